This design comes from an exercise in tuning for small area, a short achievable clock period and few clock cycles on the open sky130 flow, not from production work. Only simulation tests tie the RTL to the original design; equivalence was not proved. Runs are listed by start time; runs that overlapped did not see each other's results, and the first one shown may already differ from the original design. The series may have gaps, and a smaller design here may also do less where the tests do not look. Power is estimated from default activity; no workload was simulated.

`flow/config.mk`:
```
export PLATFORM = sky130hd
export DESIGN_NAME = exec_unit
export DESIGN_NICKNAME = exec_unit
export VERILOG_FILES = /design/flow/design.v
export SDC_FILE = /design/flow/constraint.sdc
export NUM_CORES = 4
export LEC_CHECK = 0
export CAP_MARGIN = 20
export CORE_MARGIN = 2
export CORE_UTILIZATION = 35
export SLEW_MARGIN = 20
```
`flow/constraint.sdc`:
```
create_clock -name core_clock -period 6.5 [get_ports {clk}]
set_input_delay 1.3000 -clock core_clock [delete_from_list [all_inputs] [get_ports {clk}]]
set_output_delay 1.3000 -clock core_clock [all_outputs]
set_load 0.01 [all_outputs]
```
`flow/design.v`:
```
package exec_pkg;
	localparam int xlen = 32;
	localparam int op_count = 37;
	localparam int op_add = 0;
	localparam int op_sub = 1;
	localparam int op_xor = 2;
	localparam int op_or = 3;
	localparam int op_and = 4;
	localparam int op_sll = 5;
	localparam int op_srl = 6;
	localparam int op_sra = 7;
	localparam int op_slt = 8;
	localparam int op_sltu = 9;
	localparam int op_addi = 10;
	localparam int op_xori = 11;
	localparam int op_ori = 12;
	localparam int op_andi = 13;
	localparam int op_slli = 14;
	localparam int op_srli = 15;
	localparam int op_srai = 16;
	localparam int op_slti = 17;
	localparam int op_sltiu = 18;
	localparam int op_lb = 19;
	localparam int op_lh = 20;
	localparam int op_lw = 21;
	localparam int op_lbu = 22;
	localparam int op_lhu = 23;
	localparam int op_sb = 24;
	localparam int op_sh = 25;
	localparam int op_sw = 26;
	localparam int op_beq = 27;
	localparam int op_bne = 28;
	localparam int op_blt = 29;
	localparam int op_bge = 30;
	localparam int op_bltu = 31;
	localparam int op_bgeu = 32;
	localparam int op_jal = 33;
	localparam int op_jalr = 34;
	localparam int op_lui = 35;
	localparam int op_auipc = 36;
	typedef logic [op_count-1:0] op_word_t;
	typedef enum logic [3:0] {
		alu_add, alu_sub, alu_sll, alu_slt, alu_sltu,
		alu_xor, alu_srl, alu_sra, alu_or, alu_and
	} alu_op_e;
	typedef enum logic [2:0] {
		cls_alu, cls_load, cls_store, cls_branch,
		cls_jal, cls_jalr, cls_lui, cls_auipc
	} op_class_e;
	typedef enum logic [2:0] {
		mem_byte = 3'b000,
		mem_half = 3'b001,
		mem_word = 3'b010,
		mem_byte_u = 3'b100,
		mem_half_u = 3'b101,
		mem_word_u = 3'b110
	} mem_kind_e;
	typedef union packed {
		logic [xlen-1:0] value;  
		struct packed {
			logic [19:0] upper;
			logic [11:0] zero;
		} u_form;
	} imm_u;
	typedef struct packed {
		op_word_t op;
		logic [xlen-1:0] rs1;
		logic [xlen-1:0] rs2;
		imm_u imm;
		logic [xlen-1:0] pc;
	} issue_t;
	typedef struct packed {
		logic [xlen-1:0] rd_value;
		logic rd_we;
		logic jump;
		logic [xlen-1:0] jump_target;
	} result_t;
	typedef struct packed {
		logic [xlen-1:0] addr;
		logic [xlen-1:0] wdata;
		logic we;
	} mem_req_t;
endpackage
`timescale 1ns/1ps
module op_decode (
	input exec_pkg::op_word_t op,
	output logic add_rs2,        
	output logic sub_rs2,        
	output logic sub_imm,        
	output logic logic_imm,      
	output logic shift_imm,      
	output logic op_add,
	output logic op_xor,
	output logic op_or,
	output logic op_and,
	output logic op_sll,
	output logic op_shr,
	output logic op_sra,
	output logic is_load,
	output logic is_store,
	output logic is_sw,
	output logic is_byte,
	output logic is_half,
	output logic is_uns,
	output logic is_branch,
	output logic is_link,        
	output logic is_jalr,
	output logic is_lui,
	output logic is_auipc,
	output logic c_eq,           
	output logic c_lt,           
	output logic c_ltu,          
	output logic c_inv,          
	output logic c_set           
);
	assign is_branch = |op[exec_pkg::op_bgeu:exec_pkg::op_beq];
	assign add_rs2 = op[exec_pkg::op_add] | op[exec_pkg::op_sub] | op[exec_pkg::op_slt] |
		op[exec_pkg::op_sltu] | is_branch;
	assign sub_rs2 = op[exec_pkg::op_sub] | op[exec_pkg::op_slt] | op[exec_pkg::op_sltu] | is_branch;
	assign sub_imm = op[exec_pkg::op_slti] | op[exec_pkg::op_sltiu];
	assign logic_imm = op[exec_pkg::op_xori] | op[exec_pkg::op_ori] | op[exec_pkg::op_andi];
	assign shift_imm = op[exec_pkg::op_slli] | op[exec_pkg::op_srli] | op[exec_pkg::op_srai];
	assign op_add = op[exec_pkg::op_add] | op[exec_pkg::op_sub] | op[exec_pkg::op_addi];
	assign op_xor = op[exec_pkg::op_xor] | op[exec_pkg::op_xori];
	assign op_or = op[exec_pkg::op_or] | op[exec_pkg::op_ori];
	assign op_and = op[exec_pkg::op_and] | op[exec_pkg::op_andi];
	assign op_sll = op[exec_pkg::op_sll] | op[exec_pkg::op_slli];
	assign op_sra = op[exec_pkg::op_sra] | op[exec_pkg::op_srai];
	assign op_shr = op[exec_pkg::op_srl] | op[exec_pkg::op_srli] | op_sra;
	assign is_load = |op[exec_pkg::op_lhu:exec_pkg::op_lb];
	assign is_store = |op[exec_pkg::op_sw:exec_pkg::op_sb];
	assign is_sw = op[exec_pkg::op_sw];
	assign is_byte = op[exec_pkg::op_lb] | op[exec_pkg::op_lbu] | op[exec_pkg::op_sb];
	assign is_half = op[exec_pkg::op_lh] | op[exec_pkg::op_lhu] | op[exec_pkg::op_sh];
	assign is_uns = op[exec_pkg::op_lbu] | op[exec_pkg::op_lhu];
	assign is_link = op[exec_pkg::op_jal] | op[exec_pkg::op_jalr];
	assign is_jalr = op[exec_pkg::op_jalr];
	assign is_lui = op[exec_pkg::op_lui];
	assign is_auipc = op[exec_pkg::op_auipc];
	assign c_eq = op[exec_pkg::op_beq] | op[exec_pkg::op_bne];
	assign c_lt = op[exec_pkg::op_blt] | op[exec_pkg::op_bge] | op[exec_pkg::op_slt] |
		op[exec_pkg::op_slti];
	assign c_ltu = op[exec_pkg::op_bltu] | op[exec_pkg::op_bgeu] | op[exec_pkg::op_sltu] |
		op[exec_pkg::op_sltiu];
	assign c_inv = op[exec_pkg::op_bne] | op[exec_pkg::op_bge] | op[exec_pkg::op_bgeu];
	assign c_set = op[exec_pkg::op_slt] | op[exec_pkg::op_slti] | op[exec_pkg::op_sltu] |
		op[exec_pkg::op_sltiu];
endmodule
`timescale 1ns/1ps
module alu (
	input exec_pkg::op_word_t op,
	input logic [31:0] rs1,
	input logic [31:0] rs2,
	input logic [31:0] imm,
	input logic [31:0] pc,
	output logic is_mem,
	output logic is_byte,
	output logic is_half,
	output logic is_uns,
	output logic is_store,
	output logic is_sw,
	output logic [31:0] addr,
	output logic [31:0] rd_value,
	output logic rd_we,
	output logic [31:0] jump_target,
	output logic eq,
	output logic lt_s,
	output logic lt_u,
	output logic c_eq,
	output logic c_lt,
	output logic c_ltu,
	output logic c_inv,
	output logic c_set,
	output logic c_br,
	output logic c_link
);
	logic add_rs2, sub_rs2, sub_imm, logic_imm, shift_imm;
	logic op_add, op_xor, op_or, op_and, op_sll, op_shr, op_sra;
	logic is_load, is_jalr, is_lui, is_auipc;
	op_decode u_dec (.op(op), .add_rs2(add_rs2), .sub_rs2(sub_rs2), .sub_imm(sub_imm),
		.logic_imm(logic_imm), .shift_imm(shift_imm), .op_add(op_add), .op_xor(op_xor),
		.op_or(op_or), .op_and(op_and), .op_sll(op_sll), .op_shr(op_shr), .op_sra(op_sra),
		.is_load(is_load), .is_store(is_store), .is_sw(is_sw), .is_byte(is_byte),
		.is_half(is_half), .is_uns(is_uns), .is_branch(c_br), .is_link(c_link),
		.is_jalr(is_jalr), .is_lui(is_lui), .is_auipc(is_auipc), .c_eq(c_eq), .c_lt(c_lt),
		.c_ltu(c_ltu), .c_inv(c_inv), .c_set(c_set));
	assign is_mem = is_load | is_store;
	logic [31:0] b;
	logic [31:0] bx;
	logic sub;
	logic [31:0] sum;
	logic cout;
	assign b = add_rs2 ? rs2 : imm;
	assign sub = add_rs2 ? sub_rs2 : sub_imm;
	assign bx = add_rs2 ? (rs2 ^ {32{sub_rs2}}) : (imm ^ {32{sub_imm}});
	assign {cout, sum} = {1'b0, rs1} + {1'b0, bx} + {32'b0, sub};
	assign lt_u = !cout;
	assign lt_s = (rs1[31] == b[31]) ? lt_u : rs1[31];
	assign eq = rs1 == rs2;
	assign addr = sum;
	logic [31:0] bl;
	assign bl = logic_imm ? imm : rs2;
	logic [31:0] upper;
	logic [31:0] tsum;
	logic [31:0] link;
	assign upper = {imm[31:12], 12'b0};
	assign tsum = pc + (is_auipc ? upper : imm);
	assign link = pc + 32'd4;
	assign jump_target = is_jalr ? {sum[31:1], 1'b0} : tsum;
	assign rd_we = !(is_store | c_br);
	logic [4:0] shamt;
	logic [4:0] rot_amt;
	logic [63:0] rot2;
	logic [31:0] rot, keep, sh;
	assign shamt = shift_imm ? imm[4:0] : rs2[4:0];
	assign rot_amt = op_sll ? 5'd0 - shamt : shamt;
	assign rot2 = {rs1, rs1} >> rot_amt;
	assign rot = rot2[31:0];
	always_comb begin
		for (int i = 0; i < 32; i++)
			keep[i] = op_sll ? (5'(i) >= shamt) : (5'(31 - i) >= shamt);
	end
	assign sh = (rot & keep) | (~keep & {32{op_sra & rs1[31]}});
	always_comb begin
		rd_value = '0;
		if (op_add) rd_value = rd_value | sum;
		if (op_xor) rd_value = rd_value | (rs1 ^ bl);
		if (op_or) rd_value = rd_value | (rs1 | bl);
		if (op_and) rd_value = rd_value | (rs1 & bl);
		if (op_sll | op_shr) rd_value = rd_value | sh;
		if (c_link) rd_value = rd_value | link;
		if (is_lui) rd_value = rd_value | upper;
		if (is_auipc) rd_value = rd_value | tsum;
	end
endmodule
`timescale 1ns/1ps
module branch_unit (
	input logic eq,
	input logic lt_s,
	input logic lt_u,
	input logic c_eq,
	input logic c_lt,
	input logic c_ltu,
	input logic c_inv,
	output logic cond
);
	assign cond = ((c_eq & eq) | (c_lt & lt_s) | (c_ltu & lt_u)) ^ c_inv;
endmodule
`timescale 1ns/1ps
module lsu (
	input logic [31:0] rdata,
	input logic [31:0] wdata,
	input logic [1:0] off,
	input logic is_byte,
	input logic is_half,
	input logic is_uns,
	output logic [31:0] load_value,
	output logic [31:0] merged
);
	logic [7:0] lane_b;
	logic [15:0] lane_h;
	assign lane_b = rdata[{off, 3'b000} +: 8];
	assign lane_h = rdata[{off[1], 4'b0000} +: 16];
	always_comb begin
		if (is_byte)
			load_value = {{24{lane_b[7] & !is_uns}}, lane_b};
		else if (is_half)
			load_value = {{16{lane_h[15] & !is_uns}}, lane_h};
		else
			load_value = rdata;
	end
	always_comb begin
		merged = rdata;
		if (is_byte)
			merged[{off, 3'b000} +: 8] = wdata[7:0];
		else if (is_half)
			merged[{off[1], 4'b0000} +: 16] = wdata[15:0];
	end
endmodule
`timescale 1ns/1ps
module exec_unit (
	input logic clk,
	input logic rst_n,
	input logic in_valid,
	output logic in_ready,
	input exec_pkg::issue_t in,
	output logic out_valid,
	input logic out_ready,
	output exec_pkg::result_t out,
	output logic mem_req_valid,
	output exec_pkg::mem_req_t mem_req,
	input logic mem_req_ready,
	input logic mem_rsp_valid,
	input logic [exec_pkg::xlen-1:0] mem_rdata
);
	logic r_res;             
	logic r_req;             
	logic rsp_wait;          
	logic [31:0] r_q;        
	logic [31:0] p_q;        
	logic we_q;              
	logic eq_q, lt_s_q, lt_u_q;                  
	logic c_eq_q, c_lt_q, c_ltu_q, c_inv_q;      
	logic c_set_q, c_br_q, c_link_q;            
	logic st_q;              
	logic byte_q;            
	logic half_q;            
	logic uns_q;             
	logic [1:0] off_q;       
	logic [31:0] o_rd;
	logic [31:0] o_tgt;
	logic o_we;
	logic o_jump;
	logic is_mem;
	logic [31:0] res_rd;
	logic [31:0] res_tgt;
	logic res_we;
	logic [31:0] addr;
	logic f_eq, f_lt_s, f_lt_u, f_c_eq, f_c_lt, f_c_ltu, f_c_inv, f_c_set, f_c_br, f_c_link;
	logic a_byte, a_half, a_uns, a_st, a_sw;
	alu u_alu (.op(in.op), .rs1(in.rs1), .rs2(in.rs2), .imm(in.imm.value), .pc(in.pc),
		.is_mem(is_mem), .is_byte(a_byte), .is_half(a_half), .is_uns(a_uns),
		.is_store(a_st), .is_sw(a_sw), .addr(addr), .rd_value(res_rd), .rd_we(res_we),
		.jump_target(res_tgt), .eq(f_eq), .lt_s(f_lt_s), .lt_u(f_lt_u), .c_eq(f_c_eq),
		.c_lt(f_c_lt), .c_ltu(f_c_ltu), .c_inv(f_c_inv), .c_set(f_c_set), .c_br(f_c_br),
		.c_link(f_c_link));
	logic cond;
	branch_unit u_br (.eq(eq_q), .lt_s(lt_s_q), .lt_u(lt_u_q), .c_eq(c_eq_q), .c_lt(c_lt_q),
		.c_ltu(c_ltu_q), .c_inv(c_inv_q), .cond(cond));
	logic [31:0] load_value;
	logic [31:0] merged;
	lsu u_lsu (.rdata(mem_rdata), .wdata(r_q), .off(off_q), .is_byte(byte_q), .is_half(half_q),
		.is_uns(uns_q), .load_value(load_value), .merged(merged));
	logic o_free;
	logic rsp;
	logic req_done;
	logic st_done;           
	logic r_move;            
	logic r_free;            
	logic accept;
	assign o_free = !out_valid || out_ready;
	assign rsp = rsp_wait && mem_rsp_valid;
	assign mem_req_valid = (r_req && o_free) || (rsp && st_q);
	assign req_done = mem_req_valid && mem_req_ready;
	assign st_done = req_done && mem_req.we;
	assign r_move = r_res && o_free;
	assign r_free = (!r_res && !r_req && !rsp_wait) || r_move || st_done || (rsp && !st_q);
	assign in_ready = r_free;
	assign accept = in_valid && in_ready;
	assign mem_req.addr = p_q;
	assign mem_req.wdata = rsp_wait ? merged : r_q;
	assign mem_req.we = we_q || rsp_wait;
	assign out.rd_value = o_rd;
	assign out.rd_we = o_we;
	assign out.jump = o_jump;
	assign out.jump_target = o_jump ? o_tgt : '0;
	always_ff @(posedge clk) begin
		if (!rst_n) begin
			r_res <= 1'b0;
			r_req <= 1'b0;
			rsp_wait <= 1'b0;
			out_valid <= 1'b0;
		end else begin
			if (r_move)
				r_res <= 1'b0;
			if (req_done) begin
				r_req <= 1'b0;
				rsp_wait <= !mem_req.we;
			end
			if (rsp) begin
				rsp_wait <= 1'b0;
				r_req <= st_q && !mem_req_ready;  
			end
			if (accept) begin
				r_res <= !is_mem;
				r_req <= is_mem;
			end
			if (out_valid && out_ready)
				out_valid <= 1'b0;
			if (r_move || st_done || (rsp && !st_q))
				out_valid <= 1'b1;
		end
	end
	always_ff @(posedge clk) begin
		if (accept) begin
			r_q <= is_mem ? in.rs2 : res_rd;
			p_q <= is_mem ? {addr[31:2], 2'b00} : res_tgt;
			we_q <= is_mem ? a_sw : res_we;
			eq_q <= f_eq;
			lt_s_q <= f_lt_s;
			lt_u_q <= f_lt_u;
			c_eq_q <= f_c_eq;
			c_lt_q <= f_c_lt;
			c_ltu_q <= f_c_ltu;
			c_inv_q <= f_c_inv;
			c_set_q <= f_c_set;
			c_br_q <= f_c_br;
			c_link_q <= f_c_link;
			st_q <= a_st;
			byte_q <= a_byte;
			half_q <= a_half;
			uns_q <= a_uns;
			off_q <= addr[1:0];
		end else if (rsp && st_q) begin
			r_q <= merged;
			we_q <= 1'b1;
		end
	end
	always_ff @(posedge clk) begin
		if (r_move) begin
			o_rd <= {r_q[31:1], r_q[0] | (c_set_q & cond)};
			o_tgt <= p_q;
			o_we <= we_q;
			o_jump <= c_link_q | (c_br_q & cond);
		end else if (st_done || (rsp && !st_q)) begin
			o_rd <= st_done ? '0 : load_value;
			o_we <= !st_done;
			o_jump <= 1'b0;
		end
	end
endmodule
```
`flow/run.sh`:
```
#!/bin/bash
# synth_recipe.tcl (not shown) runs the flow's synth.tcl, then flattens the netlist and writes it again
# the make line also repeats each setting of config.mk as NAME=value (left out here)
make -C /OpenROAD-flow-scripts/flow DESIGN_CONFIG=/design/flow/config.mk WORK_HOME=/design/flow/orfs CLKGATE_MAP_FILE= SYNTH_SCRIPT=/design/flow/synth_recipe.tcl finish
```
==> results of run 1 <==
==> routing by layer <==
metal	vias to the layer above	wire, um
li1	9922	-
met1	10729	41800
met2	1350	45300
met3	256	9280
met4	0	6390
met5	-	0
==> kinds of logic after synthesis <==
| family | after synthesis |
|---|---|
| fa+ha+maj | 140 |
| xor+xnor | 149 |
| mux | 189 |
| simple gates | 778 |
| buf+inv | 287 |
| compound gates | 787 |
| flops | 151 |
==> worst min path at each step <==
stage	to	slack [ns]	startpoint	cells after the start
final	o_tgt[8]$_DFFE_PP_	0.45	p_q[8]$_DFFE_PP_	0
after global routing	o_tgt[9]$_DFFE_PP_	0.47	p_q[9]$_DFFE_PP_	0
after CTS	o_tgt[1]$_DFFE_PP_	0.46	p_q[1]$_SDFFCE_PP0P_	0
after detailed placement	o_tgt[2]$_DFFE_PP_	0.45	p_q[2]$_DFFE_PP_	0
after global placement	o_tgt[9]$_DFFE_PP_	0.44	p_q[9]$_DFFE_PP_	0
after floorplan	r_res$_SDFFE_PN0P_	0.47	r_res$_SDFFE_PN0P_	2
==> registers in the layout (all words and copies together) (netlist names), 2 cells and up <==
name,cells
o_rd,32
o_tgt,32
off_q,2
p_q,32
r_q,32
==> through the flow <==
stage | setup TNS [ns] | total power [mW]
finish | 0 | 4.41
detailed placement | -0.529 | 3.32
floorplan | 0 | 2.40
global placement | -0.123 | 3.31
global route | 0 | 4.58
CTS | 0 | 4.37
==> Yosys cell counts (15+ instances only) <==
cell type	instances	area (sq um)
nand2_1	230	863
buf_2	20	100
nand4_1	21	131
nor2_1	155	582
mux2_2	53	597
inv_1	111	417
nand3_1	64	320
edfxtp_1	147	4410
o21ai_0	205	1030
nor2b_1	35	219
a31oi_1	21	131
mux4_2	22	495
xnor2_1	78	683
a211oi_1	101	758
o211ai_1	16	120
nor3b_1	34	255
or3_1	25	156
and2_1	40	250
o21a_1	15	113
and3_1	37	231
clkbuf_1	132	495
nor3_1	59	295
a22oi_1	53	398
nor4_1	16	100
a21oi_1	172	861
xor2_1	71	622
mux2i_1	107	1070
or2_2	24	150
a21o_1	34	255
a221oi_1	22	193
ha_1	136	1700
==> area by class of cell <==
class,instances,share of cell area
multi-input cells,2043,0.573
flip-flops and latches,151,0.178
repair buffers,465,0.173
well taps,756,0.0374
clock buffers,19,0.0171
inverters,112,0.0166
clock inverters,13,0.00549
==> worst reg2reg max path, delay by kind of cell (launching register included) <==
kind / cells / cell delay, ns
AOI/OAI and AO/OA: 6 / 1.46
buffers and inverters: 4 / 1.36
and+or+nand+nor: 3 / 0.69
DFF: 1 / 0.31
==> power breakdown <==
group,internal (mW),leakage [nW],total [mW],switching (mW)
clock network,0.540,0.277,1.05,0.511
registers,1.17,1.40,1.25,0.0774
logic,0.855,8.04,2.11,1.26
==> flow_metrics.tcl, run 1 <==
set metrics [dict create \
    synthDistinctLibCells 87 \
    finalCoreUtilization 0.447 \
    yosys_most_used_dff "edfxtp_1" \
    reg2reg_setup_slack_ns 2.43 \
    whs_ns 0.453 \
    asyncSetResetFlopFracSynth 0 \
    die-height_um 244 \
    path_common_cell "buf_4" \
    area.growth.synth_to_final_pct 25.9 \
    clkSlewWorstSetupHoldPaths_ns 0.08 \
    num_antenna_cells 0 \
    dr.first_iter.drc_count 2785 \
    worstSetupPathDepth 20 \
    ioPinCount 337 \
    dp_cells 3527 \
    synth.avg_cell_area_sq_um 8.10 \
    synth-xor-area-share 0.0650 \
    grt_util_met2 0.520 \
    syn-cell-area_sq_um 20100 \
    horizontal_die_dimension_um 244 \
    buffers_added_on_ports 336 \
    critPathKind "input pin to flop" \
    fin_area_sq_um 25300 \
    finish.cell_count_without_fillers 3559 \
    power-per-cell-area_nw_per_um2 175 \
    count_of_flip_flops_with_a_built_in_enable_after_synthesis 147 \
    cts_buffer_depth 2 \
    muxShareOfSynthArea 0.116 \
    layout_worst_path_cycle_share 0.964 \
    synth.ff_latch_count 151 \
    final_antenna_net_count 0 \
    report.final.setup_viol 0 \
    rsz0062_at_grt "false" \
    core.rowCount 87 \
    cts_htree_levels 4 \
    yosysSeqAreaShare 0.224 \
    num-nets-final 3132 \
    start_util 0.355 \
    timing.critical_path.from "in[156]" \
    fillers 5606 \
    detailed_place.area_sq_um 24700 \
    min_path_type "flop to flop" \
    first_global_vias 21074 \
    critPathSlowestCell "or4_2" \
    grt_start_max_net_pins 109 \
    tritoncts_buffer_count 17 \
    post_route_cells_drive_above_1_share 0.104 \
    worst_skew_pair.late_latency_ns 0.51 \
    leading_cell_type_in_the_layout_fill_and_taps_excluded "clkdlybuf4s50_1" \
    cts_tree "done" \
    worst_clock_skew_ns 0.0190 \
    via_per_inst 6.25 \
    p_leak_nw 9.72 \
    finalWorstSetupSlack_ns 0.235 \
    route.vias.total 22257 \
    post_cts.repair.setup_buffers 0 \
    maxClockFrequency_ghz 0.160 \
    detail_routed_net_length_per_standard_cell_um 28.9 \
    cp.arrival_ns 6.51 \
    groute.layer.met3.usage 0.0638 \
    start_kind "input pin" \
    maxCapViolations 0 \
    grt_first_pass_wirelength_um 148000 \
    grt.overflow.total 0 \
    worstRegToRegCells 13 \
    die-area_sq_um 59300 \
    grt.met1_usage 0.445 \
    slew_headroom 0.235 \
    run_status "complete, no violations" \
    path_delay_family "simple AND/OR/NAND/NOR gates" \
    cp.buffers_inverters 5 \
    synthCells 2481 \
    clock_sinks 151 \
    commonest_non_fill_non_tap_cells_in_the_layout "334 x clkdlybuf4s50_1, 230 x nand2_1, 203 x o21ai_0, 171 x a21oi_1, 152 x nor2_1" \
    final.min_clock_period_ns 6.26 \
    clock_tree.root_cell "clkbuf_16" \
    worstPathCellList "clkdlybuf4s50_1 > or2_2 > nand2b_1 > or4_2 > buf_4 > buf_4 > nor3b_1 > a211oi_1 > ha_1 > and3_1 > buf_4 > a221o_1 > a21oi_1 > o21ai_1 > a41oi_1 > xor2_1 > nor2_1 > a2111oi_0 > buf_4 > a21oi_1" \
    cp_slowest_stage_delay_ns 0.73 \
    cts-hold-fix-buffers 0 \
    r2r_end "r_q[27]$_DFFE_PP_" \
    critical_path.reg2reg.startpoint "rsp_wait$_SDFFE_PP0P_" \
    synth_simple_gate_area_frac 0.193 \
    timing_hold_violations_final 0 \
    antenna_found_initial 1 \
    crit_required_ns 6.75 \
    max-vdd-ir-drop_uv 184 \
    worst-slew-pin-transition_ns 1.15 \
    maximum_fanout_encountered_on_the_critical_timing_path 47 \
    gp_congestion 0.992 \
    synth_fa_ha_area_frac 0.0882 \
    grt.busiest_layer "met2" \
    place_worst_setup_slack_ns -0.167 \
    sequential_cell_area_sq_um 4490 \
    endpoint_of_the_most_critical_setup_path "r_q[21]$_DFFE_PP_" \
    drc_errors 0 \
    fp.coreArea_sq_um 56600 \
    drt_wl_total_um 103000 \
    slew_violations 0 \
    synth_comb_area_leader "compound AO/OA/AOI/OAI gates" \
    multi_input_area_sq_um 14500 \
    groute.usage.overall 0.337 \
    synthesized_area_fraction_occupied_by_ao_oa_aoi_and_oai_cells 0.255 \
    number_of_nets_in_the_synthesized_netlist 2823 \
    cp-end-kind "flop" \
    place.detailed.hpwl_um 80700 \
    synth_warnings 3 \
    post_cts_resize_count 0 \
    drt_pre_antenna_iters 7 \
]
Testbench counts, summed over its fixed seeds: cycles 4,069.
==> run 2: changes to the inputs <==
--- a/flow/design.v
+++ b/flow/design.v
@@ -85,10 +85,10 @@
 module op_decode (
 	input exec_pkg::op_word_t op,
-	output logic add_rs2,        
-	output logic sub_rs2,        
-	output logic sub_imm,        
+	output logic sub_r,          
+	output logic sub_i,          
 	output logic logic_imm,      
 	output logic shift_imm,      
-	output logic op_add,
+	output logic op_add_r,       
+	output logic op_add_i,       
 	output logic op_xor,
 	output logic op_or,
@@ -97,4 +97,7 @@
 	output logic op_shr,
 	output logic op_sra,
+	output logic op_slt_r,       
+	output logic op_slt_i,       
+	output logic uns_cmp,        
 	output logic is_load,
 	output logic is_store,
@@ -107,19 +110,12 @@
 	output logic is_jalr,
 	output logic is_lui,
-	output logic is_auipc,
-	output logic c_eq,           
-	output logic c_lt,           
-	output logic c_ltu,          
-	output logic c_inv,          
-	output logic c_set           
+	output logic is_auipc
 );
-	assign is_branch = |op[exec_pkg::op_bgeu:exec_pkg::op_beq];
-	assign add_rs2 = op[exec_pkg::op_add] | op[exec_pkg::op_sub] | op[exec_pkg::op_slt] |
-		op[exec_pkg::op_sltu] | is_branch;
-	assign sub_rs2 = op[exec_pkg::op_sub] | op[exec_pkg::op_slt] | op[exec_pkg::op_sltu] | is_branch;
-	assign sub_imm = op[exec_pkg::op_slti] | op[exec_pkg::op_sltiu];
+	assign sub_r = !op[exec_pkg::op_add];
+	assign sub_i = op[exec_pkg::op_slti] | op[exec_pkg::op_sltiu];
 	assign logic_imm = op[exec_pkg::op_xori] | op[exec_pkg::op_ori] | op[exec_pkg::op_andi];
 	assign shift_imm = op[exec_pkg::op_slli] | op[exec_pkg::op_srli] | op[exec_pkg::op_srai];
-	assign op_add = op[exec_pkg::op_add] | op[exec_pkg::op_sub] | op[exec_pkg::op_addi];
+	assign op_add_r = op[exec_pkg::op_add] | op[exec_pkg::op_sub];
+	assign op_add_i = op[exec_pkg::op_addi];
 	assign op_xor = op[exec_pkg::op_xor] | op[exec_pkg::op_xori];
 	assign op_or = op[exec_pkg::op_or] | op[exec_pkg::op_ori];
@@ -128,4 +124,7 @@
 	assign op_sra = op[exec_pkg::op_sra] | op[exec_pkg::op_srai];
 	assign op_shr = op[exec_pkg::op_srl] | op[exec_pkg::op_srli] | op_sra;
+	assign op_slt_r = op[exec_pkg::op_slt] | op[exec_pkg::op_sltu];
+	assign op_slt_i = op[exec_pkg::op_slti] | op[exec_pkg::op_sltiu];
+	assign uns_cmp = op[exec_pkg::op_sltu] | op[exec_pkg::op_sltiu];
 	assign is_load = |op[exec_pkg::op_lhu:exec_pkg::op_lb];
 	assign is_store = |op[exec_pkg::op_sw:exec_pkg::op_sb];
@@ -134,16 +133,9 @@
 	assign is_half = op[exec_pkg::op_lh] | op[exec_pkg::op_lhu] | op[exec_pkg::op_sh];
 	assign is_uns = op[exec_pkg::op_lbu] | op[exec_pkg::op_lhu];
+	assign is_branch = |op[exec_pkg::op_bgeu:exec_pkg::op_beq];
 	assign is_link = op[exec_pkg::op_jal] | op[exec_pkg::op_jalr];
 	assign is_jalr = op[exec_pkg::op_jalr];
 	assign is_lui = op[exec_pkg::op_lui];
 	assign is_auipc = op[exec_pkg::op_auipc];
-	assign c_eq = op[exec_pkg::op_beq] | op[exec_pkg::op_bne];
-	assign c_lt = op[exec_pkg::op_blt] | op[exec_pkg::op_bge] | op[exec_pkg::op_slt] |
-		op[exec_pkg::op_slti];
-	assign c_ltu = op[exec_pkg::op_bltu] | op[exec_pkg::op_bgeu] | op[exec_pkg::op_sltu] |
-		op[exec_pkg::op_sltiu];
-	assign c_inv = op[exec_pkg::op_bne] | op[exec_pkg::op_bge] | op[exec_pkg::op_bgeu];
-	assign c_set = op[exec_pkg::op_slt] | op[exec_pkg::op_slti] | op[exec_pkg::op_sltu] |
-		op[exec_pkg::op_sltiu];
 endmodule
 `timescale 1ns/1ps
@@ -155,4 +147,5 @@
 	input logic [31:0] pc,
 	output logic is_mem,
+	output logic is_load,
 	output logic is_byte,
 	output logic is_half,
@@ -163,50 +156,45 @@
 	output logic [31:0] rd_value,
 	output logic rd_we,
-	output logic [31:0] jump_target,
-	output logic eq,
-	output logic lt_s,
-	output logic lt_u,
-	output logic c_eq,
-	output logic c_lt,
-	output logic c_ltu,
-	output logic c_inv,
-	output logic c_set,
-	output logic c_br,
-	output logic c_link
+	output logic jump,
+	output logic [31:0] jump_target
 );
-	logic add_rs2, sub_rs2, sub_imm, logic_imm, shift_imm;
-	logic op_add, op_xor, op_or, op_and, op_sll, op_shr, op_sra;
-	logic is_load, is_jalr, is_lui, is_auipc;
-	op_decode u_dec (.op(op), .add_rs2(add_rs2), .sub_rs2(sub_rs2), .sub_imm(sub_imm),
-		.logic_imm(logic_imm), .shift_imm(shift_imm), .op_add(op_add), .op_xor(op_xor),
+	logic sub_r, sub_i, logic_imm, shift_imm, op_add_r, op_add_i;
+	logic op_xor, op_or, op_and, op_sll, op_shr, op_sra, op_slt_r, op_slt_i, uns_cmp;
+	logic is_branch, is_link, is_jalr, is_lui, is_auipc;
+	op_decode u_dec (.op(op), .sub_r(sub_r), .sub_i(sub_i), .logic_imm(logic_imm),
+		.shift_imm(shift_imm), .op_add_r(op_add_r), .op_add_i(op_add_i), .op_xor(op_xor),
 		.op_or(op_or), .op_and(op_and), .op_sll(op_sll), .op_shr(op_shr), .op_sra(op_sra),
-		.is_load(is_load), .is_store(is_store), .is_sw(is_sw), .is_byte(is_byte),
-		.is_half(is_half), .is_uns(is_uns), .is_branch(c_br), .is_link(c_link),
-		.is_jalr(is_jalr), .is_lui(is_lui), .is_auipc(is_auipc), .c_eq(c_eq), .c_lt(c_lt),
-		.c_ltu(c_ltu), .c_inv(c_inv), .c_set(c_set));
+		.op_slt_r(op_slt_r), .op_slt_i(op_slt_i), .uns_cmp(uns_cmp), .is_load(is_load),
+		.is_store(is_store), .is_sw(is_sw), .is_byte(is_byte), .is_half(is_half),
+		.is_uns(is_uns), .is_branch(is_branch), .is_link(is_link), .is_jalr(is_jalr),
+		.is_lui(is_lui), .is_auipc(is_auipc));
 	assign is_mem = is_load | is_store;
-	logic [31:0] b;
-	logic [31:0] bx;
-	logic sub;
-	logic [31:0] sum;
-	logic cout;
-	assign b = add_rs2 ? rs2 : imm;
-	assign sub = add_rs2 ? sub_rs2 : sub_imm;
-	assign bx = add_rs2 ? (rs2 ^ {32{sub_rs2}}) : (imm ^ {32{sub_imm}});
-	assign {cout, sum} = {1'b0, rs1} + {1'b0, bx} + {32'b0, sub};
-	assign lt_u = !cout;
-	assign lt_s = (rs1[31] == b[31]) ? lt_u : rs1[31];
+	logic [31:0] sum_r;
+	logic cout_r;
+	logic lt_u_r, lt_s_r, eq;
+	assign {cout_r, sum_r} = {1'b0, rs1} + {1'b0, rs2 ^ {32{sub_r}}} + {32'b0, sub_r};
+	assign lt_u_r = !cout_r;
+	assign lt_s_r = (rs1[31] == rs2[31]) ? lt_u_r : rs1[31];
 	assign eq = rs1 == rs2;
-	assign addr = sum;
-	logic [31:0] bl;
-	assign bl = logic_imm ? imm : rs2;
+	logic [31:0] sum_i;
+	logic cout_i;
+	logic lt_u_i, lt_s_i;
+	assign {cout_i, sum_i} = {1'b0, rs1} + {1'b0, imm ^ {32{sub_i}}} + {32'b0, sub_i};
+	assign lt_u_i = !cout_i;
+	assign lt_s_i = (rs1[31] == imm[31]) ? lt_u_i : rs1[31];
+	assign addr = sum_i;
+	logic set_bit;
+	assign set_bit = (op_slt_r & (uns_cmp ? lt_u_r : lt_s_r)) | (op_slt_i & (uns_cmp ? lt_u_i : lt_s_i));
 	logic [31:0] upper;
 	logic [31:0] tsum;
 	logic [31:0] link;
+	branch_unit u_br (.op(op), .eq(eq), .lt_s(lt_s_r), .lt_u(lt_u_r), .taken(jump));
 	assign upper = {imm[31:12], 12'b0};
 	assign tsum = pc + (is_auipc ? upper : imm);
 	assign link = pc + 32'd4;
-	assign jump_target = is_jalr ? {sum[31:1], 1'b0} : tsum;
-	assign rd_we = !(is_store | c_br);
+	assign jump_target = is_jalr ? {sum_i[31:1], 1'b0} : tsum;
+	assign rd_we = !(is_store | is_branch);
+	logic [31:0] bl;
+	assign bl = logic_imm ? imm : rs2;
 	logic [4:0] shamt;
 	logic [4:0] rot_amt;
@@ -222,28 +210,29 @@
 	end
 	assign sh = (rot & keep) | (~keep & {32{op_sra & rs1[31]}});
+	logic [31:0] other;
 	always_comb begin
-		rd_value = '0;
-		if (op_add) rd_value = rd_value | sum;
-		if (op_xor) rd_value = rd_value | (rs1 ^ bl);
-		if (op_or) rd_value = rd_value | (rs1 | bl);
-		if (op_and) rd_value = rd_value | (rs1 & bl);
-		if (op_sll | op_shr) rd_value = rd_value | sh;
-		if (c_link) rd_value = rd_value | link;
-		if (is_lui) rd_value = rd_value | upper;
-		if (is_auipc) rd_value = rd_value | tsum;
+		other = {31'b0, set_bit};
+		if (op_xor) other = other | (rs1 ^ bl);
+		if (op_or) other = other | (rs1 | bl);
+		if (op_and) other = other | (rs1 & bl);
+		if (op_sll | op_shr) other = other | sh;
+		if (is_link) other = other | link;
+		if (is_lui) other = other | upper;
+		if (is_auipc) other = other | tsum;
 	end
+	assign rd_value = op_add_r ? sum_r : (op_add_i ? sum_i : other);
 endmodule
 `timescale 1ns/1ps
 module branch_unit (
+	input exec_pkg::op_word_t op,
 	input logic eq,
 	input logic lt_s,
 	input logic lt_u,
-	input logic c_eq,
-	input logic c_lt,
-	input logic c_ltu,
-	input logic c_inv,
-	output logic cond
+	output logic taken
 );
-	assign cond = ((c_eq & eq) | (c_lt & lt_s) | (c_ltu & lt_u)) ^ c_inv;
+	assign taken = (op[exec_pkg::op_beq] & eq) | (op[exec_pkg::op_bne] & !eq) |
+		(op[exec_pkg::op_blt] & lt_s) | (op[exec_pkg::op_bge] & !lt_s) |
+		(op[exec_pkg::op_bltu] & lt_u) | (op[exec_pkg::op_bgeu] & !lt_u) |
+		op[exec_pkg::op_jal] | op[exec_pkg::op_jalr];
 endmodule
 `timescale 1ns/1ps
@@ -300,7 +289,5 @@
 	logic [31:0] p_q;        
 	logic we_q;              
-	logic eq_q, lt_s_q, lt_u_q;                  
-	logic c_eq_q, c_lt_q, c_ltu_q, c_inv_q;      
-	logic c_set_q, c_br_q, c_link_q;            
+	logic jump_q;
 	logic st_q;              
 	logic byte_q;            
@@ -313,19 +300,15 @@
 	logic o_jump;
 	logic is_mem;
+	logic is_load;
 	logic [31:0] res_rd;
 	logic [31:0] res_tgt;
 	logic res_we;
+	logic res_jump;
 	logic [31:0] addr;
-	logic f_eq, f_lt_s, f_lt_u, f_c_eq, f_c_lt, f_c_ltu, f_c_inv, f_c_set, f_c_br, f_c_link;
 	logic a_byte, a_half, a_uns, a_st, a_sw;
 	alu u_alu (.op(in.op), .rs1(in.rs1), .rs2(in.rs2), .imm(in.imm.value), .pc(in.pc),
-		.is_mem(is_mem), .is_byte(a_byte), .is_half(a_half), .is_uns(a_uns),
-		.is_store(a_st), .is_sw(a_sw), .addr(addr), .rd_value(res_rd), .rd_we(res_we),
-		.jump_target(res_tgt), .eq(f_eq), .lt_s(f_lt_s), .lt_u(f_lt_u), .c_eq(f_c_eq),
-		.c_lt(f_c_lt), .c_ltu(f_c_ltu), .c_inv(f_c_inv), .c_set(f_c_set), .c_br(f_c_br),
-		.c_link(f_c_link));
-	logic cond;
-	branch_unit u_br (.eq(eq_q), .lt_s(lt_s_q), .lt_u(lt_u_q), .c_eq(c_eq_q), .c_lt(c_lt_q),
-		.c_ltu(c_ltu_q), .c_inv(c_inv_q), .cond(cond));
+		.is_mem(is_mem), .is_load(is_load), .is_byte(a_byte), .is_half(a_half),
+		.is_uns(a_uns), .is_store(a_st), .is_sw(a_sw), .addr(addr),
+		.rd_value(res_rd), .rd_we(res_we), .jump(res_jump), .jump_target(res_tgt));
 	logic [31:0] load_value;
 	logic [31:0] merged;
@@ -387,14 +370,5 @@
 			p_q <= is_mem ? {addr[31:2], 2'b00} : res_tgt;
 			we_q <= is_mem ? a_sw : res_we;
-			eq_q <= f_eq;
-			lt_s_q <= f_lt_s;
-			lt_u_q <= f_lt_u;
-			c_eq_q <= f_c_eq;
-			c_lt_q <= f_c_lt;
-			c_ltu_q <= f_c_ltu;
-			c_inv_q <= f_c_inv;
-			c_set_q <= f_c_set;
-			c_br_q <= f_c_br;
-			c_link_q <= f_c_link;
+			jump_q <= res_jump;
 			st_q <= a_st;
 			byte_q <= a_byte;
@@ -409,8 +383,8 @@
 	always_ff @(posedge clk) begin
 		if (r_move) begin
-			o_rd <= {r_q[31:1], r_q[0] | (c_set_q & cond)};
+			o_rd <= r_q;
 			o_tgt <= p_q;
 			o_we <= we_q;
-			o_jump <= c_link_q | (c_br_q & cond);
+			o_jump <= jump_q;
 		end else if (st_done || (rsp && !st_q)) begin
 			o_rd <= st_done ? '0 : load_value;
==> run 2 against run 1 <==
Compared with the run above:
- clock skew is essentially flat
- non-clock buffer count down 15
- core utilization is 0.47 points lower
- first-iteration DRC count rose by 2.8%
- setup slack improved by 0.54 ns
- maximum frequency increased by 9.4%
- critical endpoint is now mem_req[27]
- largest cell class unchanged
==> flow_metrics.tcl, run 2 <==
set metrics [dict create \
    run_status "complete, no violations" \
    dr.first_iter.drc_count 2863 \
    yosysSeqAreaShare 0.203 \
    worst-slew-pin-transition_ns 1.15 \
    detail_routed_net_length_per_standard_cell_um 32.8 \
    cp_slowest_stage_delay_ns 0.93 \
    ioPinCount 337 \
    timing_hold_violations_final 0 \
    start_kind "flop" \
    first_global_vias 21821 \
    clock_tree.root_cell "clkbuf_16" \
    layout_worst_path_cycle_share 0.881 \
    post-synth-top-count-cell "nand2_1" \
    gp_congestion 1.06 \
    cp.arrival_ns 4.42 \
    synthesized_area_fraction_occupied_by_ao_oa_aoi_and_oai_cells 0.246 \
    synth_top_cell_by_area "edfxtp_1" \
    maxCapViolations 0 \
    post_cts_resize_count 0 \
    buffers_added_on_ports 336 \
    grt_first_pass_wirelength_um 166000 \
    route.vias.total 23220 \
    fin_area_sq_um 26000 \
    rsz0062_at_grt "false" \
    drt_wl_total_um 121000 \
    dp_cells 3641 \
    final_antenna_net_count 0 \
    via_per_inst 6.31 \
    timing.hold.worst.start "p_q[2]$_DFFE_PP_" \
    synth_top_cells_by_area "edfxtp_1 20%, ha_1 10%, mux2i_1 9.6%" \
    critPathKind "flop to primary output" \
    synthCells 2574 \
    groute.usage.overall 0.384 \
    horizontal_die_dimension_um 248 \
    num-nets-final 3261 \
    clock_sinks 142 \
    synth_fa_ha_area_frac 0.104 \
    asyncSetResetFlopFracSynth 0 \
    synth_simple_gate_area_frac 0.166 \
    detailed_place.area_sq_um 25400 \
    yosys-top-cells-count "230 x nand2_1, 229 x a21oi_1, 199 x mux2i_1, 199 x o21ai_0, 167 x ha_1" \
    worst_clock_skew_ns 0.0193 \
    post_route_cells_drive_above_1_share 0.0910 \
    leading_cell_type_in_the_layout_fill_and_taps_excluded "clkdlybuf4s50_1" \
    cts_buffer_depth 2 \
    worstPathCellList "inv_1 > ha_1 > nor3_1 > a21oi_1 > a21oi_1 > mux2_2 > clkdlybuf4s50_1" \
    die-area_sq_um 61300 \
    cp-end-kind "primary output" \
    p_leak_nw 10.5 \
    critPathSlowestCell "nor3_1" \
    antenna_found_initial 15 \
    place.detailed.hpwl_um 98000 \
    path_delay_family "simple AND/OR/NAND/NOR gates" \
    start_util 0.353 \
    number_of_nets_in_the_synthesized_netlist 2947 \
    tns_ns 0 \
    syn-cell-area_sq_um 20800 \
    synth_comb_area_leader "compound AO/OA/AOI/OAI gates" \
    path_common_cell "a21oi_1" \
    area.growth.synth_to_final_pct 25.2 \
    core.rowCount 89 \
    power-per-cell-area_nw_per_um2 191 \
    final.min_clock_period_ns 5.72 \
    clkSlewWorstSetupHoldPaths_ns 0.07 \
    worst_skew_pair.late_latency_ns 0.46 \
    synth_warnings 3 \
    synth.avg_cell_area_sq_um 8.07 \
    count_of_flip_flops_with_a_built_in_enable_after_synthesis 138 \
    slew_headroom 0.226 \
    tritoncts_buffer_count 17 \
    post_cts.repair.setup_buffers 0 \
    maxClockFrequency_ghz 0.175 \
    yosys_most_used_dff "edfxtp_1" \
    cp.buffers_inverters 2 \
    synth-xor-area-share 0.0887 \
    muxShareOfSynthArea 0.137 \
    slew_violations 0 \
    post-synth-top-area-fraction 0.200 \
    post-layout-total-power_mw 4.97 \
    grt.overflow.total 0 \
    finish.cell_count_without_fillers 3677 \
    commonest_non_fill_non_tap_cells_in_the_layout "334 x clkdlybuf4s50_1, 230 x nand2_1, 229 x a21oi_1, 199 x mux2i_1, 197 x o21ai_0" \
    timing.critical_path.from "off_q[0]$_DFFE_PP_" \
    grt_start_max_net_pins 67 \
    min_path_type "flop to flop" \
    drc_errors 0 \
    cts_tree "done" \
    cts_htree_levels 4 \
    fp.coreArea_sq_um 58800 \
    maximum_fanout_encountered_on_the_critical_timing_path 13 \
    crit_required_ns 5.20 \
    drt_pre_antenna_iters 5 \
    max-vdd-ir-drop_uv 182 \
    report.final.setup_viol 0 \
    synthDistinctLibCells 81 \
    cts-hold-fix-buffers 0 \
    die-height_um 248 \
    finalCoreUtilization 0.442 \
    critical_path.reg2reg.startpoint "off_q[0]$_DFFE_PP_" \
    synth.ff_latch_count 142 \
]
==> run 2: cell count changes in the layout (fill, tap and decap cells not counted), sizes merged, moves of 16 or more <==
cell and delta:
a21oi +57, mux4 -16, a22oi -40, xnor2 +58, nor3 -25, nor3b -26
a211oi -60, mux2i +93, ha +31, a21o +17
==> run 2: logic make-up (layout without fill, tap and decap cells) <==
group	Yosys count	after routing
xor gates and xnor gates	208	208
muxes	262	262
AOI/OAI and AO/OA	801	801
and+or+nand+nor	707	707
DFF	142	142
buffers and inverters	283	610
adders and majority gates	171	171
other	0	3
==> run 2: worst paths after layout <==
| kind | to | slack (ns) | cells past startpoint |
|---|---|---|---|
| min | o_tgt[2]$_DFFE_PP_ | 0.45 | 0 |
| max | mem_req[27] | 0.78 | 7 |
| max reg2reg | r_q[31]$_DFFE_PP_ | 2.24 | 10 |
| min reg2reg | o_tgt[2]$_DFFE_PP_ | 0.45 | 0 |
==> run 2: where the power goes <==
group	total, mW	internal [mW]	leakage (nW)	switching, mW
Sequential	1.21	1.12	1.32	0.0840
Combinational	2.78	1.04	8.89	1.74
Clock	0.987	0.563	0.272	0.424
Total	4.97	2.72	10.5	2.25
==> run 2: area by class of cell <==
cell class | instances | area (sq um)
Antenna cell | 3 | 7.51
Fill cell | 5864 | 32800
Timing Repair Buffer | 450 | 4270
Clock buffer | 18 | 429
Multi-Input combinational cell | 2149 | 15500
Sequential cell | 142 | 4220
Inverter | 128 | 480
Clock inverter | 14 | 144
Tap cell | 773 | 967
==> run 2: metal layers <==
metal | vias up | wire length, um | track usage
met1 | 11184 | 49300 | 0.508
met5 | - | 87 | 0
met3 | 349 | 11700 | 0.0743
met4 | 12 | 8190 | 0.220
met2 | 1517 | 51500 | 0.584
li1 | 10158 | - | -
==> run 2: worst register-to-register path: stages, from the launching register on <==
cell and delay [ns]:
edfxtp_1 0.70, inv_1 0.25, ha_1 0.43, nor3_1 0.28, a21oi_1 0.20, a21oi_1 0.13, a21oi_1 0.50, o2111ai_1 0.52
a211oi_1 0.67, a22oi_1 0.15, a21o_1 0.19
==> run 2: per-stage QoR <==
stage / setup slack (ns) / hold slack, ns
finish: 0.775 / 0.447
CTS: 0.963 / 0.450
detailed placement: 0.616 / 0.436
floorplan: 1.44 / 0.476
global route: 0.701 / 0.463
global placement: 0.605 / 0.436
Testbench counts for the RTL of run 2, summed over its fixed seeds: cycles 4,069.
==> run 3: changes to the inputs <==
==> flow/flow/run.sh (new file) <==
#!/bin/bash
# Layout: the standard flow (standard.sh, unchanged synthesis and steps),
# except that the port buffers ORFS puts on every input and output are
# sky130_fd_sc_hd__buf_2 cells instead of the clkdlybuf4s50_1 delay cells
# buffer_ports picks on its own. The make output goes to flow_make.log here;
# each tool's own log is under orfs/logs/.
set -euo pipefail
export BUFFER_PORTS_ARGS="-buffer_cell sky130_fd_sc_hd__buf_2"
bash standard.sh > flow_make.log 2>&1
==> flow/standard.sh (new file) <==
#!/bin/bash
# synth_recipe.tcl (not shown) runs the flow's synth.tcl, then flattens the netlist and writes it again
# the make line also repeats each setting of config.mk as NAME=value (left out here)
make -C /OpenROAD-flow-scripts/flow DESIGN_CONFIG=/design/flow/config.mk WORK_HOME=/design/flow/orfs CLKGATE_MAP_FILE= SYNTH_SCRIPT=/design/flow/synth_recipe.tcl "${@:-finish}"
removed: flow/run.sh
==> run 3 against run 2 <==
Compared with the run above:
- area after synthesis is the same
- critical path type is now input pin to flop
- largest power group unchanged
- wire length down 11%
- largest cell class unchanged
- count of clock-buffer cells in the layout down 1
- via count shrank 2.3%
- clock skew up 0.0048 ns
- still clean on timing, DRC and antenna
==> flow_metrics.tcl, run 3 <==
set metrics [dict create \
    asyncSetResetFlopFracSynth 0 \
    cts_tree "done" \
    place.detailed.hpwl_um 87600 \
    rsz0062_at_grt "false" \
    detail_routed_net_length_per_standard_cell_um 29.8 \
    clkSlewWorstSetupHoldPaths_ns 0.07 \
    core.rowCount 89 \
    number_of_nets_in_the_synthesized_netlist 2947 \
    route.vias.total 22691 \
    maxClockFrequency_ghz 0.180 \
    cp_slowest_stage_delay_ns 0.77 \
    synth_warnings 3 \
    count_of_flip_flops_with_a_built_in_enable_after_synthesis 138 \
    clock_tree.root_cell "clkbuf_16" \
    grt_start_max_net_pins 105 \
    final.min_clock_period_ns 5.56 \
    layout_worst_path_cycle_share 0.856 \
    p_leak_nw 10.3 \
    grt.overflow.total 0 \
    die-height_um 248 \
    drt_pre_antenna_iters 6 \
    gp_congestion 1.06 \
    run_status "complete, no violations" \
    drt_wl_total_um 108000 \
    max-vdd-ir-drop_uv 182 \
    start_kind "input pin" \
    slew_violations 0 \
    yosys-top-cells-count "230 x nand2_1, 229 x a21oi_1, 199 x mux2i_1, 199 x o21ai_0, 167 x ha_1" \
    die-area_sq_um 61300 \
    post_cts.repair.setup_buffers 0 \
    post_cts_resize_count 0 \
    power-per-cell-area_nw_per_um2 195 \
    path_delay_family "compound AO/OA/AOI/OAI gates" \
    fillers 6150 \
    cp-end-kind "flop" \
    dr.first_iter.drc_count 2693 \
    finish.cell_count_without_fillers 3621 \
    syn-cell-area_sq_um 20800 \
    critPathKind "input pin to flop" \
    synth_top_cells_by_area "edfxtp_1 20%, ha_1 10%, mux2i_1 9.6%" \
    tns_ns 0 \
    fp.coreArea_sq_um 58800 \
    num-nets-final 3206 \
    slew_headroom 0.230 \
    via_per_inst 6.27 \
    synth.ff_latch_count 142 \
    maximum_fanout_encountered_on_the_critical_timing_path 34 \
    cts-hold-fix-buffers 0 \
    ioPinCount 337 \
    tritoncts_buffer_count 17 \
    timing_hold_violations_final 0 \
    cts_htree_levels 4 \
    post_route_cells_drive_above_1_share 0.191 \
    yosys_most_used_dff "edfxtp_1" \
    clock_sinks 142 \
    min_path_type "flop to flop" \
    yosysSeqAreaShare 0.203 \
    post-synth-top-area-fraction 0.200 \
    antenna_found_initial 8 \
    worst-slew-pin-transition_ns 1.15 \
    maxCapViolations 0 \
    groute.usage.overall 0.343 \
    cp.buffers_inverters 1 \
    worst_clock_skew_ns 0.0241 \
    worstPathCellList "buf_2 > xnor2_1 > ha_1 > nor2b_1 > o31a_1 > o2111ai_1 > o211ai_1 > a221oi_2 > o31ai_1 > a221oi_1 > maj3_1 > mux2i_1 > nand4_1" \
    critPathSlowestCell "buf_2" \
    dp_cells 3586 \
    commonest_non_fill_non_tap_cells_in_the_layout "336 x buf_2, 230 x nand2_1, 229 x a21oi_1, 199 x mux2i_1, 197 x o21ai_0" \
    synth_top_cell_by_area "edfxtp_1" \
    final_antenna_net_count 0 \
    crit_required_ns 6.66 \
    synthDistinctLibCells 81 \
    drc_errors 0 \
    start_util 0.353 \
    worst_skew_pair.late_latency_ns 0.45 \
    grt_first_pass_wirelength_um 151000 \
    first_global_vias 21065 \
    buffers_added_on_ports 336 \
    area.growth.synth_to_final_pct 15.0 \
    leading_cell_type_in_the_layout_fill_and_taps_excluded "buf_2" \
    cts_buffer_depth 2 \
    synth.avg_cell_area_sq_um 8.07 \
    post-synth-top-count-cell "nand2_1" \
    synthCells 2574 \
    horizontal_die_dimension_um 248 \
    report.final.setup_viol 0 \
    cp.arrival_ns 5.72 \
]
run 3: cell counts after synthesis:
Identical to the previous run, type by type.
run 3: cells by family (layout without fill, tap and decap cells):
group           count (synthesis)  count (layout)  share of synthesized area
other cells                     0               2                          0
simple gates                  707             707                      0.166
xor+xnor                      208             208                     0.0887
mux                           262             262                      0.137
compound gates                801             801                      0.246
buf+inv                       283             555                     0.0546
fa+ha+maj                     171             171                      0.104
flops                         142             142                      0.203
run 3: final timing paths:
kind / from / to / slack (ns) / depth (start not counted)
max: in[128] / jump_q$_DFFE_PP_ / 0.94 / 13
min: p_q[14]$_DFFE_PP_ / o_tgt[14]$_DFFE_PP_ / 0.45 / 0
max reg2reg: off_q[1]$_DFFE_PP_ / r_q[31]$_DFFE_PP_ / 1.67 / 9
min reg2reg: p_q[14]$_DFFE_PP_ / o_tgt[14]$_DFFE_PP_ / 0.45 / 0
run 3: routing by layer:
metal,share of wire,GRT usage
met2,0.42,0.514
met4,0.058,0.173
met5,0.00044,0
met3,0.092,0.0444
met1,0.43,0.482
run 3: through the flow:
step                hold WS, ns  worst slack, ns  utilization  instance area, sq um  power, mW
floorplan                 0.476             1.44            -                 20800       2.66
global placement          0.442            0.675        0.396                 23300       3.60
detailed placement        0.438            0.563        0.396                 23300       3.61
CTS                       0.454             1.01        0.405                 23800       4.59
global route              0.461            0.656        0.406                 23900       4.86
finish                    0.451            0.937        0.406                 23900       4.67
run 3: layout make-up:
type / count / area [sq um] / share of cell area
well taps: 773 / 967 / 0.0405
flip-flops and latches: 142 / 4220 / 0.177
repair buffers: 395 / 2160 / 0.0903
multi-input cells: 2149 / 15500 / 0.648
inverters: 128 / 480 / 0.0201
clock buffers: 17 / 425 / 0.0178
clock inverters: 15 / 136 / 0.00571
diodes: 2 / 5.00 / 0.000210
run 3: where the power goes:
| group | switching, mW | total [mW] | internal (mW) |
|---|---|---|---|
| registers | 0.0806 | 1.20 | 1.12 |
| clock network | 0.445 | 0.976 | 0.531 |
| logic | 1.62 | 2.49 | 0.871 |
| total | 2.14 | 4.67 | 2.53 |
==> run 4: changes to the inputs <==
--- a/flow/design.v
+++ b/flow/design.v
@@ -284,15 +284,26 @@
 );
 	logic r_res;             
-	logic r_req;             
-	logic rsp_wait;          
+	logic r_mreq;            
 	logic [31:0] r_q;        
-	logic [31:0] p_q;        
-	logic we_q;              
-	logic jump_q;
-	logic st_q;              
-	logic byte_q;            
-	logic half_q;            
-	logic uns_q;             
-	logic [1:0] off_q;       
+	logic [31:0] r_p;        
+	logic r_we;              
+	logic r_jump;
+	logic r_st;              
+	logic r_byte;            
+	logic r_half;            
+	logic r_uns;             
+	logic [1:0] r_off;       
+	logic s_res;             
+	logic s_lw;              
+	logic s_rmw;             
+	logic s_wr;              
+	logic [31:0] s_q;        
+	logic [31:0] s_p;        
+	logic s_we;
+	logic s_jump;
+	logic s_byte;
+	logic s_half;
+	logic s_uns;
+	logic [1:0] s_off;
 	logic [31:0] o_rd;
 	logic [31:0] o_tgt;
@@ -313,25 +324,39 @@
 	logic [31:0] load_value;
 	logic [31:0] merged;
-	lsu u_lsu (.rdata(mem_rdata), .wdata(r_q), .off(off_q), .is_byte(byte_q), .is_half(half_q),
-		.is_uns(uns_q), .load_value(load_value), .merged(merged));
-	logic o_free;
-	logic rsp;
-	logic req_done;
-	logic st_done;           
+	lsu u_lsu (.rdata(mem_rdata), .wdata(s_q), .off(s_off), .is_byte(s_byte), .is_half(s_half),
+		.is_uns(s_uns), .load_value(load_value), .merged(merged));
+	logic o_free;            
+	logic s_wreq;            
+	logic s_wdone;           
+	logic s_to_o;            
+	logic s_keep;            
+	logic s_free;            
+	logic r_issue;           
+	logic r_done;            
 	logic r_move;            
-	logic r_free;            
 	logic accept;
 	assign o_free = !out_valid || out_ready;
-	assign rsp = rsp_wait && mem_rsp_valid;
-	assign mem_req_valid = (r_req && o_free) || (rsp && st_q);
-	assign req_done = mem_req_valid && mem_req_ready;
-	assign st_done = req_done && mem_req.we;
-	assign r_move = r_res && o_free;
-	assign r_free = (!r_res && !r_req && !rsp_wait) || r_move || st_done || (rsp && !st_q);
-	assign in_ready = r_free;
+	assign s_wreq = s_wr || (s_rmw && mem_rsp_valid);
+	assign s_wdone = s_wreq && mem_req_ready;
+	assign s_to_o = o_free && (s_res || (s_lw && mem_rsp_valid) || s_wdone);
+	assign s_keep = !o_free && ((s_lw && mem_rsp_valid) || s_wdone);
+	assign s_free = !(s_res || s_lw || s_rmw || s_wr) || s_to_o;
+	assign r_issue = r_mreq && !s_rmw && !s_wr && s_free;
+	assign r_done = r_issue && mem_req_ready;
+	assign r_move = r_res && s_free;
+	assign in_ready = !(r_res || r_mreq) || r_move || r_done;
 	assign accept = in_valid && in_ready;
-	assign mem_req.addr = p_q;
-	assign mem_req.wdata = rsp_wait ? merged : r_q;
-	assign mem_req.we = we_q || rsp_wait;
+	assign mem_req_valid = s_wreq || r_issue;
+	always_comb begin
+		if (s_rmw || s_wr) begin
+			mem_req.addr = s_p;
+			mem_req.wdata = s_wr ? s_q : merged;
+			mem_req.we = 1'b1;
+		end else begin
+			mem_req.addr = r_p;
+			mem_req.wdata = r_q;
+			mem_req.we = r_we;
+		end
+	end
 	assign out.rd_value = o_rd;
 	assign out.rd_we = o_we;
@@ -341,25 +366,42 @@
 		if (!rst_n) begin
 			r_res <= 1'b0;
-			r_req <= 1'b0;
-			rsp_wait <= 1'b0;
+			r_mreq <= 1'b0;
+			s_res <= 1'b0;
+			s_lw <= 1'b0;
+			s_rmw <= 1'b0;
+			s_wr <= 1'b0;
 			out_valid <= 1'b0;
 		end else begin
-			if (r_move)
+			if (r_move || r_done) begin
 				r_res <= 1'b0;
-			if (req_done) begin
-				r_req <= 1'b0;
-				rsp_wait <= !mem_req.we;
-			end
-			if (rsp) begin
-				rsp_wait <= 1'b0;
-				r_req <= st_q && !mem_req_ready;  
+				r_mreq <= 1'b0;
 			end
 			if (accept) begin
 				r_res <= !is_mem;
-				r_req <= is_mem;
+				r_mreq <= is_mem;
+			end
+			if (s_to_o) begin
+				s_res <= 1'b0;
+				s_lw <= 1'b0;
+				s_rmw <= 1'b0;
+				s_wr <= 1'b0;
+			end else if (s_keep) begin
+				s_res <= 1'b1;
+				s_lw <= 1'b0;
+				s_rmw <= 1'b0;
+				s_wr <= 1'b0;
+			end else if (s_rmw && mem_rsp_valid) begin
+				s_rmw <= 1'b0;
+				s_wr <= 1'b1;
+			end
+			if (r_move || r_done) begin
+				s_res <= r_move || r_we;           
+				s_lw <= r_done && !r_st;
+				s_rmw <= r_done && r_st && !r_we;
+				s_wr <= 1'b0;
 			end
 			if (out_valid && out_ready)
 				out_valid <= 1'b0;
-			if (r_move || st_done || (rsp && !st_q))
+			if (s_to_o)
 				out_valid <= 1'b1;
 		end
@@ -368,27 +410,44 @@
 		if (accept) begin
 			r_q <= is_mem ? in.rs2 : res_rd;
-			p_q <= is_mem ? {addr[31:2], 2'b00} : res_tgt;
-			we_q <= is_mem ? a_sw : res_we;
-			jump_q <= res_jump;
-			st_q <= a_st;
-			byte_q <= a_byte;
-			half_q <= a_half;
-			uns_q <= a_uns;
-			off_q <= addr[1:0];
-		end else if (rsp && st_q) begin
-			r_q <= merged;
-			we_q <= 1'b1;
+			r_p <= is_mem ? {addr[31:2], 2'b00} : res_tgt;
+			r_we <= is_mem ? a_sw : res_we;
+			r_jump <= res_jump;
+			r_st <= a_st;
+			r_byte <= a_byte;
+			r_half <= a_half;
+			r_uns <= a_uns;
+			r_off <= addr[1:0];
 		end
 	end
 	always_ff @(posedge clk) begin
-		if (r_move) begin
-			o_rd <= r_q;
-			o_tgt <= p_q;
-			o_we <= we_q;
-			o_jump <= jump_q;
-		end else if (st_done || (rsp && !st_q)) begin
-			o_rd <= st_done ? '0 : load_value;
-			o_we <= !st_done;
-			o_jump <= 1'b0;
+		if (r_move || r_done) begin
+			s_q <= r_we && r_done ? '0 : r_q;
+			s_p <= r_p;
+			s_we <= r_done ? 1'b0 : r_we;
+			s_jump <= r_done ? 1'b0 : r_jump;
+			s_byte <= r_byte;
+			s_half <= r_half;
+			s_uns <= r_uns;
+			s_off <= r_off;
+		end else if (s_keep) begin
+			s_q <= s_lw ? load_value : '0;
+			s_we <= s_lw;
+			s_jump <= 1'b0;
+		end else if (s_rmw && mem_rsp_valid) begin
+			s_q <= merged;
+		end
+	end
+	always_ff @(posedge clk) begin
+		if (s_to_o) begin
+			if (s_res) begin
+				o_rd <= s_q;
+				o_tgt <= s_p;
+				o_we <= s_we;
+				o_jump <= s_jump;
+			end else begin
+				o_rd <= s_lw ? load_value : '0;
+				o_we <= s_lw;
+				o_jump <= 1'b0;
+			end
 		end
 	end
==> run 4 against run 3 <==
Compared with the run above:
- core utilization is 0.52 points lower
- hold slack worse by 0.052 ns
- critical path depth grew 3
- cell count grew 9.7%
- total power grew 18%
- count of clock-buffer cells in the layout increased by 11
- area after synthesis grew 16%
- maximum frequency increased by 1.5%
- design area rose by 15%
- clock power up 45%
- critical path type unchanged
- largest cell class unchanged
- highest routed layer unchanged
==> flow_metrics.tcl, run 4 <==
set metrics [dict create \
    start_util 0.353 \
    number_of_nets_in_the_synthesized_netlist 3222 \
    post_route_cells_drive_above_1_share 0.179 \
    power-per-cell-area_nw_per_um2 201 \
    timing_hold_violations_final 0 \
    detail_routed_net_length_per_standard_cell_um 27.6 \
    drc_errors 0 \
    horizontal_die_dimension_um 267 \
    cts_htree_levels 1 \
    synth.ff_latch_count 216 \
    report.final.setup_viol 0 \
    critPathSlowestCell "nor4b_1" \
    core.rowCount 96 \
    synth_warnings 3 \
    asyncSetResetFlopFracSynth 0 \
    final_antenna_net_count 0 \
    cp_slowest_stage_delay_ns 0.56 \
    route.vias.total 24504 \
    clkSlewWorstSetupHoldPaths_ns 0.07 \
    cp.arrival_ns 5.90 \
    cts_tree "done" \
    p_leak_nw 11.1 \
    cp-end-kind "flop" \
    die-height_um 267 \
    synth.avg_cell_area_sq_um 8.48 \
    syn-cell-area_sq_um 24200 \
    fillers 7093 \
    grt_start_max_net_pins 72 \
    max-vdd-ir-drop_uv 163 \
    yosys-top-cells-count "267 x o21ai_0, 252 x a21oi_1, 249 x nand2_1, 216 x mux2i_1, 209 x edfxtp_1" \
    crit_required_ns 6.92 \
    whs_ns 0.400 \
    tritoncts_buffer_count 24 \
    finish.cell_count_without_fillers 3974 \
    tns_ns 0 \
    post_cts.repair.setup_buffers 0 \
    post-synth-top-area-fraction 0.260 \
    rsz0062_at_grt "false" \
    start_kind "input pin" \
    dp_cells 3929 \
    cts-hold-fix-buffers 0 \
    layout_worst_path_cycle_share 0.843 \
    commonest_non_fill_non_tap_cells_in_the_layout "336 x buf_2, 267 x o21ai_0, 251 x a21oi_1, 248 x nand2_1, 216 x mux2i_1" \
    buffers_added_on_ports 336 \
    maxCapViolations 0 \
    worstPathCellList "buf_2 > nor4b_1 > or2_2 > inv_1 > ha_1 > o21ba_2 > o21ai_2 > nand2_4 > buf_4 > mux2_2 > a222oi_1 > mux2i_1 > mux2_2 > o21ai_0 > a221oi_1 > o21ai_0" \
    run_status "complete, no violations" \
    synth_top_cell_by_area "edfxtp_1" \
    slew_headroom 0.251 \
    count_of_flip_flops_with_a_built_in_enable_after_synthesis 209 \
    antenna_found_initial 6 \
    grt.overflow.total 0 \
    first_global_vias 22400 \
    grt_first_pass_wirelength_um 155000 \
    drt_pre_antenna_iters 8 \
    maxClockFrequency_ghz 0.182 \
    worst_skew_pair.late_latency_ns 0.56 \
    slew_violations 0 \
    worst_clock_skew_ns 0.0374 \
    num-nets-final 3446 \
    ioPinCount 337 \
    path_delay_family "compound AO/OA/AOI/OAI gates" \
    maximum_fanout_encountered_on_the_critical_timing_path 27 \
    critPathKind "input pin to flop" \
    synthCells 2849 \
    clock_sinks 216 \
    cp.buffers_inverters 3 \
    post_cts_resize_count 0 \
    leading_cell_type_in_the_layout_fill_and_taps_excluded "buf_2" \
    yosysSeqAreaShare 0.266 \
    dr.first_iter.drc_count 3321 \
    min_path_type "flop to flop" \
    via_per_inst 6.17 \
    place.detailed.hpwl_um 86300 \
    post-synth-top-count-cell "o21ai_0" \
    worst-slew-pin-transition_ns 1.12 \
    drt_wl_total_um 110000 \
    fp.coreArea_sq_um 68500 \
    die-area_sq_um 71100 \
    yosys_most_used_dff "edfxtp_1" \
    cts_buffer_depth 3 \
    clock_tree.root_cell "clkbuf_16" \
    synthDistinctLibCells 82 \
    groute.usage.overall 0.297 \
    final.min_clock_period_ns 5.48 \
    synth_top_cells_by_area "edfxtp_1 26%, mux2i_1 8.9%, ha_1 8.6%" \
    gp_congestion 1.04 \
    area.growth.synth_to_final_pct 13.6 \
]
==> run 4: where the power goes <==
group	internal [mW]	switching, mW
Sequential	1.67	0.0832
Combinational	0.859	1.49
Clock	0.819	0.603
==> run 4: cells by family after synthesis <==
| family | count (synthesis) | share of synthesized area |
|---|---|---|
| xor+xnor | 198 | 0.0721 |
| compound gates | 938 | 0.245 |
| flops | 216 | 0.266 |
| mux | 301 | 0.138 |
| fa+ha+maj | 170 | 0.0890 |
| buf+inv | 304 | 0.0503 |
| simple gates | 722 | 0.140 |
==> run 4: per-stage QoR <==
step           setup WS [ns]  cell area (sq um)  power, mW  utilization
2_1_floorplan          0.599              24200       3.20            -
3_3_place_gp           0.705              26600       4.06        0.389
3_5_place_dp           0.653              26600       4.05        0.389
4_1_cts                 1.22              27400       5.48        0.401
5_1_grt                0.827              27400       5.75        0.401
6_report                1.02              27500       5.52        0.401
==> run 4: metal layers <==
| metal | up-vias | share of wire | track usage |
|---|---|---|---|
| met2 | 1469 | 0.44 | 0.465 |
| met1 | 11708 | 0.41 | 0.400 |
| met3 | 275 | 0.11 | 0.0567 |
| met5 | - | 0.00047 | 0 |
| met4 | 8 | 0.049 | 0.125 |
| li1 | 11044 | - | - |
==> run 4: area by class of cell <==
class	count	area [sq um]	share of cell area
Timing Repair Buffer	389	2090	0.0762
Multi-Input combinational cell	2329	16600	0.605
Antenna cell	2	5.00	0.000182
Inverter	113	424	0.0155
Clock buffer	28	637	0.0232
Clock inverter	15	156	0.00570
Sequential cell	216	6420	0.234
Tap cell	882	1100	0.0402
==> run 4: path summary, 6_finish.rpt <==
check,from,endpoint,slack (ns),cells past startpoint
max,in[142],r_q[21]$_DFFE_PP_,1.02,16
min reg2reg,r_off[0]$_DFFE_PP_,s_off[0]$_DFFE_PN_,0.40,0
min,r_off[0]$_DFFE_PP_,s_off[0]$_DFFE_PN_,0.40,0
max reg2reg,s_lw$_SDFFE_PN0P_,s_q[1]$_DFFE_PP_,2.02,9
Testbench counts for the RTL of run 4, summed over its fixed seeds: cycles 3,300.
==> run 5: changes to the inputs <==
--- a/flow/config.mk
+++ b/flow/config.mk
@@ -9,3 +9,4 @@
 export CORE_MARGIN = 2
 export CORE_UTILIZATION = 35
+export SETUP_SLACK_MARGIN = 1.5
 export SLEW_MARGIN = 20
==> run 5 against run 4 <==
Compared with the run above:
- still clean on timing, DRC and antenna
- die area stayed put
- maximum frequency is 8.5% higher
- clock power is 7% higher
- sequential power hardly changed
- via count is 1.4% higher
- register-to-register slack better by 0.67 ns
- non-clock buffer count is 25 higher
- cell count is 0.68% higher
- wire length is 0.82% higher
- critical path depth is 1 lower
==> flow_metrics.tcl, run 5 <==
set metrics [dict create \
    synth_top_cell_by_area "edfxtp_1" \
    final_antenna_net_count 0 \
    cts_htree_levels 1 \
    internal-power_mw 3.47 \
    gp_congestion 1.03 \
    slew_violations 0 \
    drt_wl_total_um 111000 \
    place.detailed.hpwl_um 85900 \
    synthesized_area_fraction_occupied_by_ao_oa_aoi_and_oai_cells 0.245 \
    tns_ns 0 \
    ioPinCount 337 \
    syn-cell-area_sq_um 24200 \
    grt.overflow.total 0 \
    worst_clock_skew_ns 0.0304 \
    power.share.sequential 0.308 \
    count_of_flip_flops_with_a_built_in_enable_after_synthesis 209 \
    maxCapViolations 0 \
    dr.first_iter.drc_count 3445 \
    core.rowCount 96 \
    buffers_added_on_ports 336 \
    cp.buffers_inverters 2 \
    leading_cell_type_in_the_layout_fill_and_taps_excluded "buf_2" \
    yosys_most_used_dff "edfxtp_1" \
    commonest_non_fill_non_tap_cells_in_the_layout "335 x buf_2, 267 x o21ai_0, 250 x a21oi_1, 246 x nand2_1, 210 x mux2i_1" \
    worst_skew_pair.late_latency_ns 0.55 \
    rsz0062_at_grt "true" \
    yosysSeqAreaShare 0.266 \
    synth_simple_gate_area_frac 0.140 \
    grt_first_pass_wirelength_um 157000 \
    worst-slew-pin-transition_ns 1.11 \
    path_delay_family "compound AO/OA/AOI/OAI gates" \
    tritoncts_buffer_count 25 \
    synth_top_cells_by_area "edfxtp_1 26%, mux2i_1 8.9%, ha_1 8.6%" \
    cts_tree "done" \
    fp.coreArea_sq_um 68500 \
    crit_required_ns 6.74 \
    timing_hold_violations_final 0 \
    groute.usage.overall 0.299 \
    clock_tree.root_cell "clkbuf_16" \
    run_status "complete, no violations" \
    cts_buffer_depth 3 \
    route.vias.total 24837 \
    min_path_type "flop to flop" \
    cp-end-kind "flop" \
    fin_area_sq_um 27900 \
    critPathSlowestCell "a221oi_1" \
    detailed_place.area_sq_um 26700 \
    post-synth-top-area-fraction 0.260 \
    detail_routed_net_length_per_standard_cell_um 27.6 \
    max-vdd-ir-drop_uv 168 \
    synth-xor-area-share 0.0721 \
    start_util 0.353 \
    comb_power_share 0.424 \
    synth.avg_cell_area_sq_um 8.48 \
    synthCells 2849 \
    slew_headroom 0.260 \
    antenna_found_initial 10 \
    synth_warnings 3 \
    die-area_sq_um 71100 \
    asyncSetResetFlopFracSynth 0 \
    first_global_vias 22928 \
    drc_errors 0 \
    die-height_um 267 \
    clock_sinks 216 \
    switching_share 0.389 \
    post-synth-top-count-cell "o21ai_0" \
    worstPathCellList "buf_2 > o31a_1 > or2_2 > ha_1 > o21bai_1 > o31ai_4 > buf_6 > mux2i_1 > mux2i_1 > mux2i_1 > mux2i_1 > mux2i_1 > o31ai_1 > a221oi_1 > o21ai_0" \
    synth_comb_area_leader "compound AO/OA/AOI/OAI gates" \
    finalWorstSetupSlack_ns 1.45 \
    synth.ff_latch_count 216 \
    power-per-cell-area_nw_per_um2 204 \
    post_route_cells_drive_above_1_share 0.194 \
    synth_fa_ha_area_frac 0.0890 \
    critPathKind "input pin to flop" \
    final.min_clock_period_ns 5.05 \
    num-nets-final 3472 \
    post-layout-total-power_mw 5.67 \
    part_of_the_power_in_the_clock_network 0.268 \
    cp.arrival_ns 5.30 \
    cp_slowest_stage_delay_ns 0.61 \
    maximum_fanout_encountered_on_the_critical_timing_path 12 \
    grt_start_max_net_pins 71 \
    place_worst_setup_slack_ns 0.662 \
    clkSlewWorstSetupHoldPaths_ns 0.06 \
    maxClockFrequency_ghz 0.198 \
    horizontal_die_dimension_um 267 \
    drt_pre_antenna_iters 6 \
    start_kind "input pin" \
    switching_power_mw 2.20 \
    via_per_inst 6.21 \
    yosys-top-cells-count "267 x o21ai_0, 252 x a21oi_1, 249 x nand2_1, 216 x mux2i_1, 209 x edfxtp_1" \
    area.growth.synth_to_final_pct 15.3 \
    path_common_cell "mux2i_1" \
    number_of_nets_in_the_synthesized_netlist 3222 \
    muxShareOfSynthArea 0.138 \
    report.final.setup_viol 0 \
    synthDistinctLibCells 82 \
    p_leak_nw 11.2 \
    layout_worst_path_cycle_share 0.777 \
]
## run 5: what timing repair did
item / 4_1_cts / 5_1_grt
resized for setup: 7 / 19
endpoints found under the setup margin: 26 / 37
pin swaps: 4 / 5
setup buffers: 7 / 20
hold buffers: 0 / 0
## run 5: worst paths after layout
| check | end | slack (ns) | start | cells past startpoint |
|---|---|---|---|---|
| worst max-delay path | r_q[4]$_DFFE_PP_ | 1.45 | in[142] | 15 |
| worst min-delay path | o_tgt[25]$_DFFE_PP_ | 0.42 | s_p[25]$_DFFE_PN_ | 0 |
| worst max register to register | s_q[19]$_DFFE_PP_ | 2.69 | s_byte$_DFFE_PN_ | 8 |
| worst min register to register | o_tgt[25]$_DFFE_PP_ | 0.42 | s_p[25]$_DFFE_PN_ | 0 |
## run 5: cell type report
type | count | area (sq um)
repair buffers | 414 | 2300
flip-flops and latches | 216 | 6420
clock buffers | 29 | 641
well taps | 882 | 1100
fillers | 7001 | 40600
clock inverters | 15 | 215
diodes | 3 | 7.51
multi-input cells | 2329 | 16700
inverters | 113 | 430
## run 5: kinds of logic (layout without fill, tap and decap cells)
logic type	Yosys count	count (layout)
xor gates and xnor gates	198	198
buffers and inverters	304	571
DFF	216	216
adders and majority gates	170	170
AOI/OAI and AO/OA	938	938
other	0	3
and+or+nand+nor	722	722
muxes	301	301
## run 5: metrics by stage
step / cells / utilization / hold slack [ns]
floorplan: 2849 / - / 0.400
global placement: 3926 / 0.389 / 0.408
detailed placement: 3926 / 0.389 / 0.407
CTS: 3977 / 0.403 / 0.418
global route: 3999 / 0.407 / 0.432
finish: 4001 / 0.407 / 0.422
## run 5: power groups by stage
stage / Clock, mW / Combinational (mW) / Sequential (mW)
after floorplan: 0 / 1.48 / 1.72
after global placement: 0 / 2.29 / 1.78
after detailed placement: 0 / 2.28 / 1.78
after CTS: 1.54 / 2.31 / 1.74
after global routing: 1.59 / 2.55 / 1.75
final: 1.52 / 2.41 / 1.75
## run 5: routing by layer
metal | part of all wire | wire length [um] | track usage | up-vias
met3 | 0.11 | 11800 | 0.0553 | 335
met2 | 0.43 | 47700 | 0.466 | 1596
met4 | 0.059 | 6520 | 0.147 | 12
met5 | 0.00066 | 73 | 0 | -
li1 | - | - | - | 11112
met1 | 0.40 | 44400 | 0.397 | 11782
==> run 6: changes to the inputs <==
--- a/flow/design.v
+++ b/flow/design.v
@@ -199,9 +199,11 @@
 	logic [4:0] shamt;
 	logic [4:0] rot_amt;
+	logic [31:0] rot_in;
 	logic [63:0] rot2;
 	logic [31:0] rot, keep, sh;
 	assign shamt = shift_imm ? imm[4:0] : rs2[4:0];
-	assign rot_amt = op_sll ? 5'd0 - shamt : shamt;
-	assign rot2 = {rs1, rs1} >> rot_amt;
+	assign rot_amt = shamt ^ {5{op_sll}};
+	assign rot_in = op_sll ? {rs1[0], rs1[31:1]} : rs1;
+	assign rot2 = {rot_in, rot_in} >> rot_amt;
 	assign rot = rot2[31:0];
 	always_comb begin
@@ -247,23 +249,31 @@
 	output logic [31:0] merged
 );
-	logic [7:0] lane_b;
-	logic [15:0] lane_h;
-	assign lane_b = rdata[{off, 3'b000} +: 8];
-	assign lane_h = rdata[{off[1], 4'b0000} +: 16];
+	logic [1:0] sel;
+	logic [7:0] b0;
+	logic [7:0] b1;
+	logic sign;
+	assign sel = {(is_byte | is_half) & off[1], is_byte & off[0]};
 	always_comb begin
-		if (is_byte)
-			load_value = {{24{lane_b[7] & !is_uns}}, lane_b};
-		else if (is_half)
-			load_value = {{16{lane_h[15] & !is_uns}}, lane_h};
-		else
-			load_value = rdata;
-	end
-	always_comb begin
-		merged = rdata;
-		if (is_byte)
-			merged[{off, 3'b000} +: 8] = wdata[7:0];
-		else if (is_half)
-			merged[{off[1], 4'b0000} +: 16] = wdata[15:0];
+		case (sel)
+			2'd0: b0 = rdata[7:0];
+			2'd1: b0 = rdata[15:8];
+			2'd2: b0 = rdata[23:16];
+			default: b0 = rdata[31:24];
+		endcase
 	end
+	assign b1 = (is_half & off[1]) ? rdata[31:24] : rdata[15:8];
+	assign sign = !is_uns & (is_byte ? b0[7] : b1[7]);
+	assign load_value[7:0] = b0;
+	assign load_value[15:8] = is_byte ? {8{sign}} : b1;
+	assign load_value[31:16] = (is_byte | is_half) ? {16{sign}} : rdata[31:16];
+	logic [3:0] hit;
+	assign hit[0] = (is_byte & off == 2'd0) | (is_half & !off[1]);
+	assign hit[1] = (is_byte & off == 2'd1) | (is_half & !off[1]);
+	assign hit[2] = (is_byte & off == 2'd2) | (is_half & off[1]);
+	assign hit[3] = (is_byte & off == 2'd3) | (is_half & off[1]);
+	assign merged[7:0] = hit[0] ? wdata[7:0] : rdata[7:0];
+	assign merged[15:8] = hit[1] ? (is_byte ? wdata[7:0] : wdata[15:8]) : rdata[15:8];
+	assign merged[23:16] = hit[2] ? wdata[7:0] : rdata[23:16];
+	assign merged[31:24] = hit[3] ? (is_byte ? wdata[7:0] : wdata[15:8]) : rdata[31:24];
 endmodule
 `timescale 1ns/1ps
--- a/flow/config.mk
+++ b/flow/config.mk
@@ -9,4 +9,4 @@
 export CORE_MARGIN = 2
 export CORE_UTILIZATION = 35
-export SETUP_SLACK_MARGIN = 1.5
+export SETUP_SLACK_MARGIN = 2.0
 export SLEW_MARGIN = 20
==> run 6 against run 5 <==
Compared with the run above:
- first-iteration DRC count is 9.1% lower
- register-to-register slack better by 0.32 ns
- global-route usage is 0.86 points higher
- core utilization is 0.26 points higher
- critical path depth is 4 lower
- via count is 2.2% lower
- combinational power hardly changed
- synthesized cell count is 2.4% lower
- area after synthesis is 3.0% lower
- cell count is 2.2% lower
- clock skew is 0.0053 ns lower
- hold slack better by 0.0028 ns
- highest routed layer unchanged
- still clean on timing, DRC and antenna
==> flow_metrics.tcl, run 6 <==
set metrics [dict create \
    detail_routed_net_length_per_standard_cell_um 28.6 \
    clock_sinks 216 \
    num-nets-final 3388 \
    grt.busiest_layer "met2" \
    route.vias.total 24289 \
    die-area_sq_um 69100 \
    synth_warnings 3 \
    via_per_inst 6.21 \
    syn-cell-area_sq_um 23400 \
    start_kind "input pin" \
    critPathKind "input pin to flop" \
    rsz0062_at_grt "true" \
    clkSlewWorstSetupHoldPaths_ns 0.06 \
    horizontal_die_dimension_um 263 \
    antenna_found_initial 11 \
    report.final.setup_viol 0 \
    detailed_place.area_sq_um 25900 \
    run_status "complete, no violations" \
    final.min_clock_period_ns 4.51 \
    grt_start_max_net_pins 74 \
    asyncSetResetFlopFracSynth 0 \
    core.rowCount 94 \
    ioPinCount 337 \
    start_util 0.355 \
    yosys-top-cells-count "424 x nand2_1, 221 x o21ai_0, 209 x edfxtp_1, 180 x a21oi_1, 165 x nor2_1" \
    min_path_type "flop to flop" \
    clock_tree.root_cell "clkbuf_16" \
    synthDistinctLibCells 84 \
    drt_pre_antenna_iters 8 \
    post-synth-top-count-cell "nand2_1" \
    post-synth-top-area-fraction 0.268 \
    maxClockFrequency_ghz 0.222 \
    cts_buffer_depth 3 \
    count_of_flip_flops_with_a_built_in_enable_after_synthesis 209 \
    maximum_fanout_encountered_on_the_critical_timing_path 9 \
    dr.first_iter.drc_count 3130 \
    buffers_added_on_ports 336 \
    p_leak_nw 11.0 \
    timing_hold_violations_final 0 \
    slew_violations 0 \
    layout_worst_path_cycle_share 0.693 \
    slew_headroom 0.275 \
    whs_ns 0.425 \
    synthCells 2780 \
    worst_clock_skew_ns 0.0252 \
    cp-end-kind "flop" \
    cts-hold-fix-buffers 0 \
    drt_wl_total_um 112000 \
    synth.avg_cell_area_sq_um 8.43 \
    maxCapViolations 0 \
    yosysSeqAreaShare 0.274 \
    cp.arrival_ns 4.81 \
    area.growth.synth_to_final_pct 15.4 \
    place_worst_setup_slack_ns 0.935 \
    synth.ff_latch_count 216 \
    synth_top_cell_by_area "edfxtp_1" \
    cp_slowest_stage_delay_ns 0.48 \
    number_of_nets_in_the_synthesized_netlist 3144 \
    synth_top_cells_by_area "edfxtp_1 27%, ha_1 8.4%, nand2_1 6.8%" \
    cts_tree "done" \
    final_antenna_net_count 0 \
    first_global_vias 22057 \
    fp.coreArea_sq_um 66100 \
    yosys_most_used_dff "edfxtp_1" \
    worst_hold_path.num_cells 0 \
    grt.met1_usage 0.412 \
    critPathSlowestCell "mux2_2" \
    die-height_um 263 \
    place.detailed.hpwl_um 88000 \
    fillers 6794 \
    power-per-cell-area_nw_per_um2 203 \
    worst-slew-pin-transition_ns 1.09 \
    leading_cell_type_in_the_layout_fill_and_taps_excluded "nand2_1" \
    drc_errors 0 \
    grt_first_pass_wirelength_um 157000 \
    max-vdd-ir-drop_uv 153 \
    worstRegToRegCells 10 \
    tritoncts_buffer_count 24 \
    worst_skew_pair.late_latency_ns 0.56 \
    groute.layer.met3.usage 0.0618 \
    post_route_cells_drive_above_1_share 0.182 \
    tns_ns 0 \
    cts_htree_levels 1 \
    fin_area_sq_um 27100 \
    commonest_non_fill_non_tap_cells_in_the_layout "423 x nand2_1, 331 x buf_2, 213 x o21ai_0, 209 x edfxtp_1, 177 x a21oi_1" \
    grt.overflow.total 0 \
    groute.usage.overall 0.307 \
    crit_required_ns 6.81 \
    finalWorstSetupSlack_ns 1.99 \
    gp_congestion 1.09 \
    grt_util_met2 0.483 \
    worstPathCellList "buf_2 > nor3_1 > buf_4 > mux2_2 > nor2_1 > nand2_1 > o21ai_1 > o221ai_1 > a221oi_1 > o211ai_1 > a32o_1" \
]
run 6: kinds of logic (layout without fill, tap and decap cells):
logic type	Yosys count	after routing	synth area share
xor+xnor	209	209	0.0781
mux	214	214	0.117
fa+ha+maj	162	162	0.0873
flops	216	216	0.274
compound gates	803	804	0.222
buf+inv	283	542	0.0494
other cells	0	6	0
simple gates	893	894	0.172
run 6: path summary, 6_finish.rpt:
path,from,end,slack (ns)
worst max-delay path,in[142],r_q[31]$_DFFE_PP_,1.99
worst min-delay path,r_off[1]$_DFFE_PP_,s_off[1]$_DFFE_PN_,0.42
worst max register to register,s_byte$_DFFE_PN_,o_rd[9]$_DFFE_PP_,3.01
worst min register to register,r_off[1]$_DFFE_PP_,s_off[1]$_DFFE_PN_,0.42
run 6: routing by layer:
layer  up-vias  routed length [um]
li1      10822                   -
met1     11525               45200
met2      1608               49100
met3       320               11600
met4        14                5710
met5         -                  82
run 6: cell type report:
type / count / area [sq um] / share of cell area
flip-flops and latches: 216 / 6420 / 0.237
clock inverters: 14 / 118 / 0.00435
multi-input cells: 2283 / 16200 / 0.600
diodes: 6 / 15.0 / 0.000555
repair buffers: 397 / 2180 / 0.0804
well taps: 864 / 1080 / 0.0399
clock buffers: 29 / 641 / 0.0237
inverters: 102 / 383 / 0.0141
run 6: metrics by stage:
step,std cells,power (mW),util
detailed placement,3852,4.01,0.392
floorplan,2780,3.12,-
global placement,3852,4.02,0.392
CTS,3901,5.40,0.406
finish,3911,5.50,0.409
global route,3905,5.69,0.409
run 6: power by group:
group	switching, mW	internal, mW
registers	0.0736	1.67
clock network	0.597	0.777
logic	1.56	0.827
run 6: worst max-delay path: cells and delay by family:
family          cells  cell delay, ns
compound gates      5            1.61
simple gates        3            0.99
mux                 1            0.48
buf+inv             2            0.42
run 6: timing repair:
item | in CTS | in global routing
gates resized for setup | 18 | 50
setup endpoints to repair | 25 | 36
pin swaps | 3 | 5
setup buffers | 5 | 3
gates cloned | 1 | 1
endpoints found under the hold margin | 0 | 0
Testbench counts for the RTL of run 6, summed over its fixed seeds: cycles 3,300.
==> run 7: changes to the inputs <==
--- a/flow/config.mk
+++ b/flow/config.mk
@@ -8,5 +8,5 @@
 export CAP_MARGIN = 20
 export CORE_MARGIN = 2
-export CORE_UTILIZATION = 35
+export CORE_UTILIZATION = 50
 export SETUP_SLACK_MARGIN = 2.0
 export SLEW_MARGIN = 20
==> run 7 against run 6 <==
Compared with the run above:
- core utilization is 17 points higher
- setup slack worse by 0.065 ns
- count of clock-buffer cells in the layout is 4 lower
- still clean
- hold slack better by 0.0024 ns
- total power is 2.3% higher
- largest power group unchanged
- area after synthesis stayed put
- sequential power hardly changed
- maximum frequency is 1.4% lower
- die area is 30% lower
- first-iteration DRC count is 34% higher
- non-clock buffer count is 12 higher
- critical endpoint is now r_q[6]$_DFFE_PP_
==> flow_metrics.tcl, run 7 <==
set metrics [dict create \
    post-synth-top-area-fraction 0.268 \
    ioPinCount 337 \
    tns_ns 0 \
    critPathKind "input pin to flop" \
    worst_clock_skew_ns 0.0381 \
    report.final.setup_viol 0 \
    multi_input_area_sq_um 16400 \
    rsz0062_at_grt "true" \
    grt_start_max_net_pins 74 \
    synth_top_cell_by_area "edfxtp_1" \
    layout_worst_path_cycle_share 0.703 \
    maximum_fanout_encountered_on_the_critical_timing_path 10 \
    max-vdd-ir-drop_uv 319 \
    cts_buffer_depth 3 \
    core.rowCount 79 \
    cp.buffers_inverters 1 \
    cts_tree "done" \
    place_worst_setup_slack_ns 0.767 \
    asyncSetResetFlopFracSynth 0 \
    yosys-top-cells-count "424 x nand2_1, 221 x o21ai_0, 209 x edfxtp_1, 180 x a21oi_1, 165 x nor2_1" \
    finish.cell_count_without_fillers 3657 \
    synthCells 2780 \
    die-area_sq_um 48600 \
    die-height_um 221 \
    synth.avg_cell_area_sq_um 8.43 \
    cts_htree_levels 1 \
    synth_warnings 3 \
    clkSlewWorstSetupHoldPaths_ns 0.06 \
    yosys_most_used_dff "edfxtp_1" \
    final.min_clock_period_ns 4.57 \
    dp_cells 3597 \
    cp_slowest_stage_delay_ns 0.68 \
    via_per_inst 7.01 \
    crit_required_ns 6.75 \
    start_kind "input pin" \
    number_of_nets_in_the_synthesized_netlist 3144 \
    clock_sinks 216 \
    route.vias.total 25634 \
    worst-slew-pin-transition_ns 1.15 \
    dr.first_iter.drc_count 4189 \
    fin_area_sq_um 27000 \
    clock_tree.root_cell "clkbuf_16" \
    fp.coreArea_sq_um 46500 \
    drt_pre_antenna_iters 6 \
    worst_skew_pair.late_latency_ns 0.56 \
    finalWorstSetupSlack_ns 1.93 \
    count_of_flip_flops_with_a_built_in_enable_after_synthesis 209 \
    detailed_place.area_sq_um 25600 \
    num-nets-final 3398 \
    groute.usage.overall 0.454 \
    leading_cell_type_in_the_layout_fill_and_taps_excluded "nand2_1" \
    syn-cell-area_sq_um 23400 \
    path_delay_family "compound AO/OA/AOI/OAI gates" \
    cp.arrival_ns 4.82 \
    place.detailed.hpwl_um 89700 \
    synth_top_cells_by_area "edfxtp_1 27%, ha_1 8.4%, nand2_1 6.8%" \
    tritoncts_buffer_count 22 \
    synthDistinctLibCells 84 \
    worstPathCellList "buf_2 > nor2_1 > nor2b_1 > o21ai_0 > o211ai_2 > mux2i_1 > mux2i_1 > nor2_1 > o2111ai_1 > a31oi_1" \
    maxClockFrequency_ghz 0.219 \
    critPathSlowestCell "mux2i_1" \
    post-layout-total-power_mw 5.62 \
    gp_congestion 1.08 \
    antenna_found_initial 10 \
    cp-end-kind "flop" \
    sequential_cell_area_sq_um 6420 \
    min_path_type "flop to flop" \
    synth.ff_latch_count 216 \
    slew_violations 0 \
    horizontal_die_dimension_um 221 \
    final_antenna_net_count 0 \
    post-synth-top-count-cell "nand2_1" \
    fillers 4072 \
    yosysSeqAreaShare 0.274 \
    run_status "complete, no violations" \
    area.growth.synth_to_final_pct 15.1 \
    slew_headroom 0.227 \
    grt.overflow.total 0 \
    post_route_cells_drive_above_1_share 0.191 \
    timing_hold_violations_final 0 \
    p_leak_nw 11.1 \
    detail_routed_net_length_per_standard_cell_um 31.5 \
    maxCapViolations 0 \
    commonest_non_fill_non_tap_cells_in_the_layout "424 x nand2_1, 330 x buf_2, 209 x o21ai_0, 209 x edfxtp_1, 171 x a21oi_1" \
    start_util 0.505 \
    drt_wl_total_um 115000 \
    power-per-cell-area_nw_per_um2 208 \
    drc_errors 0 \
    first_global_vias 23222 \
    buffers_added_on_ports 336 \
    grt_first_pass_wirelength_um 159000 \
]
run 7: changes by cell type in the layout (fill, tap and decap cells not counted), moves of 4 or more:
| cell | change |
|---|---|
| buf_4 | +9 |
| a21oi_1 | -6 |
| a2111oi_1 | -5 |
| a21oi_2 | +5 |
| diode_2 | -5 |
| o21ai_1 | +5 |
| nor3_1 | -4 |
| o21ai_0 | -4 |
run 7: path summary, 6_finish.rpt:
path | start | end | slack [ns] | cells past startpoint
max | in[144] | r_q[6]$_DFFE_PP_ | 1.93 | 10
min | r_byte$_DFFE_PP_ | s_byte$_DFFE_PN_ | 0.43 | 0
min reg2reg | r_byte$_DFFE_PP_ | s_byte$_DFFE_PN_ | 0.43 | 0
max reg2reg | s_rmw$_SDFFE_PN0P_ | s_q[28]$_DFFE_PP_ | 2.69 | 10
run 7: stage by stage:
step                      utilization  hold slack (ns)
after global routing            0.581            0.441
after detailed placement        0.552            0.413
after CTS                       0.572            0.427
after floorplan                     -            0.400
final                           0.581            0.427
after global placement          0.552            0.401
run 7: area by class of cell:
type | instances | area share
Clock inverter | 14 | 0.00756
Timing Repair Buffer | 409 | 0.0849
Sequential cell | 216 | 0.238
Multi-Input combinational cell | 2283 | 0.606
Antenna cell | 1 | 0.0000927
Inverter | 102 | 0.0142
Clock buffer | 25 | 0.0208
Tap cell | 607 | 0.0281
run 7: repair_timing:
item | in CTS | in global routing
setup endpoints to repair | 35 | 38
gates cloned | 1 | 1
gates resized for setup | 31 | 66
pin swaps | 2 | 11
hold buffers | 0 | 0
setup buffers | 4 | 13
run 7: cell families (layout without fill, tap and decap cells):
group,after synthesis,in the layout,share of synthesized area
AOI/OAI and AO/OA,803,804,0.222
xor gates and xnor gates,209,209,0.0781
adders and majority gates,162,162,0.0873
buffers and inverters,283,550,0.0494
DFF,216,216,0.274
muxes,214,214,0.117
other,0,1,0
and+or+nand+nor,893,894,0.172
run 7: per-layer routing:
metal,GRT usage,part of all wire
met5,0,0.00076
met4,0.308,0.086
met3,0.0957,0.12
met2,0.705,0.43
met1,0.569,0.37
run 7: power by group:
part / leakage (nW) / internal, mW / switching [mW]
logic: 8.71 / 0.843 / 1.67
registers: 2.04 / 1.67 / 0.0734
clock network: 0.361 / 0.790 / 0.575
total: 11.1 / 3.30 / 2.32
run 7: worst register-to-register path, delay by kind of cell (launching register included):
family	cells	cell delay, ns
compound gates	4	1.33
buf+inv	3	0.96
flops	1	0.34
simple gates	3	0.85
==> run 8: changes to the inputs <==
--- a/flow/config.mk
+++ b/flow/config.mk
@@ -9,4 +9,5 @@
 export CORE_MARGIN = 2
 export CORE_UTILIZATION = 50
-export SETUP_SLACK_MARGIN = 2.0
+export SETUP_SLACK_MARGIN = 3.0
 export SLEW_MARGIN = 20
+export TNS_END_PERCENT = 20
==> run 8 against run 7 <==
Compared with the run above:
- highest routed layer unchanged
- combinational power rose by 18%
- via count rose by 2.1%
- critical path depth rose by 2
- core utilization rose by 6.2 points
- die area did not move
- hold slack got worse by 0.0036 ns
- total power rose by 6.7%
- still clean
==> flow_metrics.tcl, run 8 <==
set metrics [dict create \
    cts_htree_levels 1 \
    core.rowCount 79 \
    report.final.setup_viol 0 \
    post-synth-top-area-fraction 0.268 \
    leading_cell_type_in_the_layout_fill_and_taps_excluded "nand2_1" \
    ioPinCount 337 \
    yosysSeqAreaShare 0.274 \
    finalWorstSetupSlack_ns 2.23 \
    synthCells 2780 \
    count_of_flip_flops_with_a_built_in_enable_after_synthesis 209 \
    groute.usage.overall 0.446 \
    buffers_added_on_ports 336 \
    cts_tree "done" \
    cts_buffer_depth 3 \
    horizontal_die_dimension_um 221 \
    finish.cell_count_without_fillers 3793 \
    max-vdd-ir-drop_uv 194 \
    min_path_type "flop to flop" \
    tns_ns 0 \
    final.min_clock_period_ns 4.27 \
    synth.ff_latch_count 216 \
    crit_required_ns 6.82 \
    via_per_inst 6.90 \
    clock_sinks 216 \
    maxCapViolations 0 \
    number_of_nets_in_the_synthesized_netlist 3144 \
    critPathKind "input pin to flop" \
    syn-cell-area_sq_um 23400 \
    cp-end-kind "flop" \
    start_kind "input pin" \
    layout_worst_path_cycle_share 0.658 \
    commonest_non_fill_non_tap_cells_in_the_layout "408 x nand2_1, 321 x buf_2, 209 x edfxtp_1, 169 x buf_4, 165 x o21ai_0" \
    place_worst_setup_slack_ns 0.669 \
    detail_routed_net_length_per_standard_cell_um 30.1 \
    synth_top_cell_by_area "edfxtp_1" \
    power-per-cell-area_nw_per_um2 201 \
    synth_top_cells_by_area "edfxtp_1 27%, ha_1 8.4%, nand2_1 6.8%" \
    p_leak_nw 12.1 \
    finalCoreUtilization 0.643 \
    num-nets-final 3530 \
    timing_hold_violations_final 0 \
    post-synth-top-count-cell "nand2_1" \
    antenna_found_initial 11 \
    start_util 0.505 \
    worst_clock_skew_ns 0.0222 \
    gp_congestion 1.11 \
    maxClockFrequency_ghz 0.234 \
    clock_tree.root_cell "clkbuf_16" \
    route.vias.total 26184 \
    cts-hold-fix-buffers 0 \
    whs_ns 0.424 \
    die-area_sq_um 48600 \
    rsz0062_at_grt "true" \
    tritoncts_buffer_count 23 \
    drc_errors 0 \
    fp.coreArea_sq_um 46500 \
    yosys_most_used_dff "edfxtp_1" \
    grt_start_max_net_pins 74 \
    maximum_fanout_encountered_on_the_critical_timing_path 8 \
    yosys-top-cells-count "424 x nand2_1, 221 x o21ai_0, 209 x edfxtp_1, 180 x a21oi_1, 165 x nor2_1" \
    post_route_cells_drive_above_1_share 0.297 \
    cp.arrival_ns 4.59 \
    worst-slew-pin-transition_ns 1.11 \
    clkSlewWorstSetupHoldPaths_ns 0.07 \
    final_antenna_net_count 0 \
    worst_skew_pair.late_latency_ns 0.53 \
    slew_violations 0 \
    slew_headroom 0.259 \
    drt_pre_antenna_iters 7 \
    grt_first_pass_wirelength_um 158000 \
    synthDistinctLibCells 84 \
    area.growth.synth_to_final_pct 27.4 \
    die-height_um 221 \
    drt_wl_total_um 114000 \
    dp_cells 3592 \
    synth.avg_cell_area_sq_um 8.43 \
    synth_warnings 3 \
    first_global_vias 23799 \
    asyncSetResetFlopFracSynth 0 \
    place.detailed.hpwl_um 84300 \
    grt.overflow.total 0 \
    dr.first_iter.drc_count 3764 \
    run_status "complete, no violations" \
]
run 8: kinds of logic (layout without fill, tap and decap cells):
family,Yosys count,after routing,synth area share
buffers and inverters,283,678,0.0494
xor gates and xnor gates,209,209,0.0781
adders and majority gates,162,162,0.0873
muxes,214,214,0.117
DFF,216,216,0.274
other,0,3,0
AOI/OAI and AO/OA,803,803,0.222
and+or+nand+nor,893,901,0.172
run 8: critical path, cell delays in order:
cell,delay [ns]
buf_8,0.10
or4b_4,0.52
o221a_4,0.35
buf_12,0.17
nand2_8,0.11
mux4_2,0.27
mux2i_1,0.12
mux2i_1,0.36
mux2i_1,0.17
mux2_2,0.30
o31ai_1,0.39
a221o_1,0.42
run 8: timing repair:
| action | 4_1_cts | 5_1_grt |
|---|---|---|
| hold endpoints to repair | 0 | 0 |
| setup endpoints to repair | 303 | 195 |
| pin swaps | 108 | 69 |
| setup buffers | 88 | 57 |
| gates resized for setup | 369 | 141 |
| cloned | 8 | 3 |
run 8: per-layer routing:
metal,vias up,global-route usage,wire length [um]
met3,569,0.0998,13500
met2,2100,0.681,48300
met5,-,0,112
met1,12380,0.549,40700
li1,11119,-,-
met4,16,0.344,11400
run 8: where the power goes:
group          switching (mW)  leakage [nW]  total [mW]  internal [mW]
Sequential             0.0707          2.04        1.74           1.67
Clock                   0.569         0.340        1.28          0.713
Combinational            1.83          9.74        2.98           1.15
Total                    2.47          12.1        6.00           3.53
run 8: layout make-up:
class                      count  area, sq um
antenna                        3         7.51
clock buffer                  31          616
clock inverter                11          101
fill                        3952        16600
inverter                     102          387
multi-input combinational   2289        18000
sequential                   216         6420
tap                          607          759
timing repair buffer         534         3570
run 8: worst paths after layout:
| path | cells past startpoint | from | to | slack, ns |
|---|---|---|---|---|
| setup / recovery | 12 | in[142] | r_q[2]$_DFFE_PP_ | 2.23 |
| hold / removal | 0 | r_off[0]$_DFFE_PP_ | s_off[0]$_DFFE_PN_ | 0.42 |
| setup reg to reg | 10 | s_byte$_DFFE_PN_ | o_rd[13]$_DFFE_PP_ | 2.75 |
| hold reg to reg | 0 | r_off[0]$_DFFE_PP_ | s_off[0]$_DFFE_PN_ | 0.42 |
run 8: per-stage QoR:
stage               power [mW]  instance area, sq um
finish                    6.00                 29900
global route              6.18                 29900
CTS                       5.69                 28800
detailed placement        4.01                 25600
global placement          3.97                 25600
floorplan                 3.13                 23600
==> run 9: changes to the inputs <==
--- a/flow/design.v
+++ b/flow/design.v
@@ -157,5 +157,6 @@
 	output logic rd_we,
 	output logic jump,
-	output logic [31:0] jump_target
+	output logic [31:0] jump_target,
+	output logic is_shift        
 );
 	logic sub_r, sub_i, logic_imm, shift_imm, op_add_r, op_add_i;
@@ -193,23 +194,21 @@
 	assign tsum = pc + (is_auipc ? upper : imm);
 	assign link = pc + 32'd4;
-	assign jump_target = is_jalr ? {sum_i[31:1], 1'b0} : tsum;
+	assign jump_target = is_shift ? shift_info : (is_jalr ? {sum_i[31:1], 1'b0} : tsum);
 	assign rd_we = !(is_store | is_branch);
 	logic [31:0] bl;
 	assign bl = logic_imm ? imm : rs2;
 	logic [4:0] shamt;
-	logic [4:0] rot_amt;
+	logic [1:0] rot_lo;
 	logic [31:0] rot_in;
 	logic [63:0] rot2;
-	logic [31:0] rot, keep, sh;
+	logic [31:0] rot_part;
+	logic [31:0] shift_info;
 	assign shamt = shift_imm ? imm[4:0] : rs2[4:0];
-	assign rot_amt = shamt ^ {5{op_sll}};
+	assign rot_lo = shamt[1:0] ^ {2{op_sll}};
 	assign rot_in = op_sll ? {rs1[0], rs1[31:1]} : rs1;
-	assign rot2 = {rot_in, rot_in} >> rot_amt;
-	assign rot = rot2[31:0];
-	always_comb begin
-		for (int i = 0; i < 32; i++)
-			keep[i] = op_sll ? (5'(i) >= shamt) : (5'(31 - i) >= shamt);
-	end
-	assign sh = (rot & keep) | (~keep & {32{op_sra & rs1[31]}});
+	assign rot2 = {rot_in, rot_in} >> rot_lo;
+	assign rot_part = rot2[31:0];
+	assign is_shift = op_sll | op_shr;
+	assign shift_info = {25'b0, op_sra & rs1[31], op_sll, shamt};
 	logic [31:0] other;
 	always_comb begin
@@ -218,5 +217,5 @@
 		if (op_or) other = other | (rs1 | bl);
 		if (op_and) other = other | (rs1 & bl);
-		if (op_sll | op_shr) other = other | sh;
+		if (is_shift) other = other | rot_part;
 		if (is_link) other = other | link;
 		if (is_lui) other = other | upper;
@@ -225,4 +224,27 @@
 	assign rd_value = op_add_r ? sum_r : (op_add_i ? sum_i : other);
 endmodule
+module shift_tail (
+	input logic [31:0] part,
+	input logic [6:0] info,          
+	output logic [31:0] y
+);
+	logic [4:0] shamt;
+	logic left;
+	logic fill;
+	logic [2:0] rot_hi;
+	logic [63:0] rot2;
+	logic [31:0] rot, keep;
+	assign shamt = info[4:0];
+	assign left = info[5];
+	assign fill = info[6];
+	assign rot_hi = shamt[4:2] ^ {3{left}};
+	assign rot2 = {part, part} >> {rot_hi, 2'b00};
+	assign rot = rot2[31:0];
+	always_comb begin
+		for (int i = 0; i < 32; i++)
+			keep[i] = left ? (5'(i) >= shamt) : (5'(31 - i) >= shamt);
+	end
+	assign y = (rot & keep) | (~keep & {32{fill}});
+endmodule
 `timescale 1ns/1ps
 module branch_unit (
@@ -299,4 +321,5 @@
 	logic r_we;              
 	logic r_jump;
+	logic r_shift;           
 	logic r_st;              
 	logic r_byte;            
@@ -326,4 +349,5 @@
 	logic res_we;
 	logic res_jump;
+	logic res_shift;
 	logic [31:0] addr;
 	logic a_byte, a_half, a_uns, a_st, a_sw;
@@ -331,5 +355,8 @@
 		.is_mem(is_mem), .is_load(is_load), .is_byte(a_byte), .is_half(a_half),
 		.is_uns(a_uns), .is_store(a_st), .is_sw(a_sw), .addr(addr),
-		.rd_value(res_rd), .rd_we(res_we), .jump(res_jump), .jump_target(res_tgt));
+		.rd_value(res_rd), .rd_we(res_we), .jump(res_jump), .jump_target(res_tgt),
+		.is_shift(res_shift));
+	logic [31:0] r_shifted;
+	shift_tail u_sh (.part(r_q), .info(r_p[6:0]), .y(r_shifted));
 	logic [31:0] load_value;
 	logic [31:0] merged;
@@ -352,5 +379,6 @@
 	assign s_keep = !o_free && ((s_lw && mem_rsp_valid) || s_wdone);
 	assign s_free = !(s_res || s_lw || s_rmw || s_wr) || s_to_o;
-	assign r_issue = r_mreq && !s_rmw && !s_wr && s_free;
+	assign r_issue = r_mreq && (!(s_res || s_lw || s_rmw || s_wr) ||
+		(o_free && (s_res || (s_lw && mem_rsp_valid))));
 	assign r_done = r_issue && mem_req_ready;
 	assign r_move = r_res && s_free;
@@ -423,4 +451,5 @@
 			r_we <= is_mem ? a_sw : res_we;
 			r_jump <= res_jump;
+			r_shift <= res_shift;
 			r_st <= a_st;
 			r_byte <= a_byte;
@@ -432,5 +461,5 @@
 	always_ff @(posedge clk) begin
 		if (r_move || r_done) begin
-			s_q <= r_we && r_done ? '0 : r_q;
+			s_q <= r_we && r_done ? '0 : (r_move && r_shift ? r_shifted : r_q);
 			s_p <= r_p;
 			s_we <= r_done ? 1'b0 : r_we;
--- a/flow/config.mk
+++ b/flow/config.mk
@@ -8,6 +8,5 @@
 export CAP_MARGIN = 20
 export CORE_MARGIN = 2
-export CORE_UTILIZATION = 50
-export SETUP_SLACK_MARGIN = 3.0
+export CORE_UTILIZATION = 35
+export SETUP_SLACK_MARGIN = 2.0
 export SLEW_MARGIN = 20
-export TNS_END_PERCENT = 20
==> run 9 against run 8 <==
Compared with the run above:
- still clean on timing, DRC and antenna
- via count shrank 5.9%
- non-clock buffer count shrank 141
- first-iteration DRC count is 25% lower
- area after synthesis grew 0.96%
- clock skew grew 0.010 ns
- sequential cell count grew 1
- register-to-register slack lost 0.13 ns
- die area is 43% higher
- wire length is 9.8% lower
- critical path depth rose by 3
- count of clock-buffer cells in the layout down 1
==> flow_metrics.tcl, run 9 <==
set metrics [dict create \
    worst-slew-pin-transition_ns 1.03 \
    number_of_nets_in_the_synthesized_netlist 3341 \
    count_of_flip_flops_with_a_built_in_enable_after_synthesis 210 \
    asyncSetResetFlopFracSynth 0 \
    clkSlewWorstSetupHoldPaths_ns 0.07 \
    core.rowCount 95 \
    yosys-top-cells-count "470 x nand2_1, 257 x o21ai_0, 212 x nor2_1, 210 x edfxtp_1, 207 x a21oi_1" \
    die-area_sq_um 69700 \
    first_global_vias 22803 \
    yosysSeqAreaShare 0.272 \
    place.detailed.hpwl_um 78800 \
    crit_required_ns 6.93 \
    report.final.setup_viol 0 \
    num_antenna_cells 0 \
    min_path_type "flop to flop" \
    synthDistinctLibCells 82 \
    die-height_um 264 \
    horizontal_die_dimension_um 264 \
    num-nets-final 3563 \
    place_worst_setup_slack_ns 1.15 \
    antenna_found_initial 2 \
    cp-end-kind "flop" \
    worst_skew_pair.late_latency_ns 0.57 \
    ioPinCount 337 \
    start_util 0.353 \
    fillers 7024 \
    dr.first_iter.drc_count 2806 \
    drc_errors 0 \
    slew_headroom 0.311 \
    route.vias.total 24651 \
    commonest_non_fill_non_tap_cells_in_the_layout "469 x nand2_1, 334 x buf_2, 255 x o21ai_0, 210 x edfxtp_1, 205 x a21oi_1" \
    max-vdd-ir-drop_uv 153 \
    layout_worst_path_cycle_share 0.685 \
    grt.overflow.total 0 \
    final.min_clock_period_ns 4.45 \
    via_per_inst 6.03 \
    run_status "complete, no violations" \
    drt_wl_total_um 103000 \
    gp_congestion 0.989 \
    post_route_cells_drive_above_1_share 0.162 \
    synth_top_cells_by_area "edfxtp_1 27%, ha_1 8.4%, nand2_1 7.5%" \
    sequential_cell_area_sq_um 6450 \
    cts-hold-fix-buffers 0 \
    synth.ff_latch_count 217 \
    tritoncts_buffer_count 25 \
    clock_tree.root_cell "clkbuf_16" \
    finalWorstSetupSlack_ns 2.05 \
    post-layout-total-power_mw 5.75 \
    maximum_fanout_encountered_on_the_critical_timing_path 8 \
    maxClockFrequency_ghz 0.225 \
    synth.avg_cell_area_sq_um 7.95 \
    maxCapViolations 0 \
    fp.coreArea_sq_um 67000 \
    p_leak_nw 11.1 \
    synthCells 2977 \
    syn-cell-area_sq_um 23700 \
    cp.arrival_ns 4.89 \
    drt_pre_antenna_iters 6 \
    buffers_added_on_ports 336 \
    rsz0062_at_grt "true" \
    clock_sinks 217 \
    synth_warnings 4 \
    start_kind "input pin" \
    cts_tree "done" \
    groute.usage.overall 0.282 \
    post-synth-top-count-cell "nand2_1" \
    cts_htree_levels 1 \
    multi_input_area_sq_um 16300 \
    final_antenna_net_count 0 \
    post-synth-top-area-fraction 0.266 \
    cts_buffer_depth 3 \
    timing_hold_violations_final 0 \
    detail_routed_net_length_per_standard_cell_um 25.1 \
    synth_top_cell_by_area "edfxtp_1" \
    power-per-cell-area_nw_per_um2 212 \
    slew_violations 0 \
    yosys_most_used_dff "edfxtp_1" \
    leading_cell_type_in_the_layout_fill_and_taps_excluded "nand2_1" \
    grt_first_pass_wirelength_um 149000 \
    critPathKind "input pin to flop" \
    grt_start_max_net_pins 71 \
    tns_ns 0 \
    area.growth.synth_to_final_pct 14.7 \
    worst_clock_skew_ns 0.0325 \
]
==> run 9: cell types whose count changed after synthesis, moves of 9 or more <==
cell and change:
o21a_1 +10, a211oi_1 +10, clkbuf_1 +24, mux4_2 -23
nand2_1 +46, nor2_1 +47, o21ai_1 +18, o211ai_1 +12
a21oi_1 +27, o21ai_0 +36, a21o_1 +12, nor3_1 -9
mux4_1 -18, a221oi_1 +10
==> run 9: final timing paths <==
kind                      startpoint                 end  slack (ns)  depth (start not counted)
setup reg to reg  s_off[0]$_DFFE_PN_  o_rd[31]$_DFFE_PP_        2.62                          9
setup / recovery              in[32]   r_q[28]$_DFFE_PP_        2.05                         15
hold reg to reg   r_off[1]$_DFFE_PP_  s_off[1]$_DFFE_PN_        0.42                          0
hold / removal    r_off[1]$_DFFE_PP_  s_off[1]$_DFFE_PN_        0.42                          0
==> run 9: logic make-up after synthesis <==
group / count (synthesis) / synth area share
muxes: 181 / 0.0778
AOI/OAI and AO/OA: 937 / 0.256
xor gates and xnor gates: 210 / 0.0780
and+or+nand+nor: 970 / 0.180
DFF: 217 / 0.272
buffers and inverters: 300 / 0.0491
adders and majority gates: 162 / 0.0865
==> run 9: area by class of cell <==
class / instances / share of cell area
Clock buffer: 30 / 0.0237
Clock inverter: 16 / 0.00673
Inverter: 101 / 0.0141
Multi-Input combinational cell: 2461 / 0.599
Sequential cell: 217 / 0.238
Tap cell: 873 / 0.0402
Timing Repair Buffer: 393 / 0.0786
==> run 9: timing repair <==
item / 4_1_cts / 5_1_grt
setup buffers: 3 / 7
resized for setup: 4 / 11
gates cloned: 1 / 0
endpoints found under the hold margin: 0 / 0
endpoints found under the setup margin: 27 / 36
pin swaps: 2 / 1
==> run 9: per-stage QoR <==
stage | cell area, sq um | util | hold WS [ns] | std cells
2_1_floorplan | 23800 | - | 0.400 | 2977
3_3_place_gp | 26200 | 0.391 | 0.405 | 4034
3_5_place_dp | 26200 | 0.391 | 0.410 | 4034
4_1_cts | 27100 | 0.404 | 0.427 | 4084
5_1_grt | 27100 | 0.405 | 0.440 | 4091
6_report | 27100 | 0.405 | 0.421 | 4091
==> run 9: worst max-delay path, stage by stage <==
cell	delay [ns]
buf_2	0.23
nor2b_1	0.20
ha_1	0.29
inv_1	0.09
fa_1	0.40
nor2b_1	0.13
o21a_1	0.14
o21ai_1	0.15
a21o_1	0.25
a21oi_2	0.24
o221ai_2	0.24
o22ai_2	0.23
mux2_2	0.36
a221oi_1	0.46
a211o_1	0.16
==> run 9: where the power goes <==
part	switching, mW	internal (mW)	total [mW]
Clock	0.653	0.839	1.49
Sequential	0.103	1.68	1.79
Combinational	1.57	0.896	2.47
Total	2.33	3.42	5.75
==> run 9: metal layers <==
metal  GRT usage  up-vias  share of wire
met5           0        -        0.00033
met4       0.129        4          0.051
met3      0.0305      229          0.084
met2       0.441     1332           0.44
met1       0.390    11736           0.43
li1            -    11350              -
Testbench counts for the RTL of run 9, summed over its fixed seeds: cycles 3,300.
==> run 10: changes to the inputs <==
==> flow/flow/run.sh (replaced) <==
#!/bin/bash
# Layout: the standard flow (standard.sh, unchanged synthesis and steps),
# except that the port buffers ORFS puts on every input and output are
# sky130_fd_sc_hd__buf_1 cells instead of the clkdlybuf4s50_1 delay cells
# buffer_ports picks on its own. The make output goes to flow_make.log here;
# each tool's own log is under orfs/logs/.
set -euo pipefail
export BUFFER_PORTS_ARGS="-buffer_cell sky130_fd_sc_hd__buf_1"
bash standard.sh > flow_make.log 2>&1
==> run 10 against run 9 <==
Compared with the run above:
- non-clock buffer count is 13 higher
- still clean
- wire length is 1.6% higher
- sequential cell count stayed put
- hold slack worse by 0.0027 ns
==> flow_metrics.tcl, run 10 <==
set metrics [dict create \
    cts-hold-fix-buffers 0 \
    synthDistinctLibCells 82 \
    synthCells 2977 \
    route.vias.total 24939 \
    dr.max_layer_used "met5" \
    via_per_inst 6.07 \
    antenna_found_initial 6 \
    critPathKind "input pin to flop" \
    layout_worst_path_cycle_share 0.679 \
    dr.first_iter.drc_count 2871 \
    synth.ff_latch_count 217 \
    synth_top_cells_by_area "edfxtp_1 27%, ha_1 8.4%, nand2_1 7.5%" \
    gp_congestion 1.02 \
    post-synth-top-count-cell "nand2_1" \
    power-per-cell-area_nw_per_um2 215 \
    area.growth.synth_to_final_pct 13.8 \
    routedLengthMet1_um 43400 \
    die-area_sq_um 69700 \
    cts_htree_levels 1 \
    post-synth-top-area-fraction 0.266 \
    ioPinCount 337 \
    maximum_fanout_encountered_on_the_critical_timing_path 8 \
    commonest_non_fill_non_tap_cells_in_the_layout "469 x nand2_1, 328 x buf_1, 257 x o21ai_0, 210 x edfxtp_1, 206 x a21oi_1" \
    asyncSetResetFlopFracSynth 0 \
    clock_sinks 217 \
    clkSlewWorstSetupHoldPaths_ns 0.07 \
    grt_first_pass_wirelength_um 150000 \
    die-height_um 264 \
    finish.cell_count_without_fillers 4106 \
    route.met2.wl_um 46300 \
    slew_headroom 0.332 \
    grt_start_max_net_pins 71 \
    clock_tree.root_cell "clkbuf_16" \
    buffers_added_on_ports 336 \
    multi_input_area_sq_um 16300 \
    yosys_most_used_dff "edfxtp_1" \
    detail_routed_net_length_per_standard_cell_um 25.4 \
    cp.arrival_ns 4.74 \
    tns_ns 0 \
    cts_buffer_depth 3 \
    p_leak_nw 10.3 \
    count_of_flip_flops_with_a_built_in_enable_after_synthesis 210 \
    sequential_cell_area_sq_um 6450 \
    number_of_nets_in_the_synthesized_netlist 3341 \
    finalCoreUtilization 0.402 \
    yosys-top-cells-count "470 x nand2_1, 257 x o21ai_0, 212 x nor2_1, 210 x edfxtp_1, 207 x a21oi_1" \
    post_route_cells_drive_above_1_share 0.0650 \
    report.final.setup_viol 0 \
    timing_hold_violations_final 0 \
    worst-slew-pin-transition_ns 1.00 \
    horizontal_die_dimension_um 264 \
    drc_errors 0 \
    synth_warnings 4 \
    rsz0062_at_grt "false" \
    fp.coreArea_sq_um 67000 \
    synth_top_cell_by_area "edfxtp_1" \
    start_kind "input pin" \
    drt_pre_antenna_iters 6 \
    cts_tree "done" \
    final.min_clock_period_ns 4.41 \
    slew_violations 0 \
    max-vdd-ir-drop_uv 177 \
    dp_cells 4052 \
    fin_area_sq_um 26900 \
    maxCapViolations 0 \
    leading_cell_type_in_the_layout_fill_and_taps_excluded "nand2_1" \
    maxClockFrequency_ghz 0.227 \
    syn-cell-area_sq_um 23700 \
    yosysSeqAreaShare 0.272 \
    drt_wl_total_um 104000 \
    grt.overflow.total 0 \
    num-nets-final 3577 \
    tritoncts_buffer_count 25 \
    fillers 7033 \
    run_status "complete, no violations" \
    first_global_vias 22819 \
    min_path_type "flop to flop" \
    worst_skew_pair.late_latency_ns 0.57 \
    final_antenna_net_count 0 \
    start_util 0.353 \
    wl_met3_um 9680 \
    synth.avg_cell_area_sq_um 7.95 \
    detailed_place.area_sq_um 25900 \
    groute.usage.overall 0.285 \
    place.detailed.hpwl_um 80000 \
    core.rowCount 95 \
    cp-end-kind "flop" \
    worst_clock_skew_ns 0.0213 \
    crit_required_ns 6.83 \
]
[run 10: cell counts after synthesis]
Identical to the previous run, type by type.
[run 10: worst max-delay path, stage by stage]
cell and delay, ns:
buf_1 0.16, nor3_4 0.61, mux2i_4 0.54, xor2_2 0.54
buf_4 0.32, nor2_1 0.06, o21ai_0 0.17, nand4_1 0.10
a221oi_1 0.42, a211oi_1 0.19, a221o_1 0.31
[run 10: cells by family (layout without fill, tap and decap cells)]
| group | Yosys count | count (layout) | synth area share |
|---|---|---|---|
| adder cells (fa/ha/maj) | 162 | 162 | 0.0865 |
| multiplexers | 181 | 182 | 0.0778 |
| AO/OA/AOI/OAI | 937 | 937 | 0.256 |
| other | 0 | 1 | 0 |
| flip-flops | 217 | 217 | 0.272 |
| AND/OR/NAND/NOR | 970 | 970 | 0.180 |
| buffers and inverters | 300 | 553 | 0.0491 |
| XOR/XNOR | 210 | 211 | 0.0780 |
[run 10: final timing paths]
check	start	to	slack, ns	depth (start not counted)
worst min register to register	r_byte$_DFFE_PP_	s_byte$_DFFE_PN_	0.42	0
worst min-delay path	r_byte$_DFFE_PP_	s_byte$_DFFE_PN_	0.42	0
worst max-delay path	in[142]	r_q[11]$_DFFE_PP_	2.09	11
worst max register to register	s_off[0]$_DFFE_PN_	o_rd[31]$_DFFE_PP_	2.60	9
[run 10: where the power goes]
part / switching (mW) / internal (mW)
Sequential: 0.0871 / 1.68
Clock: 0.643 / 0.910
Combinational: 1.61 / 0.866
Total: 2.34 / 3.46
[run 10: repair_timing]
item                                   in CTS  in global routing
gates cloned                                0                  2
setup buffers                               1                  4
endpoints found under the hold margin       0                  0
resized for setup                           3                 22
setup endpoints to repair                   9                 37
pin swaps                                   2                  3
[run 10: stage by stage]
stage / power (mW) / hold WS [ns] / setup WS [ns]
2_1_floorplan: 3.38 / 0.400 / 1.92
3_3_place_gp: 4.19 / 0.404 / 1.31
3_5_place_dp: 4.19 / 0.406 / 1.28
4_1_cts: 5.75 / 0.420 / 2.02
5_1_grt: 6.07 / 0.433 / 2.00
6_report: 5.80 / 0.418 / 2.09
[run 10: final cells by class]
| class | instances | share of cell area |
|---|---|---|
| Multi-Input combinational cell | 2462 | 0.606 |
| Sequential cell | 217 | 0.239 |
| Timing Repair Buffer | 406 | 0.0677 |
| Tap cell | 873 | 0.0406 |
| Clock buffer | 29 | 0.0238 |
| Inverter | 101 | 0.0142 |
| Clock inverter | 17 | 0.00836 |
| Antenna cell | 1 | 0.0000929 |
[run 10: metal layers]
metal | GRT usage | vias to the layer above
li1 | - | 11389
met1 | 0.387 | 11882
met2 | 0.448 | 1411
met3 | 0.0457 | 249
met4 | 0.119 | 8
met5 | 0 | -
==> run 11: changes to the inputs <==
==> flow/flow/run.sh (replaced) <==
#!/bin/bash
# Layout: the standard flow (standard.sh, unchanged synthesis and steps),
# except that the port buffers ORFS puts on every input and output are
# sky130_fd_sc_hd__buf_2 cells instead of the clkdlybuf4s50_1 delay cells
# buffer_ports picks on its own. The make output goes to flow_make.log here;
# each tool's own log is under orfs/logs/.
set -euo pipefail
export BUFFER_PORTS_ARGS="-buffer_cell sky130_fd_sc_hd__buf_2"
bash standard.sh > flow_make.log 2>&1
--- a/flow/config.mk
+++ b/flow/config.mk
@@ -9,4 +9,4 @@
 export CORE_MARGIN = 2
 export CORE_UTILIZATION = 35
-export SETUP_SLACK_MARGIN = 2.0
+export SETUP_SLACK_MARGIN = 2.5
 export SLEW_MARGIN = 20
==> run 11 against run 10 <==
Compared with the run above:
- critical path depth increased by 4
- total power increased by 2.3%
- wire length increased by 2.0%
- maximum frequency increased by 11%
- design area increased by 5.2%
- critical endpoint is now r_q[24]$_DFFE_PP_
- largest cell class unchanged
- largest power group unchanged
==> flow_metrics.tcl, run 11 <==
set metrics [dict create \
    post-layout-total-power_mw 5.93 \
    drc_errors 0 \
    gp_congestion 0.978 \
    horizontal_die_dimension_um 264 \
    detailed_place.area_sq_um 26300 \
    fillers 6807 \
    worstSetupPathDepth 15 \
    worst_skew_pair.late_latency_ns 0.58 \
    report.final.setup_viol 0 \
    maxClockFrequency_ghz 0.251 \
    drt_pre_antenna_iters 6 \
    slew_headroom 0.294 \
    synthDistinctLibCells 82 \
    num-nets-final 3591 \
    ioPinCount 337 \
    final.min_clock_period_ns 3.99 \
    worstPathCellList "buf_4 > nor2b_2 > ha_2 > inv_2 > fa_2 > nor2b_1 > o21a_1 > o21ai_2 > a21o_1 > a21oi_4 > o221ai_4 > o2111a_1 > o21ai_2 > a221oi_1 > a221o_1" \
    number_of_nets_in_the_synthesized_netlist 3341 \
    max-vdd-ir-drop_uv 184 \
    crit_required_ns 6.80 \
    timing_hold_violations_final 0 \
    post_route_cells_drive_above_1_share 0.204 \
    synthCells 2977 \
    core.rowCount 95 \
    fin_area_sq_um 28300 \
    cp.arrival_ns 4.29 \
    maxCapViolations 0 \
    cts-hold-fix-buffers 0 \
    commonest_non_fill_non_tap_cells_in_the_layout "467 x nand2_1, 330 x buf_2, 239 x o21ai_0, 210 x edfxtp_1, 199 x nor2_1" \
    start_kind "input pin" \
    yosys-top-cells-count "470 x nand2_1, 257 x o21ai_0, 212 x nor2_1, 210 x edfxtp_1, 207 x a21oi_1" \
    area.growth.synth_to_final_pct 19.6 \
    tns_ns 0 \
    synth.avg_cell_area_sq_um 7.95 \
    run_status "complete, no violations" \
    start_util 0.353 \
    cp.buffers_inverters 2 \
    timing.critical_path.from "in[32]" \
    finalCoreUtilization 0.422 \
    min_path_type "flop to flop" \
    yosys_most_used_dff "edfxtp_1" \
    clock_sinks 217 \
    synth_warnings 4 \
    first_global_vias 22914 \
    yosysSeqAreaShare 0.272 \
    worst-slew-pin-transition_ns 1.05 \
    detail_routed_net_length_per_standard_cell_um 25.8 \
    cts_buffer_depth 3 \
    worst_hold_path.num_cells 0 \
    count_of_flip_flops_with_a_built_in_enable_after_synthesis 210 \
    clock_tree.root_cell "clkbuf_16" \
    p_leak_nw 11.5 \
    grt_first_pass_wirelength_um 152000 \
    cts_tree "done" \
    dp_cells 4027 \
    power-per-cell-area_nw_per_um2 209 \
    maximum_fanout_encountered_on_the_critical_timing_path 9 \
    die-area_sq_um 69700 \
    tritoncts_buffer_count 25 \
    post-synth-top-count-cell "nand2_1" \
    antenna_found_initial 4 \
    fp.coreArea_sq_um 67000 \
    dr.first_iter.drc_count 3170 \
    layout_worst_path_cycle_share 0.614 \
    leading_cell_type_in_the_layout_fill_and_taps_excluded "nand2_1" \
    worst_clock_skew_ns 0.0432 \
    route.vias.total 25012 \
    cp_slowest_stage_delay_ns 0.34 \
    drt_wl_total_um 107000 \
    critPathKind "input pin to flop" \
    synth_top_cell_by_area "edfxtp_1" \
    rsz0062_at_grt "true" \
    place.detailed.hpwl_um 80500 \
    critical_path.reg2reg.startpoint "s_byte$_DFFE_PN_" \
    worstRegToRegCells 10 \
    timing.hold.worst.start "r_half$_DFFE_PP_" \
    buffers_added_on_ports 336 \
    cp-end-kind "flop" \
    clkSlewWorstSetupHoldPaths_ns 0.07 \
    asyncSetResetFlopFracSynth 0 \
    synth_top_cells_by_area "edfxtp_1 27%, ha_1 8.4%, nand2_1 7.5%" \
    path_delay_family "compound AO/OA/AOI/OAI gates" \
    post-synth-top-area-fraction 0.266 \
    finish.cell_count_without_fillers 4122 \
    path_common_cell "o21ai_2" \
    grt_start_max_net_pins 71 \
    via_per_inst 6.07 \
    slew_violations 0 \
    grt.overflow.total 0 \
    syn-cell-area_sq_um 23700 \
    final_antenna_net_count 0 \
    groute.usage.overall 0.290 \
    synth.ff_latch_count 217 \
    die-height_um 264 \
    critPathSlowestCell "fa_2" \
    cts_htree_levels 1 \
]
run 11: changes by cell type in the layout (fill, tap and decap cells not counted), sizes merged:
| cell | before | now |
|---|---|---|
| clkinv | 7 | 11 |
| buf | 399 | 418 |
| xnor2 | 129 | 128 |
| clkbuf | 36 | 30 |
| bufinv | 5 | 3 |
| diode | 1 | 3 |
run 11: worst register-to-register path, cell delays in order (launching register included):
cell and delay [ns]:
edfxtp_1 0.47, buf_4 0.20, or2_2 0.57, nand2_1 0.17, o221ai_1 0.13, o21ai_0 0.10
o21ai_0 0.12, a21o_1 0.24, o21ai_0 0.23, nand2_1 0.52, o31ai_1 0.75
run 11: cells by family after synthesis:
group                      share of synthesized area
and+or+nand+nor                                0.180
DFF                                            0.272
buffers and inverters                         0.0491
AOI/OAI and AO/OA                              0.256
xor gates and xnor gates                      0.0780
adders and majority gates                     0.0865
muxes                                         0.0778
run 11: repair_timing:
item                                    in CTS  in global routing
cloned                                       1                  3
setup buffers                               25                 17
resized for setup                           47                121
pin swaps                                   17                 52
endpoints found under the setup margin     135                 52
run 11: cell type report:
| type | count | area (sq um) | share of cell area |
|---|---|---|---|
| tap | 873 | 1090 | 0.0386 |
| timing repair buffer | 421 | 2500 | 0.0884 |
| clock buffer | 27 | 633 | 0.0224 |
| clock inverter | 19 | 191 | 0.00676 |
| multi-input combinational | 2461 | 17100 | 0.602 |
| inverter | 101 | 388 | 0.0137 |
| antenna | 3 | 7.51 | 0.000265 |
| sequential | 217 | 6450 | 0.228 |
run 11: power breakdown:
group | internal (mW) | leakage, nW | total, mW | switching (mW)
combinational | 0.990 | 9.12 | 2.68 | 1.69
clock | 0.832 | 0.408 | 1.47 | 0.641
sequential | 1.68 | 1.99 | 1.78 | 0.0965
total | 3.51 | 11.5 | 5.93 | 2.43
run 11: worst paths after layout:
kind,end,slack [ns]
worst max-delay path,r_q[24]$_DFFE_PP_,2.51
worst min-delay path,s_half$_DFFE_PN_,0.41
worst max register to register,o_rd[24]$_DFFE_PP_,2.73
worst min register to register,s_half$_DFFE_PN_,0.41
run 11: metrics by stage:
stage	setup slack (ns)	hold WS [ns]
global placement	1.14	0.402
detailed placement	1.14	0.406
CTS	2.45	0.414
floorplan	1.92	0.400
finish	2.51	0.413
global route	2.38	0.416
run 11: per-layer routing:
| layer | global-route usage | vias to the layer above | wire [um] |
|---|---|---|---|
| met5 | 0 | - | 10 |
| met4 | 0.121 | 2 | 5380 |
| met3 | 0.0406 | 288 | 10500 |
| met2 | 0.450 | 1483 | 46600 |
| met1 | 0.403 | 11811 | 44100 |
| li1 | - | 11428 | - |
==> run 12: changes to the inputs <==
==> flow/flow/run.sh (replaced) <==
#!/bin/bash
# Layout: the standard flow (standard.sh, unchanged synthesis and steps),
# except that the port buffers ORFS puts on every input and output are
# sky130_fd_sc_hd__buf_1 cells instead of the clkdlybuf4s50_1 delay cells
# buffer_ports picks on its own. The make output goes to flow_make.log here;
# each tool's own log is under orfs/logs/.
set -euo pipefail
export BUFFER_PORTS_ARGS="-buffer_cell sky130_fd_sc_hd__buf_1"
bash standard.sh > flow_make.log 2>&1
--- a/flow/config.mk
+++ b/flow/config.mk
@@ -9,4 +9,5 @@
 export CORE_MARGIN = 2
 export CORE_UTILIZATION = 35
+export CTS_BUF_LIST = sky130_fd_sc_hd__clkbuf_8
 export SETUP_SLACK_MARGIN = 2.5
 export SLEW_MARGIN = 20
==> run 12 against run 11 <==
Compared with the run above:
- sequential share of layout area is 0.50 points higher
- still clean
- total power is 4.4% lower
- via count is 1.2% higher
- synthesized cell count stayed put
- non-clock buffer count is 7 higher
- area after synthesis stayed put
==> flow_metrics.tcl, run 12 <==
set metrics [dict create \
    run_status "complete, no violations" \
    cp_slowest_stage_delay_ns 0.36 \
    post-layout-total-power_mw 5.67 \
    max-vdd-ir-drop_uv 105 \
    horizontal_die_dimension_um 264 \
    min_path_type "flop to flop" \
    clkSlewWorstSetupHoldPaths_ns 0.06 \
    leading_cell_type_in_the_layout_fill_and_taps_excluded "nand2_1" \
    cts_htree_levels 2 \
    slew_headroom 0.281 \
    switching_share 0.425 \
    cp-end-kind "flop" \
    first_global_vias 23314 \
    comb_power_share 0.460 \
    grt_first_pass_wirelength_um 153000 \
    yosysSeqAreaShare 0.272 \
    yosys-top-cells-count "470 x nand2_1, 257 x o21ai_0, 212 x nor2_1, 210 x edfxtp_1, 207 x a21oi_1" \
    groute.usage.overall 0.290 \
    via_per_inst 6.09 \
    endpoint_of_the_most_critical_setup_path "r_q[12]$_DFFE_PP_" \
    place.detailed.hpwl_um 81200 \
    tritoncts_buffer_count 40 \
    synthDistinctLibCells 82 \
    final_antenna_net_count 0 \
    die-height_um 264 \
    gp_congestion 1.03 \
    grt.overflow.total 0 \
    num-nets-final 3613 \
    start_kind "input pin" \
    grt_util_met2 0.456 \
    maxCapViolations 0 \
    worstRegToRegCells 10 \
    core.rowCount 95 \
    part_of_the_power_in_the_clock_network 0.227 \
    commonest_non_fill_non_tap_cells_in_the_layout "467 x nand2_1, 303 x buf_1, 236 x o21ai_0, 210 x edfxtp_1" \
    synth.ff_latch_count 217 \
    synth.avg_cell_area_sq_um 7.95 \
    area.growth.synth_to_final_pct 17.1 \
    crit_required_ns 6.88 \
    asyncSetResetFlopFracSynth 0 \
    dp_cells 4038 \
    finish.cell_count_without_fillers 4155 \
    reg2reg_setup_slack_ns 2.84 \
    dr.first_iter.drc_count 3077 \
    clock_sinks 217 \
    route.vias.total 25317 \
    layout_worst_path_cycle_share 0.622 \
    detail_routed_net_length_per_standard_cell_um 25.6 \
    fp.coreArea_sq_um 67000 \
    drt_pre_antenna_iters 6 \
    count_of_flip_flops_with_a_built_in_enable_after_synthesis 210 \
    worst-slew-pin-transition_ns 1.07 \
    drt_wl_total_um 106000 \
    ioPinCount 337 \
    synthCells 2977 \
    cts_buffer_depth 3 \
    critical_path.reg2reg.startpoint "s_byte$_DFFE_PN_" \
    critPathSlowestCell "a221o_1" \
    synth_top_cells_by_area "edfxtp_1 27%, ha_1 8.4%, nand2_1 7.5%" \
    internal-power_mw 3.26 \
    yosys_most_used_dff "edfxtp_1" \
    syn-cell-area_sq_um 23700 \
    antenna_found_initial 5 \
    maxClockFrequency_ghz 0.247 \
    tns_ns 0 \
    final.min_clock_period_ns 4.04 \
    grt.met1_usage 0.392 \
    grt_start_max_net_pins 55 \
    rsz0062_at_grt "true" \
    buffers_added_on_ports 336 \
    p_leak_nw 10.7 \
    timing_hold_violations_final 0 \
    die-area_sq_um 69700 \
    power-per-cell-area_nw_per_um2 205 \
    power.share.sequential 0.313 \
    post-synth-top-area-fraction 0.266 \
    slew_violations 0 \
    worstPathCellList "buf_2 > nor2b_1 > ha_2 > inv_2 > fa_2 > nor2b_1 > o21a_1 > o21ai_2 > a21o_1 > nor2b_4 > o21ai_1 > xor2_1 > a221o_1 > a22oi_1 > o21ai_1" \
    post-synth-top-count-cell "nand2_1" \
    r2r_end "o_rd[23]$_DFFE_PP_" \
    timing.critical_path.from "in[32]" \
    cts_tree "done" \
    drc_errors 0 \
    number_of_nets_in_the_synthesized_netlist 3341 \
    switching_power_mw 2.41 \
    worst_clock_skew_ns 0.0469 \
    report.final.setup_viol 0 \
    groute.layer.met3.usage 0.0494 \
    maximum_fanout_encountered_on_the_critical_timing_path 8 \
    critPathKind "input pin to flop" \
    worst_skew_pair.late_latency_ns 0.62 \
    grt.busiest_layer "met2" \
    synth_top_cell_by_area "edfxtp_1" \
    fillers 6935 \
    synth_warnings 4 \
    start_util 0.353 \
    post_route_cells_drive_above_1_share 0.109 \
    clock_tree.root_cell "clkbuf_8" \
    cp.arrival_ns 4.42 \
]
==> run 12: kinds of logic (layout without fill, tap and decap cells) <==
family,after synthesis,after routing,share of synthesized area
compound gates,937,937,0.256
buf+inv,300,600,0.0491
flops,217,217,0.272
fa+ha+maj,162,162,0.0865
other cells,0,4,0
mux,181,181,0.0778
simple gates,970,970,0.180
xor+xnor,210,211,0.0780
==> run 12: routing by layer <==
metal / up-vias / routed length (um)
li1: 11473 / -
met1: 12062 / 43800
met2: 1509 / 47300
met3: 267 / 10200
met4: 6 / 5050
met5: - / 37
==> run 12: per-stage QoR <==
stage	utilization	instance area [sq um]	setup slack (ns)	hold slack, ns
global placement	0.387	25900	1.22	0.406
global route	0.413	27700	2.40	0.425
floorplan	-	24000	1.92	0.400
finish	0.414	27700	2.46	0.419
CTS	0.404	27100	2.42	0.420
detailed placement	0.387	25900	1.22	0.406
==> run 12: how the worst min path moves through the flow <==
stage	depth (start not counted)	to	slack, ns	from
2_1_floorplan	0	s_byte$_DFFE_PN_	0.40	r_byte$_DFFE_PP_
3_3_place_gp	0	s_uns$_DFFE_PN_	0.41	r_uns$_DFFE_PP_
3_5_place_dp	0	s_half$_DFFE_PN_	0.41	r_half$_DFFE_PP_
4_1_cts	0	s_half$_DFFE_PN_	0.42	r_half$_DFFE_PP_
5_1_grt	0	s_half$_DFFE_PN_	0.42	r_half$_DFFE_PP_
6_report	0	s_half$_DFFE_PN_	0.42	r_half$_DFFE_PP_
==> run 12: worst max-delay path, delay by kind of cell <==
kind / cells / cell delay (ns)
adders and majority gates: 2 / 0.59
xor gates and xnor gates: 1 / 0.31
and+or+nand+nor: 3 / 0.47
buffers and inverters: 2 / 0.29
AOI/OAI and AO/OA: 7 / 1.45
==> run 12: repair_timing <==
item	CTS	global route
cloned	1	1
hold buffers	0	0
pin swaps	11	38
setup buffers	13	26
endpoints found under the setup margin	125	50
resized for setup	57	106
==> run 12: power by group through the flow <==
stage / clock network, mW / logic [mW] / registers [mW]
detailed placement: 0 / 2.40 / 1.81
finish: 1.29 / 2.61 / 1.78
floorplan: 0 / 1.64 / 1.76
global placement: 0 / 2.40 / 1.80
CTS: 1.31 / 2.46 / 1.77
global route: 1.36 / 2.81 / 1.78
==> run 12: cell type report <==
cell class              instances  area (sq um)  share of cell area
diodes                          4          10.0            0.000361
clock buffers                  42           578              0.0209
clock inverters                29           159             0.00573
inverters                     101           383              0.0138
multi-input cells            2461         16900               0.609
flip-flops and latches        217          6450               0.233
well taps                     873          1090              0.0394
repair buffers                428          2180              0.0785
==> run 13: changes to the inputs <==
--- a/flow/config.mk
+++ b/flow/config.mk
@@ -9,5 +9,4 @@
 export CORE_MARGIN = 2
 export CORE_UTILIZATION = 35
-export CTS_BUF_LIST = sky130_fd_sc_hd__clkbuf_8
-export SETUP_SLACK_MARGIN = 2.5
+export SETUP_SLACK_MARGIN = 2.75
 export SLEW_MARGIN = 20
==> run 13 against run 12 <==
Compared with the run above:
- still clean
- synthesized cell count is the same
- wire length grew 2.4%
- hold slack lost 0.00090 ns
- count of clock-buffer cells in the layout shrank 16
- setup slack gained 0.041 ns
- register-to-register slack gained 0.07 ns
- cell count grew 1.5%
- die area is the same
- critical endpoint is now r_q[29]$_DFFE_PP_
- highest routed layer unchanged
==> flow_metrics.tcl, run 13 <==
set metrics [dict create \
    run_status "complete, no violations" \
    core.rowCount 95 \
    cts_htree_levels 1 \
    ioPinCount 337 \
    antenna_found_initial 7 \
    maxCapViolations 0 \
    leading_cell_type_in_the_layout_fill_and_taps_excluded "nand2_1" \
    worst-slew-pin-transition_ns 1.18 \
    crit_required_ns 6.80 \
    place.detailed.hpwl_um 79600 \
    route.vias.total 25837 \
    cp.arrival_ns 4.30 \
    yosysSeqAreaShare 0.272 \
    clock_sinks 217 \
    die-area_sq_um 69700 \
    yosys-top-cells-count "470 x nand2_1, 257 x o21ai_0, 212 x nor2_1, 210 x edfxtp_1, 207 x a21oi_1" \
    slew_violations 0 \
    first_global_vias 23903 \
    final_antenna_net_count 0 \
    syn-cell-area_sq_um 23700 \
    maxClockFrequency_ghz 0.250 \
    gp_congestion 1.04 \
    buffers_added_on_ports 336 \
    grt.overflow.total 0 \
    post_route_cells_drive_above_1_share 0.184 \
    worst_skew_pair.late_latency_ns 0.57 \
    commonest_non_fill_non_tap_cells_in_the_layout "458 x nand2_1, 287 x buf_1, 217 x o21ai_0, 210 x edfxtp_1, 192 x nor2_1" \
    critical_path.reg2reg.startpoint "s_byte$_DFFE_PN_" \
    min_path_type "flop to flop" \
    power-per-cell-area_nw_per_um2 206 \
    asyncSetResetFlopFracSynth 0 \
    tritoncts_buffer_count 25 \
    via_per_inst 6.13 \
    max-vdd-ir-drop_uv 190 \
    maximum_fanout_encountered_on_the_critical_timing_path 6 \
    drc_errors 0 \
    cts-hold-fix-buffers 0 \
    endpoint_of_the_most_critical_setup_path "r_q[29]$_DFFE_PP_" \
    detail_routed_net_length_per_standard_cell_um 25.8 \
    clkSlewWorstSetupHoldPaths_ns 0.07 \
    num-nets-final 3687 \
    synth_top_cell_by_area "edfxtp_1" \
    critPathKind "input pin to flop" \
    post-synth-top-area-fraction 0.266 \
    slew_headroom 0.209 \
    finish.cell_count_without_fillers 4217 \
    grt_first_pass_wirelength_um 154000 \
    worst_clock_skew_ns 0.0258 \
    tns_ns 0 \
    synth.ff_latch_count 217 \
    report.final.setup_viol 0 \
    rsz0062_at_grt "true" \
    worstRegToRegCells 10 \
    grt_start_max_net_pins 71 \
    cts_buffer_depth 3 \
    r2r_end "o_rd[31]$_DFFE_PP_" \
    dr.first_iter.drc_count 2964 \
    cts_tree "done" \
    p_leak_nw 11.5 \
    groute.usage.overall 0.291 \
    synthCells 2977 \
    synth_warnings 4 \
    clock_tree.root_cell "clkbuf_16" \
    die-height_um 264 \
    start_util 0.353 \
    drt_pre_antenna_iters 8 \
    layout_worst_path_cycle_share 0.615 \
    number_of_nets_in_the_synthesized_netlist 3341 \
    whs_ns 0.418 \
    synthDistinctLibCells 82 \
    yosys_most_used_dff "edfxtp_1" \
    drt_wl_total_um 109000 \
    timing_hold_violations_final 0 \
    count_of_flip_flops_with_a_built_in_enable_after_synthesis 210 \
    timing.hold.worst.start "r_uns$_DFFE_PP_" \
    dp_cells 4043 \
    start_kind "input pin" \
    post-synth-top-count-cell "nand2_1" \
    synth.avg_cell_area_sq_um 7.95 \
    reg2reg_setup_slack_ns 2.91 \
    synth_top_cells_by_area "edfxtp_1 27%, ha_1 8.4%, nand2_1 7.5%" \
    fp.coreArea_sq_um 67000 \
    final.min_clock_period_ns 4.00 \
    horizontal_die_dimension_um 264 \
    area.growth.synth_to_final_pct 26.1 \
    timing.critical_path.from "in[146]" \
    cp-end-kind "flop" \
]
[run 13: cell types whose count changed in the layout (fill, tap and decap cells not counted), sizes merged]
| cell | previous run | this run |
|---|---|---|
| bufinv | 1 | 2 |
| clkbuf | 63 | 45 |
| clkinvlp | 3 | 7 |
| nand2b | 17 | 18 |
| buf | 407 | 495 |
| nor2 | 212 | 213 |
| inv | 109 | 99 |
| clkinv | 17 | 12 |
[run 13: area by class of cell]
type,instances,area [sq um]
clock buffers,26,629
multi-input cells,2463,18100
repair inverters,1,7.51
fillers,6753,37200
diodes,4,10.0
clock inverters,18,168
flip-flops and latches,217,6450
repair buffers,514,3040
inverters,101,392
well taps,873,1090
[run 13: logic make-up after synthesis]
logic type / Yosys count / synth area share
AO/OA/AOI/OAI: 937 / 0.256
XOR/XNOR: 210 / 0.0780
adder cells (fa/ha/maj): 162 / 0.0865
buffers and inverters: 300 / 0.0491
flip-flops: 217 / 0.272
multiplexers: 181 / 0.0778
AND/OR/NAND/NOR: 970 / 0.180
[run 13: how the worst min path moves through the flow]
| stage | end | depth (start not counted) |
|---|---|---|
| 2_1_floorplan | s_byte$_DFFE_PN_ | 0 |
| 3_3_place_gp | s_uns$_DFFE_PN_ | 0 |
| 3_5_place_dp | s_uns$_DFFE_PN_ | 0 |
| 4_1_cts | s_uns$_DFFE_PN_ | 0 |
| 5_1_grt | s_uns$_DFFE_PN_ | 0 |
| 6_report | s_uns$_DFFE_PN_ | 0 |
[run 13: worst max-delay path, stage by stage]
cell and delay, ns:
buf_12 0.12, nor2_4 0.18, buf_6 0.13, buf_12 0.09, buf_16 0.12, xnor2_2 0.06, ha_2 0.37, o211ai_1 0.18
nor3_2 0.25, o21ai_2 0.13, a211oi_4 0.34, o21ai_4 0.14, a211oi_2 0.24, a211oi_2 0.07, o21ai_2 0.19, mux2i_1 0.24
o32ai_2 0.12
[run 13: power breakdown]
group / internal (mW) / switching [mW]
Combinational: 1.14 / 1.81
Clock: 0.789 / 0.634
Sequential: 1.68 / 0.0921
[run 13: per-stage QoR]
stage	util	total power [mW]	setup slack (ns)	area (sq um)
detailed placement	0.388	4.21	1.21	26000
floorplan	-	3.41	1.92	24100
CTS	0.423	5.85	2.65	28300
finish	0.445	6.14	2.50	29900
global placement	0.388	4.21	1.16	26000
global route	0.445	6.42	2.48	29800
[run 13: routing by layer]
layer,up-vias,global-route usage,wire (um)
li1,11609,-,-
met1,12172,0.385,43700
met3,423,0.0531,10900
met5,-,0,61
met2,1627,0.456,47400
met4,6,0.147,6860
[run 13: what timing repair did]
item / CTS / global route
resized for setup: 222 / 198
setup buffers: 58 / 56
pin swaps: 89 / 137
cloned: 5 / 7
setup endpoints to repair: 245 / 95
==> run 14: changes to the inputs <==
--- a/flow/config.mk
+++ b/flow/config.mk
@@ -9,4 +9,6 @@
 export CORE_MARGIN = 2
 export CORE_UTILIZATION = 35
-export SETUP_SLACK_MARGIN = 2.75
+export CTS_BUF_LIST = sky130_fd_sc_hd__clkbuf_8
+export PLACE_DENSITY = 0.75
+export SETUP_SLACK_MARGIN = 2.5
 export SLEW_MARGIN = 20
==> run 14 against run 13 <==
Compared with the run above:
- still clean
- sequential cell count unchanged
- setup slack got worse by 0.0034 ns
- sequential share of layout area increased by 1.7 points
- hold slack better by 0.0041 ns
- maximum frequency barely moved
- clock skew increased by 0.018 ns
- combinational power down 13%
- count of clock-buffer cells in the layout increased by 18
- non-clock buffer count shrank 91
- design area shrank 7.4%
- first-iteration DRC count up 26%
- critical path type unchanged
- largest cell class unchanged
==> flow_metrics.tcl, run 14 <==
set metrics [dict create \
    yosys_most_used_dff "edfxtp_1" \
    post-layout-total-power_mw 5.75 \
    groute.layer.met3.usage 0.0792 \
    via_per_inst 6.19 \
    commonest_non_fill_non_tap_cells_in_the_layout "467 x nand2_1, 302 x buf_1, 240 x o21ai_0, 210 x edfxtp_1, 199 x nor2_1" \
    grt.busiest_layer "met2" \
    cp_slowest_stage_delay_ns 0.68 \
    post_route_cells_drive_above_1_share 0.106 \
    finish.cell_count_without_fillers 4156 \
    cp-end-kind "flop" \
    worst-slew-pin-transition_ns 1.05 \
    leading_cell_type_in_the_layout_fill_and_taps_excluded "nand2_1" \
    cp.arrival_ns 4.35 \
    cts_tree "done" \
    ioPinCount 337 \
    fillers 6721 \
    run_status "complete, no violations" \
    start_util 0.353 \
    horizontal_die_dimension_um 264 \
    tritoncts_buffer_count 40 \
    asyncSetResetFlopFracSynth 0 \
    post-synth-top-count-cell "nand2_1" \
    buffers_added_on_ports 336 \
    tns_ns 0 \
    worst_skew_pair.late_latency_ns 0.63 \
    count_of_flip_flops_with_a_built_in_enable_after_synthesis 210 \
    layout_worst_path_cycle_share 0.616 \
    clock_tree.root_cell "clkbuf_8" \
    cts_buffer_depth 3 \
    post-synth-top-area-fraction 0.266 \
    core.rowCount 95 \
    cts-hold-fix-buffers 0 \
    grt_first_pass_wirelength_um 148000 \
    slew_violations 0 \
    max-vdd-ir-drop_uv 104 \
    maximum_fanout_encountered_on_the_critical_timing_path 15 \
    grt_util_met2 0.429 \
    synth_warnings 4 \
    final_antenna_net_count 0 \
    detail_routed_net_length_per_standard_cell_um 24.8 \
    synth.ff_latch_count 217 \
    crit_required_ns 6.85 \
    antenna_found_initial 12 \
    slew_headroom 0.287 \
    maxClockFrequency_ghz 0.250 \
    place.detailed.hpwl_um 77600 \
    gp_congestion 1.05 \
    grt_start_max_net_pins 74 \
    whs_ns 0.422 \
    yosys-top-cells-count "470 x nand2_1, 257 x o21ai_0, 212 x nor2_1, 210 x edfxtp_1, 207 x a21oi_1" \
    syn-cell-area_sq_um 23700 \
    critPathSlowestCell "o311ai_0" \
    min_path_type "flop to flop" \
    critPathKind "input pin to flop" \
    reg2reg_setup_slack_ns 2.76 \
    multi_input_area_sq_um 16800 \
    first_global_vias 23618 \
    report.final.setup_viol 0 \
    grt.overflow.total 0 \
    dr.first_iter.drc_count 3722 \
    route.vias.total 25733 \
    final.min_clock_period_ns 4.00 \
    grt.met1_usage 0.356 \
    area.growth.synth_to_final_pct 16.8 \
    rsz0062_at_grt "true" \
    die-area_sq_um 69700 \
    clkSlewWorstSetupHoldPaths_ns 0.07 \
    yosysSeqAreaShare 0.272 \
    groute.usage.overall 0.280 \
    worst_clock_skew_ns 0.0438 \
    fp.coreArea_sq_um 67000 \
    sequential_cell_area_sq_um 6450 \
    synth_top_cells_by_area "edfxtp_1 27%, ha_1 8.4%, nand2_1 7.5%" \
    clock_sinks 217 \
    num-nets-final 3610 \
    synth.avg_cell_area_sq_um 7.95 \
    cts_htree_levels 2 \
    number_of_nets_in_the_synthesized_netlist 3341 \
    dp_cells 4038 \
    timing_hold_violations_final 0 \
    drt_pre_antenna_iters 6 \
    die-height_um 264 \
    synthCells 2977 \
    worstPathCellList "buf_1 > nor3_4 > mux2i_2 > xnor2_4 > buf_4 > nor2_1 > o311ai_0 > o2111ai_1 > o21ba_1 > o32ai_2" \
    synth_top_cell_by_area "edfxtp_1" \
    p_leak_nw 10.6 \
    power-per-cell-area_nw_per_um2 208 \
    start_kind "input pin" \
    drt_wl_total_um 103000 \
    drc_errors 0 \
    synthDistinctLibCells 82 \
    maxCapViolations 0 \
]
## run 14: stage by stage
| step | setup WS (ns) | util | instance area, sq um |
|---|---|---|---|
| 5_1_grt | 2.45 | 0.412 | 27600 |
| 3_3_place_gp | 1.37 | 0.387 | 25900 |
| 4_1_cts | 2.41 | 0.403 | 27000 |
| 3_5_place_dp | 1.20 | 0.387 | 25900 |
| 2_1_floorplan | 1.92 | - | 24000 |
| 6_report | 2.50 | 0.413 | 27700 |
## run 14: final timing paths
check | start | to | cells after the start
setup / recovery | in[142] | r_q[29]$_DFFE_PP_ | 10
hold / removal | r_off[0]$_DFFE_PP_ | s_off[0]$_DFFE_PN_ | 0
setup reg to reg | s_off[0]$_DFFE_PN_ | o_rd[31]$_DFFE_PP_ | 9
hold reg to reg | r_off[0]$_DFFE_PP_ | s_off[0]$_DFFE_PN_ | 0
## run 14: layout make-up
| class | count | share of cell area |
|---|---|---|
| multi-input combinational | 2463 | 0.609 |
| clock inverter | 27 | 0.00724 |
| timing repair buffer | 423 | 0.0745 |
| clock buffer | 44 | 0.0219 |
| sequential | 217 | 0.233 |
| inverter | 101 | 0.0140 |
| antenna | 8 | 0.000724 |
| tap | 873 | 0.0395 |
## run 14: what timing repair did
item                                    4_1_cts  5_1_grt
pin swaps                                     9       36
cloned                                        2        1
endpoints found under the setup margin       83       60
setup buffers                                15       19
gates resized for setup                      42      106
## run 14: critical path: cells and delay by family
family	cells	cell delay, ns
mux	1	0.50
compound gates	4	1.31
xor+xnor	1	0.31
simple gates	2	0.41
buf+inv	2	0.52
## run 14: per-layer routing
layer / up-vias / share of wire
met2: 1833 / 0.43
met3: 431 / 0.13
li1: 11494 / -
met4: 14 / 0.063
met1: 11961 / 0.38
met5: - / 0.0017
## run 14: report_power, final
part | switching (mW) | internal, mW
combinational | 1.63 | 0.922
clock | 0.658 | 0.743
sequential | 0.107 | 1.68
total | 2.40 | 3.35
## run 14: cell families (layout without fill, tap and decap cells)
kind of cell / Yosys count / count (layout) / share of synthesized area
and+or+nand+nor: 970 / 972 / 0.180
adders and majority gates: 162 / 162 / 0.0865
AOI/OAI and AO/OA: 937 / 937 / 0.256
DFF: 217 / 217 / 0.272
buffers and inverters: 300 / 595 / 0.0491
other: 0 / 8 / 0
xor gates and xnor gates: 210 / 210 / 0.0780
muxes: 181 / 182 / 0.0778
==> run 15: changes to the inputs <==
--- a/flow/config.mk
+++ b/flow/config.mk
@@ -9,6 +9,5 @@
 export CORE_MARGIN = 2
 export CORE_UTILIZATION = 35
-export CTS_BUF_LIST = sky130_fd_sc_hd__clkbuf_8
-export PLACE_DENSITY = 0.75
+export CTS_BUF_LIST = sky130_fd_sc_hd__clkbuf_4
 export SETUP_SLACK_MARGIN = 2.5
 export SLEW_MARGIN = 20
==> run 15 against run 14 <==
Compared with the run above:
- first-iteration DRC count down 11%
- hold slack got worse by 0.00091 ns
- non-clock buffer count down 12
- via count is 1.6% lower
- sequential share of layout area is 0.25 points higher
- total power is 1.1% lower
- maximum frequency is 0.90% lower
- combinational power barely moved
- sequential power about the same
- count of clock-buffer cells in the layout is 33 higher
- clock power barely moved
- critical path type unchanged
- critical endpoint is now r_q[30]$_DFFE_PP_
- largest cell class unchanged
==> flow_metrics.tcl, run 15 <==
set metrics [dict create \
    num-nets-final 3619 \
    area.growth.synth_to_final_pct 15.6 \
    start_util 0.353 \
    muxShareOfSynthArea 0.0778 \
    maxClockFrequency_ghz 0.248 \
    asyncSetResetFlopFracSynth 0 \
    max-vdd-ir-drop_uv 149 \
    power-per-cell-area_nw_per_um2 208 \
    count_of_flip_flops_with_a_built_in_enable_after_synthesis 210 \
    synth_top_cells_by_area "edfxtp_1 27%, ha_1 8.4%, nand2_1 7.5%" \
    grt.overflow.total 0 \
    post_route_cells_drive_above_1_share 0.101 \
    core.rowCount 95 \
    report.final.setup_viol 0 \
    gp_congestion 1.03 \
    timing_hold_violations_final 0 \
    drt_wl_total_um 106000 \
    grt_start_max_net_pins 55 \
    worst-slew-pin-transition_ns 1.05 \
    worst_skew_pair.late_latency_ns 0.82 \
    min_path_type "flop to flop" \
    die-area_sq_um 69700 \
    synth.ff_latch_count 217 \
    synth_warnings 4 \
    layout_worst_path_cycle_share 0.621 \
    groute.usage.overall 0.291 \
    number_of_nets_in_the_synthesized_netlist 3341 \
    fp.coreArea_sq_um 67000 \
    grt.met1_usage 0.391 \
    reg2reg_setup_slack_ns 2.70 \
    yosys-top-cells-count "470 x nand2_1, 257 x o21ai_0, 212 x nor2_1, 210 x edfxtp_1, 207 x a21oi_1" \
    syn-cell-area_sq_um 23700 \
    grt_first_pass_wirelength_um 153000 \
    tns_ns 0 \
    crit_required_ns 7.02 \
    route.vias.total 25321 \
    run_status "complete, no violations" \
    ioPinCount 337 \
    cp-end-kind "flop" \
    final_antenna_net_count 0 \
    horizontal_die_dimension_um 264 \
    groute.layer.met3.usage 0.0554 \
    post-synth-top-area-fraction 0.266 \
    whs_ns 0.421 \
    start_kind "input pin" \
    synth_comb_area_leader "compound AO/OA/AOI/OAI gates" \
    yosysSeqAreaShare 0.272 \
    post-synth-top-count-cell "nand2_1" \
    drc_errors 0 \
    clock_tree.root_cell "clkbuf_4" \
    tritoncts_buffer_count 61 \
    place.detailed.hpwl_um 81200 \
    cts_tree "done" \
    leading_cell_type_in_the_layout_fill_and_taps_excluded "nand2_1" \
    detail_routed_net_length_per_standard_cell_um 25.5 \
    grt.busiest_layer "met2" \
    synth.avg_cell_area_sq_um 7.95 \
    buffers_added_on_ports 336 \
    synth-xor-area-share 0.0780 \
    drt_pre_antenna_iters 6 \
    worst_clock_skew_ns 0.0570 \
    synthCells 2977 \
    synth_fa_ha_area_frac 0.0865 \
    slew_headroom 0.294 \
    final.min_clock_period_ns 4.04 \
    synth_top_cell_by_area "edfxtp_1" \
    antenna_found_initial 5 \
    synthDistinctLibCells 82 \
    yosys_most_used_dff "edfxtp_1" \
    fillers 6978 \
    p_leak_nw 10.5 \
    first_global_vias 23463 \
    grt_util_met2 0.460 \
    clkSlewWorstSetupHoldPaths_ns 0.07 \
    cts_htree_levels 2 \
    synthesized_area_fraction_occupied_by_ao_oa_aoi_and_oai_cells 0.256 \
    slew_violations 0 \
    critPathKind "input pin to flop" \
    maximum_fanout_encountered_on_the_critical_timing_path 6 \
    dr.first_iter.drc_count 3326 \
    synth_simple_gate_area_frac 0.180 \
    cts_buffer_depth 3 \
    clock_sinks 217 \
    die-height_um 264 \
    maxCapViolations 0 \
    via_per_inst 6.06 \
    rsz0062_at_grt "true" \
    cp.arrival_ns 4.56 \
    commonest_non_fill_non_tap_cells_in_the_layout "467 x nand2_1, 320 x buf_1, 231 x o21ai_0, 210 x edfxtp_1, 200 x nor2_1" \
]
run 15: cell types whose count changed in the layout (fill, tap and decap cells not counted), moves of 12 or more:
cell      before  now
clkbuf_4       1   77
clkbuf_8      44    0
buf_1        302  320
buf_4         80   65
clkbuf_2      24    9
clkinv_1       5   20
inv_1        108   96
run 15: cell families (layout without fill, tap and decap cells):
family,Yosys count,after routing
simple gates,970,972
fa+ha+maj,162,162
compound gates,937,937
flops,217,217
xor+xnor,210,211
mux,181,181
other cells,0,2
buf+inv,300,622
run 15: area by class of cell:
cell class | instances | area [sq um] | share of cell area
diodes | 2 | 5.00 | 0.000183
clock buffers | 77 | 578 | 0.0211
clock inverters | 33 | 241 | 0.00882
inverters | 101 | 383 | 0.0140
multi-input cells | 2463 | 16700 | 0.608
flip-flops and latches | 217 | 6450 | 0.236
well taps | 873 | 1090 | 0.0399
repair buffers | 411 | 1970 | 0.0718
run 15: stage by stage:
| stage | area (sq um) | setup WS, ns | std cells | total power [mW] | util |
|---|---|---|---|---|---|
| after CTS | 27000 | 2.41 | 4162 | 5.61 | 0.403 |
| after floorplan | 24000 | 1.92 | 2977 | 3.40 | - |
| after global routing | 27400 | 2.39 | 4176 | 5.98 | 0.408 |
| after detailed placement | 25900 | 1.22 | 4038 | 4.20 | 0.387 |
| final | 27400 | 2.46 | 4177 | 5.69 | 0.408 |
| after global placement | 25900 | 1.22 | 4038 | 4.20 | 0.387 |
run 15: path summary, 6_finish.rpt:
path / startpoint / endpoint / cells after the start
max: in[145] / r_q[30]$_DFFE_PP_ / 16
min: r_half$_DFFE_PP_ / s_half$_DFFE_PN_ / 0
max reg2reg: s_byte$_DFFE_PN_ / o_rd[31]$_DFFE_PP_ / 10
min reg2reg: r_half$_DFFE_PP_ / s_half$_DFFE_PN_ / 0
run 15: what timing repair did:
item,4_1_cts,5_1_grt
setup buffers,11,11
pin swaps,5,8
resized for setup,43,56
endpoints found under the setup margin,107,61
hold buffers,0,0
cloned,3,1
run 15: power breakdown:
part	internal [mW]	switching (mW)
registers	1.68	0.0908
logic	0.896	1.65
clock network	0.719	0.650
run 15: layer usage:
layer / share of wire / vias up
li1: - / 11518
met1: 0.41 / 12011
met2: 0.45 / 1521
met3: 0.099 / 265
met4: 0.043 / 6
met5: 0.00037 / -
run 15: worst max-delay path: stages:
cell and delay [ns]:
clkbuf_2 0.14, nor2_4 0.16, buf_4 0.18, buf_12 0.13, xnor2_1 0.12, ha_1 0.32
a21o_1 0.21, a21o_1 0.18, a21oi_1 0.18, a31oi_1 0.14, o21ai_1 0.26, a31oi_2 0.21
a41oi_1 0.29, xor2_1 0.31, a221oi_2 0.12, a221o_1 0.30
==> run 16: changes to the inputs <==
--- a/flow/config.mk
+++ b/flow/config.mk
@@ -9,5 +9,6 @@
 export CORE_MARGIN = 2
 export CORE_UTILIZATION = 35
-export CTS_BUF_LIST = sky130_fd_sc_hd__clkbuf_4
+export CTS_BUF_LIST = sky130_fd_sc_hd__clkbuf_8
+export PLACE_DENSITY = 0.85
 export SETUP_SLACK_MARGIN = 2.5
 export SLEW_MARGIN = 20
==> run 16 against run 15 <==
Compared with the run above:
- still clean
- die area unchanged
- setup slack got worse by 0.066 ns
- sequential share of layout area decreased by 0.29 points
- count of clock-buffer cells in the layout is 35 lower
- total power up 0.94%
- wire length is 1.7% lower
==> flow_metrics.tcl, run 16 <==
set metrics [dict create \
    run_status "complete, no violations" \
    synth.ff_latch_count 217 \
    drc_errors 0 \
    report.final.setup_viol 0 \
    count_of_flip_flops_with_a_built_in_enable_after_synthesis 210 \
    syn-cell-area_sq_um 23700 \
    worst_skew_pair.late_latency_ns 0.61 \
    cp-end-kind "flop" \
    timing.critical_path.from "in[140]" \
    drt_wl_total_um 105000 \
    layout_worst_path_cycle_share 0.632 \
    clkSlewWorstSetupHoldPaths_ns 0.07 \
    worst_clock_skew_ns 0.0438 \
    post-synth-top-count-cell "nand2_1" \
    cts_htree_levels 2 \
    leading_cell_type_in_the_layout_fill_and_taps_excluded "nand2_1" \
    whs_ns 0.415 \
    maxClockFrequency_ghz 0.244 \
    core.rowCount 95 \
    antenna_found_initial 13 \
    switching_share 0.418 \
    comb_power_share 0.452 \
    reg2reg_setup_slack_ns 2.72 \
    ioPinCount 337 \
    asyncSetResetFlopFracSynth 0 \
    synthDistinctLibCells 82 \
    synth.avg_cell_area_sq_um 7.95 \
    gp_congestion 1.04 \
    rsz0062_at_grt "true" \
    dr.first_iter.drc_count 3673 \
    final.min_clock_period_ns 4.11 \
    worstRegToRegCells 10 \
    drt_pre_antenna_iters 9 \
    slew_headroom 0.230 \
    clock_tree.root_cell "clkbuf_8" \
    switching_power_mw 2.40 \
    synth_top_cell_by_area "edfxtp_1" \
    groute.usage.overall 0.283 \
    max-vdd-ir-drop_uv 118 \
    final_antenna_net_count 0 \
    min_path_type "flop to flop" \
    cts-hold-fix-buffers 0 \
    cts_buffer_depth 3 \
    route.vias.total 25978 \
    place.detailed.hpwl_um 78600 \
    synthCells 2977 \
    timing_hold_violations_final 0 \
    slew_violations 0 \
    number_of_nets_in_the_synthesized_netlist 3341 \
    r2r_end "o_rd[31]$_DFFE_PP_" \
    p_leak_nw 10.7 \
    cp.arrival_ns 4.41 \
    start_util 0.353 \
    buffers_added_on_ports 336 \
    detail_routed_net_length_per_standard_cell_um 25.2 \
    cts_tree "done" \
    first_global_vias 23747 \
    start_kind "input pin" \
    fp.coreArea_sq_um 67000 \
    power-per-cell-area_nw_per_um2 207 \
    part_of_the_power_in_the_clock_network 0.236 \
    fillers 6773 \
    horizontal_die_dimension_um 264 \
    commonest_non_fill_non_tap_cells_in_the_layout "467 x nand2_1, 300 x buf_1, 235 x o21ai_0, 210 x edfxtp_1, 199 x nor2_1" \
    finalWorstSetupSlack_ns 2.39 \
    die-height_um 264 \
    critPathKind "input pin to flop" \
    die-area_sq_um 69700 \
    yosysSeqAreaShare 0.272 \
    grt.overflow.total 0 \
    crit_required_ns 6.80 \
    yosys_most_used_dff "edfxtp_1" \
    tns_ns 0 \
    place_worst_setup_slack_ns 1.18 \
    post-synth-top-area-fraction 0.266 \
    post_route_cells_drive_above_1_share 0.109 \
    critical_path.reg2reg.startpoint "s_byte$_DFFE_PN_" \
    dp_cells 4035 \
    yosys-top-cells-count "470 x nand2_1, 257 x o21ai_0, 212 x nor2_1, 210 x edfxtp_1, 207 x a21oi_1" \
    grt_start_max_net_pins 71 \
    clock_sinks 217 \
    maximum_fanout_encountered_on_the_critical_timing_path 31 \
    grt_first_pass_wirelength_um 151000 \
    finish.cell_count_without_fillers 4153 \
    synth_warnings 4 \
    tritoncts_buffer_count 39 \
    power.share.sequential 0.311 \
    internal-power_mw 3.34 \
    maxCapViolations 0 \
    via_per_inst 6.26 \
    synth_top_cells_by_area "edfxtp_1 27%, ha_1 8.4%, nand2_1 7.5%" \
    area.growth.synth_to_final_pct 17.1 \
    endpoint_of_the_most_critical_setup_path "r_q[7]$_DFFE_PP_" \
    worst-slew-pin-transition_ns 1.15 \
    num-nets-final 3609 \
]
-- run 16: cell types whose count changed in the layout (fill, tap and decap cells not counted), moves of 6 or more --
| cell | change |
|---|---|
| o21ai_1 | -6 |
| inv_1 | +9 |
| clkinv_1 | -10 |
| clkbuf_2 | +12 |
| buf_1 | -20 |
| clkbuf_8 | +42 |
| buf_4 | +17 |
| clkbuf_4 | -76 |
| ha_2 | +6 |
| ha_1 | -7 |
-- run 16: cells by family (layout without fill, tap and decap cells) --
family | after synthesis | count (layout) | synth area share
and+or+nand+nor | 970 | 970 | 0.180
AOI/OAI and AO/OA | 937 | 937 | 0.256
buffers and inverters | 300 | 597 | 0.0491
DFF | 217 | 217 | 0.272
xor gates and xnor gates | 210 | 210 | 0.0780
muxes | 181 | 182 | 0.0778
adders and majority gates | 162 | 162 | 0.0865
other | 0 | 5 | 0
-- run 16: cell type report --
type                       instances  area (sq um)  share of cell area
sequential                       217          6450               0.233
timing repair buffer             425          2100              0.0759
clock buffer                      42           578              0.0209
multi-input combinational       2461         16900               0.609
antenna                            5          12.5            0.000452
inverter                         101           387              0.0140
clock inverter                    29           206             0.00745
tap                              873          1090              0.0394
-- run 16: how the worst min path moves through the flow --
| stage | from | end | slack, ns | cells after the start |
|---|---|---|---|---|
| 6_report | r_off[0]$_DFFE_PP_ | s_off[0]$_DFFE_PN_ | 0.41 | 0 |
| 5_1_grt | r_off[0]$_DFFE_PP_ | s_off[0]$_DFFE_PN_ | 0.43 | 0 |
| 4_1_cts | r_uns$_DFFE_PP_ | s_uns$_DFFE_PN_ | 0.42 | 0 |
| 3_5_place_dp | r_uns$_DFFE_PP_ | s_uns$_DFFE_PN_ | 0.41 | 0 |
| 3_3_place_gp | r_half$_DFFE_PP_ | s_half$_DFFE_PN_ | 0.41 | 0 |
| 2_1_floorplan | r_byte$_DFFE_PP_ | s_byte$_DFFE_PN_ | 0.40 | 0 |
-- run 16: stage by stage --
step | power, mW | area [sq um] | utilization
6_report | 5.74 | 27700 | 0.413
5_1_grt | 5.99 | 27700 | 0.413
3_3_place_gp | 4.16 | 25900 | 0.387
2_1_floorplan | 3.40 | 24000 | -
4_1_cts | 5.59 | 27100 | 0.404
3_5_place_dp | 4.17 | 25900 | 0.387
-- run 16: worst max-delay path: stages --
cell and delay [ns]:
buf_1 0.25, nor3_2 0.34, buf_6 0.41, mux2i_1 0.36, ha_1 0.29, a22oi_1 0.18, o2111ai_1 0.16, a221oi_1 0.47
a211oi_1 0.21, a31oi_1 0.25, o21ai_0 0.11
-- run 16: metal layers --
metal  track usage  share of wire  vias to the layer above
li1              -              -                    11481
met1         0.373           0.38                    12103
met4         0.153          0.062                       14
met2         0.431           0.43                     1956
met3        0.0638           0.12                      424
met5             0        0.00083                        -
-- run 16: power groups by stage --
stage / Combinational (mW) / Sequential (mW) / Clock (mW)
after global routing: 2.77 / 1.79 / 1.43
final: 2.60 / 1.79 / 1.36
after global placement: 2.35 / 1.81 / 0
after CTS: 2.43 / 1.78 / 1.38
after detailed placement: 2.36 / 1.81 / 0
after floorplan: 1.64 / 1.76 / 0
-- run 16: timing repair --
item | in CTS | in global routing
setup buffers | 24 | 15
cloned | 1 | 1
pin swaps | 16 | 43
gates resized for setup | 53 | 111
endpoints found under the setup margin | 108 | 71
==> run 17: changes to the inputs <==
--- a/flow/config.mk
+++ b/flow/config.mk
@@ -10,5 +10,5 @@
 export CORE_UTILIZATION = 35
 export CTS_BUF_LIST = sky130_fd_sc_hd__clkbuf_8
-export PLACE_DENSITY = 0.85
-export SETUP_SLACK_MARGIN = 2.5
+export PLACE_DENSITY = 0.75
+export SETUP_SLACK_MARGIN = 2.6
 export SLEW_MARGIN = 20
==> run 17 against run 16 <==
Compared with the run above:
- sequential share of layout area shrank 0.54 points
- critical endpoint is now r_q[29]$_DFFE_PP_
- register-to-register slack better by 0.22 ns
- count of clock-buffer cells in the layout rose by 2
- sequential cell count unchanged
- critical path type unchanged
- still clean on timing, DRC and antenna
- sequential power hardly changed
- critical path depth is 4 higher
- hold slack improved by 0.00062 ns
- total power up 2.9%
- setup slack better by 0.094 ns
- area after synthesis unchanged
==> flow_metrics.tcl, run 17 <==
set metrics [dict create \
    tns_ns 0 \
    drt_wl_total_um 105000 \
    internal-power_mw 3.46 \
    grt_first_pass_wirelength_um 152000 \
    crit_required_ns 6.91 \
    switching_power_mw 2.45 \
    cp_slowest_stage_delay_ns 0.38 \
    post-synth-top-count-cell "nand2_1" \
    run_status "complete, no violations" \
    synth.avg_cell_area_sq_um 7.95 \
    num-nets-final 3636 \
    groute.layer.met3.usage 0.0698 \
    final_antenna_net_count 0 \
    start_util 0.353 \
    cts_htree_levels 2 \
    maximum_fanout_encountered_on_the_critical_timing_path 7 \
    tritoncts_buffer_count 40 \
    fp.coreArea_sq_um 67000 \
    grt.overflow.total 0 \
    path_common_cell "o31ai_4" \
    start_kind "input pin" \
    max-vdd-ir-drop_uv 98.1 \
    p_leak_nw 10.9 \
    critPathSlowestCell "ha_1" \
    groute.usage.overall 0.286 \
    reg2reg_setup_slack_ns 2.94 \
    synth_top_cells_by_area "edfxtp_1 27%, ha_1 8.4%, nand2_1 7.5%" \
    gp_congestion 1.01 \
    maxCapViolations 0 \
    first_global_vias 23806 \
    synthCells 2977 \
    post_route_cells_drive_above_1_share 0.131 \
    yosys_most_used_dff "edfxtp_1" \
    worstRegToRegCells 10 \
    route.vias.total 25638 \
    asyncSetResetFlopFracSynth 0 \
    critPathKind "input pin to flop" \
    slew_violations 0 \
    detail_routed_net_length_per_standard_cell_um 25.1 \
    via_per_inst 6.14 \
    drc_errors 0 \
    dr.first_iter.drc_count 3326 \
    worst-slew-pin-transition_ns 1.15 \
    horizontal_die_dimension_um 264 \
    leading_cell_type_in_the_layout_fill_and_taps_excluded "nand2_1" \
    die-area_sq_um 69700 \
    power.share.sequential 0.303 \
    synthDistinctLibCells 82 \
    grt.met1_usage 0.372 \
    commonest_non_fill_non_tap_cells_in_the_layout "464 x nand2_1, 298 x buf_1, 226 x o21ai_0, 210 x edfxtp_1, 197 x nor2_1" \
    worst_clock_skew_ns 0.0553 \
    cts_buffer_depth 3 \
    power-per-cell-area_nw_per_um2 208 \
    syn-cell-area_sq_um 23700 \
    drt_pre_antenna_iters 6 \
    place.detailed.hpwl_um 78100 \
    post-layout-total-power_mw 5.91 \
    core.rowCount 95 \
    antenna_found_initial 8 \
    cts_tree "done" \
    buffers_added_on_ports 336 \
    ioPinCount 337 \
    grt.busiest_layer "met2" \
    slew_headroom 0.233 \
    final.min_clock_period_ns 4.01 \
    synth_warnings 4 \
    count_of_flip_flops_with_a_built_in_enable_after_synthesis 210 \
    worstPathCellList "buf_2 > nor2b_1 > ha_1 > a21o_1 > a221o_1 > a22oi_2 > o31ai_4 > buf_12 > a2111oi_4 > buf_4 > o31ai_4 > a21oi_2 > xnor2_2 > o21ba_1 > o32ai_2" \
    clock_tree.root_cell "clkbuf_8" \
    layout_worst_path_cycle_share 0.617 \
    timing_hold_violations_final 0 \
    clkSlewWorstSetupHoldPaths_ns 0.07 \
    synth.ff_latch_count 217 \
    synth_top_cell_by_area "edfxtp_1" \
    area.growth.synth_to_final_pct 19.8 \
    maxClockFrequency_ghz 0.249 \
    report.final.setup_viol 0 \
    cp-end-kind "flop" \
    number_of_nets_in_the_synthesized_netlist 3341 \
    part_of_the_power_in_the_clock_network 0.245 \
    post-synth-top-area-fraction 0.266 \
    rsz0062_at_grt "true" \
    yosysSeqAreaShare 0.272 \
    min_path_type "flop to flop" \
    clock_sinks 217 \
    die-height_um 264 \
    comb_power_share 0.452 \
    worst_skew_pair.late_latency_ns 0.64 \
    finalCoreUtilization 0.423 \
    switching_share 0.415 \
    grt_start_max_net_pins 71 \
    grt_util_met2 0.436 \
    worst_hold_path.num_cells 0 \
    yosys-top-cells-count "470 x nand2_1, 257 x o21ai_0, 212 x nor2_1, 210 x edfxtp_1, 207 x a21oi_1" \
    cp.arrival_ns 4.43 \
]
run 17: what timing repair did:
action / CTS / global route
cloned: 2 / 3
pin swaps: 24 / 58
resized for setup: 81 / 163
hold buffers: 0 / 0
setup buffers: 29 / 32
setup endpoints to repair: 251 / 79
run 17: through the flow:
stage	hold slack, ns	instances	area [sq um]	setup slack [ns]
2_1_floorplan	0.400	2977	24000	1.92
3_3_place_gp	0.405	4036	26000	1.21
3_5_place_dp	0.405	4036	26000	1.17
4_1_cts	0.417	4138	27400	2.60
5_1_grt	0.435	4177	28400	2.44
6_report	0.416	4177	28400	2.49
run 17: metal layers:
layer	vias to the layer above	part of all wire
li1	11500	-
met4	8	0.066
met5	-	0.00052
met1	11971	0.39
met3	387	0.12
met2	1772	0.43
run 17: cells by family (layout without fill, tap and decap cells):
logic type | Yosys count | after routing | synth area share
flip-flops | 217 | 217 | 0.272
other | 0 | 3 | 0
XOR/XNOR | 210 | 211 | 0.0780
buffers and inverters | 300 | 620 | 0.0491
AO/OA/AOI/OAI | 937 | 937 | 0.256
adder cells (fa/ha/maj) | 162 | 162 | 0.0865
AND/OR/NAND/NOR | 970 | 972 | 0.180
multiplexers | 181 | 182 | 0.0778
run 17: power groups by stage:
stage / Sequential [mW] / Clock, mW / Combinational [mW]
after global placement: 1.82 / 0 / 2.36
after floorplan: 1.76 / 0 / 1.65
final: 1.79 / 1.45 / 2.67
after global routing: 1.79 / 1.52 / 2.86
after detailed placement: 1.82 / 0 / 2.36
after CTS: 1.78 / 1.47 / 2.46
run 17: path summary, 6_finish.rpt:
path	startpoint	endpoint
worst min-delay path	r_off[0]$_DFFE_PP_	s_off[0]$_DFFE_PN_
worst max-delay path	in[38]	r_q[29]$_DFFE_PP_
worst min register to register	r_off[0]$_DFFE_PP_	s_off[0]$_DFFE_PN_
worst max register to register	s_byte$_DFFE_PN_	s_q[16]$_DFFE_PP_
run 17: layout make-up:
cell class,instances,area [sq um]
fill,6786,38700
multi-input combinational,2464,17300
sequential,217,6450
timing repair buffer,448,2340
tap,873,1090
clock buffer,44,606
inverter,101,389
clock inverter,27,230
antenna,3,7.51
run 17: worst max-delay path: cells and delay by family:
kind | cells | cell delay [ns]
and+or+nand+nor | 1 | 0.13
buffers and inverters | 3 | 0.46
adders and majority gates | 1 | 0.38
xor gates and xnor gates | 1 | 0.12
AOI/OAI and AO/OA | 9 | 2.00
==> run 18: changes to the inputs <==
--- a/flow/config.mk
+++ b/flow/config.mk
@@ -8,7 +8,7 @@
 export CAP_MARGIN = 20
 export CORE_MARGIN = 2
-export CORE_UTILIZATION = 35
+export CORE_UTILIZATION = 40
 export CTS_BUF_LIST = sky130_fd_sc_hd__clkbuf_8
 export PLACE_DENSITY = 0.75
-export SETUP_SLACK_MARGIN = 2.6
+export SETUP_SLACK_MARGIN = 2.5
 export SLEW_MARGIN = 20
==> run 18 against run 17 <==
Compared with the run above:
- still clean on timing, DRC and antenna
- setup slack got worse by 0.046 ns
- combinational power fell by 3%
- hold slack improved by 0.0026 ns
- critical path depth rose by 1
- wire length fell by 3.7%
- core utilization rose by 4.6 points
- sequential share of layout area rose by 0.64 points
- design area fell by 2.8%
- clock power fell by 7%
- sequential cell count did not move
- largest cell class unchanged
==> flow_metrics.tcl, run 18 <==
set metrics [dict create \
    final.min_clock_period_ns 4.06 \
    clkSlewWorstSetupHoldPaths_ns 0.06 \
    area.growth.synth_to_final_pct 16.5 \
    worstPathCellList "buf_6 > nor2_4 > buf_12 > buf_12 > xnor2_1 > ha_1 > a21o_1 > a21o_1 > a21oi_2 > a31oi_1 > o21ai_2 > a31oi_4 > a41oi_2 > xor2_1 > a221oi_2 > a221o_1" \
    post-layout-total-power_mw 5.71 \
    post-synth-top-area-fraction 0.266 \
    synth_warnings 4 \
    die-height_um 247 \
    post-synth-top-count-cell "nand2_1" \
    post_route_cells_drive_above_1_share 0.106 \
    groute.usage.overall 0.316 \
    worst_clock_skew_ns 0.0278 \
    slew_headroom 0.254 \
    cts_tree "done" \
    max-vdd-ir-drop_uv 147 \
    clock_tree.root_cell "clkbuf_8" \
    detail_routed_net_length_per_standard_cell_um 24.9 \
    synthDistinctLibCells 82 \
    via_per_inst 6.32 \
    multi_input_area_sq_um 16900 \
    first_global_vias 23470 \
    maximum_fanout_encountered_on_the_critical_timing_path 7 \
    yosys_most_used_dff "edfxtp_1" \
    timing_hold_violations_final 0 \
    path_delay_family "compound AO/OA/AOI/OAI gates" \
    cp.arrival_ns 4.35 \
    place.detailed.hpwl_um 76000 \
    count_of_flip_flops_with_a_built_in_enable_after_synthesis 210 \
    cp.buffers_inverters 3 \
    report.final.setup_viol 0 \
    fp.coreArea_sq_um 58800 \
    start_kind "input pin" \
    critPathSlowestCell "ha_1" \
    maxClockFrequency_ghz 0.246 \
    num-nets-final 3613 \
    rsz0062_at_grt "true" \
    run_status "complete, no violations" \
    asyncSetResetFlopFracSynth 0 \
    dr.first_iter.drc_count 3061 \
    drc_errors 0 \
    slew_violations 0 \
    yosys-top-cells-count "470 x nand2_1, 257 x o21ai_0, 212 x nor2_1, 210 x edfxtp_1, 207 x a21oi_1" \
    critPathKind "input pin to flop" \
    drt_wl_total_um 101000 \
    buffers_added_on_ports 336 \
    synth_top_cell_by_area "edfxtp_1" \
    commonest_non_fill_non_tap_cells_in_the_layout "466 x nand2_1, 313 x buf_1, 239 x o21ai_0, 210 x edfxtp_1, 199 x nor2_1" \
    min_path_type "flop to flop" \
    grt_first_pass_wirelength_um 146000 \
    power-per-cell-area_nw_per_um2 207 \
    ioPinCount 337 \
    route.vias.total 25622 \
    synthCells 2977 \
    sequential_cell_area_sq_um 6450 \
    crit_required_ns 6.79 \
    die-area_sq_um 61100 \
    worst_skew_pair.late_latency_ns 0.57 \
    number_of_nets_in_the_synthesized_netlist 3341 \
    cts-hold-fix-buffers 0 \
    grt_start_max_net_pins 71 \
    cp_slowest_stage_delay_ns 0.37 \
    maxCapViolations 0 \
    yosysSeqAreaShare 0.272 \
    leading_cell_type_in_the_layout_fill_and_taps_excluded "nand2_1" \
    cts_buffer_depth 3 \
    synth.ff_latch_count 217 \
    cts_htree_levels 2 \
    start_util 0.403 \
    synth.avg_cell_area_sq_um 7.95 \
    finalWorstSetupSlack_ns 2.44 \
    cp-end-kind "flop" \
    layout_worst_path_cycle_share 0.624 \
    tritoncts_buffer_count 38 \
    tns_ns 0 \
    synth_top_cells_by_area "edfxtp_1 27%, ha_1 8.4%, nand2_1 7.5%" \
    fillers 5753 \
    clock_sinks 217 \
    syn-cell-area_sq_um 23700 \
    grt.overflow.total 0 \
    worst-slew-pin-transition_ns 1.12 \
    p_leak_nw 10.6 \
    drt_pre_antenna_iters 8 \
    core.rowCount 89 \
    gp_congestion 1.06 \
    antenna_found_initial 7 \
    place_worst_setup_slack_ns 1.23 \
    horizontal_die_dimension_um 247 \
    final_antenna_net_count 0 \
]
[run 18: per-layer routing]
layer,global-route usage,part of all wire,up-vias
li1,-,-,11471
met1,0.414,0.39,11817
met2,0.469,0.42,1879
met3,0.0715,0.12,449
met4,0.197,0.075,6
met5,0,0.00042,-
[run 18: where the power goes]
group / leakage [nW] / switching (mW) / internal [mW]
registers: 1.99 / 0.0911 / 1.68
logic: 8.22 / 1.65 / 0.930
clock network: 0.431 / 0.602 / 0.752
[run 18: layout make-up]
| cell class | instances | area share |
|---|---|---|
| flip-flops and latches | 217 | 0.234 |
| diodes | 5 | 0.000454 |
| clock buffers | 42 | 0.0210 |
| repair buffers | 428 | 0.0766 |
| multi-input cells | 2463 | 0.612 |
| well taps | 773 | 0.0351 |
| inverters | 101 | 0.0140 |
| clock inverters | 23 | 0.00735 |
[run 18: worst register-to-register path: cells and delay by family (launching register included)]
kind | cells | cell delay (ns)
DFF | 1 | 0.32
buffers and inverters | 1 | 0.32
AOI/OAI and AO/OA | 6 | 1.65
and+or+nand+nor | 3 | 1.24
[run 18: worst paths after layout]
check | from | endpoint | slack (ns) | depth (start not counted)
max | in[146] | r_q[30]$_DFFE_PP_ | 2.44 | 16
min | r_off[0]$_DFFE_PP_ | s_off[0]$_DFFE_PN_ | 0.42 | 0
max reg2reg | s_byte$_DFFE_PN_ | o_rd[23]$_DFFE_PP_ | 2.66 | 10
min reg2reg | r_off[0]$_DFFE_PP_ | s_off[0]$_DFFE_PN_ | 0.42 | 0
[run 18: per-stage QoR]
stage / cells / hold slack (ns) / util / cell area (sq um)
2_1_floorplan: 2977 / 0.400 / - / 24000
3_3_place_gp: 3946 / 0.400 / 0.440 / 25900
3_5_place_dp: 3946 / 0.405 / 0.440 / 25900
4_1_cts: 4029 / 0.419 / 0.459 / 27000
5_1_grt: 4049 / 0.424 / 0.469 / 27600
6_report: 4052 / 0.418 / 0.469 / 27600
[run 18: timing repair]
action,CTS,global route
cloned,3,0
pin swaps,8,32
setup buffers,15,18
resized for setup,41,103
endpoints found under the setup margin,86,60
[run 18: logic make-up (layout without fill, tap and decap cells)]
logic type                 Yosys count  in the layout  share of synthesized area
DFF                                217            217                      0.272
AOI/OAI and AO/OA                  937            937                      0.256
other                                0              5                          0
and+or+nand+nor                    970            971                      0.180
buffers and inverters              300            594                     0.0491
muxes                              181            182                     0.0778
adders and majority gates          162            162                     0.0865
xor gates and xnor gates           210            211                     0.0780
==> run 19: changes to the inputs <==
--- a/flow/config.mk
+++ b/flow/config.mk
@@ -8,7 +8,7 @@
 export CAP_MARGIN = 20
 export CORE_MARGIN = 2
-export CORE_UTILIZATION = 40
+export CORE_UTILIZATION = 35
 export CTS_BUF_LIST = sky130_fd_sc_hd__clkbuf_8
 export PLACE_DENSITY = 0.75
-export SETUP_SLACK_MARGIN = 2.5
+export SETUP_SLACK_MARGIN = 2.4
 export SLEW_MARGIN = 20
==> run 19 against run 18 <==
Compared with the run above:
- design area is 0.45% lower
- count of clock-buffer cells in the layout is 1 lower
- area after synthesis stayed put
- wire length is 2.1% higher
- global-route usage is 3.5 points lower
- total power is 0.50% higher
- critical path depth is 3 lower
- die area is 14% higher
- synthesized cell count stayed put
- cell count is 2.1% higher
- sequential share of layout area is 0.12 points higher
- via count is 0.29% lower
- critical path type unchanged
==> flow_metrics.tcl, run 19 <==
set metrics [dict create \
    cp_slowest_stage_delay_ns 0.42 \
    grt_util_met2 0.420 \
    slew_violations 0 \
    synthDistinctLibCells 82 \
    start_util 0.353 \
    synth_warnings 4 \
    asyncSetResetFlopFracSynth 0 \
    die-height_um 264 \
    first_global_vias 23579 \
    dr.first_iter.drc_count 3473 \
    gp_congestion 1.04 \
    grt_first_pass_wirelength_um 150000 \
    tritoncts_buffer_count 37 \
    slew_headroom 0.299 \
    worst_skew_pair.late_latency_ns 0.60 \
    yosys-top-cells-count "470 x nand2_1, 257 x o21ai_0, 212 x nor2_1, 210 x edfxtp_1, 207 x a21oi_1" \
    yosysSeqAreaShare 0.272 \
    cts-hold-fix-buffers 0 \
    clock_tree.root_cell "clkbuf_8" \
    synth.ff_latch_count 217 \
    critPathKind "input pin to flop" \
    report.final.setup_viol 0 \
    clock_sinks 217 \
    buffers_added_on_ports 336 \
    min_path_type "flop to flop" \
    timing.hold.worst.start "r_off[1]$_DFFE_PP_" \
    worstPathCellList "buf_1 > xnor2_1 > ha_1 > a21o_1 > a41o_1 > a32oi_2 > o41ai_2 > a31oi_1 > a211oi_2 > a311oi_1 > a21oi_1 > xnor2_1 > o22ai_1" \
    die-area_sq_um 69700 \
    fillers 6878 \
    antenna_found_initial 13 \
    layout_worst_path_cycle_share 0.630 \
    timing_hold_violations_final 0 \
    cts_tree "done" \
    worst_clock_skew_ns 0.0565 \
    p_leak_nw 10.5 \
    finalCoreUtilization 0.410 \
    route.vias.total 25548 \
    grt.met1_usage 0.369 \
    cp-end-kind "flop" \
    tns_ns 0 \
    maxClockFrequency_ghz 0.244 \
    post_route_cells_drive_above_1_share 0.0955 \
    post-synth-top-area-fraction 0.266 \
    clkSlewWorstSetupHoldPaths_ns 0.06 \
    count_of_flip_flops_with_a_built_in_enable_after_synthesis 210 \
    grt_start_max_net_pins 71 \
    drc_errors 0 \
    drt_pre_antenna_iters 6 \
    ioPinCount 337 \
    post-layout-total-power_mw 5.74 \
    number_of_nets_in_the_synthesized_netlist 3341 \
    crit_required_ns 6.80 \
    cts_htree_levels 2 \
    rsz0062_at_grt "true" \
    timing.critical_path.from "in[66]" \
    reg2reg_setup_slack_ns 2.81 \
    drt_wl_total_um 103000 \
    maximum_fanout_encountered_on_the_critical_timing_path 5 \
    final_antenna_net_count 0 \
    post-synth-top-count-cell "nand2_1" \
    synth_top_cell_by_area "edfxtp_1" \
    cts_buffer_depth 3 \
    final.min_clock_period_ns 4.09 \
    cp.arrival_ns 4.39 \
    start_kind "input pin" \
    syn-cell-area_sq_um 23700 \
    fp.coreArea_sq_um 67000 \
    core.rowCount 95 \
    yosys_most_used_dff "edfxtp_1" \
    critPathSlowestCell "a311oi_1" \
    leading_cell_type_in_the_layout_fill_and_taps_excluded "nand2_1" \
    synthCells 2977 \
    area.growth.synth_to_final_pct 16.0 \
    critical_path.reg2reg.startpoint "s_byte$_DFFE_PN_" \
    grt.busiest_layer "met2" \
    via_per_inst 6.17 \
    groute.layer.met3.usage 0.0703 \
    power-per-cell-area_nw_per_um2 209 \
    synth_top_cells_by_area "edfxtp_1 27%, ha_1 8.4%, nand2_1 7.5%" \
    horizontal_die_dimension_um 264 \
    place.detailed.hpwl_um 77900 \
    worst-slew-pin-transition_ns 1.05 \
    detail_routed_net_length_per_standard_cell_um 24.9 \
    groute.usage.overall 0.281 \
    synth.avg_cell_area_sq_um 7.95 \
    num-nets-final 3594 \
    path_common_cell "xnor2_1" \
    commonest_non_fill_non_tap_cells_in_the_layout "468 x nand2_1, 316 x buf_1, 236 x o21ai_0, 210 x edfxtp_1, 200 x a21oi_1" \
    whs_ns 0.424 \
    run_status "complete, no violations" \
    grt.overflow.total 0 \
    maxCapViolations 0 \
    max-vdd-ir-drop_uv 135 \
]
## run 19: per-stage QoR
step                setup slack (ns)  instance area, sq um  cells
floorplan                       1.92                 23900   2977
global placement                1.37                 25900   4041
detailed placement              1.30                 25900   4041
CTS                             2.34                 26900   4112
global route                    2.30                 27500   4135
finish                          2.41                 27500   4138
## run 19: worst paths after layout
path,cells past startpoint,to
worst max register to register,10,o_rd[23]$_DFFE_PP_
worst max-delay path,13,r_q[31]$_DFFE_PP_
worst min register to register,0,s_off[1]$_DFFE_PN_
worst min-delay path,0,s_off[1]$_DFFE_PN_
## run 19: cells by family (layout without fill, tap and decap cells)
group / count (synthesis) / in the layout / share of synthesized area
other cells: 0 / 9 / 0
buf+inv: 300 / 578 / 0.0491
mux: 181 / 181 / 0.0778
simple gates: 970 / 970 / 0.180
compound gates: 937 / 937 / 0.256
flops: 217 / 217 / 0.272
fa+ha+maj: 162 / 162 / 0.0865
xor+xnor: 210 / 211 / 0.0780
## run 19: critical path, delay by kind of cell
| kind | cells | cell delay [ns] |
|---|---|---|
| AO/OA/AOI/OAI | 9 | 2.09 |
| buffers and inverters | 1 | 0.37 |
| adder cells (fa/ha/maj) | 1 | 0.33 |
| XOR/XNOR | 2 | 0.31 |
## run 19: power breakdown
group	switching [mW]	internal (mW)
Combinational	1.62	0.914
Clock	0.631	0.782
Sequential	0.110	1.68
Total	2.36	3.38
## run 19: metal layers
layer | wire length [um] | part of all wire
met2 | 43600 | 0.42
met4 | 6560 | 0.064
met3 | 12400 | 0.12
met5 | 151 | 0.0015
met1 | 40200 | 0.39
## run 19: repair_timing
| action | in CTS | in global routing |
|---|---|---|
| cloned | 0 | 1 |
| gates resized for setup | 23 | 102 |
| endpoints found under the hold margin | 0 | 0 |
| setup buffers | 6 | 15 |
| setup endpoints to repair | 198 | 55 |
| pin swaps | 4 | 29 |
## run 19: cell type report
| cell class | count | area, sq um | share of cell area |
|---|---|---|---|
| inverter | 101 | 387 | 0.0141 |
| tap | 873 | 1090 | 0.0398 |
| clock buffer | 41 | 564 | 0.0206 |
| timing repair buffer | 412 | 1960 | 0.0713 |
| clock inverter | 24 | 241 | 0.00879 |
| antenna | 9 | 22.5 | 0.000820 |
| multi-input combinational | 2461 | 16700 | 0.610 |
| sequential | 217 | 6450 | 0.235 |

==> what the ideal ports hide <==
The flow's constraints put no driver on any port. The routed layouts listed below were extracted and timed again, unchanged, in two steps.
Step 1: set_driving_cell puts a clkbuf_16 on clk and a buf_2 on each other input, an assumption about the parent block.
Step 2, shift: input delay + t, output delay - t, t = (earliest + latest rising clock arrival at the registers) / 2. This alone moves slack from input paths to output paths.
Three values: ideal, step 1, step 2; two values: the first two.
run | t (ns) | setup slack, ns | worst setup path after step 2 | pins driven straight from the clock port
run 1 | 0.554 | 0.235 / 0.269 / -0.285 | input to register | 1
run 2 | 0.507 | 0.775 / 0.720 / 0.484 | input to register | 1
run 3 | 0.493 | 0.937 / 0.905 / 0.412 | input to register | 1
run 4 | 0.599 | 1.018 / 1.052 / 0.453 | input to register | 1
run 5 | 0.595 | 1.449 / 1.489 / 0.894 | input to register | 1
run 6 | 0.604 | 1.994 / 2.002 / 1.398 | input to register | 1
run 7 | 0.596 | 1.929 / 1.950 / 1.354 | input to register | 1
run 8 | 0.572 | 2.225 / 2.240 / 1.668 | input to register | 1
run 9 | 0.611 | 2.047 / 2.019 / 1.420 | input to register | 1
run 10 | 0.614 | 2.088 / 2.068 / 1.454 | input to register | 1
run 11 | 0.617 | 2.511 / 2.347 / 1.730 | input to register | 1
run 12 | 0.658 | 2.459 / 2.444 / 1.786 | input to register | 1
run 13 | 0.611 | 2.500 / 2.443 / 1.833 | input to register | 1
run 14 | 0.673 | 2.497 / 2.475 / 1.802 | input to register | 1
run 15 | 0.855 | 2.460 / 2.358 / 1.503 | input to register | 1
run 16 | 0.644 | 2.394 / 2.433 / 1.789 | input to register | 1
run 17 | 0.665 | 2.488 / 2.353 / 1.688 | input to register | 1
run 18 | 0.615 | 2.442 / 2.394 / 1.779 | input to register | 1
run 19 | 0.635 | 2.406 / 2.430 / 1.806 | input to register | 1
With both steps, setup timing fails in run 1, where it was met with ideal ports. The setup slack of run 15, which loses most, moves by -0.102 ns with the drivers and by -0.957 ns with both steps.
